What follows belongs to an exercise in optimizing a design on an open flow for small area, a short achievable clock period and few clock cycles; a production flow would make more cautious choices.
The RTL was checked by simulation tests, not by an equivalence proof against the original design.
Order is by start time. A run may have started before the one above it ended, and the first run may already hold edits.
Not every run is shown, and edits may drop behaviour that the tests do not exercise.
No activity file was given, so power comes from the tool's default toggle rates.

--- flow/constraint.sdc ---
create_clock -name core_clock -period 11.0 [get_ports {clock}]
set_input_delay 2.2000 -clock core_clock [delete_from_list [all_inputs] [get_ports {clock}]]
set_output_delay 2.2000 -clock core_clock [all_outputs]
set_load 0.01 [all_outputs]
--- flow/design.v ---
package nfpm_pkg;
   localparam int MAX_POINTS_DEF  = 64;
   localparam int COORD_WIDTH_DEF = 16;
   localparam int CMD_W    = 2;
   localparam int STATUS_W = 3;
   localparam int INDEX_W  = 6;
   localparam int DIST_W   = 33;
   typedef enum logic [CMD_W-1:0] {
      CMD_CLEAR  = 2'd0,
      CMD_ADD    = 2'd1,
      CMD_QUERY  = 2'd2,
      CMD_REPORT = 2'd3
   } cmd_type;
   typedef enum logic [STATUS_W-1:0] {
      STS_MATCHED = 3'd0,
      STS_NO_FREE = 3'd1,
      STS_UNUSED  = 3'd2,
      STS_NONE    = 3'd3,
      STS_FULL    = 3'd4
   } status_type;
   typedef enum logic [2:0] {
      ST_IDLE,
      ST_Q_SEEK,
      ST_Q_X,
      ST_Q_Y,
      ST_Q_CMP,
      ST_REPORT,
      ST_SINGLE
   } state_type;
endpackage
module nfpm_ram #(
   parameter int WIDTH = 32,
   parameter int DEPTH = 64,
   localparam int AW = (DEPTH > 1) ? $clog2(DEPTH) : 1
) (
   input  logic             clock,
   input  logic             wr_en,
   input  logic [AW-1:0]    wr_addr,
   input  logic [WIDTH-1:0] wr_data,
   input  logic             rd_en,
   input  logic [AW-1:0]    rd_addr,
   output logic [WIDTH-1:0] rd_data
);
   logic [WIDTH-1:0] mem [DEPTH];
   logic [WIDTH-1:0] rd_data_ff;
   always_ff @(posedge clock) begin
      if (wr_en) begin
         mem[wr_addr] <= wr_data;
      end
      if (rd_en) begin
         rd_data_ff <= mem[rd_addr];
      end
   end
   assign rd_data = rd_data_ff;
endmodule
module nearest_free_point_matcher #(
   parameter int MAX_POINTS  = nfpm_pkg::MAX_POINTS_DEF,
   parameter int COORD_WIDTH = nfpm_pkg::COORD_WIDTH_DEF
) (
   input  logic                                clock,
   input  logic                                reset,
   input  logic                                req_valid,
   output logic                                req_ready,
   input  logic [nfpm_pkg::CMD_W-1:0]          req_cmd,
   input  logic signed [COORD_WIDTH-1:0]       req_pos_x,
   input  logic signed [COORD_WIDTH-1:0]       req_pos_y,
   output logic                                rsp_valid,
   input  logic                                rsp_ready,
   output logic [nfpm_pkg::STATUS_W-1:0]       rsp_status,
   output logic [nfpm_pkg::INDEX_W-1:0]        rsp_point_index,
   output logic [nfpm_pkg::DIST_W-1:0]         rsp_dist_sq,
   output logic                                rsp_last
);
   localparam int IW     = (MAX_POINTS > 1) ? $clog2(MAX_POINTS) : 1;
   localparam int CNT_W  = $clog2(MAX_POINTS + 1);
   localparam int SQ_W   = 2 * COORD_WIDTH;
   localparam int SUM_W  = 2 * COORD_WIDTH + 1;
   localparam int DIST_W = nfpm_pkg::DIST_W;
   localparam int INDEX_W = nfpm_pkg::INDEX_W;
   nfpm_pkg::state_type  state_ff, state_in;
   logic [CNT_W-1:0]     count_ff, count_in;
   logic [MAX_POINTS-1:0] used_ff, used_in;
   logic [CNT_W-1:0]     idx_ff, idx_in;
   logic                 found_ff, found_in;
   logic [IW-1:0]        best_idx_ff, best_idx_in;
   logic [SUM_W-1:0]     best_dist_ff, best_dist_in;
   logic signed [COORD_WIDTH-1:0] qx_ff, qx_in, qy_ff, qy_in;
   logic [SQ_W-1:0]      sq_a_ff, sq_a_in, sq_b_ff, sq_b_in;
   nfpm_pkg::status_type pend_ff, pend_in;
   logic                 rsp_valid_ff, rsp_valid_in;
   nfpm_pkg::status_type rsp_status_ff, rsp_status_in;
   logic [INDEX_W-1:0]   rsp_index_ff, rsp_index_in;
   logic [DIST_W-1:0]    rsp_dist_ff, rsp_dist_in;
   logic                 rsp_last_ff, rsp_last_in;
   logic                 ram_wr_en;
   logic                 ram_rd_en;
   logic [2*COORD_WIDTH-1:0] ram_wr_data;
   logic [2*COORD_WIDTH-1:0] ram_rd_data;
   logic signed [COORD_WIDTH-1:0] opnd_a, opnd_b;
   logic signed [COORD_WIDTH:0]   diff;
   logic [COORD_WIDTH:0]          diff_neg;
   logic [COORD_WIDTH-1:0]        mag;
   logic [SQ_W-1:0]               sq_prod;
   logic [SUM_W-1:0]              sum;
   logic                  accept;
   logic                  out_free;
   logic                  table_full;
   logic                  scan_done;
   logic                  cur_used;
   logic [MAX_POINTS-1:0] free_vec;
   logic [MAX_POINTS-1:0] above_vec;
   logic                  more_above;
   logic [IW+INDEX_W-1:0] idx_ext;
   logic [IW+INDEX_W-1:0] best_ext;
   logic [SUM_W+DIST_W-1:0] dist_ext;
   nfpm_ram #(
      .WIDTH (2 * COORD_WIDTH),
      .DEPTH (MAX_POINTS)
   ) u_ram (
      .clock   (clock),
      .wr_en   (ram_wr_en),
      .wr_addr (count_ff[IW-1:0]),
      .wr_data (ram_wr_data),
      .rd_en   (ram_rd_en),
      .rd_addr (idx_ff[IW-1:0]),
      .rd_data (ram_rd_data)
   );
   assign ram_wr_data = {req_pos_x, req_pos_y};
   always_comb begin
      if (state_ff == nfpm_pkg::ST_Q_Y) begin
         opnd_a = ram_rd_data[COORD_WIDTH-1:0];
         opnd_b = qy_ff;
      end else begin
         opnd_a = ram_rd_data[2*COORD_WIDTH-1:COORD_WIDTH];
         opnd_b = qx_ff;
      end
   end
   assign diff     = $signed({opnd_a[COORD_WIDTH-1], opnd_a})
                   - $signed({opnd_b[COORD_WIDTH-1], opnd_b});
   assign diff_neg = -diff;
   assign mag      = diff[COORD_WIDTH] ? diff_neg[COORD_WIDTH-1:0] : diff[COORD_WIDTH-1:0];
   assign sq_prod  = {{COORD_WIDTH{1'b0}}, mag} * {{COORD_WIDTH{1'b0}}, mag};
   assign sum      = {1'b0, sq_a_ff} + {1'b0, sq_b_ff};
   assign accept     = req_valid && req_ready;
   assign out_free   = !rsp_valid_ff || rsp_ready;
   assign table_full = (count_ff == CNT_W'(MAX_POINTS));
   assign scan_done  = (idx_ff == count_ff);
   assign cur_used   = used_ff[idx_ff[IW-1:0]];
   assign idx_ext    = {{INDEX_W{1'b0}}, idx_ff[IW-1:0]};
   assign best_ext   = {{INDEX_W{1'b0}}, best_idx_ff};
   assign dist_ext   = {{DIST_W{1'b0}}, best_dist_ff};
   always_comb begin
      for (int k = 0; k < MAX_POINTS; k++) begin
         free_vec[k]  = !used_ff[k] && (CNT_W'(k) < count_ff);
         above_vec[k] = (CNT_W'(k) > idx_ff);
      end
   end
   assign more_above = |(free_vec & above_vec);
   always_comb begin
      state_in      = state_ff;
      count_in      = count_ff;
      used_in       = used_ff;
      idx_in        = idx_ff;
      found_in      = found_ff;
      best_idx_in   = best_idx_ff;
      best_dist_in  = best_dist_ff;
      qx_in         = qx_ff;
      qy_in         = qy_ff;
      sq_a_in       = sq_a_ff;
      sq_b_in       = sq_b_ff;
      pend_in       = pend_ff;
      ram_wr_en     = 1'b0;
      ram_rd_en     = 1'b0;
      rsp_valid_in  = rsp_valid_ff && !rsp_ready;
      rsp_status_in = rsp_status_ff;
      rsp_index_in  = rsp_index_ff;
      rsp_dist_in   = rsp_dist_ff;
      rsp_last_in   = rsp_last_ff;
      unique case (state_ff)
         nfpm_pkg::ST_IDLE: begin
            if (accept) begin
               idx_in   = '0;
               found_in = 1'b0;
               qx_in    = req_pos_x;
               qy_in    = req_pos_y;
               unique case (req_cmd)
                  nfpm_pkg::CMD_CLEAR: begin
                     count_in = '0;
                     used_in  = '0;
                  end
                  nfpm_pkg::CMD_ADD: begin
                     if (table_full) begin
                        pend_in  = nfpm_pkg::STS_FULL;
                        state_in = nfpm_pkg::ST_SINGLE;
                     end else begin
                        ram_wr_en                  = 1'b1;
                        used_in[count_ff[IW-1:0]]  = 1'b0;
                        count_in                   = count_ff + CNT_W'(1);
                     end
                  end
                  nfpm_pkg::CMD_QUERY: begin
                     state_in = nfpm_pkg::ST_Q_SEEK;
                  end
                  nfpm_pkg::CMD_REPORT: begin
                     state_in = nfpm_pkg::ST_REPORT;
                  end
               endcase
            end
         end
         nfpm_pkg::ST_Q_SEEK: begin
            if (scan_done) begin
               pend_in  = found_ff ? nfpm_pkg::STS_MATCHED : nfpm_pkg::STS_NO_FREE;
               state_in = nfpm_pkg::ST_SINGLE;
            end else if (cur_used) begin
               idx_in = idx_ff + CNT_W'(1);
            end else begin
               ram_rd_en = 1'b1;
               state_in  = nfpm_pkg::ST_Q_X;
            end
         end
         nfpm_pkg::ST_Q_X: begin
            sq_a_in  = sq_prod;
            state_in = nfpm_pkg::ST_Q_Y;
         end
         nfpm_pkg::ST_Q_Y: begin
            sq_b_in  = sq_prod;
            state_in = nfpm_pkg::ST_Q_CMP;
         end
         nfpm_pkg::ST_Q_CMP: begin
            if (!found_ff || (sum < best_dist_ff)) begin
               found_in     = 1'b1;
               best_idx_in  = idx_ff[IW-1:0];
               best_dist_in = sum;
            end
            idx_in   = idx_ff + CNT_W'(1);
            state_in = nfpm_pkg::ST_Q_SEEK;
         end
         nfpm_pkg::ST_REPORT: begin
            if (scan_done) begin
               if (found_ff) begin
                  state_in = nfpm_pkg::ST_IDLE;
               end else begin
                  pend_in  = nfpm_pkg::STS_NONE;
                  state_in = nfpm_pkg::ST_SINGLE;
               end
            end else if (cur_used) begin
               idx_in = idx_ff + CNT_W'(1);
            end else if (out_free) begin
               rsp_valid_in  = 1'b1;
               rsp_status_in = nfpm_pkg::STS_UNUSED;
               rsp_index_in  = idx_ext[INDEX_W-1:0];
               rsp_dist_in   = '0;
               rsp_last_in   = !more_above;
               found_in      = 1'b1;
               idx_in        = idx_ff + CNT_W'(1);
            end
         end
         nfpm_pkg::ST_SINGLE: begin
            if (out_free) begin
               rsp_valid_in  = 1'b1;
               rsp_status_in = pend_ff;
               rsp_last_in   = 1'b1;
               if (pend_ff == nfpm_pkg::STS_MATCHED) begin
                  rsp_index_in         = best_ext[INDEX_W-1:0];
                  rsp_dist_in          = dist_ext[DIST_W-1:0];
                  used_in[best_idx_ff] = 1'b1;
               end else begin
                  rsp_index_in = '0;
                  rsp_dist_in  = '0;
               end
               state_in = nfpm_pkg::ST_IDLE;
            end
         end
         default: begin
            state_in = nfpm_pkg::ST_IDLE;
         end
      endcase
   end
   always_ff @(posedge clock) begin
      if (reset) begin
         state_ff     <= nfpm_pkg::ST_IDLE;
         count_ff     <= '0;
         used_ff      <= '0;
         idx_ff       <= '0;
         found_ff     <= 1'b0;
         rsp_valid_ff <= 1'b0;
      end else begin
         state_ff     <= state_in;
         count_ff     <= count_in;
         used_ff      <= used_in;
         idx_ff       <= idx_in;
         found_ff     <= found_in;
         rsp_valid_ff <= rsp_valid_in;
      end
   end
   always_ff @(posedge clock) begin
      best_idx_ff   <= best_idx_in;
      best_dist_ff  <= best_dist_in;
      qx_ff         <= qx_in;
      qy_ff         <= qy_in;
      sq_a_ff       <= sq_a_in;
      sq_b_ff       <= sq_b_in;
      pend_ff       <= pend_in;
      rsp_status_ff <= rsp_status_in;
      rsp_index_ff  <= rsp_index_in;
      rsp_dist_ff   <= rsp_dist_in;
      rsp_last_ff   <= rsp_last_in;
   end
   assign req_ready       = (state_ff == nfpm_pkg::ST_IDLE);
   assign rsp_valid       = rsp_valid_ff;
   assign rsp_status      = rsp_status_ff;
   assign rsp_point_index = rsp_index_ff;
   assign rsp_dist_sq     = rsp_dist_ff;
   assign rsp_last        = rsp_last_ff;
endmodule
--- flow/config.mk ---
export PLATFORM = sky130hd
export DESIGN_NAME = nearest_free_point_matcher
export DESIGN_NICKNAME = nearest_free_point_matcher
export VERILOG_FILES = /design/flow/design.v
export SDC_FILE = /design/flow/constraint.sdc
export NUM_CORES = 4
export LEC_CHECK = 0
export CAP_MARGIN = 20
export CORE_MARGIN = 2
export CORE_UTILIZATION = 40
export SLEW_MARGIN = 20
--- flow/run.sh ---
#!/bin/bash
# synth_recipe.tcl (not shown) runs the flow's synth.tcl, then flattens the netlist and writes it again
# the make line also repeats each setting of config.mk as NAME=value (left out here)
make -C /OpenROAD-flow-scripts/flow DESIGN_CONFIG=/design/flow/config.mk WORK_HOME=/design/flow/orfs CLKGATE_MAP_FILE= SYNTH_SCRIPT=/design/flow/synth_recipe.tcl finish
==> run summary, run 1 <==
The net count after synthesis is 5897. The top cell type by area accounts for 66.7% of the synthesized area. The final antenna-violating net count is 0. The CTS H-tree depth came out at 4.

Global routing finished with a remaining overflow of 0. The clock transition at the registers of the reported paths is 60 ps. The post-synthesis register bit count came out at 2342. After technology mapping, the gate count stands at 5502.

The clock tree from TritonCTS is built. The CTS sink count came out at 2342. The worst hold path terminates at found_ff. Across the run, the number of max-cap violations was 0. The largest individual stage delay along the critical path comes from the cell fa_1.

The area of the placeable core came out at 253000 um2. For this run, asynchronously set or reset flops after synthesis account for 0%. Dividing the final minimum period by the clock period gives 93.9%. The final period demand of the worst path is 10330 ps. The clock root buffer master is clkbuf_16. The DRC violation total after the first TritonRoute iteration came out at 5761. The die footprint is 258000 um2. The number of nets in the layout came out at 6109.

The headroom to the max-slew limit came out at 22.1%. The run finished with no timing, DRC or antenna violations. In the synthesized netlist the dominant register cell turns out to be edfxtp_1. The overall routed net length came out at 275000 um. The count of buffers from port buffering is 82.

After synthesis, flip-flops and latches occupy 68.3% of the total area. Summed over all failing endpoints, the final setup total negative slack is 0 ps. Sorting the synthesized cells by area gives the leading types as edfxtp_1, mux4_2, fa_1. Summed over all instances, the cell type with the most area after synthesis is edfxtp_1. The worst register-to-register path ends at sq_b_ff[26]. The worst register-to-register path begins at state_ff[2]. Relative to the synthesized area, the layout overhead comes to 13.1%. The combined area of all synthesized cells came out at 102000 um2. The die extent in x came out at 508 um. The number of top-level pins came out at 83. The pin count of the biggest net entering global routing is 128. The first detailed-routing pass ran for 5 iterations. On the final layout, the worst clock skew is 97.2 ps. For the pin with the worst max-slew slack, the measured transition is 1150 ps. The count of standard-cell rows is 185. The average size of a mapped cell is 18.5 um2. Once detailed placement completed, the half-perimeter wirelength came to 162000 um. The initial antenna violation count came out at 13. The number of global-route vias before repair was 54600. The clock insertion delay at the later pin of the skew report is 910 ps. The setup-violating endpoint count in the final report is 0. By count the netlist is led by edfxtp_1, mux4_2, inv_1, nand2_1, nor2_1.

Clock tree synthesis inserted a total of 231 buffers. The initial core utilization is 40.2%. The quantity of hold-fixing buffers added after cts is 0. The depth of the worst hold-timing path is 2. The first global-routing pass estimated 395000 um of wire. At the worst endpoint, the required time is 11510 ps. Counting flops with a built-in enable in the synthesized netlist gives 2259. The cell with the most instances after synthesis is edfxtp_1. STA puts the critical path data arrival time at 10850 ps. The share of final-layout standard cells stronger than drive strength 1 is 22.5%. The capturing element type of the critical path is a flop. The depth of the most critical reg-to-reg path is 34. After detailed routing, the average wire length per cell comes to 29.6 um. The count of buffer and inverter cells on the critical path came out at 6.

The via count came out at 53900. The final count of pins violating max slew was 0. Dividing the detail-routed via count by the number of cells gives 5.81. The final weighted congestion of routability-driven global placement came out at 0.897. The min-delay analysis places its worst path in the category reg2reg. The synthesis warning total is 2. STA classifies the critical path startpoint as a flop. The global routing usage summed across all routing layers is 21.2%. In this run the register-to-register setup slack is 670 ps. The critical path in this run is classified as reg2reg.

In this run the most critical hold path is launched from found_ff. Setup repair after global routing left no endpoint under its margin. The remaining design rule violation count came out at 0.

The peak per-stage delay on the critical path came out at 600 ps. The distinct cell type count after synthesis came out at 103. The dominant delay contributor by cell family on the critical path is adder cells. The most critical setup path has its startpoint at state_ff[2]. The worst-case clock buffer depth is 3. For this run, the top clock speed supported by timing is 0.0968 GHz. The vertical extent of the die is 508 um.

The final number of hold-violating endpoints is 0. The most frequent cell on the critical path is fa_1. The largest fanout of any net on the critical path came out at 12.
worst register-to-register path, delay by kind of cell (launching register included):
family                     cells  cell delay, ps
adders and majority gates      8            4060
xor gates and xnor gates       1             380
buffers and inverters          6             850
muxes                          1             150
DFF                            1             300
and+or+nand+nor                4             670
AOI/OAI and AO/OA             14            3590
cell type report:
type                    instances  area, um2
fillers                     21500     138000
flip-flops and latches       2342      69500
multi-input cells            2576      30600
clock buffers                 276       5950
well taps                    3366       4210
repair buffers                256       2070
clock inverters               149       1650
inverters                     307       1160
diodes                          3       7.51
metrics by stage:
stage / hold slack (ps) / area (um2) / util, % / instances / worst slack, ps
final: 538 / 115000 / 45.4 / 9275 / 667
after global routing: 577 / 115000 / 45.4 / 9273 / 13.1
after CTS: 536 / 115000 / 45.3 / 9263 / 23.2
after detailed placement: 526 / 107000 / 42.3 / 8838 / 106
after global placement: 534 / 107000 / 42.3 / 8838 / 368
after floorplan: 406 / 102000 / - / 5502 / 548
logic make-up after synthesis:
| logic type | after synthesis | synth area share, % |
|---|---|---|
| fa+ha+maj | 359 | 5.63 |
| xor+xnor | 107 | 0.969 |
| mux | 715 | 15.2 |
| flops | 2342 | 68.3 |
| simple gates | 757 | 3.47 |
| compound gates | 638 | 4.15 |
| buf+inv | 584 | 2.31 |
metal layers:
| layer | track usage (%) | wire length [um] | vias up |
|---|---|---|---|
| li1 | - | - | 22500 |
| met4 | 5.16 | 6670 | 8 |
| met5 | 0 | 53 | - |
| met3 | 3.24 | 18700 | 378 |
| met1 | 29.8 | 116000 | 28900 |
| met2 | 34.7 | 134000 | 2057 |
flip-flops by register name (all words and copies together) (netlist names), 7 cells and up:
name              count
u_ram.mem          2048
idx_ff                7
best_dist_ff         33
qy_ff                16
used_ff              64
rsp_dist_ff          33
sq_a_ff              31
sq_b_ff              31
count_ff              7
u_ram.rd_data_ff     32
qx_ff                16
how the worst max path moves through the flow:
stage	end	cells past startpoint	slack, ps
finish	sq_b_ff[26]	34	670
global route	sq_a_ff[26]	38	10
CTS	sq_b_ff[26]	40	20
detailed placement	sq_b_ff[26]	40	110
global placement	sq_a_ff[26]	40	370
floorplan	sq_a_ff[26]	39	550
timing repair:
action / in CTS / in global routing
endpoints found under the setup margin: 0 / 12
setup buffers: 0 / 9
gates resized for setup: 0 / 14
cell usage in the layout, fill, tap and decap left out, types with 43 or more instances in the layout:
| cell type | instances |
|---|---|
| fa_1 | 165 |
| clkdlybuf4s50_1 | 49 |
| clkbuf_16 | 231 |
| nor2_4 | 64 |
| o21ai_0 | 131 |
| dfxtp_1 | 77 |
| nor2_1 | 167 |
| nor4_1 | 43 |
| buf_4 | 186 |
| xnor2_1 | 62 |
| edfxtp_1 | 2259 |
| mux4_2 | 663 |
| mux2i_1 | 46 |
| a21o_1 | 51 |
| clkinv_1 | 61 |
| a21oi_1 | 158 |
| nand2_1 | 251 |
| ha_1 | 192 |
| clkbuf_1 | 45 |
| a211oi_1 | 91 |
| inv_1 | 297 |
Testbench counts, summed over its fixed seeds: cycles 365,430.
Power of run 1 is not shown: default switching activity piles up to over one toggle a cycle in this logic, so the estimate is an artifact.
==> run 2: changes to the inputs <==
==> flow/design.v (replaced) <==
package nfpm_pkg;
   localparam int MAX_POINTS_DEF  = 64;
   localparam int COORD_WIDTH_DEF = 16;
   localparam int NTAPS = 8;
   localparam int CMD_W    = 2;
   localparam int STATUS_W = 3;
   localparam int INDEX_W  = 6;
   localparam int DIST_W   = 33;
   typedef enum logic [CMD_W-1:0] {
      CMD_CLEAR  = 2'd0,
      CMD_ADD    = 2'd1,
      CMD_QUERY  = 2'd2,
      CMD_REPORT = 2'd3
   } cmd_type;
   typedef enum logic [STATUS_W-1:0] {
      STS_MATCHED = 3'd0,
      STS_NO_FREE = 3'd1,
      STS_UNUSED  = 3'd2,
      STS_NONE    = 3'd3,
      STS_FULL    = 3'd4
   } status_type;
   typedef enum logic [2:0] {
      ST_IDLE,
      ST_Q_SEEK,
      ST_Q_X,
      ST_Q_Y,
      ST_Q_CMP,
      ST_REPORT,
      ST_SINGLE
   } state_type;
endpackage
module nfpm_dist (
   input  logic [15:0] tx,
   input  logic        sx,
   input  logic [15:0] ty,
   input  logic        sy,
   output logic [32:0] ra,
   output logic [32:0] rb
);
   logic p1;
   logic p2;
   logic p3;
   logic p4;
   logic p5;
   logic p6;
   logic p7;
   logic p8;
   logic p9;
   logic p10;
   logic p11;
   logic p12;
   logic p13;
   logic p14;
   logic p15;
   logic p16;
   logic p17;
   logic p18;
   logic p19;
   logic p20;
   logic p21;
   logic p22;
   logic p23;
   logic p24;
   logic p25;
   logic p26;
   logic p27;
   logic p28;
   logic p29;
   logic p30;
   logic p31;
   logic p32;
   logic p33;
   logic p34;
   logic p35;
   logic p36;
   logic p37;
   logic p38;
   logic p39;
   logic p40;
   logic p41;
   logic p42;
   logic p43;
   logic p44;
   logic p45;
   logic p46;
   logic p47;
   logic p48;
   logic p49;
   logic p50;
   logic p51;
   logic p52;
   logic p53;
   logic p54;
   logic p55;
   logic p56;
   logic p57;
   logic p58;
   logic p59;
   logic p60;
   logic p61;
   logic p62;
   logic p63;
   logic p64;
   logic p65;
   logic p66;
   logic p67;
   logic p68;
   logic p69;
   logic p70;
   logic p71;
   logic p72;
   logic p73;
   logic p74;
   logic p75;
   logic p76;
   logic p77;
   logic p78;
   logic p79;
   logic p80;
   logic p81;
   logic p82;
   logic p83;
   logic p84;
   logic p85;
   logic p86;
   logic p87;
   logic p88;
   logic p89;
   logic p90;
   logic p91;
   logic p92;
   logic p93;
   logic p94;
   logic p95;
   logic p96;
   logic p97;
   logic p98;
   logic p99;
   logic p100;
   logic p101;
   logic p102;
   logic p103;
   logic p104;
   logic p105;
   logic p106;
   logic p107;
   logic p108;
   logic p109;
   logic p110;
   logic p111;
   logic p112;
   logic p113;
   logic p114;
   logic p115;
   logic p116;
   logic p117;
   logic p118;
   logic p119;
   logic p120;
   logic p121;
   logic p122;
   logic p123;
   logic p124;
   logic p125;
   logic p126;
   logic p127;
   logic p128;
   logic p129;
   logic p130;
   logic p131;
   logic p132;
   logic p133;
   logic p134;
   logic p135;
   logic p136;
   logic p137;
   logic p138;
   logic p139;
   logic p140;
   logic p141;
   logic p142;
   logic p143;
   logic p144;
   logic p145;
   logic p146;
   logic p147;
   logic p148;
   logic p149;
   logic p150;
   logic p151;
   logic p152;
   logic p153;
   logic p154;
   logic p155;
   logic p156;
   logic p157;
   logic p158;
   logic p159;
   logic p160;
   logic p161;
   logic p162;
   logic p163;
   logic p164;
   logic p165;
   logic p166;
   logic p167;
   logic p168;
   logic p169;
   logic p170;
   logic p171;
   logic p172;
   logic p173;
   logic p174;
   logic p175;
   logic p176;
   logic p177;
   logic p178;
   logic p179;
   logic p180;
   logic p181;
   logic p182;
   logic p183;
   logic p184;
   logic p185;
   logic p186;
   logic p187;
   logic p188;
   logic p189;
   logic p190;
   logic p191;
   logic p192;
   logic p193;
   logic p194;
   logic p195;
   logic p196;
   logic p197;
   logic p198;
   logic p199;
   logic p200;
   logic p201;
   logic p202;
   logic p203;
   logic p204;
   logic p205;
   logic p206;
   logic p207;
   logic p208;
   logic p209;
   logic p210;
   logic p211;
   logic p212;
   logic p213;
   logic p214;
   logic p215;
   logic p216;
   logic p217;
   logic p218;
   logic p219;
   logic p220;
   logic p221;
   logic p222;
   logic p223;
   logic p224;
   logic p225;
   logic p226;
   logic p227;
   logic p228;
   logic p229;
   logic p230;
   logic p231;
   logic p232;
   logic p233;
   logic p234;
   logic p235;
   logic p236;
   logic p237;
   logic p238;
   logic p239;
   logic p240;
   logic p241;
   logic p242;
   logic p243;
   logic p244;
   logic p245;
   logic p246;
   logic p247;
   logic p248;
   logic p249;
   logic p250;
   logic p251;
   logic p252;
   logic p253;
   logic p254;
   logic p255;
   logic p256;
   logic p257;
   logic p258;
   logic p259;
   logic p260;
   logic p261;
   logic p262;
   logic p263;
   logic p264;
   logic p265;
   logic p266;
   logic p267;
   logic p268;
   logic p269;
   logic p270;
   logic p271;
   logic p272;
   logic s273;
   logic c274;
   logic s275;
   logic c276;
   logic s277;
   logic c278;
   logic s279;
   logic c280;
   logic s281;
   logic c282;
   logic s283;
   logic c284;
   logic s285;
   logic c286;
   logic s287;
   logic c288;
   logic s289;
   logic c290;
   logic s291;
   logic c292;
   logic s293;
   logic c294;
   logic s295;
   logic c296;
   logic s297;
   logic c298;
   logic s299;
   logic c300;
   logic s301;
   logic c302;
   logic s303;
   logic c304;
   logic s305;
   logic c306;
   logic s307;
   logic c308;
   logic s309;
   logic c310;
   logic s311;
   logic c312;
   logic s313;
   logic c314;
   logic s315;
   logic c316;
   logic s317;
   logic c318;
   logic s319;
   logic c320;
   logic s321;
   logic c322;
   logic s323;
   logic c324;
   logic s325;
   logic c326;
   logic s327;
   logic c328;
   logic s329;
   logic c330;
   logic s331;
   logic c332;
   logic s333;
   logic c334;
   logic s335;
   logic c336;
   logic s337;
   logic c338;
   logic s339;
   logic c340;
   logic s341;
   logic c342;
   logic s343;
   logic c344;
   logic s345;
   logic c346;
   logic s347;
   logic c348;
   logic s349;
   logic c350;
   logic s351;
   logic c352;
   logic s353;
   logic c354;
   logic s355;
   logic c356;
   logic s357;
   logic c358;
   logic s359;
   logic c360;
   logic s361;
   logic c362;
   logic s363;
   logic c364;
   logic s365;
   logic c366;
   logic s367;
   logic c368;
   logic s369;
   logic c370;
   logic s371;
   logic c372;
   logic s373;
   logic c374;
   logic s375;
   logic c376;
   logic s377;
   logic c378;
   logic s379;
   logic c380;
   logic s381;
   logic c382;
   logic s383;
   logic c384;
   logic s385;
   logic c386;
   logic s387;
   logic c388;
   logic s389;
   logic c390;
   logic s391;
   logic c392;
   logic s393;
   logic c394;
   logic s395;
   logic c396;
   logic s397;
   logic c398;
   logic s399;
   logic c400;
   logic s401;
   logic c402;
   logic s403;
   logic c404;
   logic s405;
   logic c406;
   logic s407;
   logic c408;
   logic s409;
   logic c410;
   logic s411;
   logic c412;
   logic s413;
   logic c414;
   logic s415;
   logic c416;
   logic s417;
   logic c418;
   logic s419;
   logic c420;
   logic s421;
   logic c422;
   logic s423;
   logic c424;
   logic s425;
   logic c426;
   logic s427;
   logic c428;
   logic s429;
   logic c430;
   logic s431;
   logic c432;
   logic s433;
   logic c434;
   logic s435;
   logic c436;
   logic s437;
   logic c438;
   logic s439;
   logic c440;
   logic s441;
   logic c442;
   logic s443;
   logic c444;
   logic s445;
   logic c446;
   logic s447;
   logic c448;
   logic s449;
   logic c450;
   logic s451;
   logic c452;
   logic s453;
   logic c454;
   logic s455;
   logic c456;
   logic s457;
   logic c458;
   logic s459;
   logic c460;
   logic s461;
   logic c462;
   logic s463;
   logic c464;
   logic s465;
   logic c466;
   logic s467;
   logic c468;
   logic s469;
   logic c470;
   logic s471;
   logic c472;
   logic s473;
   logic c474;
   logic s475;
   logic c476;
   logic s477;
   logic c478;
   logic s479;
   logic c480;
   logic s481;
   logic c482;
   logic s483;
   logic c484;
   logic s485;
   logic c486;
   logic s487;
   logic c488;
   logic s489;
   logic c490;
   logic s491;
   logic c492;
   logic s493;
   logic c494;
   logic s495;
   logic c496;
   logic s497;
   logic c498;
   logic s499;
   logic c500;
   logic s501;
   logic c502;
   logic s503;
   logic c504;
   logic s505;
   logic c506;
   logic s507;
   logic c508;
   logic s509;
   logic c510;
   logic s511;
   logic c512;
   logic s513;
   logic c514;
   logic s515;
   logic c516;
   logic s517;
   logic c518;
   logic s519;
   logic c520;
   logic s521;
   logic c522;
   logic s523;
   logic c524;
   logic s525;
   logic c526;
   logic s527;
   logic c528;
   logic s529;
   logic c530;
   logic s531;
   logic c532;
   logic s533;
   logic c534;
   logic s535;
   logic c536;
   logic s537;
   logic c538;
   logic s539;
   logic c540;
   logic s541;
   logic c542;
   logic s543;
   logic c544;
   logic s545;
   logic c546;
   logic s547;
   logic c548;
   logic s549;
   logic c550;
   logic s551;
   logic c552;
   logic s553;
   logic c554;
   logic s555;
   logic c556;
   logic s557;
   logic c558;
   logic s559;
   logic c560;
   logic s561;
   logic c562;
   logic s563;
   logic c564;
   logic s565;
   logic c566;
   logic s567;
   logic c568;
   logic s569;
   logic c570;
   logic s571;
   logic c572;
   logic s573;
   logic c574;
   logic s575;
   logic c576;
   logic s577;
   logic c578;
   logic s579;
   logic c580;
   logic s581;
   logic c582;
   logic s583;
   logic c584;
   logic s585;
   logic c586;
   logic s587;
   logic c588;
   logic s589;
   logic c590;
   logic s591;
   logic c592;
   logic s593;
   logic c594;
   logic s595;
   logic c596;
   logic s597;
   logic c598;
   logic s599;
   logic c600;
   logic s601;
   logic c602;
   logic s603;
   logic c604;
   logic s605;
   logic c606;
   logic s607;
   logic c608;
   logic s609;
   logic c610;
   logic s611;
   logic c612;
   logic s613;
   logic c614;
   logic s615;
   logic c616;
   logic s617;
   logic c618;
   logic s619;
   logic c620;
   logic s621;
   logic c622;
   logic s623;
   logic c624;
   logic s625;
   logic c626;
   logic s627;
   logic c628;
   logic s629;
   logic c630;
   logic s631;
   logic c632;
   logic s633;
   logic c634;
   logic s635;
   logic c636;
   logic s637;
   logic c638;
   logic s639;
   logic c640;
   logic s641;
   logic c642;
   logic s643;
   logic c644;
   logic s645;
   logic c646;
   logic s647;
   logic c648;
   logic s649;
   logic c650;
   logic s651;
   logic c652;
   logic s653;
   logic c654;
   logic s655;
   logic c656;
   logic s657;
   logic c658;
   logic s659;
   logic c660;
   logic s661;
   logic c662;
   logic s663;
   logic c664;
   logic s665;
   logic c666;
   logic s667;
   logic c668;
   logic s669;
   logic c670;
   logic s671;
   logic c672;
   logic s673;
   logic c674;
   logic s675;
   logic c676;
   logic s677;
   logic c678;
   logic s679;
   logic c680;
   logic s681;
   logic c682;
   logic s683;
   logic c684;
   logic s685;
   logic c686;
   logic s687;
   logic c688;
   logic s689;
   logic c690;
   logic s691;
   logic c692;
   logic s693;
   logic c694;
   logic s695;
   logic c696;
   logic s697;
   logic c698;
   logic s699;
   logic c700;
   logic s701;
   logic c702;
   logic s703;
   logic c704;
   logic s705;
   logic c706;
   logic s707;
   logic c708;
   logic s709;
   logic c710;
   logic s711;
   logic c712;
   logic s713;
   logic c714;
   logic s715;
   logic c716;
   logic s717;
   logic c718;
   logic s719;
   logic c720;
   logic s721;
   logic c722;
   logic s723;
   logic c724;
   logic s725;
   logic c726;
   logic s727;
   logic c728;
   logic s729;
   logic c730;
   logic s731;
   logic c732;
   logic s733;
   logic c734;
   logic s735;
   logic c736;
   logic s737;
   logic c738;
   logic s739;
   logic c740;
   logic s741;
   logic c742;
   logic s743;
   logic c744;
   logic s745;
   logic c746;
   logic s747;
   logic c748;
   logic s749;
   logic c750;
   logic s751;
   logic c752;
   logic s753;
   logic c754;
   logic s755;
   logic c756;
   logic s757;
   logic c758;
   logic s759;
   logic c760;
   logic s761;
   logic c762;
   logic s763;
   logic c764;
   logic s765;
   logic c766;
   logic s767;
   logic c768;
   logic s769;
   logic c770;
   logic s771;
   logic c772;
   logic s773;
   logic c774;
   logic s775;
   logic c776;
   logic s777;
   logic c778;
   logic s779;
   logic c780;
   logic s781;
   logic c782;
   logic s783;
   logic c784;
   logic s785;
   logic c786;
   logic s787;
   logic c788;
   logic s789;
   logic c790;
   logic s791;
   logic c792;
   logic s793;
   logic c794;
   logic s795;
   logic c796;
   logic s797;
   logic c798;
   logic s799;
   logic c800;
   logic s801;
   logic c802;
   logic s803;
   logic c804;
   logic s805;
   logic c806;
   logic s807;
   logic c808;
   logic s809;
   logic c810;
   logic s811;
   logic c812;
   logic s813;
   logic c814;
   logic s815;
   logic c816;
   logic s817;
   logic c818;
   assign p1 = tx[0] & tx[1];
   assign p2 = tx[0] & tx[2];
   assign p3 = tx[0] & tx[3];
   assign p4 = tx[0] & tx[4];
   assign p5 = tx[0] & tx[5];
   assign p6 = tx[0] & tx[6];
   assign p7 = tx[0] & tx[7];
   assign p8 = tx[0] & tx[8];
   assign p9 = tx[0] & tx[9];
   assign p10 = tx[0] & tx[10];
   assign p11 = tx[0] & tx[11];
   assign p12 = tx[0] & tx[12];
   assign p13 = tx[0] & tx[13];
   assign p14 = tx[0] & tx[14];
   assign p15 = tx[0] & tx[15];
   assign p16 = sx & tx[0];
   assign p17 = tx[1] & tx[2];
   assign p18 = tx[1] & tx[3];
   assign p19 = tx[1] & tx[4];
   assign p20 = tx[1] & tx[5];
   assign p21 = tx[1] & tx[6];
   assign p22 = tx[1] & tx[7];
   assign p23 = tx[1] & tx[8];
   assign p24 = tx[1] & tx[9];
   assign p25 = tx[1] & tx[10];
   assign p26 = tx[1] & tx[11];
   assign p27 = tx[1] & tx[12];
   assign p28 = tx[1] & tx[13];
   assign p29 = tx[1] & tx[14];
   assign p30 = tx[1] & tx[15];
   assign p31 = sx & tx[1];
   assign p32 = tx[2] & tx[3];
   assign p33 = tx[2] & tx[4];
   assign p34 = tx[2] & tx[5];
   assign p35 = tx[2] & tx[6];
   assign p36 = tx[2] & tx[7];
   assign p37 = tx[2] & tx[8];
   assign p38 = tx[2] & tx[9];
   assign p39 = tx[2] & tx[10];
   assign p40 = tx[2] & tx[11];
   assign p41 = tx[2] & tx[12];
   assign p42 = tx[2] & tx[13];
   assign p43 = tx[2] & tx[14];
   assign p44 = tx[2] & tx[15];
   assign p45 = sx & tx[2];
   assign p46 = tx[3] & tx[4];
   assign p47 = tx[3] & tx[5];
   assign p48 = tx[3] & tx[6];
   assign p49 = tx[3] & tx[7];
   assign p50 = tx[3] & tx[8];
   assign p51 = tx[3] & tx[9];
   assign p52 = tx[3] & tx[10];
   assign p53 = tx[3] & tx[11];
   assign p54 = tx[3] & tx[12];
   assign p55 = tx[3] & tx[13];
   assign p56 = tx[3] & tx[14];
   assign p57 = tx[3] & tx[15];
   assign p58 = sx & tx[3];
   assign p59 = tx[4] & tx[5];
   assign p60 = tx[4] & tx[6];
   assign p61 = tx[4] & tx[7];
   assign p62 = tx[4] & tx[8];
   assign p63 = tx[4] & tx[9];
   assign p64 = tx[4] & tx[10];
   assign p65 = tx[4] & tx[11];
   assign p66 = tx[4] & tx[12];
   assign p67 = tx[4] & tx[13];
   assign p68 = tx[4] & tx[14];
   assign p69 = tx[4] & tx[15];
   assign p70 = sx & tx[4];
   assign p71 = tx[5] & tx[6];
   assign p72 = tx[5] & tx[7];
   assign p73 = tx[5] & tx[8];
   assign p74 = tx[5] & tx[9];
   assign p75 = tx[5] & tx[10];
   assign p76 = tx[5] & tx[11];
   assign p77 = tx[5] & tx[12];
   assign p78 = tx[5] & tx[13];
   assign p79 = tx[5] & tx[14];
   assign p80 = tx[5] & tx[15];
   assign p81 = sx & tx[5];
   assign p82 = tx[6] & tx[7];
   assign p83 = tx[6] & tx[8];
   assign p84 = tx[6] & tx[9];
   assign p85 = tx[6] & tx[10];
   assign p86 = tx[6] & tx[11];
   assign p87 = tx[6] & tx[12];
   assign p88 = tx[6] & tx[13];
   assign p89 = tx[6] & tx[14];
   assign p90 = tx[6] & tx[15];
   assign p91 = sx & tx[6];
   assign p92 = tx[7] & tx[8];
   assign p93 = tx[7] & tx[9];
   assign p94 = tx[7] & tx[10];
   assign p95 = tx[7] & tx[11];
   assign p96 = tx[7] & tx[12];
   assign p97 = tx[7] & tx[13];
   assign p98 = tx[7] & tx[14];
   assign p99 = tx[7] & tx[15];
   assign p100 = sx & tx[7];
   assign p101 = tx[8] & tx[9];
   assign p102 = tx[8] & tx[10];
   assign p103 = tx[8] & tx[11];
   assign p104 = tx[8] & tx[12];
   assign p105 = tx[8] & tx[13];
   assign p106 = tx[8] & tx[14];
   assign p107 = tx[8] & tx[15];
   assign p108 = sx & tx[8];
   assign p109 = tx[9] & tx[10];
   assign p110 = tx[9] & tx[11];
   assign p111 = tx[9] & tx[12];
   assign p112 = tx[9] & tx[13];
   assign p113 = tx[9] & tx[14];
   assign p114 = tx[9] & tx[15];
   assign p115 = sx & tx[9];
   assign p116 = tx[10] & tx[11];
   assign p117 = tx[10] & tx[12];
   assign p118 = tx[10] & tx[13];
   assign p119 = tx[10] & tx[14];
   assign p120 = tx[10] & tx[15];
   assign p121 = sx & tx[10];
   assign p122 = tx[11] & tx[12];
   assign p123 = tx[11] & tx[13];
   assign p124 = tx[11] & tx[14];
   assign p125 = tx[11] & tx[15];
   assign p126 = sx & tx[11];
   assign p127 = tx[12] & tx[13];
   assign p128 = tx[12] & tx[14];
   assign p129 = tx[12] & tx[15];
   assign p130 = sx & tx[12];
   assign p131 = tx[13] & tx[14];
   assign p132 = tx[13] & tx[15];
   assign p133 = sx & tx[13];
   assign p134 = tx[14] & tx[15];
   assign p135 = sx & tx[14];
   assign p136 = sx & tx[15];
   assign p137 = ty[0] & ty[1];
   assign p138 = ty[0] & ty[2];
   assign p139 = ty[0] & ty[3];
   assign p140 = ty[0] & ty[4];
   assign p141 = ty[0] & ty[5];
   assign p142 = ty[0] & ty[6];
   assign p143 = ty[0] & ty[7];
   assign p144 = ty[0] & ty[8];
   assign p145 = ty[0] & ty[9];
   assign p146 = ty[0] & ty[10];
   assign p147 = ty[0] & ty[11];
   assign p148 = ty[0] & ty[12];
   assign p149 = ty[0] & ty[13];
   assign p150 = ty[0] & ty[14];
   assign p151 = ty[0] & ty[15];
   assign p152 = sy & ty[0];
   assign p153 = ty[1] & ty[2];
   assign p154 = ty[1] & ty[3];
   assign p155 = ty[1] & ty[4];
   assign p156 = ty[1] & ty[5];
   assign p157 = ty[1] & ty[6];
   assign p158 = ty[1] & ty[7];
   assign p159 = ty[1] & ty[8];
   assign p160 = ty[1] & ty[9];
   assign p161 = ty[1] & ty[10];
   assign p162 = ty[1] & ty[11];
   assign p163 = ty[1] & ty[12];
   assign p164 = ty[1] & ty[13];
   assign p165 = ty[1] & ty[14];
   assign p166 = ty[1] & ty[15];
   assign p167 = sy & ty[1];
   assign p168 = ty[2] & ty[3];
   assign p169 = ty[2] & ty[4];
   assign p170 = ty[2] & ty[5];
   assign p171 = ty[2] & ty[6];
   assign p172 = ty[2] & ty[7];
   assign p173 = ty[2] & ty[8];
   assign p174 = ty[2] & ty[9];
   assign p175 = ty[2] & ty[10];
   assign p176 = ty[2] & ty[11];
   assign p177 = ty[2] & ty[12];
   assign p178 = ty[2] & ty[13];
   assign p179 = ty[2] & ty[14];
   assign p180 = ty[2] & ty[15];
   assign p181 = sy & ty[2];
   assign p182 = ty[3] & ty[4];
   assign p183 = ty[3] & ty[5];
   assign p184 = ty[3] & ty[6];
   assign p185 = ty[3] & ty[7];
   assign p186 = ty[3] & ty[8];
   assign p187 = ty[3] & ty[9];
   assign p188 = ty[3] & ty[10];
   assign p189 = ty[3] & ty[11];
   assign p190 = ty[3] & ty[12];
   assign p191 = ty[3] & ty[13];
   assign p192 = ty[3] & ty[14];
   assign p193 = ty[3] & ty[15];
   assign p194 = sy & ty[3];
   assign p195 = ty[4] & ty[5];
   assign p196 = ty[4] & ty[6];
   assign p197 = ty[4] & ty[7];
   assign p198 = ty[4] & ty[8];
   assign p199 = ty[4] & ty[9];
   assign p200 = ty[4] & ty[10];
   assign p201 = ty[4] & ty[11];
   assign p202 = ty[4] & ty[12];
   assign p203 = ty[4] & ty[13];
   assign p204 = ty[4] & ty[14];
   assign p205 = ty[4] & ty[15];
   assign p206 = sy & ty[4];
   assign p207 = ty[5] & ty[6];
   assign p208 = ty[5] & ty[7];
   assign p209 = ty[5] & ty[8];
   assign p210 = ty[5] & ty[9];
   assign p211 = ty[5] & ty[10];
   assign p212 = ty[5] & ty[11];
   assign p213 = ty[5] & ty[12];
   assign p214 = ty[5] & ty[13];
   assign p215 = ty[5] & ty[14];
   assign p216 = ty[5] & ty[15];
   assign p217 = sy & ty[5];
   assign p218 = ty[6] & ty[7];
   assign p219 = ty[6] & ty[8];
   assign p220 = ty[6] & ty[9];
   assign p221 = ty[6] & ty[10];
   assign p222 = ty[6] & ty[11];
   assign p223 = ty[6] & ty[12];
   assign p224 = ty[6] & ty[13];
   assign p225 = ty[6] & ty[14];
   assign p226 = ty[6] & ty[15];
   assign p227 = sy & ty[6];
   assign p228 = ty[7] & ty[8];
   assign p229 = ty[7] & ty[9];
   assign p230 = ty[7] & ty[10];
   assign p231 = ty[7] & ty[11];
   assign p232 = ty[7] & ty[12];
   assign p233 = ty[7] & ty[13];
   assign p234 = ty[7] & ty[14];
   assign p235 = ty[7] & ty[15];
   assign p236 = sy & ty[7];
   assign p237 = ty[8] & ty[9];
   assign p238 = ty[8] & ty[10];
   assign p239 = ty[8] & ty[11];
   assign p240 = ty[8] & ty[12];
   assign p241 = ty[8] & ty[13];
   assign p242 = ty[8] & ty[14];
   assign p243 = ty[8] & ty[15];
   assign p244 = sy & ty[8];
   assign p245 = ty[9] & ty[10];
   assign p246 = ty[9] & ty[11];
   assign p247 = ty[9] & ty[12];
   assign p248 = ty[9] & ty[13];
   assign p249 = ty[9] & ty[14];
   assign p250 = ty[9] & ty[15];
   assign p251 = sy & ty[9];
   assign p252 = ty[10] & ty[11];
   assign p253 = ty[10] & ty[12];
   assign p254 = ty[10] & ty[13];
   assign p255 = ty[10] & ty[14];
   assign p256 = ty[10] & ty[15];
   assign p257 = sy & ty[10];
   assign p258 = ty[11] & ty[12];
   assign p259 = ty[11] & ty[13];
   assign p260 = ty[11] & ty[14];
   assign p261 = ty[11] & ty[15];
   assign p262 = sy & ty[11];
   assign p263 = ty[12] & ty[13];
   assign p264 = ty[12] & ty[14];
   assign p265 = ty[12] & ty[15];
   assign p266 = sy & ty[12];
   assign p267 = ty[13] & ty[14];
   assign p268 = ty[13] & ty[15];
   assign p269 = sy & ty[13];
   assign p270 = ty[14] & ty[15];
   assign p271 = sy & ty[14];
   assign p272 = sy & ty[15];
   assign s273 = p15 ^ p29;
   assign c274 = p15 & p29;
   assign s275 = p9 ^ p23;
   assign c276 = p9 & p23;
   assign s277 = p11 ^ p25 ^ p38;
   assign c278 = (p11 & p25) | (p11 & p38) | (p25 & p38);
   assign s279 = p50 ^ p61;
   assign c280 = p50 & p61;
   assign s281 = p12 ^ p26 ^ p39;
   assign c282 = (p12 & p26) | (p12 & p39) | (p26 & p39);
   assign s283 = p51 ^ p62;
   assign c284 = p51 & p62;
   assign s285 = p13 ^ p27 ^ p40;
   assign c286 = (p13 & p27) | (p13 & p40) | (p27 & p40);
   assign s287 = p52 ^ p63 ^ p73;
   assign c288 = (p52 & p63) | (p52 & p73) | (p63 & p73);
   assign s289 = p82 ^ tx[7] ^ p133;
   assign c290 = (p82 & tx[7]) | (p82 & p133) | (tx[7] & p133);
   assign s291 = p149 ^ p163;
   assign c292 = p149 & p163;
   assign s293 = p14 ^ p28 ^ p41;
   assign c294 = (p14 & p28) | (p14 & p41) | (p28 & p41);
   assign s295 = p53 ^ p64 ^ p74;
   assign c296 = (p53 & p64) | (p53 & p74) | (p64 & p74);
   assign s297 = p83 ^ p135 ^ p150;
   assign c298 = (p83 & p135) | (p83 & p150) | (p135 & p150);
   assign s299 = p164 ^ p177;
   assign c300 = p164 & p177;
   assign s301 = s273 ^ p42 ^ p54;
   assign c302 = (s273 & p42) | (s273 & p54) | (p42 & p54);
   assign s303 = p65 ^ p75 ^ p84;
   assign c304 = (p65 & p75) | (p65 & p84) | (p75 & p84);
   assign s305 = p92 ^ tx[8] ^ p136;
   assign c306 = (p92 & tx[8]) | (p92 & p136) | (tx[8] & p136);
   assign s307 = p151 ^ p165 ^ p178;
   assign c308 = (p151 & p165) | (p151 & p178) | (p165 & p178);
   assign s309 = p190 ^ p201 ^ p211;
   assign c310 = (p190 & p201) | (p190 & p211) | (p201 & p211);
   assign s311 = p30 ^ p43 ^ p55;
   assign c312 = (p30 & p43) | (p30 & p55) | (p43 & p55);
   assign s313 = p66 ^ p76 ^ p85;
   assign c314 = (p66 & p76) | (p66 & p85) | (p76 & p85);
   assign s315 = p93 ^ p166 ^ p179;
   assign c316 = (p93 & p166) | (p93 & p179) | (p166 & p179);
   assign s317 = p191 ^ p202;
   assign c318 = p191 & p202;
   assign s319 = p44 ^ p56 ^ p67;
   assign c320 = (p44 & p56) | (p44 & p67) | (p56 & p67);
   assign s321 = p77 ^ p86 ^ p94;
   assign c322 = (p77 & p86) | (p77 & p94) | (p86 & p94);
   assign s323 = p101 ^ tx[9] ^ p180;
   assign c324 = (p101 & tx[9]) | (p101 & p180) | (tx[9] & p180);
   assign s325 = p192 ^ p203;
   assign c326 = p192 & p203;
   assign s327 = p57 ^ p68 ^ p78;
   assign c328 = (p57 & p68) | (p57 & p78) | (p68 & p78);
   assign s329 = p87 ^ p95;
   assign c330 = p87 & p95;
   assign s331 = p69 ^ p79 ^ p88;
   assign c332 = (p69 & p79) | (p69 & p88) | (p79 & p88);
   assign s333 = p96 ^ p103;
   assign c334 = p96 & p103;
   assign s335 = p5 ^ p19;
   assign c336 = p5 & p19;
   assign s337 = p7 ^ p21 ^ p34;
   assign c338 = (p7 & p21) | (p7 & p34) | (p21 & p34);
   assign s339 = p46 ^ tx[4];
   assign c340 = p46 & tx[4];
   assign s341 = p8 ^ p22 ^ p35;
   assign c342 = (p8 & p22) | (p8 & p35) | (p22 & p35);
   assign s343 = p47 ^ p108;
   assign c344 = p47 & p108;
   assign s345 = s275 ^ p36 ^ p48;
   assign c346 = (s275 & p36) | (s275 & p48) | (p36 & p48);
   assign s347 = p59 ^ tx[5] ^ p115;
   assign c348 = (p59 & tx[5]) | (p59 & p115) | (tx[5] & p115);
   assign s349 = p145 ^ p159 ^ p172;
   assign c350 = (p145 & p159) | (p145 & p172) | (p159 & p172);
   assign s351 = p10 ^ p24 ^ p37;
   assign c352 = (p10 & p24) | (p10 & p37) | (p24 & p37);
   assign s353 = p49 ^ p60 ^ p121;
   assign c354 = (p49 & p60) | (p49 & p121) | (p60 & p121);
   assign s355 = p146 ^ p160 ^ p173;
   assign c356 = (p146 & p160) | (p146 & p173) | (p160 & p173);
   assign s357 = p185 ^ p196;
   assign c358 = p185 & p196;
   assign s359 = s277 ^ s279 ^ p71;
   assign c360 = (s277 & s279) | (s277 & p71) | (s279 & p71);
   assign s361 = tx[6] ^ p126 ^ p147;
   assign c362 = (tx[6] & p126) | (tx[6] & p147) | (p126 & p147);
   assign s363 = p161 ^ p174 ^ p186;
   assign c364 = (p161 & p174) | (p161 & p186) | (p174 & p186);
   assign s365 = p197 ^ p207 ^ ty[6];
   assign c366 = (p197 & p207) | (p197 & ty[6]) | (p207 & ty[6]);
   assign s367 = s281 ^ s283 ^ p72;
   assign c368 = (s281 & s283) | (s281 & p72) | (s283 & p72);
   assign s369 = p130 ^ p148 ^ p162;
   assign c370 = (p130 & p148) | (p130 & p162) | (p148 & p162);
   assign s371 = p175 ^ p187 ^ p198;
   assign c372 = (p175 & p187) | (p175 & p198) | (p187 & p198);
   assign s373 = p208 ^ p266 ^ c278;
   assign c374 = (p208 & p266) | (p208 & c278) | (p266 & c278);
   assign s375 = s285 ^ s287 ^ s289;
   assign c376 = (s285 & s287) | (s285 & s289) | (s287 & s289);
   assign s377 = s291 ^ p176 ^ p188;
   assign c378 = (s291 & p176) | (s291 & p188) | (p176 & p188);
   assign s379 = p199 ^ p209 ^ p218;
   assign c380 = (p199 & p209) | (p199 & p218) | (p209 & p218);
   assign s381 = ty[7] ^ p269 ^ c282;
   assign c382 = (ty[7] & p269) | (ty[7] & c282) | (p269 & c282);
   assign s383 = s293 ^ s295 ^ s297;
   assign c384 = (s293 & s295) | (s293 & s297) | (s295 & s297);
   assign s385 = s299 ^ p189 ^ p200;
   assign c386 = (s299 & p189) | (s299 & p200) | (p189 & p200);
   assign s387 = p210 ^ p219 ^ p271;
   assign c388 = (p210 & p219) | (p210 & p271) | (p219 & p271);
   assign s389 = c286 ^ c288 ^ c290;
   assign c390 = (c286 & c288) | (c286 & c290) | (c288 & c290);
   assign s391 = s301 ^ s303 ^ s305;
   assign c392 = (s301 & s303) | (s301 & s305) | (s303 & s305);
   assign s393 = s307 ^ s309 ^ p220;
   assign c394 = (s307 & s309) | (s307 & p220) | (s309 & p220);
   assign s395 = p228 ^ ty[8] ^ p272;
   assign c396 = (p228 & ty[8]) | (p228 & p272) | (ty[8] & p272);
   assign s397 = c294 ^ c296 ^ c298;
   assign c398 = (c294 & c296) | (c294 & c298) | (c296 & c298);
   assign s399 = s311 ^ s313 ^ s315;
   assign c400 = (s311 & s313) | (s311 & s315) | (s313 & s315);
   assign s401 = s317 ^ p212 ^ p221;
   assign c402 = (s317 & p212) | (s317 & p221) | (p212 & p221);
   assign s403 = p229 ^ c274 ^ c302;
   assign c404 = (p229 & c274) | (p229 & c302) | (c274 & c302);
   assign s405 = c304 ^ c306 ^ c308;
   assign c406 = (c304 & c306) | (c304 & c308) | (c306 & c308);
   assign s407 = s319 ^ s321 ^ s323;
   assign c408 = (s319 & s321) | (s319 & s323) | (s321 & s323);
   assign s409 = s325 ^ p213 ^ p222;
   assign c410 = (s325 & p213) | (s325 & p222) | (p213 & p222);
   assign s411 = p230 ^ p237 ^ ty[9];
   assign c412 = (p230 & p237) | (p230 & ty[9]) | (p237 & ty[9]);
   assign s413 = c312 ^ c314 ^ c316;
   assign c414 = (c312 & c314) | (c312 & c316) | (c314 & c316);
   assign s415 = s327 ^ s329 ^ p102;
   assign c416 = (s327 & s329) | (s327 & p102) | (s329 & p102);
   assign s417 = p193 ^ p204 ^ p214;
   assign c418 = (p193 & p204) | (p193 & p214) | (p204 & p214);
   assign s419 = p223 ^ p231 ^ p238;
   assign c420 = (p223 & p231) | (p223 & p238) | (p231 & p238);
   assign s421 = c320 ^ c322 ^ c324;
   assign c422 = (c320 & c322) | (c320 & c324) | (c322 & c324);
   assign s423 = s331 ^ s333 ^ p109;
   assign c424 = (s331 & s333) | (s331 & p109) | (s333 & p109);
   assign s425 = tx[10] ^ p205 ^ p215;
   assign c426 = (tx[10] & p205) | (tx[10] & p215) | (p205 & p215);
   assign s427 = p224 ^ p232 ^ p239;
   assign c428 = (p224 & p232) | (p224 & p239) | (p232 & p239);
   assign s429 = p245 ^ ty[10] ^ c328;
   assign c430 = (p245 & ty[10]) | (p245 & c328) | (ty[10] & c328);
   assign s431 = p80 ^ p89 ^ p97;
   assign c432 = (p80 & p89) | (p80 & p97) | (p89 & p97);
   assign s433 = p104 ^ p110 ^ p216;
   assign c434 = (p104 & p110) | (p104 & p216) | (p110 & p216);
   assign s435 = p225 ^ p233 ^ p240;
   assign c436 = (p225 & p233) | (p225 & p240) | (p233 & p240);
   assign s437 = p246 ^ c332;
   assign c438 = p246 & c332;
   assign s439 = p90 ^ p98 ^ p105;
   assign c440 = (p90 & p98) | (p90 & p105) | (p98 & p105);
   assign s441 = p111 ^ p116 ^ tx[11];
   assign c442 = (p111 & p116) | (p111 & tx[11]) | (p116 & tx[11]);
   assign s443 = p226 ^ p234 ^ p241;
   assign c444 = (p226 & p234) | (p226 & p241) | (p234 & p241);
   assign s445 = p247 ^ p252;
   assign c446 = p247 & p252;
   assign s447 = p99 ^ p106 ^ p112;
   assign c448 = (p99 & p106) | (p99 & p112) | (p106 & p112);
   assign s449 = p117 ^ p235;
   assign c450 = p117 & p235;
   assign s451 = p107 ^ p113 ^ p118;
   assign c452 = (p107 & p113) | (p107 & p118) | (p113 & p118);
   assign s453 = p122 ^ tx[12];
   assign c454 = p122 & tx[12];
   assign s455 = p3 ^ p17 ^ tx[2];
   assign c456 = (p3 & p17) | (p3 & tx[2]) | (p17 & tx[2]);
   assign s457 = p4 ^ p18;
   assign c458 = p4 & p18;
   assign s459 = s335 ^ p32 ^ tx[3];
   assign c460 = (s335 & p32) | (s335 & tx[3]) | (p32 & tx[3]);
   assign s461 = p81 ^ p141 ^ p155;
   assign c462 = (p81 & p141) | (p81 & p155) | (p141 & p155);
   assign s463 = p6 ^ p20 ^ p33;
   assign c464 = (p6 & p20) | (p6 & p33) | (p20 & p33);
   assign s465 = p91 ^ p142 ^ p156;
   assign c466 = (p91 & p142) | (p91 & p156) | (p142 & p156);
   assign s467 = p169 ^ p227;
   assign c468 = p169 & p227;
   assign s469 = s337 ^ s339 ^ p100;
   assign c470 = (s337 & s339) | (s337 & p100) | (s339 & p100);
   assign s471 = p143 ^ p157 ^ p170;
   assign c472 = (p143 & p157) | (p143 & p170) | (p157 & p170);
   assign s473 = p182 ^ ty[4] ^ p236;
   assign c474 = (p182 & ty[4]) | (p182 & p236) | (ty[4] & p236);
   assign s475 = s341 ^ s343 ^ p144;
   assign c476 = (s341 & s343) | (s341 & p144) | (s343 & p144);
   assign s477 = p158 ^ p171 ^ p183;
   assign c478 = (p158 & p171) | (p158 & p183) | (p171 & p183);
   assign s479 = p244 ^ c338 ^ c340;
   assign c480 = (p244 & c338) | (p244 & c340) | (c338 & c340);
   assign s481 = s345 ^ s347 ^ s349;
   assign c482 = (s345 & s347) | (s345 & s349) | (s347 & s349);
   assign s483 = p184 ^ p195 ^ ty[5];
   assign c484 = (p184 & p195) | (p184 & ty[5]) | (p195 & ty[5]);
   assign s485 = p251 ^ c342 ^ c344;
   assign c486 = (p251 & c342) | (p251 & c344) | (c342 & c344);
   assign s487 = s351 ^ s353 ^ s355;
   assign c488 = (s351 & s353) | (s351 & s355) | (s353 & s355);
   assign s489 = s357 ^ p257 ^ c276;
   assign c490 = (s357 & p257) | (s357 & c276) | (p257 & c276);
   assign s491 = c346 ^ c348 ^ c350;
   assign c492 = (c346 & c348) | (c346 & c350) | (c348 & c350);
   assign s493 = s359 ^ s361 ^ s363;
   assign c494 = (s359 & s361) | (s359 & s363) | (s361 & s363);
   assign s495 = s365 ^ p262 ^ c352;
   assign c496 = (s365 & p262) | (s365 & c352) | (p262 & c352);
   assign s497 = c354 ^ c356 ^ c358;
   assign c498 = (c354 & c356) | (c354 & c358) | (c356 & c358);
   assign s499 = s367 ^ s369 ^ s371;
   assign c500 = (s367 & s369) | (s367 & s371) | (s369 & s371);
   assign s501 = s373 ^ c280 ^ c360;
   assign c502 = (s373 & c280) | (s373 & c360) | (c280 & c360);
   assign s503 = c362 ^ c364 ^ c366;
   assign c504 = (c362 & c364) | (c362 & c366) | (c364 & c366);
   assign s505 = s375 ^ s377 ^ s379;
   assign c506 = (s375 & s377) | (s375 & s379) | (s377 & s379);
   assign s507 = s381 ^ c284 ^ c368;
   assign c508 = (s381 & c284) | (s381 & c368) | (c284 & c368);
   assign s509 = c370 ^ c372 ^ c374;
   assign c510 = (c370 & c372) | (c370 & c374) | (c372 & c374);
   assign s511 = s383 ^ s385 ^ s387;
   assign c512 = (s383 & s385) | (s383 & s387) | (s385 & s387);
   assign s513 = s389 ^ c292 ^ c376;
   assign c514 = (s389 & c292) | (s389 & c376) | (c292 & c376);
   assign s515 = c378 ^ c380 ^ c382;
   assign c516 = (c378 & c380) | (c378 & c382) | (c380 & c382);
   assign s517 = s391 ^ s393 ^ s395;
   assign c518 = (s391 & s393) | (s391 & s395) | (s393 & s395);
   assign s519 = s397 ^ c300 ^ c384;
   assign c520 = (s397 & c300) | (s397 & c384) | (c300 & c384);
   assign s521 = c386 ^ c388 ^ c390;
   assign c522 = (c386 & c388) | (c386 & c390) | (c388 & c390);
   assign s523 = s399 ^ s401 ^ s403;
   assign c524 = (s399 & s401) | (s399 & s403) | (s401 & s403);
   assign s525 = s405 ^ c310 ^ c392;
   assign c526 = (s405 & c310) | (s405 & c392) | (c310 & c392);
   assign s527 = c394 ^ c396 ^ c398;
   assign c528 = (c394 & c396) | (c394 & c398) | (c396 & c398);
   assign s529 = s407 ^ s409 ^ s411;
   assign c530 = (s407 & s409) | (s407 & s411) | (s409 & s411);
   assign s531 = s413 ^ c318 ^ c400;
   assign c532 = (s413 & c318) | (s413 & c400) | (c318 & c400);
   assign s533 = c402 ^ c404 ^ c406;
   assign c534 = (c402 & c404) | (c402 & c406) | (c404 & c406);
   assign s535 = s415 ^ s417 ^ s419;
   assign c536 = (s415 & s417) | (s415 & s419) | (s417 & s419);
   assign s537 = s421 ^ c326 ^ c408;
   assign c538 = (s421 & c326) | (s421 & c408) | (c326 & c408);
   assign s539 = c410 ^ c412 ^ c414;
   assign c540 = (c410 & c412) | (c410 & c414) | (c412 & c414);
   assign s541 = s423 ^ s425 ^ s427;
   assign c542 = (s423 & s425) | (s423 & s427) | (s425 & s427);
   assign s543 = s429 ^ c330 ^ c416;
   assign c544 = (s429 & c330) | (s429 & c416) | (c330 & c416);
   assign s545 = c418 ^ c420 ^ c422;
   assign c546 = (c418 & c420) | (c418 & c422) | (c420 & c422);
   assign s547 = s431 ^ s433 ^ s435;
   assign c548 = (s431 & s433) | (s431 & s435) | (s433 & s435);
   assign s549 = s437 ^ c334 ^ c424;
   assign c550 = (s437 & c334) | (s437 & c424) | (c334 & c424);
   assign s551 = c426 ^ c428 ^ c430;
   assign c552 = (c426 & c428) | (c426 & c430) | (c428 & c430);
   assign s553 = s439 ^ s441 ^ s443;
   assign c554 = (s439 & s441) | (s439 & s443) | (s441 & s443);
   assign s555 = s445 ^ ty[11] ^ c432;
   assign c556 = (s445 & ty[11]) | (s445 & c432) | (ty[11] & c432);
   assign s557 = c434 ^ c436 ^ c438;
   assign c558 = (c434 & c436) | (c434 & c438) | (c436 & c438);
   assign s559 = s447 ^ s449 ^ p242;
   assign c560 = (s447 & s449) | (s447 & p242) | (s449 & p242);
   assign s561 = p248 ^ p253 ^ c440;
   assign c562 = (p248 & p253) | (p248 & c440) | (p253 & c440);
   assign s563 = c442 ^ c444 ^ c446;
   assign c564 = (c442 & c444) | (c442 & c446) | (c444 & c446);
   assign s565 = s451 ^ s453 ^ p243;
   assign c566 = (s451 & s453) | (s451 & p243) | (s453 & p243);
   assign s567 = p249 ^ p254 ^ p258;
   assign c568 = (p249 & p254) | (p249 & p258) | (p254 & p258);
   assign s569 = ty[12] ^ c448 ^ c450;
   assign c570 = (ty[12] & c448) | (ty[12] & c450) | (c448 & c450);
   assign s571 = p114 ^ p119 ^ p123;
   assign c572 = (p114 & p119) | (p114 & p123) | (p119 & p123);
   assign s573 = p250 ^ p255 ^ p259;
   assign c574 = (p250 & p255) | (p250 & p259) | (p255 & p259);
   assign s575 = c452 ^ c454;
   assign c576 = c452 & c454;
   assign s577 = p120 ^ p124 ^ p127;
   assign c578 = (p120 & p124) | (p120 & p127) | (p124 & p127);
   assign s579 = tx[13] ^ p256 ^ p260;
   assign c580 = (tx[13] & p256) | (tx[13] & p260) | (p256 & p260);
   assign s581 = p263 ^ ty[13];
   assign c582 = p263 & ty[13];
   assign s583 = p125 ^ p128;
   assign c584 = p125 & p128;
   assign s585 = p129 ^ p131;
   assign c586 = p129 & p131;
   assign s587 = p1 ^ tx[1] ^ p31;
   assign c588 = (p1 & tx[1]) | (p1 & p31) | (tx[1] & p31);
   assign s589 = p2 ^ p45;
   assign c590 = p2 & p45;
   assign s591 = s455 ^ p58 ^ p139;
   assign c592 = (s455 & p58) | (s455 & p139) | (p58 & p139);
   assign s593 = p153 ^ ty[2];
   assign c594 = p153 & ty[2];
   assign s595 = s457 ^ p70 ^ p140;
   assign c596 = (s457 & p70) | (s457 & p140) | (p70 & p140);
   assign s597 = p154 ^ p206 ^ c456;
   assign c598 = (p154 & p206) | (p154 & c456) | (p206 & c456);
   assign s599 = s459 ^ s461 ^ p168;
   assign c600 = (s459 & s461) | (s459 & p168) | (s461 & p168);
   assign s601 = ty[3] ^ p217 ^ c458;
   assign c602 = (ty[3] & p217) | (ty[3] & c458) | (p217 & c458);
   assign s603 = s463 ^ s465 ^ s467;
   assign c604 = (s463 & s465) | (s463 & s467) | (s465 & s467);
   assign s605 = c336 ^ c460 ^ c462;
   assign c606 = (c336 & c460) | (c336 & c462) | (c460 & c462);
   assign s607 = s469 ^ s471 ^ s473;
   assign c608 = (s469 & s471) | (s469 & s473) | (s471 & s473);
   assign s609 = c464 ^ c466 ^ c468;
   assign c610 = (c464 & c466) | (c464 & c468) | (c466 & c468);
   assign s611 = s475 ^ s477 ^ s479;
   assign c612 = (s475 & s477) | (s475 & s479) | (s477 & s479);
   assign s613 = c470 ^ c472 ^ c474;
   assign c614 = (c470 & c472) | (c470 & c474) | (c472 & c474);
   assign s615 = s481 ^ s483 ^ s485;
   assign c616 = (s481 & s483) | (s481 & s485) | (s483 & s485);
   assign s617 = c476 ^ c478 ^ c480;
   assign c618 = (c476 & c478) | (c476 & c480) | (c478 & c480);
   assign s619 = s487 ^ s489 ^ s491;
   assign c620 = (s487 & s489) | (s487 & s491) | (s489 & s491);
   assign s621 = c482 ^ c484 ^ c486;
   assign c622 = (c482 & c484) | (c482 & c486) | (c484 & c486);
   assign s623 = s493 ^ s495 ^ s497;
   assign c624 = (s493 & s495) | (s493 & s497) | (s495 & s497);
   assign s625 = c488 ^ c490 ^ c492;
   assign c626 = (c488 & c490) | (c488 & c492) | (c490 & c492);
   assign s627 = s499 ^ s501 ^ s503;
   assign c628 = (s499 & s501) | (s499 & s503) | (s501 & s503);
   assign s629 = c494 ^ c496 ^ c498;
   assign c630 = (c494 & c496) | (c494 & c498) | (c496 & c498);
   assign s631 = s505 ^ s507 ^ s509;
   assign c632 = (s505 & s507) | (s505 & s509) | (s507 & s509);
   assign s633 = c500 ^ c502 ^ c504;
   assign c634 = (c500 & c502) | (c500 & c504) | (c502 & c504);
   assign s635 = s511 ^ s513 ^ s515;
   assign c636 = (s511 & s513) | (s511 & s515) | (s513 & s515);
   assign s637 = c506 ^ c508 ^ c510;
   assign c638 = (c506 & c508) | (c506 & c510) | (c508 & c510);
   assign s639 = s517 ^ s519 ^ s521;
   assign c640 = (s517 & s519) | (s517 & s521) | (s519 & s521);
   assign s641 = c512 ^ c514 ^ c516;
   assign c642 = (c512 & c514) | (c512 & c516) | (c514 & c516);
   assign s643 = s523 ^ s525 ^ s527;
   assign c644 = (s523 & s525) | (s523 & s527) | (s525 & s527);
   assign s645 = c518 ^ c520 ^ c522;
   assign c646 = (c518 & c520) | (c518 & c522) | (c520 & c522);
   assign s647 = s529 ^ s531 ^ s533;
   assign c648 = (s529 & s531) | (s529 & s533) | (s531 & s533);
   assign s649 = c524 ^ c526 ^ c528;
   assign c650 = (c524 & c526) | (c524 & c528) | (c526 & c528);
   assign s651 = s535 ^ s537 ^ s539;
   assign c652 = (s535 & s537) | (s535 & s539) | (s537 & s539);
   assign s653 = c530 ^ c532 ^ c534;
   assign c654 = (c530 & c532) | (c530 & c534) | (c532 & c534);
   assign s655 = s541 ^ s543 ^ s545;
   assign c656 = (s541 & s543) | (s541 & s545) | (s543 & s545);
   assign s657 = c536 ^ c538 ^ c540;
   assign c658 = (c536 & c538) | (c536 & c540) | (c538 & c540);
   assign s659 = s547 ^ s549 ^ s551;
   assign c660 = (s547 & s549) | (s547 & s551) | (s549 & s551);
   assign s661 = c542 ^ c544 ^ c546;
   assign c662 = (c542 & c544) | (c542 & c546) | (c544 & c546);
   assign s663 = s553 ^ s555 ^ s557;
   assign c664 = (s553 & s555) | (s553 & s557) | (s555 & s557);
   assign s665 = c548 ^ c550 ^ c552;
   assign c666 = (c548 & c550) | (c548 & c552) | (c550 & c552);
   assign s667 = s559 ^ s561 ^ s563;
   assign c668 = (s559 & s561) | (s559 & s563) | (s561 & s563);
   assign s669 = c554 ^ c556 ^ c558;
   assign c670 = (c554 & c556) | (c554 & c558) | (c556 & c558);
   assign s671 = s565 ^ s567 ^ s569;
   assign c672 = (s565 & s567) | (s565 & s569) | (s567 & s569);
   assign s673 = c560 ^ c562 ^ c564;
   assign c674 = (c560 & c562) | (c560 & c564) | (c562 & c564);
   assign s675 = s571 ^ s573 ^ s575;
   assign c676 = (s571 & s573) | (s571 & s575) | (s573 & s575);
   assign s677 = c566 ^ c568 ^ c570;
   assign c678 = (c566 & c568) | (c566 & c570) | (c568 & c570);
   assign s679 = s577 ^ s579 ^ s581;
   assign c680 = (s577 & s579) | (s577 & s581) | (s579 & s581);
   assign s681 = c572 ^ c574 ^ c576;
   assign c682 = (c572 & c574) | (c572 & c576) | (c574 & c576);
   assign s683 = s583 ^ p261 ^ p264;
   assign c684 = (s583 & p261) | (s583 & p264) | (p261 & p264);
   assign s685 = c578 ^ c580 ^ c582;
   assign c686 = (c578 & c580) | (c578 & c582) | (c580 & c582);
   assign s687 = s585 ^ tx[14] ^ p265;
   assign c688 = (s585 & tx[14]) | (s585 & p265) | (tx[14] & p265);
   assign s689 = p267 ^ ty[14] ^ c584;
   assign c690 = (p267 & ty[14]) | (p267 & c584) | (ty[14] & c584);
   assign s691 = p132 ^ p268;
   assign c692 = p132 & p268;
   assign s693 = p134 ^ tx[15];
   assign c694 = p134 & tx[15];
   assign s695 = tx[0] ^ sx;
   assign c696 = tx[0] & sx;
   assign s697 = s587 ^ p137;
   assign c698 = s587 & p137;
   assign s699 = s589 ^ p138 ^ p181;
   assign c700 = (s589 & p138) | (s589 & p181) | (p138 & p181);
   assign s701 = s591 ^ s593 ^ p194;
   assign c702 = (s591 & s593) | (s591 & p194) | (s593 & p194);
   assign s703 = s595 ^ s597 ^ c592;
   assign c704 = (s595 & s597) | (s595 & c592) | (s597 & c592);
   assign s705 = s599 ^ s601 ^ c596;
   assign c706 = (s599 & s601) | (s599 & c596) | (s601 & c596);
   assign s707 = s603 ^ s605 ^ c600;
   assign c708 = (s603 & s605) | (s603 & c600) | (s605 & c600);
   assign s709 = s607 ^ s609 ^ c604;
   assign c710 = (s607 & s609) | (s607 & c604) | (s609 & c604);
   assign s711 = s611 ^ s613 ^ c608;
   assign c712 = (s611 & s613) | (s611 & c608) | (s613 & c608);
   assign s713 = s615 ^ s617 ^ c612;
   assign c714 = (s615 & s617) | (s615 & c612) | (s617 & c612);
   assign s715 = s619 ^ s621 ^ c616;
   assign c716 = (s619 & s621) | (s619 & c616) | (s621 & c616);
   assign s717 = s623 ^ s625 ^ c620;
   assign c718 = (s623 & s625) | (s623 & c620) | (s625 & c620);
   assign s719 = s627 ^ s629 ^ c624;
   assign c720 = (s627 & s629) | (s627 & c624) | (s629 & c624);
   assign s721 = s631 ^ s633 ^ c628;
   assign c722 = (s631 & s633) | (s631 & c628) | (s633 & c628);
   assign s723 = s635 ^ s637 ^ c632;
   assign c724 = (s635 & s637) | (s635 & c632) | (s637 & c632);
   assign s725 = s639 ^ s641 ^ c636;
   assign c726 = (s639 & s641) | (s639 & c636) | (s641 & c636);
   assign s727 = s643 ^ s645 ^ c640;
   assign c728 = (s643 & s645) | (s643 & c640) | (s645 & c640);
   assign s729 = s647 ^ s649 ^ c644;
   assign c730 = (s647 & s649) | (s647 & c644) | (s649 & c644);
   assign s731 = s651 ^ s653 ^ c648;
   assign c732 = (s651 & s653) | (s651 & c648) | (s653 & c648);
   assign s733 = s655 ^ s657 ^ c652;
   assign c734 = (s655 & s657) | (s655 & c652) | (s657 & c652);
   assign s735 = s659 ^ s661 ^ c656;
   assign c736 = (s659 & s661) | (s659 & c656) | (s661 & c656);
   assign s737 = s663 ^ s665 ^ c660;
   assign c738 = (s663 & s665) | (s663 & c660) | (s665 & c660);
   assign s739 = s667 ^ s669 ^ c664;
   assign c740 = (s667 & s669) | (s667 & c664) | (s669 & c664);
   assign s741 = s671 ^ s673 ^ c668;
   assign c742 = (s671 & s673) | (s671 & c668) | (s673 & c668);
   assign s743 = s675 ^ s677 ^ c672;
   assign c744 = (s675 & s677) | (s675 & c672) | (s677 & c672);
   assign s745 = s679 ^ s681 ^ c676;
   assign c746 = (s679 & s681) | (s679 & c676) | (s681 & c676);
   assign s747 = s683 ^ s685 ^ c680;
   assign c748 = (s683 & s685) | (s683 & c680) | (s685 & c680);
   assign s749 = s687 ^ s689 ^ c684;
   assign c750 = (s687 & s689) | (s687 & c684) | (s689 & c684);
   assign s751 = s691 ^ c586 ^ c688;
   assign c752 = (s691 & c586) | (s691 & c688) | (c586 & c688);
   assign s753 = s693 ^ p270 ^ ty[15];
   assign c754 = (s693 & p270) | (s693 & ty[15]) | (p270 & ty[15]);
   assign s755 = s695 ^ ty[0];
   assign c756 = s695 & ty[0];
   assign s757 = p16 ^ p152 ^ c696;
   assign c758 = (p16 & p152) | (p16 & c696) | (p152 & c696);
   assign s759 = s697 ^ ty[1] ^ p167;
   assign c760 = (s697 & ty[1]) | (s697 & p167) | (ty[1] & p167);
   assign s761 = s699 ^ c588 ^ c698;
   assign c762 = (s699 & c588) | (s699 & c698) | (c588 & c698);
   assign s763 = s701 ^ c590 ^ c700;
   assign c764 = (s701 & c590) | (s701 & c700) | (c590 & c700);
   assign s765 = s703 ^ c594 ^ c702;
   assign c766 = (s703 & c594) | (s703 & c702) | (c594 & c702);
   assign s767 = s705 ^ c598 ^ c704;
   assign c768 = (s705 & c598) | (s705 & c704) | (c598 & c704);
   assign s769 = s707 ^ c602 ^ c706;
   assign c770 = (s707 & c602) | (s707 & c706) | (c602 & c706);
   assign s771 = s709 ^ c606 ^ c708;
   assign c772 = (s709 & c606) | (s709 & c708) | (c606 & c708);
   assign s773 = s711 ^ c610 ^ c710;
   assign c774 = (s711 & c610) | (s711 & c710) | (c610 & c710);
   assign s775 = s713 ^ c614 ^ c712;
   assign c776 = (s713 & c614) | (s713 & c712) | (c614 & c712);
   assign s777 = s715 ^ c618 ^ c714;
   assign c778 = (s715 & c618) | (s715 & c714) | (c618 & c714);
   assign s779 = s717 ^ c622 ^ c716;
   assign c780 = (s717 & c622) | (s717 & c716) | (c622 & c716);
   assign s781 = s719 ^ c626 ^ c718;
   assign c782 = (s719 & c626) | (s719 & c718) | (c626 & c718);
   assign s783 = s721 ^ c630 ^ c720;
   assign c784 = (s721 & c630) | (s721 & c720) | (c630 & c720);
   assign s785 = s723 ^ c634 ^ c722;
   assign c786 = (s723 & c634) | (s723 & c722) | (c634 & c722);
   assign s787 = s725 ^ c638 ^ c724;
   assign c788 = (s725 & c638) | (s725 & c724) | (c638 & c724);
   assign s789 = s727 ^ c642 ^ c726;
   assign c790 = (s727 & c642) | (s727 & c726) | (c642 & c726);
   assign s791 = s729 ^ c646 ^ c728;
   assign c792 = (s729 & c646) | (s729 & c728) | (c646 & c728);
   assign s793 = s731 ^ c650 ^ c730;
   assign c794 = (s731 & c650) | (s731 & c730) | (c650 & c730);
   assign s795 = s733 ^ c654 ^ c732;
   assign c796 = (s733 & c654) | (s733 & c732) | (c654 & c732);
   assign s797 = s735 ^ c658 ^ c734;
   assign c798 = (s735 & c658) | (s735 & c734) | (c658 & c734);
   assign s799 = s737 ^ c662 ^ c736;
   assign c800 = (s737 & c662) | (s737 & c736) | (c662 & c736);
   assign s801 = s739 ^ c666 ^ c738;
   assign c802 = (s739 & c666) | (s739 & c738) | (c666 & c738);
   assign s803 = s741 ^ c670 ^ c740;
   assign c804 = (s741 & c670) | (s741 & c740) | (c670 & c740);
   assign s805 = s743 ^ c674 ^ c742;
   assign c806 = (s743 & c674) | (s743 & c742) | (c674 & c742);
   assign s807 = s745 ^ c678 ^ c744;
   assign c808 = (s745 & c678) | (s745 & c744) | (c678 & c744);
   assign s809 = s747 ^ c682 ^ c746;
   assign c810 = (s747 & c682) | (s747 & c746) | (c682 & c746);
   assign s811 = s749 ^ c686 ^ c748;
   assign c812 = (s749 & c686) | (s749 & c748) | (c686 & c748);
   assign s813 = s751 ^ c690 ^ c750;
   assign c814 = (s751 & c690) | (s751 & c750) | (c690 & c750);
   assign s815 = s753 ^ c692 ^ c752;
   assign c816 = (s753 & c692) | (s753 & c752) | (c692 & c752);
   assign s817 = c694 ^ c754;
   assign c818 = c694 & c754;
   assign ra = {c818, s817, s815, s813, s811, s809, s807, s805, s803, s801, s799, s797, s795, s793, s791, s789, s787, s785, s783, s781, s779, s777, s775, s773, s771, s769, s767, s765, s763, s761, s759, s757, s755};
   assign rb = {1'b0, c816, c814, c812, c810, c808, c806, c804, c802, c800, c798, c796, c794, c792, c790, c788, c786, c784, c782, c780, c778, c776, c774, c772, c770, c768, c766, c764, c762, c760, c758, c756, sy};
endmodule
module nearest_free_point_matcher #(
   parameter int MAX_POINTS  = nfpm_pkg::MAX_POINTS_DEF,
   parameter int COORD_WIDTH = nfpm_pkg::COORD_WIDTH_DEF
) (
   input  logic                                clock,
   input  logic                                reset,
   input  logic                                req_valid,
   output logic                                req_ready,
   input  logic [nfpm_pkg::CMD_W-1:0]          req_cmd,
   input  logic signed [COORD_WIDTH-1:0]       req_pos_x,
   input  logic signed [COORD_WIDTH-1:0]       req_pos_y,
   output logic                                rsp_valid,
   input  logic                                rsp_ready,
   output logic [nfpm_pkg::STATUS_W-1:0]       rsp_status,
   output logic [nfpm_pkg::INDEX_W-1:0]        rsp_point_index,
   output logic [nfpm_pkg::DIST_W-1:0]         rsp_dist_sq,
   output logic                                rsp_last
);
   localparam int N   = 64;               
   localparam int NT  = nfpm_pkg::NTAPS;  
   localparam int P   = N / NT;           
   localparam int LP  = $clog2(P);
   localparam int KW  = 1 + 33 + 6;       
   logic [31:0]  ring [N];
   logic [N-1:0] fr;                      
   logic [5:0]   rot;
   logic [5:0]   base;
   logic [6:0]   count;
   logic [6:0]   nfree;
   logic [N-1:0] free_vec;                
   logic         in_v;
   logic [1:0]   in_cmd;
   logic [15:0]  in_x, in_y;
   logic         ab_v;
   logic [5:0]   ab_label;
   logic [31:0]  ab_data;
   logic         sc_act;
   logic [LP-1:0] sc_cnt;
   logic         sc_prev;                 
   logic signed [15:0] qx, qy;
   logic         wp_v;
   logic [5:0]   wp_idx;
   logic         mark_p;
   logic         res_v, res_found;
   logic [5:0]   res_idx;
   logic [32:0]  res_dist;
   logic         single_v;
   logic [2:0]   single_st;
   logic         rep_act;
   logic [N-1:0] rem;
   logic [6:0]   rep_left;
   logic         o_v;
   logic [2:0]   o_st;
   logic [5:0]   o_idx;
   logic [32:0]  o_dist;
   logic         o_last;
   logic         s1_v, s1_first, s1_last;
   logic [5:0]   s1_ci;
   logic [15:0]  s1_tx [NT];
   logic [15:0]  s1_ty [NT];
   logic [NT-1:0] s1_sx, s1_sy, s1_f;
   logic         s2_v, s2_first, s2_last;
   logic [5:0]   s2_ci;
   logic [32:0]  s2_ra [NT];
   logic [32:0]  s2_rb [NT];
   logic [NT-1:0] s2_f;
   logic         s3_v, s3_first, s3_last;
   logic [KW-1:0] s3_k [NT/2];
   logic         s4_v, s4_first, s4_last;
   logic [KW-1:0] s4_k;
   logic [KW-1:0] acc;
   logic [5:0]   wr_t;
   logic [NT-1:0] wr_en, wr_hit;
   logic [5:0]   mpos;
   logic         do_clear;
   logic [31:0]  ring_d [N];
   logic [N-1:0] fr_d;
   assign wr_t = ab_label - rot - 6'd1;
   always_comb begin
      for (int j = 0; j < NT; j++) begin
         wr_hit[j] = ab_v && (wr_t == 6'(j * P));
         wr_en[j]  = wr_hit[j] && !do_clear;
      end
   end
   assign mpos = wp_idx + base - rot;
   always_comb begin
      for (int p = 0; p < N; p++) begin
         ring_d[p] = ring[(p + 1) % N];
         fr_d[p]   = fr[(p + 1) % N] && !(mark_p && mpos == 6'((p + 1) % N)) && !do_clear;
         if (p % P == 0) begin
            if (wr_en[p / P]) begin
               ring_d[p] = ab_data;
               fr_d[p]   = 1'b1;
            end
         end
      end
   end
   always_ff @(posedge clock) begin
      for (int p = 0; p < N; p++) ring[p] <= ring_d[p];
   end
   logic busy;
   logic out_free;
   logic cons;
   logic q_ok, slot_ok;
   logic inflight;
   logic full;
   logic ab_free;
   logic sc_read;
   logic [5:0] add_label;
   assign sc_read  = sc_act;
   assign inflight = sc_act || s1_v || s2_v || s3_v || s4_v;
   assign busy     = inflight || mark_p;
   assign out_free = !o_v || rsp_ready;
   assign full     = (count == 7'd64);
   assign ab_free  = !ab_v || (wr_hit != '0);
   assign slot_ok  = (32'(inflight) + 32'(res_v) + 32'(o_v)) <= 1;
   assign q_ok     = !sc_act && !sc_prev && slot_ok;
   assign add_label = (count == 7'd0) ? (rot + 6'd2) : (base + count[5:0]);
   always_comb begin
      cons = 1'b0;
      if (in_v) begin
         unique case (in_cmd)
            nfpm_pkg::CMD_CLEAR:  cons = !busy;
            nfpm_pkg::CMD_ADD:    cons = full ? (!busy && !res_v && !rep_act && !single_v)
                                              : (ab_free && (!sc_act || sc_cnt == LP'(P - 1)));
            nfpm_pkg::CMD_QUERY:  cons = q_ok;
            nfpm_pkg::CMD_REPORT: cons = !busy && !res_v && !rep_act && !single_v;
         endcase
      end
   end
   assign req_ready = !in_v || cons;
   assign do_clear  = cons && in_cmd == nfpm_pkg::CMD_CLEAR;
   logic nf_inc;
   assign nf_inc    = cons && in_cmd == nfpm_pkg::CMD_ADD && !full;
   logic [N-1:0] rem_pref;
   logic [N-1:0] rem_low;
   logic [5:0]   rem_idx;
   always_comb begin
      rem_pref[0] = 1'b0;
      for (int i = 1; i < N; i++) rem_pref[i] = rem_pref[i-1] | rem[i-1];
      rem_low = rem & ~rem_pref;
      rem_idx = '0;
      for (int i = 0; i < N; i++) if (rem_low[i]) rem_idx = rem_idx | 6'(i);
   end
   logic [KW-1:0] merged;
   assign merged = (s4_first || s4_k < acc) ? s4_k : acc;
   always_ff @(posedge clock) begin
      if (reset) begin
         in_v     <= 1'b0;
         ab_v     <= 1'b0;
         sc_act   <= 1'b0;
         sc_cnt   <= '0;
         sc_prev  <= 1'b0;
         count    <= '0;
         nfree    <= '0;
         free_vec <= '0;
         fr       <= '0;
         rot      <= '0;
         base     <= '0;
         wp_v     <= 1'b0;
         mark_p   <= 1'b0;
         res_v    <= 1'b0;
         single_v <= 1'b0;
         rep_act  <= 1'b0;
         o_v      <= 1'b0;
         s1_v     <= 1'b0;
         s2_v     <= 1'b0;
         s3_v     <= 1'b0;
         s4_v     <= 1'b0;
      end else begin
         rot     <= rot + 6'd1;
         fr      <= fr_d;
         sc_prev <= sc_act;
         if (req_ready) begin
            in_v   <= req_valid;
            in_cmd <= req_cmd;
            in_x   <= req_pos_x;
            in_y   <= req_pos_y;
         end
         nfree <= nfree + 7'(nf_inc) - 7'(mark_p);
         if (wr_en != '0) ab_v <= 1'b0;
         if (mark_p) begin
            free_vec[wp_idx] <= 1'b0;
            mark_p           <= 1'b0;
         end
         if (sc_act) begin
            sc_cnt <= sc_cnt + LP'(1);
            if (sc_cnt == LP'(P - 1)) sc_act <= 1'b0;
         end
         if (cons) begin
            unique case (in_cmd)
               nfpm_pkg::CMD_CLEAR: begin
                  count    <= '0;
                  nfree    <= '0;
                  free_vec <= '0;
                  ab_v     <= 1'b0;
                  wp_v     <= 1'b0;
               end
               nfpm_pkg::CMD_ADD: begin
                  if (full) begin
                     single_v  <= 1'b1;
                     single_st <= nfpm_pkg::STS_FULL;
                  end else begin
                     ab_v     <= 1'b1;
                     ab_label <= add_label;
                     ab_data  <= {in_x, in_y};
                     if (count == 7'd0) base <= rot + 6'd2;
                     count    <= count + 7'd1;
                     free_vec[count[5:0]] <= 1'b1;
                  end
               end
               nfpm_pkg::CMD_QUERY: begin
                  qx     <= in_x;
                  qy     <= in_y;
                  sc_act <= 1'b1;
                  sc_cnt <= '0;
               end
               nfpm_pkg::CMD_REPORT: begin
                  if (nfree == 7'd0) begin
                     single_v  <= 1'b1;
                     single_st <= nfpm_pkg::STS_NONE;
                  end else begin
                     rep_act  <= 1'b1;
                     rem      <= free_vec;
                     rep_left <= nfree;
                  end
               end
            endcase
         end
         s1_v <= sc_act;
         s2_v <= s1_v;
         s3_v <= s2_v;
         s4_v <= s3_v;
         if (out_free) begin
            o_v <= 1'b0;
            if (rep_act) begin
               o_v      <= 1'b1;
               o_st     <= nfpm_pkg::STS_UNUSED;
               o_idx    <= rem_idx;
               o_dist   <= '0;
               o_last   <= (rep_left == 7'd1);
               rem      <= rem & rem_pref;
               rep_left <= rep_left - 7'd1;
               if (rep_left == 7'd1) rep_act <= 1'b0;
            end else if (single_v) begin
               o_v      <= 1'b1;
               o_st     <= single_st;
               o_idx    <= '0;
               o_dist   <= '0;
               o_last   <= 1'b1;
               single_v <= 1'b0;
            end else if (res_v) begin
               o_v      <= 1'b1;
               o_st     <= res_found ? nfpm_pkg::STS_MATCHED : nfpm_pkg::STS_NO_FREE;
               o_idx    <= res_found ? res_idx : 6'd0;
               o_dist   <= res_found ? res_dist : 33'd0;
               o_last   <= 1'b1;
               res_v    <= 1'b0;
            end
         end
         if (s4_v && s4_last) begin
            res_v     <= 1'b1;
            res_found <= !merged[KW-1];
            res_idx   <= merged[5:0];
            res_dist  <= merged[38:6];
            wp_v      <= !merged[KW-1];
            wp_idx    <= merged[5:0];
            mark_p    <= !merged[KW-1];
         end
      end
   end
   always_ff @(posedge clock) begin
      s1_first <= (sc_cnt == '0);
      s1_last  <= (sc_cnt == LP'(P - 1));
      s1_ci    <= rot + 6'd1 - base;
      for (int j = 0; j < NT; j++) begin : rd
         logic signed [16:0] dx, dy;
         dx = $signed({ring_d[j*P][31], ring_d[j*P][31:16]}) - $signed({qx[15], qx});
         dy = $signed({ring_d[j*P][15], ring_d[j*P][15:0]})  - $signed({qy[15], qy});
         s1_tx[j] <= dx[15:0] ^ {16{dx[16]}};
         s1_sx[j] <= dx[16];
         s1_ty[j] <= dy[15:0] ^ {16{dy[16]}};
         s1_sy[j] <= dy[16];
         s1_f[j]  <= fr_d[j*P];
      end
   end
   logic [32:0] cs_a [NT];
   logic [32:0] cs_b [NT];
   for (genvar j = 0; j < NT; j++) begin : g_dist
      nfpm_dist u_dist (
         .tx (s1_tx[j]),
         .sx (s1_sx[j]),
         .ty (s1_ty[j]),
         .sy (s1_sy[j]),
         .ra (cs_a[j]),
         .rb (cs_b[j])
      );
   end
   always_ff @(posedge clock) begin
      s2_first <= s1_first;
      s2_last  <= s1_last;
      s2_ci    <= s1_ci;
      s2_f     <= s1_f;
      for (int j = 0; j < NT; j++) begin
         s2_ra[j] <= cs_a[j];
         s2_rb[j] <= cs_b[j];
      end
   end
   logic [KW-1:0] leaf [NT];
   always_comb begin
      for (int j = 0; j < NT; j++) begin
         logic [5:0]  idx;
         logic [32:0] d;
         logic        ok;
         idx = s2_ci + 6'(j * P);
         d   = s2_ra[j] + s2_rb[j];
         ok  = s2_f[j] && !(wp_v && wp_idx == idx);
         leaf[j] = {!ok, d, idx};
      end
   end
   always_ff @(posedge clock) begin
      s3_first <= s2_first;
      s3_last  <= s2_last;
      for (int m = 0; m < NT / 2; m++) begin
         s3_k[m] <= (leaf[2*m+1] < leaf[2*m]) ? leaf[2*m+1] : leaf[2*m];
      end
   end
   logic [KW-1:0] lvl [NT];
   always_comb begin
      for (int m = 0; m < NT / 2; m++) lvl[m] = s3_k[m];
      for (int m = NT / 2; m < NT; m++) lvl[m] = '0;
      for (int w = NT / 4; w >= 1; w = w / 2) begin
         for (int m = 0; m < w; m++) begin
            lvl[m] = (lvl[2*m+1] < lvl[2*m]) ? lvl[2*m+1] : lvl[2*m];
         end
      end
   end
   always_ff @(posedge clock) begin
      s4_first <= s3_first;
      s4_last  <= s3_last;
      s4_k     <= lvl[0];
      if (s4_v) acc <= merged;
   end
   assign rsp_valid       = o_v;
   assign rsp_status      = o_st;
   assign rsp_point_index = o_idx;
   assign rsp_dist_sq     = o_dist;
   assign rsp_last        = o_last;
endmodule
==> run 2 against run 1 <==
  * Routed wire length rose by 81%
  * Sequential cell count rose by 1195
  * Non-clock buffer count rose by 79
  * Largest cell class is now multi-input combinational cells
==> run summary, run 2 <==
The vertical extent of the die is 675 um. The kind of launch point of the worst setup path is a flop. Between clock sinks in the finished design, the worst skew comes to 96.2 ps. Ranked by flip-flop count, first place goes to ring. For this run, the leading register cell type out of synthesis is dfxtp_1. The overall routed net length came out at 498000 um. Summing all multi-input logic gate instances after layout gives 96500 um2. Among all stages on the critical path, the largest delay is contributed by o22ai_2. The area of the placeable core came out at 448000 um2. The number of buffers created by CTS came out at 358. The finished layout cell area came out at 201000 um2. After synthesis the netlist holds a flip-flop and latch count of 3537. The final weighted congestion of routability-driven global placement is 0.903. The number of fill cells in the layout came out at 41400.

The die extent in x came out at 675 um. The worst hold path belongs to the class reg2reg. The maximum achievable frequency is 0.123 GHz. In this run the remaining antenna-violating nets after routing total 0. The placement-stage cell area came out at 188000 um2. In the synthesized netlist, the cells that appear most often are dfxtp_1, inv_1, fa_1, and2_1, ha_1.

The initial core utilization is 40.1%. The die footprint came out at 455000 um2. Setup violations remaining at the end of the flow were counted as 0. The worst IR drop on VDD is 273 uV. dfxtp_1 is the most common cell in the netlist. For this run, the slowest stage of the critical path takes 770 ps.

The average size of a mapped cell came out at 11.1 um2. Clock latency on the worst-skew pair, taken at its later pin, is 1000 ps. The largest registers in the layout are ring: 2048 flops, s2_ra: 264 flops, s2_rb: 256 flops. The first detailed-routing pass ran for 6 iterations. Setup repair after global routing left no endpoint under its margin. Leaving out fill and tap cells, the most frequent cell in the layout is dfxtp_1. The count of flip-flops with a built-in enable after synthesis came out at 300. CTS placed an instance of clkbuf_16 at the clock tree root. The count of standard-cell rows is 246. The global-route wire length before repair came out at 739000 um. The biggest area contributor in the post-synthesis netlist is dfxtp_1. The number of hold buffers added after CTS was 0. The worst pin sits at a relative slew slack of 15.1%. The CTS sink count came out at 3537. The final period demand of the worst path came out at 8140 ps. In the routed design, unresolved DRC markers number 0.

The post-synthesis sequential area ratio is 41.0%. The layout-stage area growth over the synthesis result is 11.7%. The synthesized-area fraction occupied by adder cells came out at 28.1%. For the worst setup path, the data arrival time is 9020 ps. The utilization after layout came out at 44.9%. The synthesis warning total came out at 21. The number of global-route vias before repair is 115000. Cells with a size suffix above 1 make up 7.70% of the layout. Power spread over the standard cell area amounts to 244 nW/um2.

The via count is 113000. The number of gates resized after cts is 0. Dividing the detail-routed wire length by the instance count gives 22.0 um. The kind of critical path is reg2reg. TritonCTS built the clock tree.

Summed over all layers, the global routing overflow is 0. Summed over all nets, the half-perimeter wirelength after detailed placement is 367000 um. The most frequent cell on the critical path is a21oi_1.

The final number of hold-violating endpoints is 0. In the synthesized netlist, the number of instances is 16200. Of the post-synthesis cell area, the dominant cell type holds 36.0%.

The flow ran to the end and the layout has no timing, DRC or antenna violations. In the post-synthesis netlist, the biggest area contributors are dfxtp_1, fa_1, ha_1. The largest fanout of any net on the critical path is 30.

The initial antenna violation count is 44. The DRC violation total after the first TritonRoute iteration is 8018. The final count of pins violating max slew is 0. The final total negative setup slack is 0 ps. The worst-case clock buffer depth is 4.

The number of max-capacitance violations reported is 0. The leakage power figure came out at 0.0908 uW. The number of flip-flops in the largest register is 2048. For this design the top-level I/O count stands at 83. The CTS H-tree depth came out at 5. The count of buffers from port buffering came out at 82. Entering global routing, the biggest net connects 72 pins. The number of nets in the layout came out at 19300. The async set-reset flop share out of synthesis is 0%. The top cell types in the final layout, fill and taps aside, are dfxtp_1, inv_1, fa_1.

The worst setup path is captured at a flop. The post-CTS setup buffer count came out at 0. The portion of netlist area occupied by mux cells is 2.82%. After synthesis, the largest family of logic cells by area is adder cells. The transition time at the pin with the least slew margin came out at 1270 ps. The synthesized netlist devotes 6.95% of its cell area to compound gates. The synthesized netlist devotes 4.26% of its cell area to XOR and XNOR gates.

Clock-pin slew was measured on the worst setup and hold paths at 60 ps. The net count after synthesis came out at 19100. Using the TritonRoute via totals, the vias-per-cell ratio works out to 4.97. The sequential cell area in the final layout came out at 73800 um2. The global routing usage summed across all routing layers is 21.7%.

The required time at the endpoint of the critical path came out at 11870 ps. Dividing the final minimum period by the clock period gives 74.0%. The combined area of all synthesized cells came out at 180000 um2.

The post-synthesis simple-gate area fraction came out at 11.4%. The distinct cell type count after synthesis is 99.
run 2: cell count changes after synthesis, moves of 296 or more:
| cell | delta |
|---|---|
| edfxtp_1 | -1959 |
| xnor2_1 | +583 |
| and2_1 | +1759 |
| clkbuf_1 | +296 |
| mux4_2 | -663 |
| dfxtp_1 | +3154 |
| nand2_1 | +575 |
| inv_1 | +1825 |
| o21ai_0 | +407 |
| fa_1 | +1652 |
| ha_1 | +938 |
| a21oi_1 | +344 |
run 2: critical path: cells and delay by family, from the launching register on:
kind,cells,cell delay (ps)
compound gates,12,2790
xor+xnor,3,560
fa+ha+maj,4,1240
buf+inv,3,610
flops,1,510
mux,1,300
simple gates,6,2000
run 2: kinds of logic after synthesis:
| logic type | count (synthesis) |
|---|---|
| muxes | 458 |
| adders and majority gates | 2947 |
| and+or+nand+nor | 3764 |
| xor gates and xnor gates | 876 |
| buffers and inverters | 2626 |
| AOI/OAI and AO/OA | 1956 |
| DFF | 3537 |
run 2: cell type report:
cell class                      instances  share of cell area (%)
Tap cell                             5952                    3.70
Sequential cell                      3537                    36.7
Clock buffer                          473                    5.05
Antenna cell                           12                  0.0149
Clock inverter                        186                    1.25
Inverter                             2127                    3.97
Multi-Input combinational cell      10000                    48.0
Timing Repair Buffer                  335                    1.36
run 2: metrics by stage:
stage | worst slack, ps | instances | hold slack, ps | total power (uW)
floorplan | 4380 | 16200 | 310 | 29200
global placement | 2780 | 22000 | 310 | 35900
detailed placement | 2690 | 22000 | 312 | 36200
CTS | 2700 | 22600 | 297 | 49200
global route | 2250 | 22600 | 303 | 52300
finish | 2860 | 22600 | 296 | 49000
run 2: per-layer routing:
| layer | vias up | GRT usage, % | part of all wire, % |
|---|---|---|---|
| li1 | 51900 | - | - |
| met1 | 56500 | 29.7 | 44 |
| met2 | 3306 | 35.2 | 46 |
| met3 | 795 | 3.48 | 6.5 |
| met4 | 8 | 6.98 | 3.5 |
| met5 | - | 0 | 0.011 |
run 2: path summary, 6_finish.rpt:
| path | startpoint | end | slack (ps) | cells after the start |
|---|---|---|---|---|
| setup / recovery | rot[0] | s1_tx[1][13] | 2860 | 29 |
| hold / removal | ring[29][3] | ring[28][3] | 300 | 0 |
| setup reg to reg | rot[0] | s1_tx[1][13] | 2860 | 29 |
| hold reg to reg | ring[29][3] | ring[28][3] | 300 | 0 |
run 2: power breakdown:
group,leakage [uW],total (uW),switching (uW),internal (uW)
combinational,0.0555,20700,12500,8200
clock,0.00619,12900,5360,7570
sequential,0.0292,15400,839,14500
Testbench counts for the RTL of run 2, summed over its fixed seeds: cycles 31,324.
==> run 3: changes to the inputs <==
--- a/flow/design.v
+++ b/flow/design.v
@@ -1698,7 +1698,6 @@
    localparam int NT  = nfpm_pkg::NTAPS;  
    localparam int P   = N / NT;           
    localparam int LP  = $clog2(P);
-   localparam int KW  = 1 + 33 + 6;       
    logic [31:0]  ring [N];
    logic [N-1:0] fr;                      
    logic [5:0]   rot;
@@ -1714,7 +1713,6 @@
    logic [31:0]  ab_data;
    logic         sc_act;
    logic [LP-1:0] sc_cnt;
-   logic         sc_prev;                 
    logic signed [15:0] qx, qy;
    logic         wp_v;
    logic [5:0]   wp_idx;
@@ -1743,34 +1741,64 @@
    logic [32:0]  s2_rb [NT];
    logic [NT-1:0] s2_f;
    logic         s3_v, s3_first, s3_last;
-   logic [KW-1:0] s3_k [NT/2];
-   logic         s4_v, s4_first, s4_last;
-   logic [KW-1:0] s4_k;
-   logic [KW-1:0] acc;
+   logic [5:0]   s3_ci;
+   logic [32:0]  s3_d [NT];
+   logic [NT-1:0] s3_f;
+   logic [32:0]  acc_d;
+   logic [5:0]   acc_i;
+   logic         acc_v;
+   localparam int NC = NT + 1;            
+   logic [32:0]  cd [NC];
+   logic [5:0]   cx [NC];
+   logic [NC-1:0] el;
+   logic [NC-1:0] bt [NC];                
+   logic [NC-1:0] win;
+   logic [32:0]  sel_d;
+   logic [5:0]   sel_i;
+   logic         sel_v;
+   logic [5-LP:0] hi [NT];
    logic [5:0]   wr_t;
    logic [NT-1:0] wr_en, wr_hit;
    logic [5:0]   mpos;
    logic         do_clear;
    logic [31:0]  ring_d [N];
    logic [N-1:0] fr_d;
-   assign wr_t = ab_label - rot - 6'd1;
+   logic         ab_load;
+   logic         ab_v_n;
+   logic [5:0]   wr_t_n;
+   logic [NT-1:0] wr_hit_n;
    always_comb begin
+      ab_v_n = ab_v && (wr_hit == '0) && !do_clear;
+      wr_t_n = wr_t - 6'd1;
+      if (ab_load) begin
+         ab_v_n = 1'b1;
+         wr_t_n = add_label - rot - 6'd2;
+      end
       for (int j = 0; j < NT; j++) begin
-         wr_hit[j] = ab_v && (wr_t == 6'(j * P));
-         wr_en[j]  = wr_hit[j] && !do_clear;
+         wr_hit_n[j] = ab_v_n && (wr_t_n == 6'(j * P));
+         wr_en[j]    = wr_hit[j] && !do_clear;
+      end
+   end
+   always_ff @(posedge clock) begin
+      if (reset) begin
+         wr_hit <= '0;
+      end else begin
+         wr_hit <= wr_hit_n;
       end
+      wr_t <= wr_t_n;
    end
    assign mpos = wp_idx + base - rot;
    always_comb begin
       for (int p = 0; p < N; p++) begin
          ring_d[p] = ring[(p + 1) % N];
-         fr_d[p]   = fr[(p + 1) % N] && !(mark_p && mpos == 6'((p + 1) % N)) && !do_clear;
+         fr_d[p]   = fr[(p + 1) % N] && !(mark_p && mpos == 6'((p + 1) % N));
          if (p % P == 0) begin
-            if (wr_en[p / P]) begin
+            if (wr_hit[p / P]) begin
                ring_d[p] = ab_data;
                fr_d[p]   = 1'b1;
             end
          end
+         fr_d[p] = fr_d[p] && !do_clear;
       end
    end
    always_ff @(posedge clock) begin
@@ -1786,13 +1814,13 @@
    logic sc_read;
    logic [5:0] add_label;
    assign sc_read  = sc_act;
-   assign inflight = sc_act || s1_v || s2_v || s3_v || s4_v;
+   assign inflight = sc_act || s1_v || s2_v || s3_v;
    assign busy     = inflight || mark_p;
    assign out_free = !o_v || rsp_ready;
    assign full     = (count == 7'd64);
    assign ab_free  = !ab_v || (wr_hit != '0);
    assign slot_ok  = (32'(inflight) + 32'(res_v) + 32'(o_v)) <= 1;
-   assign q_ok     = !sc_act && !sc_prev && slot_ok;
+   assign q_ok     = (!sc_act || sc_cnt == LP'(P - 1)) && slot_ok;
    assign add_label = (count == 7'd0) ? (rot + 6'd2) : (base + count[5:0]);
    always_comb begin
       cons = 1'b0;
@@ -1808,6 +1836,7 @@
    end
    assign req_ready = !in_v || cons;
    assign do_clear  = cons && in_cmd == nfpm_pkg::CMD_CLEAR;
+   assign ab_load   = cons && in_cmd == nfpm_pkg::CMD_ADD && !full;
    logic nf_inc;
    assign nf_inc    = cons && in_cmd == nfpm_pkg::CMD_ADD && !full;
    logic [N-1:0] rem_pref;
@@ -1820,15 +1849,12 @@
       rem_idx = '0;
       for (int i = 0; i < N; i++) if (rem_low[i]) rem_idx = rem_idx | 6'(i);
    end
-   logic [KW-1:0] merged;
-   assign merged = (s4_first || s4_k < acc) ? s4_k : acc;
    always_ff @(posedge clock) begin
       if (reset) begin
          in_v     <= 1'b0;
          ab_v     <= 1'b0;
          sc_act   <= 1'b0;
          sc_cnt   <= '0;
-         sc_prev  <= 1'b0;
          count    <= '0;
          nfree    <= '0;
          free_vec <= '0;
@@ -1844,11 +1870,10 @@
          s1_v     <= 1'b0;
          s2_v     <= 1'b0;
          s3_v     <= 1'b0;
-         s4_v     <= 1'b0;
       end else begin
          rot     <= rot + 6'd1;
+         ab_v    <= ab_v_n;
          fr      <= fr_d;
-         sc_prev <= sc_act;
          if (req_ready) begin
             in_v   <= req_valid;
             in_cmd <= req_cmd;
@@ -1856,7 +1881,6 @@
             in_y   <= req_pos_y;
          end
          nfree <= nfree + 7'(nf_inc) - 7'(mark_p);
-         if (wr_en != '0) ab_v <= 1'b0;
          if (mark_p) begin
             free_vec[wp_idx] <= 1'b0;
             mark_p           <= 1'b0;
@@ -1871,7 +1895,6 @@
                   count    <= '0;
                   nfree    <= '0;
                   free_vec <= '0;
-                  ab_v     <= 1'b0;
                   wp_v     <= 1'b0;
                end
                nfpm_pkg::CMD_ADD: begin
@@ -1879,7 +1902,6 @@
                      single_v  <= 1'b1;
                      single_st <= nfpm_pkg::STS_FULL;
                   end else begin
-                     ab_v     <= 1'b1;
                      ab_label <= add_label;
                      ab_data  <= {in_x, in_y};
                      if (count == 7'd0) base <= rot + 6'd2;
@@ -1908,7 +1930,6 @@
          s1_v <= sc_act;
          s2_v <= s1_v;
          s3_v <= s2_v;
-         s4_v <= s3_v;
          if (out_free) begin
             o_v <= 1'b0;
             if (rep_act) begin
@@ -1936,14 +1957,14 @@
                res_v    <= 1'b0;
             end
          end
-         if (s4_v && s4_last) begin
+         if (s3_v && s3_last) begin
             res_v     <= 1'b1;
-            res_found <= !merged[KW-1];
-            res_idx   <= merged[5:0];
-            res_dist  <= merged[38:6];
-            wp_v      <= !merged[KW-1];
-            wp_idx    <= merged[5:0];
-            mark_p    <= !merged[KW-1];
+            res_found <= sel_v;
+            res_idx   <= sel_i;
+            res_dist  <= sel_d;
+            wp_v      <= sel_v;
+            wp_idx    <= sel_i;
+            mark_p    <= sel_v;
          end
       end
    end
@@ -1984,40 +2005,47 @@
          s2_rb[j] <= cs_b[j];
       end
    end
-   logic [KW-1:0] leaf [NT];
-   always_comb begin
-      for (int j = 0; j < NT; j++) begin
-         logic [5:0]  idx;
-         logic [32:0] d;
-         logic        ok;
-         idx = s2_ci + 6'(j * P);
-         d   = s2_ra[j] + s2_rb[j];
-         ok  = s2_f[j] && !(wp_v && wp_idx == idx);
-         leaf[j] = {!ok, d, idx};
-      end
-   end
    always_ff @(posedge clock) begin
       s3_first <= s2_first;
       s3_last  <= s2_last;
-      for (int m = 0; m < NT / 2; m++) begin
-         s3_k[m] <= (leaf[2*m+1] < leaf[2*m]) ? leaf[2*m+1] : leaf[2*m];
-      end
+      s3_ci    <= s2_ci;
+      s3_f     <= s2_f;
+      for (int j = 0; j < NT; j++) s3_d[j] <= s2_ra[j] + s2_rb[j];
    end
-   logic [KW-1:0] lvl [NT];
    always_comb begin
-      for (int m = 0; m < NT / 2; m++) lvl[m] = s3_k[m];
-      for (int m = NT / 2; m < NT; m++) lvl[m] = '0;
-      for (int w = NT / 4; w >= 1; w = w / 2) begin
-         for (int m = 0; m < w; m++) begin
-            lvl[m] = (lvl[2*m+1] < lvl[2*m]) ? lvl[2*m+1] : lvl[2*m];
+      for (int j = 0; j < NT; j++) begin
+         hi[j] = s3_ci[5:LP] + (6-LP)'(j);
+         cx[j] = s3_ci + 6'(j * P);
+         cd[j] = s3_d[j];
+         el[j] = s3_f[j] && !(wp_v && wp_idx == cx[j]);
+      end
+      cd[NT] = acc_d;
+      cx[NT] = acc_i;
+      el[NT] = acc_v && !s3_first;
+      for (int a = 0; a < NC; a++) begin
+         bt[a][a] = 1'b1;
+         for (int b = a + 1; b < NC; b++) begin
+            logic ilt;
+            ilt = (b < NT) ? (hi[a] < hi[b]) : (cx[a] < cx[b]);
+            bt[a][b] = (cd[a] < cd[b]) || (cd[a] == cd[b] && ilt);
+            bt[b][a] = !bt[a][b];
          end
       end
+      for (int a = 0; a < NC; a++) win[a] = el[a] && ((bt[a] | ~el) == '1);
+      sel_d = '0;
+      sel_i = '0;
+      for (int a = 0; a < NC; a++) begin
+         sel_d = sel_d | (cd[a] & {33{win[a]}});
+         sel_i = sel_i | (cx[a] & {6{win[a]}});
+      end
+      sel_v = (el != '0);
    end
    always_ff @(posedge clock) begin
-      s4_first <= s3_first;
-      s4_last  <= s3_last;
-      s4_k     <= lvl[0];
-      if (s4_v) acc <= merged;
+      if (s3_v) begin
+         acc_d <= sel_d;
+         acc_i <= sel_i;
+         acc_v <= sel_v;
+      end
    end
    assign rsp_valid       = o_v;
    assign rsp_status      = o_st;
==> run 3 against run 2 <==
  * Still clean
  * Fmax grew 28%
  * Core utilization fell by 0.17 points
  * Sequential share of layout area fell by 3.0 points
  * Largest cell class unchanged
==> run summary, run 3 <==
The final worst-path cycle share came out at 58.0%. The startpoint identified for the worst hold timing path is ring[51][22]. In this run the number of H-tree levels came out at 5. In the final layout, the registers with the most flip-flops are ring: 2048 flops, s2_ra: 264 flops, s3_d: 264 flops. The final number of hold-violating endpoints was 0. The via count came out at 137000.

The vertical extent of the die is 714 um. The clock skew after layout is 106 ps. The number of standard cells after synthesis is 18800.

The final weighted congestion of routability-driven global placement came out at 1.02. The number of top-level pins came out at 83. The library cell used most frequently in the layout, excluding fill and tap cells, is dfxtp_1.

The worst-case clock buffer depth came out at 4. Each instance of the synthesized netlist takes up on average 10.8 um2. Clock-pin slew was measured on the worst setup and hold paths at 60 ps. The worst hold path was traced through 0 stages. The initial core utilization came out at 40.2%. Of the total synthesized cell area, the portion taken by full adders, half adders and majority gates is 30.8%.

The highest-delay cell along the critical path is nand4b_1. The dominant combinational cell family by area after synthesis is adder cells. The origin of the critical flop-to-flop path is acc_d[21]. The tightest min-delay check is of the reg2reg type. STA classifies the critical path startpoint as a flop.

After synthesis, the share of flip-flops with an asynchronous set or reset is 0%. For the worst-skew pair, the clock arrives at the later sink with an insertion delay of 1030 ps. The final routed wire length divided by cell count is 25.9 um. On the worst path, the slowest cell contributes a delay of 550 ps.

The count of standard-cell rows is 260. Of all nets on the critical path, the largest fanout is 34. Cells fill 44.7% of the core in the end.

The number of global-route vias before repair is 137000. The share of final-layout standard cells stronger than drive strength 1 is 6.78%. The CTS sink count is 3629. Post-CTS timing repair inserted 0 buffers for setup. Summing the sequential cell areas from Yosys gives 37.5% of the chip area. In the layout the commonest cells are dfxtp_1, inv_1, ha_1. The critical path is of the reg2out type. The remaining design rule violation count came out at 0.

The synthesis warning total is 25. At the pin with the least slew margin, the transition time is 1330 ps. During placement, the flow inserted port buffers numbering 82. After the last flow step, the layout net total stands at 22900.

Once detail routing completed, the nets flagged for antenna violations numbered 0. The depth of the most critical reg-to-reg path came out at 15. The number of flip-flops in the largest register came out at 2048.

The synthesized-area fraction occupied by xor and xnor cells came out at 3.62%. The required time at the endpoint of the critical path came out at 8800 ps. The internal reg-to-reg setup slack is 5160 ps. The endpoint identified for the worst register-to-register timing path is res_dist[14]. The DRC violation total after the first TritonRoute iteration is 11800. The post-synthesis register bit count came out at 3629. The portion of netlist area occupied by mux cells is 1.49%. From left edge to right edge, the die measures 714 um. For this run, the leading register cell type out of synthesis is dfxtp_1.

The pin count of the biggest net entering global routing came out at 77. The maximum achievable frequency is 0.157 GHz. Setup repair after global routing left no endpoint under its margin. The first-pass iteration count of the detailed router is 7. The overall routed net length is 674000 um. For hold timing, the worst endpoint is ring[50][22]. The area of the placeable core is 502000 um2. The die footprint came out at 510000 um2.

The initial antenna violation count is 74. The final count of pins violating max slew was 0. TritonCTS built the clock tree. Measured against its own limit, the worst slew margin works out to 10.6%. Yosys attributes the largest share of cell area to dfxtp_1, fa_1, ha_1. The setup-violating endpoint count in the final report came out at 0. Counting flops with a built-in enable in the synthesized netlist gives 294.

For this design, the CTS-stage hold fixing added 0 buffers. The post-synthesis simple-gate area fraction is 12.3%. The number of gates resized after cts came out at 0. The final period demand of the worst path is 6380 ps. The most common cell in the synthesized netlist is dfxtp_1.

Summed over its instances, the top area cell type makes up 33.1% of the synthesized netlist area. The largest total area in the synthesized netlist belongs to dfxtp_1. The tree is rooted in a clkbuf_16.

The signal on the critical path passes through buf_4 -> nor4_1 -> nand4b_1 -> a21boi_0 -> a22oi_1 -> a2bb2oi_1 -> and2_1 -> inv_1 -> clkdlybuf4s50_1. The worst setup path is captured at an output pin. The global-route wire length before repair came out at 967000 um. The remaining global-route overflow is 0. The flow ran to the end and the layout has no timing, DRC or antenna violations. The layout-stage area growth over the synthesis result came out at 11.2%. The dominant delay contributor by cell family on the critical path is simple AND/OR/NAND/NOR gates. The HPWL after detailed placement came out at 520000 um.

The data arrival time of the worst path is 4180 ps. The critical path starts at wr_hit[2]. The number of buffers created by CTS came out at 367. Sorting the synthesized cells by how often they occur yields dfxtp_1, inv_1, ha_1, fa_1, and2_1. The mean number of vias per cell came out at 5.28. The final total negative setup slack is 0 ps. The register with the most flip-flops in the final layout is ring. For this run, the total global-route usage over all layers was measured as 26.0%. The number of max-capacitance violations reported is 0. The count of buffer and inverter cells on the critical path came out at 3. The synthesized netlist devotes 9.14% of its cell area to compound gates. The distinct cell type count after synthesis is 106. The combined area of all synthesized cells came out at 202000 um2. The number of fill cells in the layout came out at 46900. The number of nets in the synthesized netlist is 22700.
-- run 3: cell types whose count changed in the layout (fill, tap and decap cells not counted), moves of 62 or more --
cell	previous run	this run
ha_1	1130	2068
a21o_1	268	503
nor2_1	369	590
nand4_1	63	254
a21oi_1	498	666
o21a_1	80	228
nor2b_1	114	260
inv_1	2124	2248
mux2i_1	144	29
nand2_1	823	932
o21ai_0	535	638
nand3_1	108	198
dfxtp_1	3232	3320
nor3_1	101	163
-- run 3: cell families after synthesis --
| logic type | after synthesis |
|---|---|
| AND/OR/NAND/NOR | 4596 |
| XOR/XNOR | 834 |
| multiplexers | 270 |
| adder cells (fa/ha/maj) | 3885 |
| buffers and inverters | 2748 |
| flip-flops | 3629 |
| AO/OA/AOI/OAI | 2791 |
-- run 3: through the flow --
step	area (um2)	instances	hold slack (ps)	setup slack (ps)
floorplan	202000	18800	310	4910
global placement	211000	25300	310	5450
detailed placement	211000	25300	312	5620
CTS	224000	26000	260	4610
global route	224000	26000	251	4420
finish	224000	26000	244	4620
-- run 3: worst max-delay path by stage --
stage,end,slack (ps),cells past startpoint
after detailed placement,acc_d[21],5620,13
final,req_ready,4620,9
after CTS,req_ready,4610,9
after global placement,acc_d[29],5450,16
after global routing,req_ready,4420,9
after floorplan,o_dist[0],4910,3
-- run 3: layout make-up --
type	instances	area, um2	area share [%]
multi-input combinational	12400	116000	51.7
sequential	3629	75600	33.7
clock buffer	508	10600	4.72
inverter	2254	8460	3.77
tap	6681	8360	3.73
timing repair buffer	378	3050	1.36
clock inverter	160	2070	0.922
antenna	39	97.6	0.0435
-- run 3: layer usage --
layer  part of all wire, %  routed length [um]  GRT usage [%]  up-vias
met5                 0.018                 121              0        -
met4                   5.0               33400           11.4       20
met3                   7.5               50300           4.64     1225
met2                    43              292000           40.0     5091
met1                    44              297000           35.9    68600
li1                      -                   -              -    62300
Testbench counts for the RTL of run 3, summed over its fixed seeds: cycles 27,003.
Power of run 3 is not shown: the default activity estimate is doubtful for this run.
==> run 4: changes to the inputs <==
--- a/flow/design.v
+++ b/flow/design.v
@@ -1703,11 +1703,13 @@
    logic [5:0]   rot;
    logic [5:0]   base;
    logic [6:0]   count;
-   logic [6:0]   nfree;
    logic [N-1:0] free_vec;                
    logic         in_v;
    logic [1:0]   in_cmd;
    logic [15:0]  in_x, in_y;
+   logic         sk_v;
+   logic [1:0]   sk_cmd;
+   logic [15:0]  sk_x, sk_y;
    logic         ab_v;
    logic [5:0]   ab_label;
    logic [31:0]  ab_data;
@@ -1717,19 +1719,20 @@
    logic         wp_v;
    logic [5:0]   wp_idx;
    logic         mark_p;
-   logic         res_v, res_found;
-   logic [5:0]   res_idx;
-   logic [32:0]  res_dist;
+   localparam int RD = 4;                 
+   logic [39:0]  rf [RD];
+   logic [1:0]   rf_wp, rf_rp;
+   logic [2:0]   rf_n;
+   logic [1:0]   infl;                    
    logic         single_v;
    logic [2:0]   single_st;
    logic         rep_act;
    logic [N-1:0] rem;
-   logic [6:0]   rep_left;
-   logic         o_v;
-   logic [2:0]   o_st;
-   logic [5:0]   o_idx;
-   logic [32:0]  o_dist;
-   logic         o_last;
+   logic [2:0]   pre;
+   logic [1:0]   fix;
+   logic         mark_rem;
+   logic         o_v, o2_v, x_v;
+   logic [42:0]  o_item, o2_item, x_item;
    logic         s1_v, s1_first, s1_last;
    logic [5:0]   s1_ci;
    logic [15:0]  s1_tx [NT];
@@ -1747,12 +1750,16 @@
    logic [32:0]  acc_d;
    logic [5:0]   acc_i;
    logic         acc_v;
-   localparam int NC = NT + 1;            
-   logic [32:0]  cd [NC];
-   logic [5:0]   cx [NC];
-   logic [NC-1:0] el;
-   logic [NC-1:0] bt [NC];                
-   logic [NC-1:0] win;
+   logic [5:0]   cx [NT];
+   logic [NT-1:0] bt [NT];                
+   logic [NT-1:0] lose [NT];
+   logic [NT-1:0] win1, win2;
+   logic [32:0]  b1_d, b2_d;
+   logic [5:0]   b1_i, b2_i;
+   logic         s4_v, s4_first, s4_last;
+   logic [32:0]  s4_b1d, s4_b2d;
+   logic [5:0]   s4_b1i, s4_b2i;
+   logic         s4_b1v, s4_b2v;
    logic [32:0]  sel_d;
    logic [5:0]   sel_i;
    logic         sel_v;
@@ -1807,83 +1814,141 @@
    logic busy;
    logic out_free;
    logic cons;
-   logic q_ok, slot_ok;
-   logic inflight;
+   logic q_ok;
    logic full;
    logic ab_free;
-   logic sc_read;
+   logic scan_free;
    logic [5:0] add_label;
-   assign sc_read  = sc_act;
-   assign inflight = sc_act || s1_v || s2_v || s3_v;
-   assign busy     = inflight || mark_p;
-   assign out_free = !o_v || rsp_ready;
-   assign full     = (count == 7'd64);
-   assign ab_free  = !ab_v || (wr_hit != '0);
-   assign slot_ok  = (32'(inflight) + 32'(res_v) + 32'(o_v)) <= 1;
-   assign q_ok     = (!sc_act || sc_cnt == LP'(P - 1)) && slot_ok;
+   logic push, pop, rep_go;
+   logic rep_cons;
+   assign busy      = (infl != 2'd0) || mark_p;
+   assign out_free  = !o2_v;
+   assign full      = (count == 7'd64);
+   assign ab_free   = !ab_v || (wr_hit != '0);
+   assign scan_free = !sc_act || sc_cnt == LP'(P - 1);
+   assign q_ok      = scan_free && (3'(infl) + rf_n) < 3'(RD);
    assign add_label = (count == 7'd0) ? (rot + 6'd2) : (base + count[5:0]);
    always_comb begin
       cons = 1'b0;
       if (in_v) begin
          unique case (in_cmd)
             nfpm_pkg::CMD_CLEAR:  cons = !busy;
-            nfpm_pkg::CMD_ADD:    cons = full ? (!busy && !res_v && !rep_act && !single_v)
-                                              : (ab_free && (!sc_act || sc_cnt == LP'(P - 1)));
+            nfpm_pkg::CMD_ADD:    cons = full ? (!busy && rf_n == '0 && !rep_act && !single_v)
+                                              : (ab_free && scan_free);
             nfpm_pkg::CMD_QUERY:  cons = q_ok;
-            nfpm_pkg::CMD_REPORT: cons = !busy && !res_v && !rep_act && !single_v;
+            nfpm_pkg::CMD_REPORT: cons = !rep_act && !single_v;
          endcase
       end
    end
-   assign req_ready = !in_v || cons;
+   assign req_ready = !sk_v;
    assign do_clear  = cons && in_cmd == nfpm_pkg::CMD_CLEAR;
    assign ab_load   = cons && in_cmd == nfpm_pkg::CMD_ADD && !full;
-   logic nf_inc;
-   assign nf_inc    = cons && in_cmd == nfpm_pkg::CMD_ADD && !full;
+   assign rep_cons  = cons && in_cmd == nfpm_pkg::CMD_REPORT;
+   assign push   = s4_v && s4_last;
+   assign rep_go = rep_act && pre == '0;
+   assign pop    = out_free && !rep_go && !single_v && rf_n != '0;
    logic [N-1:0] rem_pref;
    logic [N-1:0] rem_low;
    logic [5:0]   rem_idx;
+   logic         rem_last;
    always_comb begin
       rem_pref[0] = 1'b0;
       for (int i = 1; i < N; i++) rem_pref[i] = rem_pref[i-1] | rem[i-1];
       rem_low = rem & ~rem_pref;
       rem_idx = '0;
       for (int i = 0; i < N; i++) if (rem_low[i]) rem_idx = rem_idx | 6'(i);
+      rem_last = (rem & rem_pref) == '0;
+   end
+   always_comb begin
+      x_v    = out_free && (rep_go || single_v || rf_n != '0);
+      x_item = '0;
+      if (rep_go) begin
+         if (rem == '0) x_item = {nfpm_pkg::STS_NONE, 6'd0, 33'd0, 1'b1};
+         else           x_item = {nfpm_pkg::STS_UNUSED, rem_idx, 33'd0, rem_last};
+      end else if (single_v) begin
+         x_item = {single_st, 6'd0, 33'd0, 1'b1};
+      end else if (rf_head[39]) begin
+         x_item = {nfpm_pkg::STS_MATCHED, rf_head[38:33], rf_head[32:0], 1'b1};
+      end else begin
+         x_item = {nfpm_pkg::STS_NO_FREE, 6'd0, 33'd0, 1'b1};
+      end
+   end
+   always_ff @(posedge clock) begin
+      if (!sk_v) begin
+         sk_cmd <= req_cmd;
+         sk_x   <= req_pos_x;
+         sk_y   <= req_pos_y;
+      end
+   end
+   logic [39:0] rf_head;
+   assign rf_head = rf[rf_rp];
+   always_ff @(posedge clock) begin
+      if (push) rf[rf_wp] <= {sel_v, sel_i, sel_d};
    end
    always_ff @(posedge clock) begin
       if (reset) begin
          in_v     <= 1'b0;
+         sk_v     <= 1'b0;
          ab_v     <= 1'b0;
          sc_act   <= 1'b0;
          sc_cnt   <= '0;
          count    <= '0;
-         nfree    <= '0;
          free_vec <= '0;
          fr       <= '0;
          rot      <= '0;
          base     <= '0;
          wp_v     <= 1'b0;
          mark_p   <= 1'b0;
-         res_v    <= 1'b0;
+         rf_wp    <= '0;
+         rf_rp    <= '0;
+         rf_n     <= '0;
+         infl     <= '0;
+         fix      <= '0;
+         mark_rem <= 1'b0;
          single_v <= 1'b0;
          rep_act  <= 1'b0;
          o_v      <= 1'b0;
+         o2_v     <= 1'b0;
          s1_v     <= 1'b0;
          s2_v     <= 1'b0;
          s3_v     <= 1'b0;
+         s4_v     <= 1'b0;
       end else begin
          rot     <= rot + 6'd1;
          ab_v    <= ab_v_n;
          fr      <= fr_d;
-         if (req_ready) begin
-            in_v   <= req_valid;
-            in_cmd <= req_cmd;
-            in_x   <= req_pos_x;
-            in_y   <= req_pos_y;
+         if (!in_v || cons) begin
+            if (sk_v) begin
+               in_v   <= 1'b1;
+               in_cmd <= sk_cmd;
+               in_x   <= sk_x;
+               in_y   <= sk_y;
+               sk_v   <= 1'b0;
+            end else begin
+               in_v   <= req_valid;
+               in_cmd <= req_cmd;
+               in_x   <= req_pos_x;
+               in_y   <= req_pos_y;
+            end
+         end else if (req_valid && !sk_v) begin
+            sk_v <= 1'b1;
          end
-         nfree <= nfree + 7'(nf_inc) - 7'(mark_p);
+         mark_p   <= 1'b0;
+         mark_rem <= 1'b0;
          if (mark_p) begin
             free_vec[wp_idx] <= 1'b0;
-            mark_p           <= 1'b0;
+            if (mark_rem) rem[wp_idx] <= 1'b0;
+         end
+         infl <= infl + 2'(cons && in_cmd == nfpm_pkg::CMD_QUERY) - 2'(push);
+         rf_n <= rf_n + 3'(push) - 3'(pop);
+         if (push) rf_wp <= rf_wp + 2'd1;
+         if (pop)  rf_rp <= rf_rp + 2'd1;
+         if (rep_cons) begin
+            fix <= infl - 2'(push);
+            pre <= rf_n + 3'(infl) - 3'(pop);
+         end else begin
+            if (push && fix != '0) fix <= fix - 2'd1;
+            if (pop && rep_act)    pre <= pre - 3'd1;
          end
          if (sc_act) begin
             sc_cnt <= sc_cnt + LP'(1);
@@ -1893,7 +1958,6 @@
             unique case (in_cmd)
                nfpm_pkg::CMD_CLEAR: begin
                   count    <= '0;
-                  nfree    <= '0;
                   free_vec <= '0;
                   wp_v     <= 1'b0;
                end
@@ -1916,71 +1980,57 @@
                   sc_cnt <= '0;
                end
                nfpm_pkg::CMD_REPORT: begin
-                  if (nfree == 7'd0) begin
-                     single_v  <= 1'b1;
-                     single_st <= nfpm_pkg::STS_NONE;
-                  end else begin
-                     rep_act  <= 1'b1;
-                     rem      <= free_vec;
-                     rep_left <= nfree;
-                  end
+                  rep_act <= 1'b1;
+                  rem     <= free_vec;
+                  if (mark_p) rem[wp_idx] <= 1'b0;
                end
             endcase
          end
          s1_v <= sc_act;
          s2_v <= s1_v;
          s3_v <= s2_v;
+         s4_v <= s3_v;
          if (out_free) begin
-            o_v <= 1'b0;
-            if (rep_act) begin
-               o_v      <= 1'b1;
-               o_st     <= nfpm_pkg::STS_UNUSED;
-               o_idx    <= rem_idx;
-               o_dist   <= '0;
-               o_last   <= (rep_left == 7'd1);
-               rem      <= rem & rem_pref;
-               rep_left <= rep_left - 7'd1;
-               if (rep_left == 7'd1) rep_act <= 1'b0;
+            if (rep_go) begin
+               if (rem == '0) begin
+                  rep_act <= 1'b0;
+               end else begin
+                  rem     <= rem & rem_pref;
+                  if (rem_last) rep_act <= 1'b0;
+               end
             end else if (single_v) begin
-               o_v      <= 1'b1;
-               o_st     <= single_st;
-               o_idx    <= '0;
-               o_dist   <= '0;
-               o_last   <= 1'b1;
                single_v <= 1'b0;
-            end else if (res_v) begin
-               o_v      <= 1'b1;
-               o_st     <= res_found ? nfpm_pkg::STS_MATCHED : nfpm_pkg::STS_NO_FREE;
-               o_idx    <= res_found ? res_idx : 6'd0;
-               o_dist   <= res_found ? res_dist : 33'd0;
-               o_last   <= 1'b1;
-               res_v    <= 1'b0;
             end
          end
-         if (s3_v && s3_last) begin
-            res_v     <= 1'b1;
-            res_found <= sel_v;
-            res_idx   <= sel_i;
-            res_dist  <= sel_d;
+         if (!o_v || rsp_ready) begin
+            o_v <= o2_v || x_v;
+            o_item <= o2_v ? o2_item : x_item;
+            o2_v <= 1'b0;
+         end else if (x_v) begin
+            o2_v    <= 1'b1;
+            o2_item <= x_item;
+         end
+         if (push) begin
             wp_v      <= sel_v;
             wp_idx    <= sel_i;
             mark_p    <= sel_v;
+            mark_rem  <= sel_v && (rep_cons ? infl != '0 : fix != '0);
          end
       end
    end
    always_ff @(posedge clock) begin
       s1_first <= (sc_cnt == '0);
       s1_last  <= (sc_cnt == LP'(P - 1));
-      s1_ci    <= rot + 6'd1 - base;
+      s1_ci    <= rot - base;
       for (int j = 0; j < NT; j++) begin : rd
          logic signed [16:0] dx, dy;
-         dx = $signed({ring_d[j*P][31], ring_d[j*P][31:16]}) - $signed({qx[15], qx});
-         dy = $signed({ring_d[j*P][15], ring_d[j*P][15:0]})  - $signed({qy[15], qy});
+         dx = $signed({ring[j*P][31], ring[j*P][31:16]}) - $signed({qx[15], qx});
+         dy = $signed({ring[j*P][15], ring[j*P][15:0]})  - $signed({qy[15], qy});
          s1_tx[j] <= dx[15:0] ^ {16{dx[16]}};
          s1_sx[j] <= dx[16];
          s1_ty[j] <= dy[15:0] ^ {16{dy[16]}};
          s1_sy[j] <= dy[16];
-         s1_f[j]  <= fr_d[j*P];
+         s1_f[j]  <= fr[j*P];
       end
    end
    logic [32:0] cs_a [NT];
@@ -2016,40 +2066,65 @@
       for (int j = 0; j < NT; j++) begin
          hi[j] = s3_ci[5:LP] + (6-LP)'(j);
          cx[j] = s3_ci + 6'(j * P);
-         cd[j] = s3_d[j];
-         el[j] = s3_f[j] && !(wp_v && wp_idx == cx[j]);
       end
-      cd[NT] = acc_d;
-      cx[NT] = acc_i;
-      el[NT] = acc_v && !s3_first;
-      for (int a = 0; a < NC; a++) begin
+      for (int a = 0; a < NT; a++) begin
          bt[a][a] = 1'b1;
-         for (int b = a + 1; b < NC; b++) begin
-            logic ilt;
-            ilt = (b < NT) ? (hi[a] < hi[b]) : (cx[a] < cx[b]);
-            bt[a][b] = (cd[a] < cd[b]) || (cd[a] == cd[b] && ilt);
+         for (int b = a + 1; b < NT; b++) begin
+            bt[a][b] = (s3_d[a] < s3_d[b]) || (s3_d[a] == s3_d[b] && hi[a] < hi[b]);
             bt[b][a] = !bt[a][b];
          end
       end
-      for (int a = 0; a < NC; a++) win[a] = el[a] && ((bt[a] | ~el) == '1);
-      sel_d = '0;
-      sel_i = '0;
-      for (int a = 0; a < NC; a++) begin
-         sel_d = sel_d | (cd[a] & {33{win[a]}});
-         sel_i = sel_i | (cx[a] & {6{win[a]}});
+      for (int a = 0; a < NT; a++) begin
+         lose[a]  = s3_f & ~bt[a];
+         win1[a]  = s3_f[a] && lose[a] == '0;
+         win2[a]  = s3_f[a] && lose[a] != '0 && (lose[a] & (lose[a] - NT'(1))) == '0;
+      end
+      b1_d = '0;
+      b1_i = '0;
+      b2_d = '0;
+      b2_i = '0;
+      for (int a = 0; a < NT; a++) begin
+         b1_d = b1_d | (s3_d[a] & {33{win1[a]}});
+         b1_i = b1_i | (cx[a] & {6{win1[a]}});
+         b2_d = b2_d | (s3_d[a] & {33{win2[a]}});
+         b2_i = b2_i | (cx[a] & {6{win2[a]}});
+      end
+   end
+   always_ff @(posedge clock) begin
+      s4_first <= s3_first;
+      s4_last  <= s3_last;
+      s4_b1d   <= b1_d;
+      s4_b1i   <= b1_i;
+      s4_b1v   <= s3_f != '0;
+      s4_b2d   <= b2_d;
+      s4_b2i   <= b2_i;
+      s4_b2v   <= win2 != '0;
+   end
+   always_comb begin
+      logic ex1, lt1, lt2, av, take;
+      ex1   = wp_v && s4_b1i == wp_idx;
+      av    = acc_v && !s4_first;
+      lt1   = (s4_b1d < acc_d) || (s4_b1d == acc_d && s4_b1i < acc_i);
+      lt2   = (s4_b2d < acc_d) || (s4_b2d == acc_d && s4_b2i < acc_i);
+      take  = ex1 ? (s4_b2v && (!av || lt2)) : (s4_b1v && (!av || lt1));
+      sel_v = take || av;
+      sel_d = acc_d;
+      sel_i = acc_i;
+      if (take) begin
+         sel_d = ex1 ? s4_b2d : s4_b1d;
+         sel_i = ex1 ? s4_b2i : s4_b1i;
       end
-      sel_v = (el != '0);
    end
    always_ff @(posedge clock) begin
-      if (s3_v) begin
+      if (s4_v) begin
          acc_d <= sel_d;
          acc_i <= sel_i;
          acc_v <= sel_v;
       end
    end
    assign rsp_valid       = o_v;
-   assign rsp_status      = o_st;
-   assign rsp_point_index = o_idx;
-   assign rsp_dist_sq     = o_dist;
-   assign rsp_last        = o_last;
+   assign rsp_status      = o_item[42:40];
+   assign rsp_point_index = o_item[39:34];
+   assign rsp_dist_sq     = o_item[33:1];
+   assign rsp_last        = o_item[0];
 endmodule
==> run 4 against run 3 <==
  * Via count increased by 5.1%
  * Routed wire length increased by 7.9%
  * Sequential cell count rose by 288
==> run summary, run 4 <==
The flow ran to the end and the layout has no timing, DRC or antenna violations. The power share of the combinational group is 49.8%. Clock tree synthesis selected as its root buffer the cell clkbuf_16.

Counting stages on the worst path, the most repeated cell is nor3_1. In the final layout, the registers with the most flip-flops are ring: 2048 flops, s2_ra: 264 flops, s3_d: 264 flops. The class of the most critical hold timing path is reg2reg. The kind of critical path is reg2reg. The final antenna-violating net count is 0. The library cell used most frequently in the layout, excluding fill and tap cells, is dfxtp_1.

The remaining design rule violation count is 0. For this run, the post-layout net count is 23400. The analysis attributes to net switching a power of 29700 uW. The H-tree was split into 5 levels. Derived from the worst setup path, the maximum achievable clock frequency is 0.153 GHz. More flip-flops sit in one register than any other, and that register is ring. The total met2 wirelength after detailed routing came out at 316000 um. The kind of launch point of the worst setup path is a flop. The biggest area contributor in the post-synthesis netlist is dfxtp_1.

The synthesis warning total is 25. Traced cell by cell, the critical path runs through inv_1 -> ha_1 -> nand4_1 -> nor3_1 -> nor3b_1 -> o31ai_1 -> a211oi_1 -> o22ai_1 -> nor3_1 -> or3b_2 -> a31oi_4 -> buf_4 -> nor4_1 -> a21boi_0. The pin count of the biggest net entering global routing is 105. The final weighted congestion of routability-driven global placement came out at 1.05.

The final worst-path cycle share came out at 59.5%. The final number of hold-violating endpoints came out at 0. The CTS sink count came out at 3917. The required time at the endpoint of the critical path came out at 11890 ps. The share of the synthesized area in the top cell type is 32.9%. In the layout the commonest cells are dfxtp_1, inv_1, ha_1. The average instance in the mapped netlist occupies 10.8 um2. The die extent in x is 730 um. The worst-case clock buffer depth is 4. Setup violations remaining at the end of the flow were counted as 0. For this run, the detailed router's first-pass iteration total came to 12. The final total negative setup slack is 0 ps. The layout-stage area growth over the synthesis result is 11.9%. The post-CTS setup buffer count came out at 0. The area of the placeable core is 525000 um2. Sorting the synthesized cells by how often they occur yields dfxtp_1, inv_1, ha_1, fa_1, and2_1.

Setup repair after global routing left no endpoint under its margin. The first global-routing pass estimated 1030000 um of wire. The data arrival time of the worst path is 7440 ps. In the synthesized netlist the dominant register cell turns out to be dfxtp_1. The detailed route wirelength on metal3 is 52600 um.

By instance count, the leading cell after synthesis is dfxtp_1. The analysis attributes to cell leakage a power of 0.104 uW. The post-synthesis register bit count came out at 3917. The combined area of all synthesized cells came out at 211000 um2. The number of standard cells after synthesis is 19500.

The number of fill cells in the layout came out at 49100. The cell-internal power is 37100 uW. The number of flip-flops in the largest register came out at 2048. The final count of pins violating max slew is 0. The peak per-stage delay on the critical path came out at 980 ps.

Yosys mapped the design onto 90 distinct sky130hd cell types. The overall routed net length came out at 727000 um. Global routing finished with a remaining overflow of 0. The async set-reset flop share out of synthesis is 0%. The routed length on met1 is 307000 um. Cells with a size suffix above 1 make up 7.51% of the layout. The vertical extent of the die is 730 um. The number of buffers created by CTS is 400. The initial core utilization is 40.2%. The transition time at the pin with the least slew margin is 1340 ps. Dividing total power by cell area gives a power density of 283 nW/um2. The worst hold path was traced through 0 stages. STA classifies the critical path endpoint as a flop. The count of buffers from port buffering is 82.

The switching share of power came out at 44.5%. Across every metal layer, demand over resource in global routing totals 26.8%. The net count after synthesis came out at 23200.

The quantity of hold-fixing buffers added after cts came out at 0. The clock transition at the registers of the reported paths is 70 ps. The detailed router finished its first iteration with 12100 violations. TritonCTS built the clock tree.

The number of max-capacitance violations reported came out at 0. On the critical path, the stage with the largest delay is an instance of nor3_1. Dividing the detail-routed via count by the number of cells gives 5.28. The worst register-to-register path has a depth of 14. The largest fanout of any net on the critical path is 20. The via count is 144000. The HPWL after detailed placement is 564000 um.

The post-synthesis sequential area ratio is 39.4%. The clock skew after layout came out at 101 ps. The clock insertion delay at the later pin of the skew report came out at 1040 ps. The utilization after layout came out at 44.9%. Across the VDD grid, the largest voltage drop is 251 uV. The final period demand of the worst path is 6550 ps. The count of standard-cell rows is 266. After detailed routing, no signal wire sits above met5. The headroom to the max-slew limit is 10.3%.

The number of gates resized after cts came out at 0. The count of flip-flops with a built-in enable after synthesis is 457. Yosys attributes the largest share of cell area to dfxtp_1, fa_1, ha_1. The die covers 532000 um2. The share of total power dissipated in the clock network is 21.7%. The number of top-level pins came out at 83. The number of global-route vias before repair is 143000.

The final routed wire length divided by cell count came out at 26.6 um. Per report_power, the sequential group accounts for 28.5% of the total. The initial antenna violation count is 136.
## run 4: cell count changes after synthesis, sizes merged, moves of 70 or more
cell	delta
clkbuf	+124
a21o	-252
edfxtp	+163
a21oi	+177
nor2b	-78
nor2	+122
mux2	+93
ha	-198
o211ai	+70
dfxtp	+125
## run 4: power groups by stage
stage,Clock (uW),Sequential (uW),Combinational (uW)
floorplan,0,18000,19300
global placement,0,19200,32700
detailed placement,0,19200,32700
CTS,14700,18900,32900
global route,15300,19100,36600
finish,14500,19000,33300
## run 4: through the flow
stage               total power [uW]  setup WS [ps]  hold slack, ps  instance area (um2)  instances
floorplan                      37300           1130             310               211000      19500
global placement               51900           4580             310               220000      26300
detailed placement             52000           4900             312               221000      26300
CTS                            66600           4860             297               235000      27000
global route                   71000           4510             305               236000      27300
finish                         66700           4450             296               236000      27300
## run 4: critical path: cells and delay by family (launching register included)
| kind | cells | cell delay (ps) |
|---|---|---|
| compound gates | 5 | 1940 |
| simple gates | 6 | 2850 |
| fa+ha+maj | 1 | 340 |
| buf+inv | 2 | 710 |
| flops | 1 | 490 |
## run 4: cell families (layout without fill, tap and decap cells)
logic type | after synthesis | in the layout | share of synthesized area, %
simple gates | 4797 | 4797 | 12.1
mux | 430 | 430 | 2.48
fa+ha+maj | 3696 | 3696 | 28.4
xor+xnor | 829 | 829 | 3.45
buf+inv | 2883 | 3395 | 5.15
other cells | 0 | 351 | 0
flops | 3917 | 3917 | 39.4
compound gates | 2964 | 2964 | 8.99
## run 4: cell type report
class                   count  area [um2]  share of cell area, %
inverters                2298        8630                   3.66
repair buffers            360        2920                   1.24
well taps                6968        8720                   3.70
diodes                    351         878                  0.373
flip-flops and latches   3917       83000                   35.2
multi-input cells       12700      117000                   49.8
clock inverters           184        2600                   1.10
clock buffers             553       11600                   4.92
## run 4: metal layers
layer | vias up | global-route usage (%)
met5 | - | 0
met4 | 42 | 16.7
met3 | 1314 | 5.28
met2 | 5144 | 40.7
met1 | 72400 | 35.3
li1 | 65400 | -
## run 4: path summary, 6_finish.rpt
kind | slack [ps] | startpoint | to
worst max-delay path | 4450 | s3_d[5][18] | s4_b2i[2]
worst min-delay path | 300 | ring[6][27] | ring[5][27]
worst max register to register | 4450 | s3_d[5][18] | s4_b2i[2]
worst min register to register | 300 | ring[6][27] | ring[5][27]
Testbench counts for the RTL of run 4, summed over its fixed seeds: cycles 25,043.
==> run 5: changes to the inputs <==
==> flow/design.v (replaced) <==
package nfpm_pkg;
   localparam int MAX_POINTS_DEF  = 64;
   localparam int COORD_WIDTH_DEF = 16;
   localparam int NTAPS = 8;
   localparam int CMD_W    = 2;
   localparam int STATUS_W = 3;
   localparam int INDEX_W  = 6;
   localparam int DIST_W   = 33;
   typedef enum logic [CMD_W-1:0] {
      CMD_CLEAR  = 2'd0,
      CMD_ADD    = 2'd1,
      CMD_QUERY  = 2'd2,
      CMD_REPORT = 2'd3
   } cmd_type;
   typedef enum logic [STATUS_W-1:0] {
      STS_MATCHED = 3'd0,
      STS_NO_FREE = 3'd1,
      STS_UNUSED  = 3'd2,
      STS_NONE    = 3'd3,
      STS_FULL    = 3'd4
   } status_type;
   typedef enum logic [2:0] {
      ST_IDLE,
      ST_Q_SEEK,
      ST_Q_X,
      ST_Q_Y,
      ST_Q_CMP,
      ST_REPORT,
      ST_SINGLE
   } state_type;
endpackage
module nfpm_dist (
   input  logic [15:0] tx,
   input  logic [15:0] ty,
   output logic [32:0] ra,
   output logic [32:0] rb
);
   logic p1;
   logic p2;
   logic p3;
   logic p4;
   logic p5;
   logic p6;
   logic p7;
   logic p8;
   logic p9;
   logic p10;
   logic p11;
   logic p12;
   logic p13;
   logic p14;
   logic p15;
   logic p16;
   logic p17;
   logic p18;
   logic p19;
   logic p20;
   logic p21;
   logic p22;
   logic p23;
   logic p24;
   logic p25;
   logic p26;
   logic p27;
   logic p28;
   logic p29;
   logic p30;
   logic p31;
   logic p32;
   logic p33;
   logic p34;
   logic p35;
   logic p36;
   logic p37;
   logic p38;
   logic p39;
   logic p40;
   logic p41;
   logic p42;
   logic p43;
   logic p44;
   logic p45;
   logic p46;
   logic p47;
   logic p48;
   logic p49;
   logic p50;
   logic p51;
   logic p52;
   logic p53;
   logic p54;
   logic p55;
   logic p56;
   logic p57;
   logic p58;
   logic p59;
   logic p60;
   logic p61;
   logic p62;
   logic p63;
   logic p64;
   logic p65;
   logic p66;
   logic p67;
   logic p68;
   logic p69;
   logic p70;
   logic p71;
   logic p72;
   logic p73;
   logic p74;
   logic p75;
   logic p76;
   logic p77;
   logic p78;
   logic p79;
   logic p80;
   logic p81;
   logic p82;
   logic p83;
   logic p84;
   logic p85;
   logic p86;
   logic p87;
   logic p88;
   logic p89;
   logic p90;
   logic p91;
   logic p92;
   logic p93;
   logic p94;
   logic p95;
   logic p96;
   logic p97;
   logic p98;
   logic p99;
   logic p100;
   logic p101;
   logic p102;
   logic p103;
   logic p104;
   logic p105;
   logic p106;
   logic p107;
   logic p108;
   logic p109;
   logic p110;
   logic p111;
   logic p112;
   logic p113;
   logic p114;
   logic p115;
   logic p116;
   logic p117;
   logic p118;
   logic p119;
   logic p120;
   logic p121;
   logic p122;
   logic p123;
   logic p124;
   logic p125;
   logic p126;
   logic p127;
   logic p128;
   logic p129;
   logic p130;
   logic p131;
   logic p132;
   logic p133;
   logic p134;
   logic p135;
   logic p136;
   logic p137;
   logic p138;
   logic p139;
   logic p140;
   logic p141;
   logic p142;
   logic p143;
   logic p144;
   logic p145;
   logic p146;
   logic p147;
   logic p148;
   logic p149;
   logic p150;
   logic p151;
   logic p152;
   logic p153;
   logic p154;
   logic p155;
   logic p156;
   logic p157;
   logic p158;
   logic p159;
   logic p160;
   logic p161;
   logic p162;
   logic p163;
   logic p164;
   logic p165;
   logic p166;
   logic p167;
   logic p168;
   logic p169;
   logic p170;
   logic p171;
   logic p172;
   logic p173;
   logic p174;
   logic p175;
   logic p176;
   logic p177;
   logic p178;
   logic p179;
   logic p180;
   logic p181;
   logic p182;
   logic p183;
   logic p184;
   logic p185;
   logic p186;
   logic p187;
   logic p188;
   logic p189;
   logic p190;
   logic p191;
   logic p192;
   logic p193;
   logic p194;
   logic p195;
   logic p196;
   logic p197;
   logic p198;
   logic p199;
   logic p200;
   logic p201;
   logic p202;
   logic p203;
   logic p204;
   logic p205;
   logic p206;
   logic p207;
   logic p208;
   logic p209;
   logic p210;
   logic p211;
   logic p212;
   logic p213;
   logic p214;
   logic p215;
   logic p216;
   logic p217;
   logic p218;
   logic p219;
   logic p220;
   logic p221;
   logic p222;
   logic p223;
   logic p224;
   logic p225;
   logic p226;
   logic p227;
   logic p228;
   logic p229;
   logic p230;
   logic p231;
   logic p232;
   logic p233;
   logic p234;
   logic p235;
   logic p236;
   logic p237;
   logic p238;
   logic p239;
   logic p240;
   logic s241;
   logic c242;
   logic s243;
   logic c244;
   logic s245;
   logic c246;
   logic s247;
   logic c248;
   logic s249;
   logic c250;
   logic s251;
   logic c252;
   logic s253;
   logic c254;
   logic s255;
   logic c256;
   logic s257;
   logic c258;
   logic s259;
   logic c260;
   logic s261;
   logic c262;
   logic s263;
   logic c264;
   logic s265;
   logic c266;
   logic s267;
   logic c268;
   logic s269;
   logic c270;
   logic s271;
   logic c272;
   logic s273;
   logic c274;
   logic s275;
   logic c276;
   logic s277;
   logic c278;
   logic s279;
   logic c280;
   logic s281;
   logic c282;
   logic s283;
   logic c284;
   logic s285;
   logic c286;
   logic s287;
   logic c288;
   logic s289;
   logic c290;
   logic s291;
   logic c292;
   logic s293;
   logic c294;
   logic s295;
   logic c296;
   logic s297;
   logic c298;
   logic s299;
   logic c300;
   logic s301;
   logic c302;
   logic s303;
   logic c304;
   logic s305;
   logic c306;
   logic s307;
   logic c308;
   logic s309;
   logic c310;
   logic s311;
   logic c312;
   logic s313;
   logic c314;
   logic s315;
   logic c316;
   logic s317;
   logic c318;
   logic s319;
   logic c320;
   logic s321;
   logic c322;
   logic s323;
   logic c324;
   logic s325;
   logic c326;
   logic s327;
   logic c328;
   logic s329;
   logic c330;
   logic s331;
   logic c332;
   logic s333;
   logic c334;
   logic s335;
   logic c336;
   logic s337;
   logic c338;
   logic s339;
   logic c340;
   logic s341;
   logic c342;
   logic s343;
   logic c344;
   logic s345;
   logic c346;
   logic s347;
   logic c348;
   logic s349;
   logic c350;
   logic s351;
   logic c352;
   logic s353;
   logic c354;
   logic s355;
   logic c356;
   logic s357;
   logic c358;
   logic s359;
   logic c360;
   logic s361;
   logic c362;
   logic s363;
   logic c364;
   logic s365;
   logic c366;
   logic s367;
   logic c368;
   logic s369;
   logic c370;
   logic s371;
   logic c372;
   logic s373;
   logic c374;
   logic s375;
   logic c376;
   logic s377;
   logic c378;
   logic s379;
   logic c380;
   logic s381;
   logic c382;
   logic s383;
   logic c384;
   logic s385;
   logic c386;
   logic s387;
   logic c388;
   logic s389;
   logic c390;
   logic s391;
   logic c392;
   logic s393;
   logic c394;
   logic s395;
   logic c396;
   logic s397;
   logic c398;
   logic s399;
   logic c400;
   logic s401;
   logic c402;
   logic s403;
   logic c404;
   logic s405;
   logic c406;
   logic s407;
   logic c408;
   logic s409;
   logic c410;
   logic s411;
   logic c412;
   logic s413;
   logic c414;
   logic s415;
   logic c416;
   logic s417;
   logic c418;
   logic s419;
   logic c420;
   logic s421;
   logic c422;
   logic s423;
   logic c424;
   logic s425;
   logic c426;
   logic s427;
   logic c428;
   logic s429;
   logic c430;
   logic s431;
   logic c432;
   logic s433;
   logic c434;
   logic s435;
   logic c436;
   logic s437;
   logic c438;
   logic s439;
   logic c440;
   logic s441;
   logic c442;
   logic s443;
   logic c444;
   logic s445;
   logic c446;
   logic s447;
   logic c448;
   logic s449;
   logic c450;
   logic s451;
   logic c452;
   logic s453;
   logic c454;
   logic s455;
   logic c456;
   logic s457;
   logic c458;
   logic s459;
   logic c460;
   logic s461;
   logic c462;
   logic s463;
   logic c464;
   logic s465;
   logic c466;
   logic s467;
   logic c468;
   logic s469;
   logic c470;
   logic s471;
   logic c472;
   logic s473;
   logic c474;
   logic s475;
   logic c476;
   logic s477;
   logic c478;
   logic s479;
   logic c480;
   logic s481;
   logic c482;
   logic s483;
   logic c484;
   logic s485;
   logic c486;
   logic s487;
   logic c488;
   logic s489;
   logic c490;
   logic s491;
   logic c492;
   logic s493;
   logic c494;
   logic s495;
   logic c496;
   logic s497;
   logic c498;
   logic s499;
   logic c500;
   logic s501;
   logic c502;
   logic s503;
   logic c504;
   logic s505;
   logic c506;
   logic s507;
   logic c508;
   logic s509;
   logic c510;
   logic s511;
   logic c512;
   logic s513;
   logic c514;
   logic s515;
   logic c516;
   logic s517;
   logic c518;
   logic s519;
   logic c520;
   logic s521;
   logic c522;
   logic s523;
   logic c524;
   logic s525;
   logic c526;
   logic s527;
   logic c528;
   logic s529;
   logic c530;
   logic s531;
   logic c532;
   logic s533;
   logic c534;
   logic s535;
   logic c536;
   logic s537;
   logic c538;
   logic s539;
   logic c540;
   logic s541;
   logic c542;
   logic s543;
   logic c544;
   logic s545;
   logic c546;
   logic s547;
   logic c548;
   logic s549;
   logic c550;
   logic s551;
   logic c552;
   logic s553;
   logic c554;
   logic s555;
   logic c556;
   logic s557;
   logic c558;
   logic s559;
   logic c560;
   logic s561;
   logic c562;
   logic s563;
   logic c564;
   logic s565;
   logic c566;
   logic s567;
   logic c568;
   logic s569;
   logic c570;
   logic s571;
   logic c572;
   logic s573;
   logic c574;
   logic s575;
   logic c576;
   logic s577;
   logic c578;
   logic s579;
   logic c580;
   logic s581;
   logic c582;
   logic s583;
   logic c584;
   logic s585;
   logic c586;
   logic s587;
   logic c588;
   logic s589;
   logic c590;
   logic s591;
   logic c592;
   logic s593;
   logic c594;
   logic s595;
   logic c596;
   logic s597;
   logic c598;
   logic s599;
   logic c600;
   logic s601;
   logic c602;
   logic s603;
   logic c604;
   logic s605;
   logic c606;
   logic s607;
   logic c608;
   logic s609;
   logic c610;
   logic s611;
   logic c612;
   logic s613;
   logic c614;
   logic s615;
   logic c616;
   logic s617;
   logic c618;
   logic s619;
   logic c620;
   logic s621;
   logic c622;
   logic s623;
   logic c624;
   logic s625;
   logic c626;
   logic s627;
   logic c628;
   logic s629;
   logic c630;
   logic s631;
   logic c632;
   logic s633;
   logic c634;
   logic s635;
   logic c636;
   logic s637;
   logic c638;
   logic s639;
   logic c640;
   logic s641;
   logic c642;
   logic s643;
   logic c644;
   logic s645;
   logic c646;
   logic s647;
   logic c648;
   logic s649;
   logic c650;
   logic s651;
   logic c652;
   logic s653;
   logic c654;
   logic s655;
   logic c656;
   logic s657;
   logic c658;
   logic s659;
   logic c660;
   logic s661;
   logic c662;
   logic s663;
   logic c664;
   logic s665;
   logic c666;
   logic s667;
   logic c668;
   logic s669;
   logic c670;
   logic s671;
   logic c672;
   logic s673;
   logic c674;
   logic s675;
   logic c676;
   logic s677;
   logic c678;
   logic s679;
   logic c680;
   logic s681;
   logic c682;
   logic s683;
   logic c684;
   logic s685;
   logic c686;
   logic s687;
   logic c688;
   logic s689;
   logic c690;
   logic s691;
   logic c692;
   assign p1 = tx[0] & tx[1];
   assign p2 = tx[0] & tx[2];
   assign p3 = tx[0] & tx[3];
   assign p4 = tx[0] & tx[4];
   assign p5 = tx[0] & tx[5];
   assign p6 = tx[0] & tx[6];
   assign p7 = tx[0] & tx[7];
   assign p8 = tx[0] & tx[8];
   assign p9 = tx[0] & tx[9];
   assign p10 = tx[0] & tx[10];
   assign p11 = tx[0] & tx[11];
   assign p12 = tx[0] & tx[12];
   assign p13 = tx[0] & tx[13];
   assign p14 = tx[0] & tx[14];
   assign p15 = tx[0] & tx[15];
   assign p16 = tx[1] & tx[2];
   assign p17 = tx[1] & tx[3];
   assign p18 = tx[1] & tx[4];
   assign p19 = tx[1] & tx[5];
   assign p20 = tx[1] & tx[6];
   assign p21 = tx[1] & tx[7];
   assign p22 = tx[1] & tx[8];
   assign p23 = tx[1] & tx[9];
   assign p24 = tx[1] & tx[10];
   assign p25 = tx[1] & tx[11];
   assign p26 = tx[1] & tx[12];
   assign p27 = tx[1] & tx[13];
   assign p28 = tx[1] & tx[14];
   assign p29 = tx[1] & tx[15];
   assign p30 = tx[2] & tx[3];
   assign p31 = tx[2] & tx[4];
   assign p32 = tx[2] & tx[5];
   assign p33 = tx[2] & tx[6];
   assign p34 = tx[2] & tx[7];
   assign p35 = tx[2] & tx[8];
   assign p36 = tx[2] & tx[9];
   assign p37 = tx[2] & tx[10];
   assign p38 = tx[2] & tx[11];
   assign p39 = tx[2] & tx[12];
   assign p40 = tx[2] & tx[13];
   assign p41 = tx[2] & tx[14];
   assign p42 = tx[2] & tx[15];
   assign p43 = tx[3] & tx[4];
   assign p44 = tx[3] & tx[5];
   assign p45 = tx[3] & tx[6];
   assign p46 = tx[3] & tx[7];
   assign p47 = tx[3] & tx[8];
   assign p48 = tx[3] & tx[9];
   assign p49 = tx[3] & tx[10];
   assign p50 = tx[3] & tx[11];
   assign p51 = tx[3] & tx[12];
   assign p52 = tx[3] & tx[13];
   assign p53 = tx[3] & tx[14];
   assign p54 = tx[3] & tx[15];
   assign p55 = tx[4] & tx[5];
   assign p56 = tx[4] & tx[6];
   assign p57 = tx[4] & tx[7];
   assign p58 = tx[4] & tx[8];
   assign p59 = tx[4] & tx[9];
   assign p60 = tx[4] & tx[10];
   assign p61 = tx[4] & tx[11];
   assign p62 = tx[4] & tx[12];
   assign p63 = tx[4] & tx[13];
   assign p64 = tx[4] & tx[14];
   assign p65 = tx[4] & tx[15];
   assign p66 = tx[5] & tx[6];
   assign p67 = tx[5] & tx[7];
   assign p68 = tx[5] & tx[8];
   assign p69 = tx[5] & tx[9];
   assign p70 = tx[5] & tx[10];
   assign p71 = tx[5] & tx[11];
   assign p72 = tx[5] & tx[12];
   assign p73 = tx[5] & tx[13];
   assign p74 = tx[5] & tx[14];
   assign p75 = tx[5] & tx[15];
   assign p76 = tx[6] & tx[7];
   assign p77 = tx[6] & tx[8];
   assign p78 = tx[6] & tx[9];
   assign p79 = tx[6] & tx[10];
   assign p80 = tx[6] & tx[11];
   assign p81 = tx[6] & tx[12];
   assign p82 = tx[6] & tx[13];
   assign p83 = tx[6] & tx[14];
   assign p84 = tx[6] & tx[15];
   assign p85 = tx[7] & tx[8];
   assign p86 = tx[7] & tx[9];
   assign p87 = tx[7] & tx[10];
   assign p88 = tx[7] & tx[11];
   assign p89 = tx[7] & tx[12];
   assign p90 = tx[7] & tx[13];
   assign p91 = tx[7] & tx[14];
   assign p92 = tx[7] & tx[15];
   assign p93 = tx[8] & tx[9];
   assign p94 = tx[8] & tx[10];
   assign p95 = tx[8] & tx[11];
   assign p96 = tx[8] & tx[12];
   assign p97 = tx[8] & tx[13];
   assign p98 = tx[8] & tx[14];
   assign p99 = tx[8] & tx[15];
   assign p100 = tx[9] & tx[10];
   assign p101 = tx[9] & tx[11];
   assign p102 = tx[9] & tx[12];
   assign p103 = tx[9] & tx[13];
   assign p104 = tx[9] & tx[14];
   assign p105 = tx[9] & tx[15];
   assign p106 = tx[10] & tx[11];
   assign p107 = tx[10] & tx[12];
   assign p108 = tx[10] & tx[13];
   assign p109 = tx[10] & tx[14];
   assign p110 = tx[10] & tx[15];
   assign p111 = tx[11] & tx[12];
   assign p112 = tx[11] & tx[13];
   assign p113 = tx[11] & tx[14];
   assign p114 = tx[11] & tx[15];
   assign p115 = tx[12] & tx[13];
   assign p116 = tx[12] & tx[14];
   assign p117 = tx[12] & tx[15];
   assign p118 = tx[13] & tx[14];
   assign p119 = tx[13] & tx[15];
   assign p120 = tx[14] & tx[15];
   assign p121 = ty[0] & ty[1];
   assign p122 = ty[0] & ty[2];
   assign p123 = ty[0] & ty[3];
   assign p124 = ty[0] & ty[4];
   assign p125 = ty[0] & ty[5];
   assign p126 = ty[0] & ty[6];
   assign p127 = ty[0] & ty[7];
   assign p128 = ty[0] & ty[8];
   assign p129 = ty[0] & ty[9];
   assign p130 = ty[0] & ty[10];
   assign p131 = ty[0] & ty[11];
   assign p132 = ty[0] & ty[12];
   assign p133 = ty[0] & ty[13];
   assign p134 = ty[0] & ty[14];
   assign p135 = ty[0] & ty[15];
   assign p136 = ty[1] & ty[2];
   assign p137 = ty[1] & ty[3];
   assign p138 = ty[1] & ty[4];
   assign p139 = ty[1] & ty[5];
   assign p140 = ty[1] & ty[6];
   assign p141 = ty[1] & ty[7];
   assign p142 = ty[1] & ty[8];
   assign p143 = ty[1] & ty[9];
   assign p144 = ty[1] & ty[10];
   assign p145 = ty[1] & ty[11];
   assign p146 = ty[1] & ty[12];
   assign p147 = ty[1] & ty[13];
   assign p148 = ty[1] & ty[14];
   assign p149 = ty[1] & ty[15];
   assign p150 = ty[2] & ty[3];
   assign p151 = ty[2] & ty[4];
   assign p152 = ty[2] & ty[5];
   assign p153 = ty[2] & ty[6];
   assign p154 = ty[2] & ty[7];
   assign p155 = ty[2] & ty[8];
   assign p156 = ty[2] & ty[9];
   assign p157 = ty[2] & ty[10];
   assign p158 = ty[2] & ty[11];
   assign p159 = ty[2] & ty[12];
   assign p160 = ty[2] & ty[13];
   assign p161 = ty[2] & ty[14];
   assign p162 = ty[2] & ty[15];
   assign p163 = ty[3] & ty[4];
   assign p164 = ty[3] & ty[5];
   assign p165 = ty[3] & ty[6];
   assign p166 = ty[3] & ty[7];
   assign p167 = ty[3] & ty[8];
   assign p168 = ty[3] & ty[9];
   assign p169 = ty[3] & ty[10];
   assign p170 = ty[3] & ty[11];
   assign p171 = ty[3] & ty[12];
   assign p172 = ty[3] & ty[13];
   assign p173 = ty[3] & ty[14];
   assign p174 = ty[3] & ty[15];
   assign p175 = ty[4] & ty[5];
   assign p176 = ty[4] & ty[6];
   assign p177 = ty[4] & ty[7];
   assign p178 = ty[4] & ty[8];
   assign p179 = ty[4] & ty[9];
   assign p180 = ty[4] & ty[10];
   assign p181 = ty[4] & ty[11];
   assign p182 = ty[4] & ty[12];
   assign p183 = ty[4] & ty[13];
   assign p184 = ty[4] & ty[14];
   assign p185 = ty[4] & ty[15];
   assign p186 = ty[5] & ty[6];
   assign p187 = ty[5] & ty[7];
   assign p188 = ty[5] & ty[8];
   assign p189 = ty[5] & ty[9];
   assign p190 = ty[5] & ty[10];
   assign p191 = ty[5] & ty[11];
   assign p192 = ty[5] & ty[12];
   assign p193 = ty[5] & ty[13];
   assign p194 = ty[5] & ty[14];
   assign p195 = ty[5] & ty[15];
   assign p196 = ty[6] & ty[7];
   assign p197 = ty[6] & ty[8];
   assign p198 = ty[6] & ty[9];
   assign p199 = ty[6] & ty[10];
   assign p200 = ty[6] & ty[11];
   assign p201 = ty[6] & ty[12];
   assign p202 = ty[6] & ty[13];
   assign p203 = ty[6] & ty[14];
   assign p204 = ty[6] & ty[15];
   assign p205 = ty[7] & ty[8];
   assign p206 = ty[7] & ty[9];
   assign p207 = ty[7] & ty[10];
   assign p208 = ty[7] & ty[11];
   assign p209 = ty[7] & ty[12];
   assign p210 = ty[7] & ty[13];
   assign p211 = ty[7] & ty[14];
   assign p212 = ty[7] & ty[15];
   assign p213 = ty[8] & ty[9];
   assign p214 = ty[8] & ty[10];
   assign p215 = ty[8] & ty[11];
   assign p216 = ty[8] & ty[12];
   assign p217 = ty[8] & ty[13];
   assign p218 = ty[8] & ty[14];
   assign p219 = ty[8] & ty[15];
   assign p220 = ty[9] & ty[10];
   assign p221 = ty[9] & ty[11];
   assign p222 = ty[9] & ty[12];
   assign p223 = ty[9] & ty[13];
   assign p224 = ty[9] & ty[14];
   assign p225 = ty[9] & ty[15];
   assign p226 = ty[10] & ty[11];
   assign p227 = ty[10] & ty[12];
   assign p228 = ty[10] & ty[13];
   assign p229 = ty[10] & ty[14];
   assign p230 = ty[10] & ty[15];
   assign p231 = ty[11] & ty[12];
   assign p232 = ty[11] & ty[13];
   assign p233 = ty[11] & ty[14];
   assign p234 = ty[11] & ty[15];
   assign p235 = ty[12] & ty[13];
   assign p236 = ty[12] & ty[14];
   assign p237 = ty[12] & ty[15];
   assign p238 = ty[13] & ty[14];
   assign p239 = ty[13] & ty[15];
   assign p240 = ty[14] & ty[15];
   assign s241 = p11 ^ p24;
   assign c242 = p11 & p24;
   assign s243 = p13 ^ p26 ^ p38;
   assign c244 = (p13 & p26) | (p13 & p38) | (p26 & p38);
   assign s245 = p49 ^ p59;
   assign c246 = p49 & p59;
   assign s247 = p14 ^ p27 ^ p39;
   assign c248 = (p14 & p27) | (p14 & p39) | (p27 & p39);
   assign s249 = p50 ^ p60;
   assign c250 = p50 & p60;
   assign s251 = p15 ^ p28 ^ p40;
   assign c252 = (p15 & p28) | (p15 & p40) | (p28 & p40);
   assign s253 = p51 ^ p61 ^ p70;
   assign c254 = (p51 & p61) | (p51 & p70) | (p61 & p70);
   assign s255 = p78 ^ p85 ^ tx[8];
   assign c256 = (p78 & p85) | (p78 & tx[8]) | (p85 & tx[8]);
   assign s257 = p135 ^ p148;
   assign c258 = p135 & p148;
   assign s259 = p29 ^ p41 ^ p52;
   assign c260 = (p29 & p41) | (p29 & p52) | (p41 & p52);
   assign s261 = p62 ^ p71 ^ p79;
   assign c262 = (p62 & p71) | (p62 & p79) | (p71 & p79);
   assign s263 = p86 ^ p149;
   assign c264 = p86 & p149;
   assign s265 = p42 ^ p53 ^ p63;
   assign c266 = (p42 & p53) | (p42 & p63) | (p53 & p63);
   assign s267 = p72 ^ p80 ^ p87;
   assign c268 = (p72 & p80) | (p72 & p87) | (p80 & p87);
   assign s269 = p93 ^ tx[9] ^ p162;
   assign c270 = (p93 & tx[9]) | (p93 & p162) | (tx[9] & p162);
   assign s271 = p54 ^ p64 ^ p73;
   assign c272 = (p54 & p64) | (p54 & p73) | (p64 & p73);
   assign s273 = p65 ^ p74 ^ p82;
   assign c274 = (p65 & p74) | (p65 & p82) | (p74 & p82);
   assign s275 = p7 ^ p20;
   assign c276 = p7 & p20;
   assign s277 = p9 ^ p22 ^ p34;
   assign c278 = (p9 & p22) | (p9 & p34) | (p22 & p34);
   assign s279 = p45 ^ p55;
   assign c280 = p45 & p55;
   assign s281 = p10 ^ p23 ^ p35;
   assign c282 = (p10 & p23) | (p10 & p35) | (p23 & p35);
   assign s283 = p46 ^ p56;
   assign c284 = p46 & p56;
   assign s285 = s241 ^ p36 ^ p47;
   assign c286 = (s241 & p36) | (s241 & p47) | (p36 & p47);
   assign s287 = p57 ^ p66 ^ tx[6];
   assign c288 = (p57 & p66) | (p57 & tx[6]) | (p66 & tx[6]);
   assign s289 = p131 ^ p144 ^ p156;
   assign c290 = (p131 & p144) | (p131 & p156) | (p144 & p156);
   assign s291 = p12 ^ p25 ^ p37;
   assign c292 = (p12 & p25) | (p12 & p37) | (p25 & p37);
   assign s293 = p48 ^ p58 ^ p67;
   assign c294 = (p48 & p58) | (p48 & p67) | (p58 & p67);
   assign s295 = p132 ^ p145 ^ p157;
   assign c296 = (p132 & p145) | (p132 & p157) | (p145 & p157);
   assign s297 = p168 ^ p178;
   assign c298 = p168 & p178;
   assign s299 = s243 ^ s245 ^ p68;
   assign c300 = (s243 & s245) | (s243 & p68) | (s245 & p68);
   assign s301 = p76 ^ tx[7] ^ p133;
   assign c302 = (p76 & tx[7]) | (p76 & p133) | (tx[7] & p133);
   assign s303 = p146 ^ p158 ^ p169;
   assign c304 = (p146 & p158) | (p146 & p169) | (p158 & p169);
   assign s305 = p179 ^ p188 ^ p196;
   assign c306 = (p179 & p188) | (p179 & p196) | (p188 & p196);
   assign s307 = s247 ^ s249 ^ p69;
   assign c308 = (s247 & s249) | (s247 & p69) | (s249 & p69);
   assign s309 = p77 ^ p134 ^ p147;
   assign c310 = (p77 & p134) | (p77 & p147) | (p134 & p147);
   assign s311 = p159 ^ p170 ^ p180;
   assign c312 = (p159 & p170) | (p159 & p180) | (p170 & p180);
   assign s313 = p189 ^ p197 ^ c244;
   assign c314 = (p189 & p197) | (p189 & c244) | (p197 & c244);
   assign s315 = s251 ^ s253 ^ s255;
   assign c316 = (s251 & s253) | (s251 & s255) | (s253 & s255);
   assign s317 = s257 ^ p160 ^ p171;
   assign c318 = (s257 & p160) | (s257 & p171) | (p160 & p171);
   assign s319 = p181 ^ p190 ^ p198;
   assign c320 = (p181 & p190) | (p181 & p198) | (p190 & p198);
   assign s321 = p205 ^ ty[8] ^ c248;
   assign c322 = (p205 & ty[8]) | (p205 & c248) | (ty[8] & c248);
   assign s323 = s259 ^ s261 ^ s263;
   assign c324 = (s259 & s261) | (s259 & s263) | (s261 & s263);
   assign s325 = p161 ^ p172 ^ p182;
   assign c326 = (p161 & p172) | (p161 & p182) | (p172 & p182);
   assign s327 = p191 ^ p199 ^ p206;
   assign c328 = (p191 & p199) | (p191 & p206) | (p199 & p206);
   assign s329 = c252 ^ c254 ^ c256;
   assign c330 = (c252 & c254) | (c252 & c256) | (c254 & c256);
   assign s331 = s265 ^ s267 ^ s269;
   assign c332 = (s265 & s267) | (s265 & s269) | (s267 & s269);
   assign s333 = p173 ^ p183 ^ p192;
   assign c334 = (p173 & p183) | (p173 & p192) | (p183 & p192);
   assign s335 = p200 ^ p207 ^ p213;
   assign c336 = (p200 & p207) | (p200 & p213) | (p207 & p213);
   assign s337 = ty[9] ^ c260 ^ c262;
   assign c338 = (ty[9] & c260) | (ty[9] & c262) | (c260 & c262);
   assign s339 = s271 ^ p81 ^ p88;
   assign c340 = (s271 & p81) | (s271 & p88) | (p81 & p88);
   assign s341 = p94 ^ p174 ^ p184;
   assign c342 = (p94 & p174) | (p94 & p184) | (p174 & p184);
   assign s343 = p193 ^ p201 ^ p208;
   assign c344 = (p193 & p201) | (p193 & p208) | (p201 & p208);
   assign s345 = p214 ^ c266 ^ c268;
   assign c346 = (p214 & c266) | (p214 & c268) | (c266 & c268);
   assign s347 = s273 ^ p89 ^ p95;
   assign c348 = (s273 & p89) | (s273 & p95) | (p89 & p95);
   assign s349 = p100 ^ tx[10] ^ p185;
   assign c350 = (p100 & tx[10]) | (p100 & p185) | (tx[10] & p185);
   assign s351 = p194 ^ p202 ^ p209;
   assign c352 = (p194 & p202) | (p194 & p209) | (p202 & p209);
   assign s353 = p215 ^ p220 ^ ty[10];
   assign c354 = (p215 & p220) | (p215 & ty[10]) | (p220 & ty[10]);
   assign s355 = p75 ^ p83 ^ p90;
   assign c356 = (p75 & p83) | (p75 & p90) | (p83 & p90);
   assign s357 = p96 ^ p101 ^ p195;
   assign c358 = (p96 & p101) | (p96 & p195) | (p101 & p195);
   assign s359 = p203 ^ p210 ^ p216;
   assign c360 = (p203 & p210) | (p203 & p216) | (p210 & p216);
   assign s361 = p84 ^ p91 ^ p97;
   assign c362 = (p84 & p91) | (p84 & p97) | (p91 & p97);
   assign s363 = p102 ^ p106 ^ tx[11];
   assign c364 = (p102 & p106) | (p102 & tx[11]) | (p106 & tx[11]);
   assign s365 = p204 ^ p211 ^ p217;
   assign c366 = (p204 & p211) | (p204 & p217) | (p211 & p217);
   assign s367 = p92 ^ p98 ^ p103;
   assign c368 = (p92 & p98) | (p92 & p103) | (p98 & p103);
   assign s369 = p99 ^ p104 ^ p108;
   assign c370 = (p99 & p104) | (p99 & p108) | (p104 & p108);
   assign s371 = p5 ^ p18 ^ p30;
   assign c372 = (p5 & p18) | (p5 & p30) | (p18 & p30);
   assign s373 = p6 ^ p19;
   assign c374 = p6 & p19;
   assign s375 = s275 ^ p32 ^ p43;
   assign c376 = (s275 & p32) | (s275 & p43) | (p32 & p43);
   assign s377 = tx[4] ^ p127 ^ p140;
   assign c378 = (tx[4] & p127) | (tx[4] & p140) | (p127 & p140);
   assign s379 = p8 ^ p21 ^ p33;
   assign c380 = (p8 & p21) | (p8 & p33) | (p21 & p33);
   assign s381 = p44 ^ p128 ^ p141;
   assign c382 = (p44 & p128) | (p44 & p141) | (p128 & p141);
   assign s383 = p153 ^ p164;
   assign c384 = p153 & p164;
   assign s385 = s277 ^ s279 ^ tx[5];
   assign c386 = (s277 & s279) | (s277 & tx[5]) | (s279 & tx[5]);
   assign s387 = p129 ^ p142 ^ p154;
   assign c388 = (p129 & p142) | (p129 & p154) | (p142 & p154);
   assign s389 = p165 ^ p175 ^ ty[5];
   assign c390 = (p165 & p175) | (p165 & ty[5]) | (p175 & ty[5]);
   assign s391 = s281 ^ s283 ^ p130;
   assign c392 = (s281 & s283) | (s281 & p130) | (s283 & p130);
   assign s393 = p143 ^ p155 ^ p166;
   assign c394 = (p143 & p155) | (p143 & p166) | (p155 & p166);
   assign s395 = p176 ^ c278 ^ c280;
   assign c396 = (p176 & c278) | (p176 & c280) | (c278 & c280);
   assign s397 = s285 ^ s287 ^ s289;
   assign c398 = (s285 & s287) | (s285 & s289) | (s287 & s289);
   assign s399 = p167 ^ p177 ^ p186;
   assign c400 = (p167 & p177) | (p167 & p186) | (p177 & p186);
   assign s401 = ty[6] ^ c282 ^ c284;
   assign c402 = (ty[6] & c282) | (ty[6] & c284) | (c282 & c284);
   assign s403 = s291 ^ s293 ^ s295;
   assign c404 = (s291 & s293) | (s291 & s295) | (s293 & s295);
   assign s405 = s297 ^ p187 ^ c242;
   assign c406 = (s297 & p187) | (s297 & c242) | (p187 & c242);
   assign s407 = c286 ^ c288 ^ c290;
   assign c408 = (c286 & c288) | (c286 & c290) | (c288 & c290);
   assign s409 = s299 ^ s301 ^ s303;
   assign c410 = (s299 & s301) | (s299 & s303) | (s301 & s303);
   assign s411 = s305 ^ ty[7] ^ c292;
   assign c412 = (s305 & ty[7]) | (s305 & c292) | (ty[7] & c292);
   assign s413 = c294 ^ c296 ^ c298;
   assign c414 = (c294 & c296) | (c294 & c298) | (c296 & c298);
   assign s415 = s307 ^ s309 ^ s311;
   assign c416 = (s307 & s309) | (s307 & s311) | (s309 & s311);
   assign s417 = s313 ^ c246 ^ c300;
   assign c418 = (s313 & c246) | (s313 & c300) | (c246 & c300);
   assign s419 = c302 ^ c304 ^ c306;
   assign c420 = (c302 & c304) | (c302 & c306) | (c304 & c306);
   assign s421 = s315 ^ s317 ^ s319;
   assign c422 = (s315 & s317) | (s315 & s319) | (s317 & s319);
   assign s423 = s321 ^ c250 ^ c308;
   assign c424 = (s321 & c250) | (s321 & c308) | (c250 & c308);
   assign s425 = c310 ^ c312 ^ c314;
   assign c426 = (c310 & c312) | (c310 & c314) | (c312 & c314);
   assign s427 = s323 ^ s325 ^ s327;
   assign c428 = (s323 & s325) | (s323 & s327) | (s325 & s327);
   assign s429 = s329 ^ c258 ^ c316;
   assign c430 = (s329 & c258) | (s329 & c316) | (c258 & c316);
   assign s431 = c318 ^ c320 ^ c322;
   assign c432 = (c318 & c320) | (c318 & c322) | (c320 & c322);
   assign s433 = s331 ^ s333 ^ s335;
   assign c434 = (s331 & s333) | (s331 & s335) | (s333 & s335);
   assign s435 = s337 ^ c264 ^ c324;
   assign c436 = (s337 & c264) | (s337 & c324) | (c264 & c324);
   assign s437 = c326 ^ c328 ^ c330;
   assign c438 = (c326 & c328) | (c326 & c330) | (c328 & c330);
   assign s439 = s339 ^ s341 ^ s343;
   assign c440 = (s339 & s341) | (s339 & s343) | (s341 & s343);
   assign s441 = s345 ^ c270 ^ c332;
   assign c442 = (s345 & c270) | (s345 & c332) | (c270 & c332);
   assign s443 = c334 ^ c336 ^ c338;
   assign c444 = (c334 & c336) | (c334 & c338) | (c336 & c338);
   assign s445 = s347 ^ s349 ^ s351;
   assign c446 = (s347 & s349) | (s347 & s351) | (s349 & s351);
   assign s447 = s353 ^ c272 ^ c340;
   assign c448 = (s353 & c272) | (s353 & c340) | (c272 & c340);
   assign s449 = c342 ^ c344 ^ c346;
   assign c450 = (c342 & c344) | (c342 & c346) | (c344 & c346);
   assign s451 = s355 ^ s357 ^ s359;
   assign c452 = (s355 & s357) | (s355 & s359) | (s357 & s359);
   assign s453 = p221 ^ c274 ^ c348;
   assign c454 = (p221 & c274) | (p221 & c348) | (c274 & c348);
   assign s455 = c350 ^ c352 ^ c354;
   assign c456 = (c350 & c352) | (c350 & c354) | (c352 & c354);
   assign s457 = s361 ^ s363 ^ s365;
   assign c458 = (s361 & s363) | (s361 & s365) | (s363 & s365);
   assign s459 = p222 ^ p226 ^ ty[11];
   assign c460 = (p222 & p226) | (p222 & ty[11]) | (p226 & ty[11]);
   assign s461 = c356 ^ c358 ^ c360;
   assign c462 = (c356 & c358) | (c356 & c360) | (c358 & c360);
   assign s463 = s367 ^ p107 ^ p212;
   assign c464 = (s367 & p107) | (s367 & p212) | (p107 & p212);
   assign s465 = p218 ^ p223 ^ p227;
   assign c466 = (p218 & p223) | (p218 & p227) | (p223 & p227);
   assign s467 = c362 ^ c364 ^ c366;
   assign c468 = (c362 & c364) | (c362 & c366) | (c364 & c366);
   assign s469 = s369 ^ p111 ^ tx[12];
   assign c470 = (s369 & p111) | (s369 & tx[12]) | (p111 & tx[12]);
   assign s471 = p219 ^ p224 ^ p228;
   assign c472 = (p219 & p224) | (p219 & p228) | (p224 & p228);
   assign s473 = p231 ^ ty[12] ^ c368;
   assign c474 = (p231 & ty[12]) | (p231 & c368) | (ty[12] & c368);
   assign s475 = p105 ^ p109 ^ p112;
   assign c476 = (p105 & p109) | (p105 & p112) | (p109 & p112);
   assign s477 = p225 ^ p229 ^ p232;
   assign c478 = (p225 & p229) | (p225 & p232) | (p229 & p232);
   assign s479 = p110 ^ p113 ^ p115;
   assign c480 = (p110 & p113) | (p110 & p115) | (p113 & p115);
   assign s481 = tx[13] ^ p230 ^ p233;
   assign c482 = (tx[13] & p230) | (tx[13] & p233) | (p230 & p233);
   assign s483 = p3 ^ p16 ^ tx[2];
   assign c484 = (p3 & p16) | (p3 & tx[2]) | (p16 & tx[2]);
   assign s485 = p4 ^ p17;
   assign c486 = p4 & p17;
   assign s487 = s371 ^ tx[3] ^ p125;
   assign c488 = (s371 & tx[3]) | (s371 & p125) | (tx[3] & p125);
   assign s489 = p138 ^ p150;
   assign c490 = p138 & p150;
   assign s491 = s373 ^ p31 ^ p126;
   assign c492 = (s373 & p31) | (s373 & p126) | (p31 & p126);
   assign s493 = p139 ^ p151 ^ c372;
   assign c494 = (p139 & p151) | (p139 & c372) | (p151 & c372);
   assign s495 = s375 ^ s377 ^ p152;
   assign c496 = (s375 & s377) | (s375 & p152) | (s377 & p152);
   assign s497 = p163 ^ ty[4] ^ c374;
   assign c498 = (p163 & ty[4]) | (p163 & c374) | (ty[4] & c374);
   assign s499 = s379 ^ s381 ^ s383;
   assign c500 = (s379 & s381) | (s379 & s383) | (s381 & s383);
   assign s501 = c276 ^ c376 ^ c378;
   assign c502 = (c276 & c376) | (c276 & c378) | (c376 & c378);
   assign s503 = s385 ^ s387 ^ s389;
   assign c504 = (s385 & s387) | (s385 & s389) | (s387 & s389);
   assign s505 = c380 ^ c382 ^ c384;
   assign c506 = (c380 & c382) | (c380 & c384) | (c382 & c384);
   assign s507 = s391 ^ s393 ^ s395;
   assign c508 = (s391 & s393) | (s391 & s395) | (s393 & s395);
   assign s509 = c386 ^ c388 ^ c390;
   assign c510 = (c386 & c388) | (c386 & c390) | (c388 & c390);
   assign s511 = s397 ^ s399 ^ s401;
   assign c512 = (s397 & s399) | (s397 & s401) | (s399 & s401);
   assign s513 = c392 ^ c394 ^ c396;
   assign c514 = (c392 & c394) | (c392 & c396) | (c394 & c396);
   assign s515 = s403 ^ s405 ^ s407;
   assign c516 = (s403 & s405) | (s403 & s407) | (s405 & s407);
   assign s517 = c398 ^ c400 ^ c402;
   assign c518 = (c398 & c400) | (c398 & c402) | (c400 & c402);
   assign s519 = s409 ^ s411 ^ s413;
   assign c520 = (s409 & s411) | (s409 & s413) | (s411 & s413);
   assign s521 = c404 ^ c406 ^ c408;
   assign c522 = (c404 & c406) | (c404 & c408) | (c406 & c408);
   assign s523 = s415 ^ s417 ^ s419;
   assign c524 = (s415 & s417) | (s415 & s419) | (s417 & s419);
   assign s525 = c410 ^ c412 ^ c414;
   assign c526 = (c410 & c412) | (c410 & c414) | (c412 & c414);
   assign s527 = s421 ^ s423 ^ s425;
   assign c528 = (s421 & s423) | (s421 & s425) | (s423 & s425);
   assign s529 = c416 ^ c418 ^ c420;
   assign c530 = (c416 & c418) | (c416 & c420) | (c418 & c420);
   assign s531 = s427 ^ s429 ^ s431;
   assign c532 = (s427 & s429) | (s427 & s431) | (s429 & s431);
   assign s533 = c422 ^ c424 ^ c426;
   assign c534 = (c422 & c424) | (c422 & c426) | (c424 & c426);
   assign s535 = s433 ^ s435 ^ s437;
   assign c536 = (s433 & s435) | (s433 & s437) | (s435 & s437);
   assign s537 = c428 ^ c430 ^ c432;
   assign c538 = (c428 & c430) | (c428 & c432) | (c430 & c432);
   assign s539 = s439 ^ s441 ^ s443;
   assign c540 = (s439 & s441) | (s439 & s443) | (s441 & s443);
   assign s541 = c434 ^ c436 ^ c438;
   assign c542 = (c434 & c436) | (c434 & c438) | (c436 & c438);
   assign s543 = s445 ^ s447 ^ s449;
   assign c544 = (s445 & s447) | (s445 & s449) | (s447 & s449);
   assign s545 = c440 ^ c442 ^ c444;
   assign c546 = (c440 & c442) | (c440 & c444) | (c442 & c444);
   assign s547 = s451 ^ s453 ^ s455;
   assign c548 = (s451 & s453) | (s451 & s455) | (s453 & s455);
   assign s549 = c446 ^ c448 ^ c450;
   assign c550 = (c446 & c448) | (c446 & c450) | (c448 & c450);
   assign s551 = s457 ^ s459 ^ s461;
   assign c552 = (s457 & s459) | (s457 & s461) | (s459 & s461);
   assign s553 = c452 ^ c454 ^ c456;
   assign c554 = (c452 & c454) | (c452 & c456) | (c454 & c456);
   assign s555 = s463 ^ s465 ^ s467;
   assign c556 = (s463 & s465) | (s463 & s467) | (s465 & s467);
   assign s557 = c458 ^ c460 ^ c462;
   assign c558 = (c458 & c460) | (c458 & c462) | (c460 & c462);
   assign s559 = s469 ^ s471 ^ s473;
   assign c560 = (s469 & s471) | (s469 & s473) | (s471 & s473);
   assign s561 = c464 ^ c466 ^ c468;
   assign c562 = (c464 & c466) | (c464 & c468) | (c466 & c468);
   assign s563 = s475 ^ s477 ^ c370;
   assign c564 = (s475 & s477) | (s475 & c370) | (s477 & c370);
   assign s565 = c470 ^ c472 ^ c474;
   assign c566 = (c470 & c472) | (c470 & c474) | (c472 & c474);
   assign s567 = s479 ^ s481 ^ p235;
   assign c568 = (s479 & s481) | (s479 & p235) | (s481 & p235);
   assign s569 = ty[13] ^ c476 ^ c478;
   assign c570 = (ty[13] & c476) | (ty[13] & c478) | (c476 & c478);
   assign s571 = p114 ^ p116 ^ p234;
   assign c572 = (p114 & p116) | (p114 & p234) | (p116 & p234);
   assign s573 = p236 ^ c480 ^ c482;
   assign c574 = (p236 & c480) | (p236 & c482) | (c480 & c482);
   assign s575 = p117 ^ p118 ^ tx[14];
   assign c576 = (p117 & p118) | (p117 & tx[14]) | (p118 & tx[14]);
   assign s577 = p237 ^ p238 ^ ty[14];
   assign c578 = (p237 & p238) | (p237 & ty[14]) | (p238 & ty[14]);
   assign s579 = p1 ^ tx[1];
   assign c580 = p1 & tx[1];
   assign s581 = s483 ^ p123;
   assign c582 = s483 & p123;
   assign s583 = s485 ^ p124 ^ p137;
   assign c584 = (s485 & p124) | (s485 & p137) | (p124 & p137);
   assign s585 = s487 ^ s489 ^ ty[3];
   assign c586 = (s487 & s489) | (s487 & ty[3]) | (s489 & ty[3]);
   assign s587 = s491 ^ s493 ^ c488;
   assign c588 = (s491 & s493) | (s491 & c488) | (s493 & c488);
   assign s589 = s495 ^ s497 ^ c492;
   assign c590 = (s495 & s497) | (s495 & c492) | (s497 & c492);
   assign s591 = s499 ^ s501 ^ c496;
   assign c592 = (s499 & s501) | (s499 & c496) | (s501 & c496);
   assign s593 = s503 ^ s505 ^ c500;
   assign c594 = (s503 & s505) | (s503 & c500) | (s505 & c500);
   assign s595 = s507 ^ s509 ^ c504;
   assign c596 = (s507 & s509) | (s507 & c504) | (s509 & c504);
   assign s597 = s511 ^ s513 ^ c508;
   assign c598 = (s511 & s513) | (s511 & c508) | (s513 & c508);
   assign s599 = s515 ^ s517 ^ c512;
   assign c600 = (s515 & s517) | (s515 & c512) | (s517 & c512);
   assign s601 = s519 ^ s521 ^ c516;
   assign c602 = (s519 & s521) | (s519 & c516) | (s521 & c516);
   assign s603 = s523 ^ s525 ^ c520;
   assign c604 = (s523 & s525) | (s523 & c520) | (s525 & c520);
   assign s605 = s527 ^ s529 ^ c524;
   assign c606 = (s527 & s529) | (s527 & c524) | (s529 & c524);
   assign s607 = s531 ^ s533 ^ c528;
   assign c608 = (s531 & s533) | (s531 & c528) | (s533 & c528);
   assign s609 = s535 ^ s537 ^ c532;
   assign c610 = (s535 & s537) | (s535 & c532) | (s537 & c532);
   assign s611 = s539 ^ s541 ^ c536;
   assign c612 = (s539 & s541) | (s539 & c536) | (s541 & c536);
   assign s613 = s543 ^ s545 ^ c540;
   assign c614 = (s543 & s545) | (s543 & c540) | (s545 & c540);
   assign s615 = s547 ^ s549 ^ c544;
   assign c616 = (s547 & s549) | (s547 & c544) | (s549 & c544);
   assign s617 = s551 ^ s553 ^ c548;
   assign c618 = (s551 & s553) | (s551 & c548) | (s553 & c548);
   assign s619 = s555 ^ s557 ^ c552;
   assign c620 = (s555 & s557) | (s555 & c552) | (s557 & c552);
   assign s621 = s559 ^ s561 ^ c556;
   assign c622 = (s559 & s561) | (s559 & c556) | (s561 & c556);
   assign s623 = s563 ^ s565 ^ c560;
   assign c624 = (s563 & s565) | (s563 & c560) | (s565 & c560);
   assign s625 = s567 ^ s569 ^ c564;
   assign c626 = (s567 & s569) | (s567 & c564) | (s569 & c564);
   assign s627 = s571 ^ s573 ^ c568;
   assign c628 = (s571 & s573) | (s571 & c568) | (s573 & c568);
   assign s629 = s575 ^ s577 ^ c572;
   assign c630 = (s575 & s577) | (s575 & c572) | (s577 & c572);
   assign s631 = p119 ^ p239 ^ c576;
   assign c632 = (p119 & p239) | (p119 & c576) | (p239 & c576);
   assign s633 = p120 ^ tx[15] ^ p240;
   assign c634 = (p120 & tx[15]) | (p120 & p240) | (tx[15] & p240);
   assign s635 = s579 ^ p121;
   assign c636 = s579 & p121;
   assign s637 = p2 ^ p122 ^ c580;
   assign c638 = (p2 & p122) | (p2 & c580) | (p122 & c580);
   assign s639 = s581 ^ p136 ^ ty[2];
   assign c640 = (s581 & p136) | (s581 & ty[2]) | (p136 & ty[2]);
   assign s641 = s583 ^ c484 ^ c582;
   assign c642 = (s583 & c484) | (s583 & c582) | (c484 & c582);
   assign s643 = s585 ^ c486 ^ c584;
   assign c644 = (s585 & c486) | (s585 & c584) | (c486 & c584);
   assign s645 = s587 ^ c490 ^ c586;
   assign c646 = (s587 & c490) | (s587 & c586) | (c490 & c586);
   assign s647 = s589 ^ c494 ^ c588;
   assign c648 = (s589 & c494) | (s589 & c588) | (c494 & c588);
   assign s649 = s591 ^ c498 ^ c590;
   assign c650 = (s591 & c498) | (s591 & c590) | (c498 & c590);
   assign s651 = s593 ^ c502 ^ c592;
   assign c652 = (s593 & c502) | (s593 & c592) | (c502 & c592);
   assign s653 = s595 ^ c506 ^ c594;
   assign c654 = (s595 & c506) | (s595 & c594) | (c506 & c594);
   assign s655 = s597 ^ c510 ^ c596;
   assign c656 = (s597 & c510) | (s597 & c596) | (c510 & c596);
   assign s657 = s599 ^ c514 ^ c598;
   assign c658 = (s599 & c514) | (s599 & c598) | (c514 & c598);
   assign s659 = s601 ^ c518 ^ c600;
   assign c660 = (s601 & c518) | (s601 & c600) | (c518 & c600);
   assign s661 = s603 ^ c522 ^ c602;
   assign c662 = (s603 & c522) | (s603 & c602) | (c522 & c602);
   assign s663 = s605 ^ c526 ^ c604;
   assign c664 = (s605 & c526) | (s605 & c604) | (c526 & c604);
   assign s665 = s607 ^ c530 ^ c606;
   assign c666 = (s607 & c530) | (s607 & c606) | (c530 & c606);
   assign s667 = s609 ^ c534 ^ c608;
   assign c668 = (s609 & c534) | (s609 & c608) | (c534 & c608);
   assign s669 = s611 ^ c538 ^ c610;
   assign c670 = (s611 & c538) | (s611 & c610) | (c538 & c610);
   assign s671 = s613 ^ c542 ^ c612;
   assign c672 = (s613 & c542) | (s613 & c612) | (c542 & c612);
   assign s673 = s615 ^ c546 ^ c614;
   assign c674 = (s615 & c546) | (s615 & c614) | (c546 & c614);
   assign s675 = s617 ^ c550 ^ c616;
   assign c676 = (s617 & c550) | (s617 & c616) | (c550 & c616);
   assign s677 = s619 ^ c554 ^ c618;
   assign c678 = (s619 & c554) | (s619 & c618) | (c554 & c618);
   assign s679 = s621 ^ c558 ^ c620;
   assign c680 = (s621 & c558) | (s621 & c620) | (c558 & c620);
   assign s681 = s623 ^ c562 ^ c622;
   assign c682 = (s623 & c562) | (s623 & c622) | (c562 & c622);
   assign s683 = s625 ^ c566 ^ c624;
   assign c684 = (s625 & c566) | (s625 & c624) | (c566 & c624);
   assign s685 = s627 ^ c570 ^ c626;
   assign c686 = (s627 & c570) | (s627 & c626) | (c570 & c626);
   assign s687 = s629 ^ c574 ^ c628;
   assign c688 = (s629 & c574) | (s629 & c628) | (c574 & c628);
   assign s689 = s631 ^ c578 ^ c630;
   assign c690 = (s631 & c578) | (s631 & c630) | (c578 & c630);
   assign s691 = s633 ^ ty[15] ^ c632;
   assign c692 = (s633 & ty[15]) | (s633 & c632) | (ty[15] & c632);
   assign ra = {1'b0, c634, s691, s689, s687, s685, s683, s681, s679, s677, s675, s673, s671, s669, s667, s665, s663, s661, s659, s657, s655, s653, s651, s649, s647, s645, s643, s641, s639, s637, s635, 1'b0, tx[0]};
   assign rb = {1'b0, c692, c690, c688, c686, c684, c682, c680, c678, c676, c674, c672, c670, c668, c666, c664, c662, c660, c658, c656, c654, c652, c650, c648, c646, c644, c642, c640, c638, c636, ty[1], 1'b0, ty[0]};
endmodule
module nearest_free_point_matcher #(
   parameter int MAX_POINTS  = nfpm_pkg::MAX_POINTS_DEF,
   parameter int COORD_WIDTH = nfpm_pkg::COORD_WIDTH_DEF
) (
   input  logic                                clock,
   input  logic                                reset,
   input  logic                                req_valid,
   output logic                                req_ready,
   input  logic [nfpm_pkg::CMD_W-1:0]          req_cmd,
   input  logic signed [COORD_WIDTH-1:0]       req_pos_x,
   input  logic signed [COORD_WIDTH-1:0]       req_pos_y,
   output logic                                rsp_valid,
   input  logic                                rsp_ready,
   output logic [nfpm_pkg::STATUS_W-1:0]       rsp_status,
   output logic [nfpm_pkg::INDEX_W-1:0]        rsp_point_index,
   output logic [nfpm_pkg::DIST_W-1:0]         rsp_dist_sq,
   output logic                                rsp_last
);
   localparam int N   = 64;               
   localparam int NT  = nfpm_pkg::NTAPS;  
   localparam int P   = N / NT;           
   localparam int LP  = $clog2(P);
   logic [31:0]  ring [N];
   logic [N-1:0] fr;                      
   logic [5:0]   rot;
   logic [5:0]   base;
   logic [6:0]   count;
   logic [N-1:0] free_vec;                
   logic         in_v;
   logic [1:0]   in_cmd;
   logic [15:0]  in_x, in_y;
   logic         sk_v;
   logic [1:0]   sk_cmd;
   logic [15:0]  sk_x, sk_y;
   logic         ab_v;
   logic [5:0]   ab_label;
   logic [31:0]  ab_data;
   logic         sc_act;
   logic [LP-1:0] sc_cnt;
   logic signed [15:0] qx, qy;
   logic         wp_v;
   logic [5:0]   wp_idx;
   logic         mark_p;
   localparam int RD = 4;                 
   logic [39:0]  rf [RD];
   logic [1:0]   rf_wp, rf_rp;
   logic [2:0]   rf_n;
   logic [1:0]   infl;                    
   logic         single_v;
   logic         rep_act;
   logic [N-1:0] rem;
   logic [2:0]   pre;
   logic [1:0]   fix;
   logic         mark_rem;
   logic [1:0]   kill;
   logic [1:0]   kill_eff;
   logic         o_v, o2_v, x_v;
   logic [42:0]  o_item, o2_item, x_item;
   logic         s1_v, s1_first, s1_last;
   logic [5:0]   s1_ci;
   logic [15:0]  s1_tx [NT];
   logic [15:0]  s1_ty [NT];
   logic [NT-1:0] s1_f;
   logic         s2_v, s2_first, s2_last;
   logic [5:0]   s2_ci;
   logic [32:0]  s2_ra [NT];
   logic [32:0]  s2_rb [NT];
   logic [NT-1:0] s2_f;
   logic         s3_v, s3_first, s3_last;
   logic [5:0]   s3_ci;
   logic [32:0]  s3_d [NT];
   logic [NT-1:0] s3_f;
   logic [32:0]  acc_d;
   logic [5:0]   acc_i;
   logic         acc_v;
   logic [5:0]   cx [NT];
   logic [NT-1:0] bt [NT];                
   logic [NT-1:0] lose [NT];
   logic [NT-1:0] win1, win2;
   logic [32:0]  b1_d, b2_d;
   logic [5:0]   b1_i, b2_i;
   logic         s4_v, s4_first, s4_last;
   logic [32:0]  s4_b1d, s4_b2d;
   logic [5:0]   s4_b1i, s4_b2i;
   logic         s4_b1v, s4_b2v;
   logic [32:0]  sel_d;
   logic [5:0]   sel_i;
   logic         sel_v;
   logic [5-LP:0] hi [NT];
   logic [5:0]   wr_t;
   logic [NT-1:0] wr_en, wr_hit;
   logic [5:0]   mpos;
   logic         do_clear;
   logic [31:0]  ring_d [N];
   logic [N-1:0] fr_d;
   logic         ab_load;
   logic         ab_v_n;
   logic [5:0]   wr_t_n;
   logic [NT-1:0] wr_hit_n;
   always_comb begin
      ab_v_n = ab_v && (wr_hit == '0) && !do_clear;
      wr_t_n = wr_t - 6'd1;
      if (ab_load) begin
         ab_v_n = 1'b1;
         wr_t_n = add_label - rot - 6'd2;
      end
      for (int j = 0; j < NT; j++) begin
         wr_hit_n[j] = ab_v_n && (wr_t_n == 6'(j * P));
         wr_en[j]    = wr_hit[j] && !do_clear;
      end
   end
   always_ff @(posedge clock) begin
      if (reset) begin
         wr_hit <= '0;
      end else begin
         wr_hit <= wr_hit_n;
      end
      wr_t <= wr_t_n;
   end
   assign mpos = wp_idx + base - rot;
   always_comb begin
      for (int p = 0; p < N; p++) begin
         ring_d[p] = ring[(p + 1) % N];
         fr_d[p]   = fr[(p + 1) % N] && !(mark_p && mpos == 6'((p + 1) % N));
         if (p % P == 0) begin
            if (wr_hit[p / P]) begin
               ring_d[p] = ab_data;
               fr_d[p]   = 1'b1;
            end
         end
         fr_d[p] = fr_d[p] && !do_clear;
      end
   end
   always_ff @(posedge clock) begin
      for (int p = 0; p < N; p++) ring[p] <= ring_d[p];
   end
   logic busy;
   logic out_free;
   logic cons;
   logic q_ok;
   logic full;
   logic ab_free;
   logic scan_free;
   logic [5:0] add_label;
   logic push, pop, rep_go;
   logic rep_cons;
   assign busy      = (infl != 2'd0) || mark_p;
   assign out_free  = !o2_v;
   assign full      = (count == 7'd64);
   assign ab_free   = !ab_v || (wr_hit != '0);
   assign scan_free = !sc_act || sc_cnt == LP'(P - 1);
   assign q_ok      = scan_free && (3'(infl) + rf_n) < 3'(RD);
   assign add_label = (count == 7'd0) ? (rot + 6'd2) : (base + count[5:0]);
   always_comb begin
      cons = 1'b0;
      if (in_v) begin
         unique case (in_cmd)
            nfpm_pkg::CMD_CLEAR:  cons = scan_free;
            nfpm_pkg::CMD_ADD:    cons = full ? (!busy && rf_n == '0 && !rep_act && !single_v)
                                              : (ab_free && scan_free);
            nfpm_pkg::CMD_QUERY:  cons = q_ok;
            nfpm_pkg::CMD_REPORT: cons = !rep_act && !single_v && kill == '0;
         endcase
      end
   end
   assign req_ready = !sk_v;
   assign do_clear  = cons && in_cmd == nfpm_pkg::CMD_CLEAR;
   assign ab_load   = cons && in_cmd == nfpm_pkg::CMD_ADD && !full;
   assign rep_cons  = cons && in_cmd == nfpm_pkg::CMD_REPORT;
   assign kill_eff  = do_clear ? infl : kill;
   assign push   = s4_v && s4_last;
   assign rep_go = rep_act && pre == '0;
   assign pop    = out_free && !rep_go && !single_v && rf_n != '0;
   logic [N-1:0] rem_pref;
   logic [N-1:0] rem_low;
   logic [5:0]   rem_idx;
   logic         rem_last;
   always_comb begin
      rem_pref[0] = 1'b0;
      for (int i = 1; i < N; i++) rem_pref[i] = rem_pref[i-1] | rem[i-1];
      rem_low = rem & ~rem_pref;
      rem_idx = '0;
      for (int i = 0; i < N; i++) if (rem_low[i]) rem_idx = rem_idx | 6'(i);
      rem_last = (rem & rem_pref) == '0;
   end
   always_comb begin
      x_v    = out_free && (rep_go || single_v || rf_n != '0);
      x_item = '0;
      if (rep_go) begin
         if (rem == '0) x_item = {nfpm_pkg::STS_NONE, 6'd0, 33'd0, 1'b1};
         else           x_item = {nfpm_pkg::STS_UNUSED, rem_idx, 33'd0, rem_last};
      end else if (single_v) begin
         x_item = {nfpm_pkg::STS_FULL, 6'd0, 33'd0, 1'b1};
      end else if (rf_head[39]) begin
         x_item = {nfpm_pkg::STS_MATCHED, rf_head[38:33], rf_head[32:0], 1'b1};
      end else begin
         x_item = {nfpm_pkg::STS_NO_FREE, 6'd0, 33'd0, 1'b1};
      end
   end
   always_ff @(posedge clock) begin
      if (!sk_v) begin
         sk_cmd <= req_cmd;
         sk_x   <= req_pos_x;
         sk_y   <= req_pos_y;
      end
   end
   logic [39:0] rf_head;
   assign rf_head = rf[rf_rp];
   always_ff @(posedge clock) begin
      if (push) rf[rf_wp] <= {sel_v, sel_i, sel_d};
   end
   always_ff @(posedge clock) begin
      if (reset) begin
         in_v     <= 1'b0;
         sk_v     <= 1'b0;
         ab_v     <= 1'b0;
         sc_act   <= 1'b0;
         sc_cnt   <= '0;
         count    <= '0;
         free_vec <= '0;
         fr       <= '0;
         rot      <= '0;
         wp_v     <= 1'b0;
         mark_p   <= 1'b0;
         rf_wp    <= '0;
         rf_rp    <= '0;
         rf_n     <= '0;
         infl     <= '0;
         fix      <= '0;
         kill     <= '0;
         mark_rem <= 1'b0;
         single_v <= 1'b0;
         rep_act  <= 1'b0;
         o_v      <= 1'b0;
         o2_v     <= 1'b0;
         s1_v     <= 1'b0;
         s2_v     <= 1'b0;
         s3_v     <= 1'b0;
         s4_v     <= 1'b0;
      end else begin
         rot     <= rot + 6'd1;
         ab_v    <= ab_v_n;
         fr      <= fr_d;
         if (!in_v || cons) begin
            if (sk_v) begin
               in_v   <= 1'b1;
               sk_v   <= 1'b0;
            end else begin
               in_v   <= req_valid;
            end
         end else if (req_valid && !sk_v) begin
            sk_v <= 1'b1;
         end
         mark_p   <= 1'b0;
         mark_rem <= 1'b0;
         if (mark_p)   free_vec[wp_idx] <= 1'b0;
         infl <= infl + 2'(cons && in_cmd == nfpm_pkg::CMD_QUERY) - 2'(push);
         rf_n <= rf_n + 3'(push) - 3'(pop);
         if (push) rf_wp <= rf_wp + 2'd1;
         if (pop)  rf_rp <= rf_rp + 2'd1;
         if (rep_cons) begin
            fix <= infl - 2'(push);
         end else begin
            if (push && fix != '0) fix <= fix - 2'd1;
         end
         if (sc_act) begin
            sc_cnt <= sc_cnt + LP'(1);
            if (sc_cnt == LP'(P - 1)) sc_act <= 1'b0;
         end
         if (cons) begin
            unique case (in_cmd)
               nfpm_pkg::CMD_CLEAR: begin
                  count    <= '0;
                  free_vec <= '0;
                  if (infl == '0) wp_v <= 1'b0;
               end
               nfpm_pkg::CMD_ADD: begin
                  if (full) begin
                     single_v  <= 1'b1;
                  end else begin
                     count    <= count + 7'd1;
                     free_vec[count[5:0]] <= 1'b1;
                  end
               end
               nfpm_pkg::CMD_QUERY: begin
                  sc_act <= 1'b1;
                  sc_cnt <= '0;
               end
               nfpm_pkg::CMD_REPORT: begin
                  rep_act <= 1'b1;
               end
            endcase
         end
         s1_v <= sc_act;
         s2_v <= s1_v;
         s3_v <= s2_v;
         s4_v <= s3_v;
         if (out_free) begin
            if (rep_go) begin
               if (rem_last) rep_act <= 1'b0;
            end else if (single_v) begin
               single_v <= 1'b0;
            end
         end
         if (!o_v || rsp_ready) begin
            o_v  <= o2_v || x_v;
            o2_v <= 1'b0;
         end else if (x_v) begin
            o2_v <= 1'b1;
         end
         kill <= (push && kill_eff != '0) ? kill_eff - 2'd1 : kill_eff;
         if (push) begin
            wp_v      <= sel_v && kill_eff == '0;
            mark_p    <= sel_v && kill_eff == '0;
            mark_rem  <= sel_v && (rep_cons ? infl != '0 : fix != '0);
         end
      end
   end
   always_ff @(posedge clock) begin
      if (!in_v || cons) begin
         if (sk_v) begin
            in_cmd <= sk_cmd;
            in_x   <= sk_x;
            in_y   <= sk_y;
         end else begin
            in_cmd <= req_cmd;
            in_x   <= req_pos_x;
            in_y   <= req_pos_y;
         end
      end
      if (ab_load) begin
         ab_label <= add_label;
         ab_data  <= {in_x, in_y};
         if (count == 7'd0) base <= rot + 6'd2;
      end
      if (cons && in_cmd == nfpm_pkg::CMD_QUERY) begin
         qx <= in_x;
         qy <= in_y;
      end
      if (push) wp_idx <= sel_i;
      if (mark_rem) rem[wp_idx] <= 1'b0;
      if (rep_cons) begin
         rem <= free_vec;
         if (mark_p) rem[wp_idx] <= 1'b0;
         pre <= rf_n + 3'(infl) - 3'(pop);
      end else if (pop && rep_act) begin
         pre <= pre - 3'd1;
      end
      if (out_free && rep_go) rem <= rem & rem_pref;
      if (!o_v || rsp_ready) begin
         o_item <= o2_v ? o2_item : x_item;
      end else if (x_v) begin
         o2_item <= x_item;
      end
   end
   always_ff @(posedge clock) begin
      s1_first <= (sc_cnt == '0);
      s1_last  <= (sc_cnt == LP'(P - 1));
      s1_ci    <= rot - base;
      for (int j = 0; j < NT; j++) begin : rd
         logic signed [16:0] dx, dy, nx, ny;
         dx = $signed({ring[j*P][31], ring[j*P][31:16]}) - $signed({qx[15], qx});
         nx = $signed({qx[15], qx}) - $signed({ring[j*P][31], ring[j*P][31:16]});
         dy = $signed({ring[j*P][15], ring[j*P][15:0]})  - $signed({qy[15], qy});
         ny = $signed({qy[15], qy}) - $signed({ring[j*P][15], ring[j*P][15:0]});
         s1_tx[j] <= dx[16] ? nx[15:0] : dx[15:0];
         s1_ty[j] <= dy[16] ? ny[15:0] : dy[15:0];
         s1_f[j]  <= fr[j*P];
      end
   end
   logic [32:0] cs_a [NT];
   logic [32:0] cs_b [NT];
   for (genvar j = 0; j < NT; j++) begin : g_dist
      nfpm_dist u_dist (
         .tx (s1_tx[j]),
         .ty (s1_ty[j]),
         .ra (cs_a[j]),
         .rb (cs_b[j])
      );
   end
   always_ff @(posedge clock) begin
      s2_first <= s1_first;
      s2_last  <= s1_last;
      s2_ci    <= s1_ci;
      s2_f     <= s1_f;
      for (int j = 0; j < NT; j++) begin
         s2_ra[j] <= cs_a[j];
         s2_rb[j] <= cs_b[j];
      end
   end
   always_ff @(posedge clock) begin
      s3_first <= s2_first;
      s3_last  <= s2_last;
      s3_ci    <= s2_ci;
      s3_f     <= s2_f;
      for (int j = 0; j < NT; j++) s3_d[j] <= s2_ra[j] + s2_rb[j];
   end
   always_comb begin
      for (int j = 0; j < NT; j++) begin
         hi[j] = s3_ci[5:LP] + (6-LP)'(j);
         cx[j] = s3_ci + 6'(j * P);
      end
      for (int a = 0; a < NT; a++) begin
         bt[a][a] = 1'b1;
         for (int b = a + 1; b < NT; b++) begin
            bt[a][b] = (s3_d[a] < s3_d[b]) || (s3_d[a] == s3_d[b] && hi[a] < hi[b]);
            bt[b][a] = !bt[a][b];
         end
      end
      for (int a = 0; a < NT; a++) begin
         lose[a]  = s3_f & ~bt[a];
         win1[a]  = s3_f[a] && lose[a] == '0;
         win2[a]  = s3_f[a] && lose[a] != '0 && (lose[a] & (lose[a] - NT'(1))) == '0;
      end
      b1_d = '0;
      b1_i = '0;
      b2_d = '0;
      b2_i = '0;
      for (int a = 0; a < NT; a++) begin
         b1_d = b1_d | (s3_d[a] & {33{win1[a]}});
         b1_i = b1_i | (cx[a] & {6{win1[a]}});
         b2_d = b2_d | (s3_d[a] & {33{win2[a]}});
         b2_i = b2_i | (cx[a] & {6{win2[a]}});
      end
   end
   always_ff @(posedge clock) begin
      s4_first <= s3_first;
      s4_last  <= s3_last;
      s4_b1d   <= b1_d;
      s4_b1i   <= b1_i;
      s4_b1v   <= s3_f != '0;
      s4_b2d   <= b2_d;
      s4_b2i   <= b2_i;
      s4_b2v   <= win2 != '0;
   end
   always_comb begin
      logic ex1, lt1, lt2, av, take;
      ex1   = wp_v && s4_b1i == wp_idx;
      av    = acc_v && !s4_first;
      lt1   = (s4_b1d < acc_d) || (s4_b1d == acc_d && s4_b1i < acc_i);
      lt2   = (s4_b2d < acc_d) || (s4_b2d == acc_d && s4_b2i < acc_i);
      take  = ex1 ? (s4_b2v && (!av || lt2)) : (s4_b1v && (!av || lt1));
      sel_v = take || av;
      sel_d = acc_d;
      sel_i = acc_i;
      if (take) begin
         sel_d = ex1 ? s4_b2d : s4_b1d;
         sel_i = ex1 ? s4_b2i : s4_b1i;
      end
   end
   always_ff @(posedge clock) begin
      if (s4_v) begin
         acc_d <= sel_d;
         acc_i <= sel_i;
         acc_v <= sel_v;
      end
   end
   assign rsp_valid       = o_v;
   assign rsp_status      = o_item[42:40];
   assign rsp_point_index = o_item[39:34];
   assign rsp_dist_sq     = o_item[33:1];
   assign rsp_last        = o_item[0];
endmodule
--- a/flow/config.mk
+++ b/flow/config.mk
@@ -8,4 +8,5 @@
 export CAP_MARGIN = 20
 export CORE_MARGIN = 2
 export CORE_UTILIZATION = 40
+export SETUP_SLACK_MARGIN = 5
 export SLEW_MARGIN = 20
==> run 5 against run 4 <==
  * Clock-buffer cell count down 16
  * Sequential cell count down 38
  * Total power down 6.0%
  * Area after synthesis down 0.15%
  * Die area down 0.15%
  * Register-to-register slack better by 570 ps
  * First-iteration DRC count up 3.0%
  * Cell area down 0.25%
  * Critical path type unchanged
  * Critical endpoint is now s4_b2d[21]
==> run summary, run 5 <==
The synthesized design contains 463 enable-type register cells. The final period demand of the worst path is 5980 ps. The final count of pins violating max slew came out at 0. The worst register-to-register path ends at s4_b2d[21]. Setup repair after global routing left no endpoint under its margin. The most common cell in the synthesized netlist is dfxtp_1. The run finished with no timing, DRC or antenna violations. The number of buffers created by CTS is 401. The clock insertion delay at the later pin of the skew report is 1100 ps. Clock-pin slew was measured on the worst setup and hold paths at 60 ps. The synthesized-area fraction occupied by adder cells came out at 27.2%. Leaving out fill and tap cells, the most frequent cells in the layout are dfxtp_1, inv_1, ha_1. In this run the worst setup path terminates at s4_b2d[21].

The number of max-capacitance violations reported is 0. The count of buffers from port buffering came out at 82. The worst setup path is captured at a flop. The distinct cell type count after synthesis is 102. The die footprint is 532000 um2. The post-synthesis sequential area ratio came out at 39.1%. The critical path goes through ha_1 -> inv_1 -> ha_1 -> a211o_1 -> nor3_1 -> o2111ai_1 -> a21oi_1 -> a22oi_1 -> nor2b_1 -> a32oi_1 -> a21oi_4 -> buf_4 -> a22oi_1 -> o21ai_0 -> or3_1. The logic depth of the worst path, buffers included came out at 15.

The highest-delay cell along the critical path is ha_1. The worst-case clock buffer depth came out at 4. The post-synthesis register bit count is 3879. The area of the placeable core came out at 524000 um2. The share of final-layout standard cells stronger than drive strength 1 came out at 7.60%. The post-synthesis simple-gate area fraction came out at 12.3%.

The final total negative setup slack came out at 0 ps. The final routed wire length divided by cell count is 26.5 um. The worst IR drop on VDD came out at 230 uV. Summing the areas of all xor and xnor instances in the mapped netlist gives 2.62% of the synthesized area. After synthesis, the largest family of logic cells by area is adder cells. The count of standard-cell rows came out at 266. The final weighted congestion of routability-driven global placement came out at 1.05. The maximum achievable frequency came out at 0.167 GHz. The transition time at the pin with the least slew margin came out at 1380 ps.

The combined area of all synthesized cells came out at 210000 um2. The complex-gate fraction of the synthesized area came out at 10.3%. The pin count of the biggest net entering global routing came out at 111. The setup-violating endpoint count in the final report is 0. The HPWL after detailed placement came out at 568000 um. The startpoint identified for the worst register-to-register timing path is s3_ci[3]. The final-layout worst hold slack is 247 ps.

The required time at the endpoint of the critical path is 11880 ps. The via count came out at 147000. In the synthesized netlist the dominant register cell turns out to be dfxtp_1. The tightest min-delay check is of the reg2reg type. The CTS H-tree depth is 5. The ratio of total power to cell area came out at 267 nW/um2. The synthesized design spends more area on one cell type than any other, namely dfxtp_1. Together, buffers and inverters on the worst path number 2. Yosys printed 25 warnings. Across all register-to-register paths, the minimum setup slack is 5020 ps. The finished layout cell area came out at 235000 um2. The register with the highest flop count is ring. The layout-stage area growth over the synthesis result is 11.8%. The average size of a mapped cell is 10.6 um2. The overall routed net length came out at 732000 um. In the final layout, the registers with the most flip-flops are ring: 2048 flops, s3_d: 264 flops. Sorting the synthesized cells by area gives the leading types as dfxtp_1, fa_1, ha_1. On the worst path, the slowest cell contributes a delay of 660 ps. Once the floorplan was initialized, standard cells occupied 40.1% of the core. The clock tree from TritonCTS is built. The commonest cells after synthesis are dfxtp_1, inv_1, ha_1, and2_1, fa_1. The number of cells on the worst reg-to-reg path is 15. The number of fill cells in the layout is 49300. The number of nets in the layout is 23600. In the finished design, the share of the clock period the worst path needs comes to 54.4%. The final number of hold-violating endpoints came out at 0. The global routing usage summed across all routing layers came out at 27.0%. At the placement stage, the worst setup path has a slack of 4930 ps. The DRC violation total after the first TritonRoute iteration is 12500. The mean number of vias per cell is 5.32. The worst setup path is launched from a flop. The first global-routing pass estimated 1040000 um of wire. The initial antenna violation count was 122. The number of standard cells after synthesis is 19800.

The cell sitting at the root of the clock tree is a clkbuf_16. The worst setup margin is 5020 ps. The number of top-level pins is 83.

The worst setup path is of the reg2reg kind. In this run the cell area measured after placement is 220000 um2. In the routed design, unresolved DRC markers number 0. In the synthesized netlist, mux cells make up 3.55% of the area.

The most common cell after layout, fill and taps aside is dfxtp_1. Headroom to the max-slew limit came out at 7.17%. The utilization after layout is 44.9%. In this run the worst path has a maximum fanout of 24.

Between clock sinks in the finished design, the worst skew comes to 132 ps. The number of global-route vias before repair came out at 144000. The data arrival time of the worst path is 6860 ps.

The remaining global-route overflow came out at 0. The net count after synthesis is 23400. After synthesis, the share of flip-flops with an asynchronous set or reset is 0%.

The quantity of hold-fixing buffers added after cts is 0. The first-pass iteration count of the detailed router came out at 13. The vertical extent of the die is 729 um.

The critical path starts at s3_ci[3]. The leakage power figure is 0.103 uW. The share of the synthesized area in the top cell type came out at 32.5%. The clock net in this run drives a total of 3879 sinks. The number of flip-flops in the largest register is 2048.

The die extent in x is 729 um. The cell family contributing the most delay on the critical path is compound AO/OA/AOI/OAI gates. Once detail routing completed, the nets flagged for antenna violations numbered 0.
-- run 5: changes by cell type in the layout (fill, tap and decap cells not counted), sizes merged, moves of 56 or more --
cell / change
nand3: -66
a211oi: +75
o21a: -56
a21o: +207
nand4: +84
inv: -168
and2: -66
mux2i: +192
nor2b: +62
ha: +161
xnor2: -213
o21ai: +240
nor2: -70
fa: -232
-- run 5: kinds of logic after synthesis --
| kind of cell | after synthesis |
|---|---|
| fa+ha+maj | 3622 |
| flops | 3879 |
| simple gates | 4811 |
| buf+inv | 2732 |
| compound gates | 3442 |
| xor+xnor | 630 |
| mux | 650 |
-- run 5: metal layers --
| layer | track usage [%] | part of all wire [%] | wire length [um] | vias up |
|---|---|---|---|---|
| li1 | - | - | - | 67200 |
| met1 | 36.2 | 43 | 317000 | 73400 |
| met2 | 41.8 | 44 | 322000 | 4994 |
| met3 | 4.35 | 6.5 | 47400 | 1255 |
| met4 | 14.4 | 6.1 | 44900 | 36 |
| met5 | 0 | 0.031 | 229 | - |
-- run 5: per-stage QoR --
step,total power (uW),std cells
floorplan,35200,19800
global placement,48200,26500
detailed placement,48300,26500
CTS,62700,27200
global route,66600,27600
finish,62700,27600
-- run 5: how the worst min path moves through the flow --
stage	end	depth (start not counted)	slack [ps]	startpoint
global placement	ring[34][27]	0	310	ring[35][27]
floorplan	ring[10][0]	0	310	ring[11][0]
CTS	ring[51][27]	0	230	ring[52][27]
detailed placement	ring[17][6]	0	310	ring[18][6]
finish	ring[51][27]	0	250	ring[52][27]
global route	ring[51][27]	0	250	ring[52][27]
-- run 5: where the power goes --
group / leakage, uW / internal (uW) / switching (uW) / total (uW)
registers: 0.0322 / 16400 / 1980 / 18300
clock network: 0.00676 / 8100 / 6110 / 14200
logic: 0.0645 / 10800 / 19400 / 30200
-- run 5: area by class of cell --
type	count	area, um2	area share, %
inverter	2113	7930	3.37
clock inverter	209	2510	1.07
multi-input combinational	13200	118000	50.3
sequential	3879	82300	35.0
timing repair buffer	376	3040	1.29
antenna	376	941	0.400
clock buffer	537	11400	4.84
tap	6968	8720	3.71
-- run 5: what timing repair did --
item | CTS | global route
resized for setup | 2 | 4
setup buffers | 1 | 2
setup endpoints to repair | 3 | 30
pin swaps | 1 | 1
Testbench counts for the RTL of run 5, summed over its fixed seeds: cycles 24,679.
==> run 6: changes to the inputs <==
--- a/flow/design.v
+++ b/flow/design.v
@@ -1462,6 +1462,7 @@
    logic         sc_act;
    logic [LP-1:0] sc_cnt;
    logic signed [15:0] qx, qy;
+   logic [6:0]   qcnt;                    
    logic         wp_v;
    logic [5:0]   wp_idx;
    logic         mark_p;
@@ -1504,9 +1505,9 @@
    logic [32:0]  b1_d, b2_d;
    logic [5:0]   b1_i, b2_i;
    logic         s4_v, s4_first, s4_last;
-   logic [32:0]  s4_b1d, s4_b2d;
-   logic [5:0]   s4_b1i, s4_b2i;
-   logic         s4_b1v, s4_b2v;
+   logic [5:0]   s4_ci;
+   logic [NT-1:0] s4_w1, s4_w2;
+   logic [32:0]  s4_d [NT];
    logic [32:0]  sel_d;
    logic [5:0]   sel_i;
    logic         sel_v;
@@ -1581,7 +1582,7 @@
          unique case (in_cmd)
             nfpm_pkg::CMD_CLEAR:  cons = scan_free;
             nfpm_pkg::CMD_ADD:    cons = full ? (!busy && rf_n == '0 && !rep_act && !single_v)
-                                              : (ab_free && scan_free);
+                                              : ab_free;
             nfpm_pkg::CMD_QUERY:  cons = q_ok;
             nfpm_pkg::CMD_REPORT: cons = !rep_act && !single_v && kill == '0;
          endcase
@@ -1758,8 +1759,9 @@
          if (count == 7'd0) base <= rot + 6'd2;
       end
       if (cons && in_cmd == nfpm_pkg::CMD_QUERY) begin
-         qx <= in_x;
-         qy <= in_y;
+         qx   <= in_x;
+         qy   <= in_y;
+         qcnt <= count;
       end
       if (push) wp_idx <= sel_i;
       if (mark_rem) rem[wp_idx] <= 1'b0;
@@ -1789,7 +1791,7 @@
          ny = $signed({qy[15], qy}) - $signed({ring[j*P][15], ring[j*P][15:0]});
          s1_tx[j] <= dx[16] ? nx[15:0] : dx[15:0];
          s1_ty[j] <= dy[16] ? ny[15:0] : dy[15:0];
-         s1_f[j]  <= fr[j*P];
+         s1_f[j]  <= fr[j*P] && {1'b0, 6'(rot - base + 6'(j * P))} < qcnt;
       end
    end
    logic [32:0] cs_a [NT];
@@ -1819,10 +1821,21 @@
       s3_f     <= s2_f;
       for (int j = 0; j < NT; j++) s3_d[j] <= s2_ra[j] + s2_rb[j];
    end
+   function automatic logic one_of(input logic [NT-1:0] v);
+      logic [NT-1:0] an, tw;
+      an = v;
+      tw = '0;
+      for (int w = NT / 2; w >= 1; w = w / 2) begin
+         for (int m = 0; m < w; m++) begin
+            tw[m] = tw[2*m] | tw[2*m+1] | (an[2*m] & an[2*m+1]);
+            an[m] = an[2*m] | an[2*m+1];
+         end
+      end
+      one_of = an[0] && !tw[0];
+   endfunction
    always_comb begin
       for (int j = 0; j < NT; j++) begin
          hi[j] = s3_ci[5:LP] + (6-LP)'(j);
-         cx[j] = s3_ci + 6'(j * P);
       end
       for (int a = 0; a < NT; a++) begin
          bt[a][a] = 1'b1;
@@ -1834,42 +1847,45 @@
       for (int a = 0; a < NT; a++) begin
          lose[a]  = s3_f & ~bt[a];
          win1[a]  = s3_f[a] && lose[a] == '0;
-         win2[a]  = s3_f[a] && lose[a] != '0 && (lose[a] & (lose[a] - NT'(1))) == '0;
-      end
-      b1_d = '0;
-      b1_i = '0;
-      b2_d = '0;
-      b2_i = '0;
-      for (int a = 0; a < NT; a++) begin
-         b1_d = b1_d | (s3_d[a] & {33{win1[a]}});
-         b1_i = b1_i | (cx[a] & {6{win1[a]}});
-         b2_d = b2_d | (s3_d[a] & {33{win2[a]}});
-         b2_i = b2_i | (cx[a] & {6{win2[a]}});
+         win2[a]  = s3_f[a] && one_of(lose[a]);
       end
    end
    always_ff @(posedge clock) begin
       s4_first <= s3_first;
       s4_last  <= s3_last;
-      s4_b1d   <= b1_d;
-      s4_b1i   <= b1_i;
-      s4_b1v   <= s3_f != '0;
-      s4_b2d   <= b2_d;
-      s4_b2i   <= b2_i;
-      s4_b2v   <= win2 != '0;
+      s4_ci    <= s3_ci;
+      s4_w1    <= win1;
+      s4_w2    <= win2;
+      for (int j = 0; j < NT; j++) s4_d[j] <= s3_d[j];
    end
    always_comb begin
-      logic ex1, lt1, lt2, av, take;
-      ex1   = wp_v && s4_b1i == wp_idx;
+      logic ex1, lt1, lt2, av, take, v1, v2;
+      logic [NT-1:0] exw;
+      b1_d = '0;
+      b1_i = '0;
+      b2_d = '0;
+      b2_i = '0;
+      for (int a = 0; a < NT; a++) begin
+         cx[a]  = s4_ci + 6'(a * P);
+         exw[a] = cx[a] == wp_idx;
+         b1_d = b1_d | (s4_d[a] & {33{s4_w1[a]}});
+         b1_i = b1_i | (cx[a] & {6{s4_w1[a]}});
+         b2_d = b2_d | (s4_d[a] & {33{s4_w2[a]}});
+         b2_i = b2_i | (cx[a] & {6{s4_w2[a]}});
+      end
+      v1    = s4_w1 != '0;
+      v2    = s4_w2 != '0;
+      ex1   = wp_v && (s4_w1 & exw) != '0;
       av    = acc_v && !s4_first;
-      lt1   = (s4_b1d < acc_d) || (s4_b1d == acc_d && s4_b1i < acc_i);
-      lt2   = (s4_b2d < acc_d) || (s4_b2d == acc_d && s4_b2i < acc_i);
-      take  = ex1 ? (s4_b2v && (!av || lt2)) : (s4_b1v && (!av || lt1));
+      lt1   = {b1_d, b1_i} < {acc_d, acc_i};
+      lt2   = {b2_d, b2_i} < {acc_d, acc_i};
+      take  = ex1 ? (v2 && (!av || lt2)) : (v1 && (!av || lt1));
       sel_v = take || av;
       sel_d = acc_d;
       sel_i = acc_i;
       if (take) begin
-         sel_d = ex1 ? s4_b2d : s4_b1d;
-         sel_i = ex1 ? s4_b2i : s4_b1i;
+         sel_d = ex1 ? b2_d : b1_d;
+         sel_i = ex1 ? b2_i : b1_i;
       end
    end
    always_ff @(posedge clock) begin
--- a/flow/config.mk
+++ b/flow/config.mk
@@ -7,6 +7,7 @@
 export LEC_CHECK = 0
 export CAP_MARGIN = 20
 export CORE_MARGIN = 2
-export CORE_UTILIZATION = 40
+export CORE_UTILIZATION = 55
+export CTS_BUF_LIST = sky130_fd_sc_hd__clkbuf_8
 export SETUP_SLACK_MARGIN = 5
 export SLEW_MARGIN = 20
==> run 6 against run 5 <==
  * Still clean
  * Global-route usage rose by 9.3 points
  * Combinational power rose by 21%
  * Synthesized cell count rose by 0.98%
  * Critical path depth fell by 2
  * First-iteration DRC count rose by 16%
  * Core utilization rose by 16 points
==> run summary, run 6 <==
The area of the placeable core is 392000 um2. The ratio of total power to cell area came out at 300 nW/um2. The async set-reset flop share out of synthesis is 0%. Leaving out fill and tap cells, the most frequent cell in the layout is dfxtp_1. The layout-stage area growth over the synthesis result is 10.3%.

Port buffering added 82 buffers. The average size of a mapped cell came out at 10.8 um2. The share of the synthesized area in the top cell type came out at 33.6%. The finished layout cell area came out at 238000 um2. The worst IR drop on VDD is 251 uV. The number of standard cells after synthesis came out at 20000. The top cell types in the final layout, fill and taps aside, are dfxtp_1, inv_1, ha_1. The final worst-path cycle share came out at 49.6%. The overall routed net length came out at 728000 um.

The die covers 397000 um2. The die extent in x is 630 um. Once the floorplan was initialized, standard cells occupied 55.1% of the core. The count of standard-cell rows came out at 230.

In the synthesized netlist, the cells that appear most often are dfxtp_1, inv_1, ha_1, and2_1, fa_1. The final weighted congestion of routability-driven global placement is 1.06. The number of global-route vias before repair was 151000. The data arrival time of the worst path is 6430 ps. The combined area of all synthesized cells came out at 216000 um2. Synthesis produced a netlist with a net count of 23600.

Setup repair after global routing left no endpoint under its margin. The global routing usage summed across all routing layers came out at 36.3%. Once detail routing completed, the nets flagged for antenna violations numbered 0. Based on the critical path, the design can be clocked at up to 0.183 GHz. The met2 demand-to-capacity share in global routing is 53.8%. Sorting the synthesized cells by area gives the leading types as dfxtp_1, fa_1, ha_1.

The first detailed-routing pass ran for 12 iterations. The pin count of the biggest net entering global routing came out at 82. Once the clock tree was built, the setup fixing pass inserted 0 buffers. The most area-hungry cell type in the Yosys netlist is dfxtp_1.

The clock period could shrink to 5460 ps. The via count came out at 153000. The kind of critical path is reg2reg. The share of final-layout standard cells stronger than drive strength 1 came out at 8.92%. The CTS sink count came out at 4092. The tree is rooted in a clkbuf_8.

In the global route stage, met3 resource usage came out at 8.28%. The remaining design rule violation count came out at 0. 83 I/O pins were placed. The capturing element type of the critical path is a flop. The global routing stage identified its most utilized layer as met2. The final routed wire length divided by cell count is 27.7 um. The headroom to the max-slew limit is 6.33%. The clock tree synthesis step divided the H-tree into 6 levels. Yosys instantiated no cell more often than dfxtp_1. The initial antenna violation count came out at 118. The met1 routing resource usage after global routing is 47.9%.

The number of flip-flops in the largest register came out at 2048. The setup-violating endpoint count in the final report came out at 0. The remaining global-route overflow came out at 0. The run finished with no timing, DRC or antenna violations. On the final layout, the worst clock skew is 104 ps. The synthesis warning total is 27.

The post-synthesis register bit count came out at 4092. The required time at the endpoint of the critical path came out at 11970 ps. Counting flops per register, the top entry is ring. After the first detailed-routing iteration, the DRC count stood at 14500.

The kind of launch point of the worst setup path is a flop. The most used flip-flop cell after synthesis is dfxtp_1. The placement-stage cell area came out at 223000 um2.

The number of max-capacitance violations reported is 0. The final count of pins violating max slew was 0. The class of the most critical hold timing path is reg2reg.

The global-route wire length before repair is 1040000 um. The vertical extent of the die came out at 630 um. The number of buffers created by CTS is 656. Counting the fill cells in the layout gives 32800.

The distinct cell type count after synthesis is 90. The worst-case clock buffer depth is 4. The number of nets in the layout is 24000.

Summed over all failing endpoints, the final setup total negative slack is 0 ps. The clock tree from TritonCTS is built. The quantity of hold-fixing buffers added after cts came out at 0. The transition time at the pin with the least slew margin came out at 1400 ps. The HPWL after detailed placement came out at 543000 um. The number of gates resized after cts came out at 0. The clock insertion delay at the later pin of the skew report is 1250 ps.

The final number of hold-violating endpoints is 0. The clock transition at the registers of the reported paths is 60 ps. In the final layout, the registers with the most flip-flops are ring: 2048 flops, s3_d: 264 flops, s4_d: 264 flops. In the routed layout, each cell is associated on average with a via count of 5.82. The post-synthesis sequential area ratio is 40.1%. Of all nets on the critical path, the largest fanout is 36. The count of flip-flops with a built-in enable after synthesis came out at 470.

Summed over all cells, the static leakage comes to 0.107 uW.
[run 6: worst max-delay path, cell delays in order (launching register included)]
cell and delay, ps:
dfxtp_1 310, buf_4 280, or4_1 610, nor2_1 520, nor2b_1 110, ha_1 300
a21o_1 160, a2111oi_0 490, o21ai_0 280, a211o_1 380, a41o_1 370, nand3_2 270
buf_4 560, mux2i_1 490
[run 6: kinds of logic after synthesis]
group / Yosys count / synth area share (%)
AND/OR/NAND/NOR: 4555 / 11.5
buffers and inverters: 2789 / 4.86
adder cells (fa/ha/maj): 3650 / 26.7
multiplexers: 641 / 3.41
AO/OA/AOI/OAI: 3593 / 10.8
flip-flops: 4092 / 40.1
XOR/XNOR: 640 / 2.60
[run 6: final cells by class]
cell class | instances | area, um2 | share of cell area [%]
Timing Repair Buffer | 389 | 3140 | 1.32
Sequential cell | 4092 | 86700 | 36.4
Clock buffer | 798 | 11000 | 4.61
Clock inverter | 400 | 3080 | 1.29
Antenna cell | 205 | 513 | 0.216
Inverter | 2140 | 8030 | 3.37
Tap cell | 5220 | 6530 | 2.74
Multi-Input combinational cell | 13100 | 119000 | 50.0
[run 6: path summary, 6_finish.rpt]
kind / from / cells past startpoint / end / slack [ps]
min reg2reg: ring[15][2] / 0 / ring[14][2] / 250
min: ring[15][2] / 0 / ring[14][2] / 250
max: s4_w2[3] / 13 / rf[0][24] / 5540
max reg2reg: s4_w2[3] / 13 / rf[0][24] / 5540
[run 6: per-layer routing]
metal / share of wire, % / routed length [um] / up-vias
li1: - / - / 68700
met2: 42 / 308000 / 6896
met1: 42 / 303000 / 75800
met4: 7.4 / 53700 / 44
met5: 0.043 / 316 / -
met3: 8.7 / 63500 / 1737
[run 6: per-stage QoR]
step                setup WS, ps  utilization [%]  power (uW)  hold WS [ps]  instances
detailed placement          5580             57.1       57400           312      24900
global placement            5600             57.0       56600           310      24900
finish                      5540             60.8       71500           253      26300
CTS                         5500             60.6       71200           270      26100
global route                5240             60.7       77000           288      26200
floorplan                   5840                -       43900           310      20000
[run 6: power by group]
part,internal (uW),total [uW],switching [uW],leakage [uW]
clock network,7400,13700,6310,0.00793
registers,18200,21300,3060,0.0340
logic,14600,36500,21800,0.0648
total,40300,71500,31200,0.107
Testbench counts for the RTL of run 6, summed over its fixed seeds: cycles 24,507.
==> run 7: changes to the inputs <==
--- a/flow/design.v
+++ b/flow/design.v
@@ -1505,6 +1505,7 @@
    logic [32:0]  b1_d, b2_d;
    logic [5:0]   b1_i, b2_i;
    logic         s4_v, s4_first, s4_last;
+   logic         done;                    
    logic [5:0]   s4_ci;
    logic [NT-1:0] s4_w1, s4_w2;
    logic [32:0]  s4_d [NT];
@@ -1542,11 +1543,16 @@
       end
       wr_t <= wr_t_n;
    end
-   assign mpos = wp_idx + base - rot;
+   logic         mark_f;
+   always_ff @(posedge clock) begin
+      if (reset) mark_f <= 1'b0;
+      else       mark_f <= mark_p;
+      mpos <= wp_idx + base - rot - 6'd1;
+   end
    always_comb begin
       for (int p = 0; p < N; p++) begin
          ring_d[p] = ring[(p + 1) % N];
-         fr_d[p]   = fr[(p + 1) % N] && !(mark_p && mpos == 6'((p + 1) % N));
+         fr_d[p]   = fr[(p + 1) % N] && !(mark_f && mpos == 6'((p + 1) % N));
          if (p % P == 0) begin
             if (wr_hit[p / P]) begin
                ring_d[p] = ab_data;
@@ -1593,7 +1599,7 @@
    assign ab_load   = cons && in_cmd == nfpm_pkg::CMD_ADD && !full;
    assign rep_cons  = cons && in_cmd == nfpm_pkg::CMD_REPORT;
    assign kill_eff  = do_clear ? infl : kill;
-   assign push   = s4_v && s4_last;
+   assign push   = done;
    assign rep_go = rep_act && pre == '0;
    assign pop    = out_free && !rep_go && !single_v && rf_n != '0;
    logic [N-1:0] rem_pref;
@@ -1601,8 +1607,12 @@
    logic [5:0]   rem_idx;
    logic         rem_last;
    always_comb begin
-      rem_pref[0] = 1'b0;
-      for (int i = 1; i < N; i++) rem_pref[i] = rem_pref[i-1] | rem[i-1];
+      logic [N-1:0] incl;
+      incl = rem;
+      for (int s = 1; s < N; s = s * 2) begin
+         for (int i = N - 1; i >= s; i--) incl[i] = incl[i] | incl[i-s];
+      end
+      rem_pref = {incl[N-2:0], 1'b0};
       rem_low = rem & ~rem_pref;
       rem_idx = '0;
       for (int i = 0; i < N; i++) if (rem_low[i]) rem_idx = rem_idx | 6'(i);
@@ -1632,7 +1642,7 @@
    logic [39:0] rf_head;
    assign rf_head = rf[rf_rp];
    always_ff @(posedge clock) begin
-      if (push) rf[rf_wp] <= {sel_v, sel_i, sel_d};
+      if (push) rf[rf_wp] <= {acc_v, acc_i, acc_d};
    end
    always_ff @(posedge clock) begin
       if (reset) begin
@@ -1662,6 +1672,7 @@
          s2_v     <= 1'b0;
          s3_v     <= 1'b0;
          s4_v     <= 1'b0;
+         done     <= 1'b0;
       end else begin
          rot     <= rot + 6'd1;
          ab_v    <= ab_v_n;
@@ -1734,10 +1745,11 @@
             o2_v <= 1'b1;
          end
          kill <= (push && kill_eff != '0) ? kill_eff - 2'd1 : kill_eff;
+         done <= s4_v && s4_last;
          if (push) begin
-            wp_v      <= sel_v && kill_eff == '0;
-            mark_p    <= sel_v && kill_eff == '0;
-            mark_rem  <= sel_v && (rep_cons ? infl != '0 : fix != '0);
+            wp_v      <= acc_v && kill_eff == '0;
+            mark_p    <= acc_v && kill_eff == '0;
+            mark_rem  <= acc_v && (rep_cons ? infl != '0 : fix != '0);
          end
       end
    end
@@ -1763,7 +1775,7 @@
          qy   <= in_y;
          qcnt <= count;
       end
-      if (push) wp_idx <= sel_i;
+      if (push) wp_idx <= acc_i;
       if (mark_rem) rem[wp_idx] <= 1'b0;
       if (rep_cons) begin
          rem <= free_vec;
@@ -1859,15 +1871,18 @@
       for (int j = 0; j < NT; j++) s4_d[j] <= s3_d[j];
    end
    always_comb begin
-      logic ex1, lt1, lt2, av, take, v1, v2;
+      logic ex1, lt1, lt2, av, take, v1, v2, ex_v;
+      logic [5:0] ex_i;
       logic [NT-1:0] exw;
+      ex_v  = done ? acc_v : wp_v;
+      ex_i  = done ? acc_i : wp_idx;
       b1_d = '0;
       b1_i = '0;
       b2_d = '0;
       b2_i = '0;
       for (int a = 0; a < NT; a++) begin
          cx[a]  = s4_ci + 6'(a * P);
-         exw[a] = cx[a] == wp_idx;
+         exw[a] = cx[a] == ex_i;
          b1_d = b1_d | (s4_d[a] & {33{s4_w1[a]}});
          b1_i = b1_i | (cx[a] & {6{s4_w1[a]}});
          b2_d = b2_d | (s4_d[a] & {33{s4_w2[a]}});
@@ -1875,7 +1890,7 @@
       end
       v1    = s4_w1 != '0;
       v2    = s4_w2 != '0;
-      ex1   = wp_v && (s4_w1 & exw) != '0;
+      ex1   = ex_v && (s4_w1 & exw) != '0;
       av    = acc_v && !s4_first;
       lt1   = {b1_d, b1_i} < {acc_d, acc_i};
       lt2   = {b2_d, b2_i} < {acc_d, acc_i};
==> run 7 against run 6 <==
  * Die area down 0.29%
  * Sequential power about the same
  * Clock power about the same
  * Fmax rose by 7.5%
  * Register-to-register slack improved by 380 ps
  * Area after synthesis fell by 0.29%
  * Setup slack gained 380 ps
  * Sequential share of layout area up 0.21 points
  * Non-clock buffer count fell by 51
  * Sequential cell count increased by 8
  * Global-route usage is 1.7 points lower
  * Via count decreased by 2.8%
==> run summary, run 7 <==
The ratio of total power to cell area came out at 301 nW/um2. The top cell type by area accounts for 33.8% of the synthesized area. The synthesis warning total is 27. The register with the most flip-flops in the layout has 2048 of them. The final worst-path cycle share came out at 46.2%.

The worst setup path is launched from a flop. Dividing the detail-routed wire length by the instance count gives 26.6 um. Fill cells in the final layout number 32600. The clock drives 4100 sinks. The headroom to the max-slew limit is 9.33%. The leakage power figure came out at 0.107 uW. The origin of the critical flop-to-flop path is qy[5]. The most area-hungry cell type in the Yosys netlist is dfxtp_1. The clock transition at the registers of the reported paths came out at 70 ps.

The critical path is of the reg2reg type. In the post-synthesis netlist, the cell with the most instances is dfxtp_1. The most critical setup path has its endpoint at s1_ty[1][14]. The H-tree was split into 6 levels. Setup total negative slack on the finished layout was measured at 0 ps. The die footprint is 396000 um2. The clock root buffer master is clkbuf_8. The number of max-capacitance violations reported is 0.

The die is 630 um tall. The combined area of all synthesized cells came out at 215000 um2. The average size of a mapped cell came out at 10.9 um2. The worst path meets setup with 5920 ps of slack. STA classifies the critical path endpoint as a flop. For this run, the register share of the synthesized area comes to 40.3%. The class of the most critical hold timing path is reg2reg. The via count is 149000. Once detailed placement completed, the half-perimeter wirelength came to 533000 um. The number of top-level pins is 83. For this run, design rule violations remaining after detail routing come to 0. The number of standard cells after synthesis came out at 19800.

The count of buffers from port buffering is 82. The final period demand of the worst path is 5080 ps. After floorplanning, the core was divided into 229 placement rows. The total area inside the core boundary comes to 389000 um2.

The run finished with no timing, DRC or antenna violations. The final antenna-violating net count came out at 0. The depth of the most critical reg-to-reg path is 10.

The overall routed net length came out at 694000 um. The most used flip-flop cell after synthesis is dfxtp_1. TritonCTS built the clock tree. The register with the highest flop count is ring. The library cells used most frequently in the layout, excluding fill and tap cells, are dfxtp_1, inv_1, ha_1. The layout-stage area growth over the synthesis result is 10.1%. The initial antenna violation count is 117.

The count of flip-flops with a built-in enable after synthesis is 464. Setup repair after global routing left no endpoint under its margin. The worst IR drop on VDD came out at 244 uV. The global-route wire length before repair is 999000 um. The worst-case clock buffer depth is 4. The final-layout worst hold slack is 274 ps. The final number of hold-violating endpoints came to 0. The depth of the worst hold-timing path came out at 0.

Ranked by total cell area, the synthesized netlist is headed by dfxtp_1, fa_1, ha_1. The remaining global-route overflow is 0. The data arrival time of the worst path is 6200 ps. The internal reg-to-reg setup slack is 5920 ps. The largest fanout of any net on the critical path came out at 14.

Leaving out fill and tap cells, the most frequent cell in the layout is dfxtp_1. For the worst-skew pair, the clock arrives at the later sink with an insertion delay of 1310 ps. Setup violations remaining at the end of the flow were counted as 0. The synthesized netlist contains 118 unique library cells. The share of final-layout standard cells stronger than drive strength 1 came out at 9.08%. The maximum achievable frequency came out at 0.197 GHz. The pin count of the biggest net entering global routing came out at 96. The final weighted congestion of routability-driven global placement came out at 1.05. The initial core utilization came out at 55.3%. The final total power came out at 71300 uW.

For the pin with the worst max-slew slack, the measured transition is 1360 ps. In the final layout, the registers with the most flip-flops are ring: 2048 flops, s3_d: 264 flops, s4_d: 264 flops. The number of global-route vias before repair is 146000. Summing all multi-input logic gate instances after layout gives 118000 um2. The quantity of hold-fixing buffers added after cts came out at 0. The post-CTS setup buffer count came out at 0.

Across every metal layer, demand over resource in global routing totals 34.5%. The synthesized design contains 4100 register bits. Counting every net in the synthesized netlist gives 23500. The async set-reset flop share out of synthesis came out at 0%. Sorting the synthesized cells by how often they occur yields dfxtp_1, inv_1, ha_1, and2_1, fa_1. The clock skew after layout came out at 107 ps. In this run the horizontal extent of the chip is 630 um. The critical path startpoint is qy[5].

The sequential cell area in the final layout is 86800 um2. For the worst setup path, the data required time is 12120 ps. The endpoint identified for the worst register-to-register timing path is s1_ty[1][14]. The worst setup timing slack at the placement stage is 6040 ps. The mean number of vias per cell is 5.71. The number of nets in the layout is 23800. The first-pass iteration count of the detailed router came out at 7. The number of gates resized after cts is 0.

In this run, CTS created clock tree buffers numbering 655. The DRC violation total after the first TritonRoute iteration is 13500. The final count of pins violating max slew came to 0.
-- run 7: cell count changes after synthesis, sizes merged, moves of 32 or more --
cell	change
o21a	-35
nor2b	+32
buf	+36
nand2	-66
a21o	+195
a21oi	-60
clkbuf	-47
nor2	+46
mux2i	-68
inv	-44
mux2	+45
o311a	-59
nand4	+39
-- run 7: through the flow --
stage	util, %	cells	cell area, um2
2_1_floorplan	-	19800	215000
3_3_place_gp	57.0	24700	222000
3_5_place_dp	57.1	24700	222000
4_1_cts	60.7	25900	237000
5_1_grt	60.8	26000	237000
6_report	60.9	26100	237000
-- run 7: area by class of cell --
type | count | area share (%)
Clock buffer | 814 | 4.73
Timing Repair Buffer | 338 | 1.16
Sequential cell | 4100 | 36.6
Tap cell | 5197 | 2.74
Clock inverter | 375 | 1.28
Antenna cell | 181 | 0.191
Inverter | 2096 | 3.32
Multi-Input combinational cell | 13000 | 50.0
-- run 7: cell families (layout without fill, tap and decap cells) --
family / Yosys count / count (layout) / share of synthesized area (%)
simple gates: 4547 / 4547 / 11.6
compound gates: 3518 / 3518 / 10.6
buf+inv: 2734 / 3623 / 4.82
other cells: 0 / 181 / 0
fa+ha+maj: 3648 / 3648 / 26.7
flops: 4100 / 4100 / 40.3
xor+xnor: 636 / 636 / 2.59
mux: 618 / 618 / 3.34
-- run 7: report_power, final --
part           total (uW)  switching, uW  internal, uW
Clock               13900           6370          7570
Combinational       36000          21500         14500
Sequential          21400           3190         18200
Total               71300          31000         40300
-- run 7: how the worst min path moves through the flow --
stage                  from            to
2_1_floorplan   ring[11][0]   ring[10][0]
6_report           s1_ci[2]      s2_ci[2]
3_5_place_dp   ring[34][15]  ring[33][15]
3_3_place_gp    ring[38][3]   ring[37][3]
4_1_cts            s1_ci[2]      s2_ci[2]
5_1_grt            s1_ci[2]      s2_ci[2]
-- run 7: critical path, cell delays in order, from the launching register on --
cell and delay (ps):
edfxtp_1 780, inv_1 520, ha_1 720, o21ai_0 470, a21oi_1 420, a41oi_1 220
a31oi_1 310, a211oi_1 190, mux2i_4 750, mux2_2 420, xnor2_1 120
-- run 7: layer usage --
layer	GRT usage [%]	wire (um)
met5	0	258
met3	6.56	53000
met2	52.3	301000
met4	20.2	45600
met1	46.3	294000
Testbench counts for the RTL of run 7, summed over its fixed seeds: cycles 24,600.
==> run 8: changes to the inputs <==
--- a/flow/design.v
+++ b/flow/design.v
@@ -1461,7 +1461,11 @@
    logic [31:0]  ab_data;
    logic         sc_act;
    logic [LP-1:0] sc_cnt;
-   logic signed [15:0] qx, qy;
+   logic [15:0]  qxc [2];
+   logic [15:0]  qyc [2];
+   function automatic logic [15:0] qmask(input int k);
+      qmask = (k == 0) ? 16'h0000 : 16'hffff;
+   endfunction
    logic [6:0]   qcnt;                    
    logic         wp_v;
    logic [5:0]   wp_idx;
@@ -1771,8 +1775,10 @@
          if (count == 7'd0) base <= rot + 6'd2;
       end
       if (cons && in_cmd == nfpm_pkg::CMD_QUERY) begin
-         qx   <= in_x;
-         qy   <= in_y;
+         for (int k = 0; k < 2; k++) begin
+            qxc[k] <= in_x ^ qmask(k);
+            qyc[k] <= in_y ^ qmask(k);
+         end
          qcnt <= count;
       end
       if (push) wp_idx <= acc_i;
@@ -1797,6 +1803,9 @@
       s1_ci    <= rot - base;
       for (int j = 0; j < NT; j++) begin : rd
          logic signed [16:0] dx, dy, nx, ny;
+         logic [15:0] qx, qy;
+         qx = qxc[(2 * j) / NT] ^ qmask((2 * j) / NT);
+         qy = qyc[(2 * j) / NT] ^ qmask((2 * j) / NT);
          dx = $signed({ring[j*P][31], ring[j*P][31:16]}) - $signed({qx[15], qx});
          nx = $signed({qx[15], qx}) - $signed({ring[j*P][31], ring[j*P][31:16]});
          dy = $signed({ring[j*P][15], ring[j*P][15:0]})  - $signed({qy[15], qy});
--- a/flow/config.mk
+++ b/flow/config.mk
@@ -8,6 +8,5 @@
 export CAP_MARGIN = 20
 export CORE_MARGIN = 2
 export CORE_UTILIZATION = 55
-export CTS_BUF_LIST = sky130_fd_sc_hd__clkbuf_8
 export SETUP_SLACK_MARGIN = 5
 export SLEW_MARGIN = 20
==> run 8 against run 7 <==
  * Via count grew 0.57%
  * Setup slack lost 120 ps
  * Register-to-register slack lost 120 ps
  * Fmax shrank 2.2%
  * Critical path depth grew 6
  * Clock power grew 6%
  * Synthesized cell count grew 1.4%
  * Sequential power shrank 2%
  * Die area grew 0.61%
  * Critical endpoint is now acc_d[1]
  * Highest routed layer unchanged
==> run summary, run 8 <==
The run finished with no timing, DRC or antenna violations. Setup repair after global routing left no endpoint under its margin. The final routed wire length divided by cell count is 27.1 um. The routed length on met1 is 298000 um. The final total power is 69500 uW.

The setup-violating endpoint count in the final report came out at 0. The final antenna-violating net count is 0. The worst hold path terminates at ring[62][9]. The initial antenna violation count came out at 103. The largest registers in the layout are ring: 2048 flops, s3_d: 264 flops, s4_d: 264 flops. After the flow finishes, the layout carries non-filler instances totaling 26000. Registers take 87700 um2. The clock root buffer master is clkbuf_16.

The internal reg-to-reg setup slack came out at 5800 ps. The number of buffers created by CTS came out at 408. The first-pass iteration count of the detailed router is 7. In this run the most critical hold path is launched from ring[63][9]. For this run, the number of Yosys warnings is 31. The final-layout worst hold slack came out at 285 ps. The CTS sink count came out at 4132. For this design the ratio of total power to cell area is 291 nW/um2. The synthesized design devotes to its leading area cell type 33.6% of total area. The post-CTS setup buffer count came out at 0. The routed design has 706000 um of wire.

The final number of hold-violating endpoints is 0. Counting flops per register, the top entry is ring. The combined area of all synthesized cells is 217000 um2. In the final design database the tool counted 23900 nets.

Detailed placement finished with a half-perimeter wire length of 539000 um. The area of the placeable core came out at 392000 um2. The number of flip-flops in the largest register is 2048. The remaining design rule violation count is 0. The async set-reset flop share out of synthesis came out at 0%. The number of top-level pins is 83. At the worst endpoint, the required time is 11660 ps. The utilization after layout came out at 60.9%. The share of final-layout standard cells stronger than drive strength 1 is 7.57%.

The area of the multi-input gates came out at 118000 um2. The count of buffers from port buffering came out at 82. The worst IR drop on VDD came out at 208 uV. The average size of a mapped cell is 10.8 um2. The vertical extent of the die is 631 um. For this run, the leading register cell type out of synthesis is dfxtp_1. The clock transition at the registers of the reported paths is 70 ps. The H-tree was split into 5 levels. The global routing usage summed across all routing layers is 35.0%. The peak per-stage delay on the critical path came out at 890 ps.

The count of standard-cell rows is 230. The most numerous cell type found on the critical path is a21o_1. The total met2 wirelength after detailed routing is 303000 um. The die footprint is 399000 um2.

The data arrival time of the worst path came out at 5860 ps. At the later pin of the worst-skew pair, clock insertion delay measures 1020 ps. For this design, the CTS-stage hold fixing added 0 buffers. The initial core utilization came out at 55.2%. The net count after synthesis is 23800.

The depth of the most critical reg-to-reg path came out at 16. The headroom to the max-slew limit is 11.5%. After detailed routing, no signal wire sits above met5. Synthesis produced a netlist whose cell count is 20100. The pin count of the biggest net entering global routing came out at 105. The via count came out at 150000.

The count of buffer and inverter cells on the critical path came out at 2. The number of global-route vias before repair is 147000. The synthesized design contains 496 enable-type register cells. The die extent in x came out at 631 um. The detailed route wirelength on metal3 came out at 56900 um. For the final routed database, the setup TNS stands at 0 ps. By count the netlist is led by dfxtp_1, inv_1, ha_1, and2_1, fa_1. The depth of the worst hold-timing path came out at 0. The final count of pins violating max slew is 0. Traced cell by cell, the critical path runs through buf_4 -> a22oi_1 -> nand4_1 -> ha_1 -> a21o_1 -> a21o_1 -> a21o_1 -> a21o_1 -> a21o_1 -> a21o_1 -> a221oi_1 -> a21bo_2 -> a221o_1 -> a311oi_1 -> o31a_2 -> buf_16. The placed instance count came out at 25000. The final weighted congestion of routability-driven global placement came out at 1.09. The leakage power figure is 0.107 uW. The worst register-to-register path ends at acc_d[1]. In the layout the commonest cells are dfxtp_1, inv_1, ha_1.

The mean number of vias per cell came out at 5.76. The final period demand of the worst path is 5200 ps. The logic depth of the worst path, buffers included came out at 16. After filler insertion, the fill cell instance count of the layout stands at 32800. The highest-delay cell along the critical path is dfxtp_1. The worst register-to-register path begins at s4_w2[3]. The most area-hungry cell type in the Yosys netlist is dfxtp_1. Counting along the longest clock path gives a buffer depth of 4. On the final layout, the worst clock skew is 80.8 ps. The largest fanout of any net on the critical path is 23. In the post-synthesis netlist, the cell with the most instances is dfxtp_1. The DRC violation total after the first TritonRoute iteration came out at 13500. The number of gates resized after cts is 0. Counting flops and latches in the post-synthesis netlist gives 4132. The distinct cell type count after synthesis is 93. Leaving out fill and tap cells, the most frequent cell in the layout is dfxtp_1. The number of max-capacitance violations reported is 0. In this run the worst hold path is classified as reg2reg. The worst setup path is captured at a flop. TritonCTS built the clock tree. From synthesis to final layout, the design area changed by 10.4%.

The post-synthesis sequential area ratio came out at 40.5%. STA classifies the critical path startpoint as a flop. The first global-routing pass estimated 1010000 um of wire. Grouping stages by cell kind, the critical path spends the most delay in compound AO/OA/AOI/OAI gates. The kind of critical path is reg2reg. The worst path uses 47.2% of the clock period. The transition time at the pin with the least slew margin is 1320 ps. The remaining global-route overflow is 0. Ranked by total cell area, the synthesized netlist is headed by dfxtp_1, fa_1, ha_1.

For this run, the top clock speed supported by timing is 0.192 GHz.
## run 8: cell count changes after synthesis, moves of 26 or more
| cell | delta |
|---|---|
| a21oi_1 | +103 |
| buf_2 | -34 |
| edfxtp_1 | +32 |
| inv_1 | +117 |
| nand2b_1 | -28 |
| nor2_1 | +98 |
| nor2b_1 | -46 |
| o21bai_1 | +33 |
| xor2_1 | -26 |
## run 8: worst register-to-register path, stage by stage (launching register included)
cell and delay [ps]:
dfxtp_1 890, buf_4 430, a22oi_1 140, nand4_1 160
ha_1 250, a21o_1 180, a21o_1 170, a21o_1 180
a21o_1 170, a21o_1 160, a21o_1 180, a221oi_1 270
a21bo_2 280, a221o_1 310, a311oi_1 310, o31a_2 520
buf_16 250
## run 8: worst max-delay path by stage
stage                     startpoint  slack (ps)   endpoint
after floorplan             count[0]        5310    infl[0]
after global placement      s4_w2[5]        5660  acc_d[11]
after detailed placement    s4_w2[5]        5680   acc_d[3]
after CTS                   s4_w2[4]        5650   acc_d[3]
after global routing        s4_w2[4]        5600   acc_d[3]
final                       s4_w2[3]        5800   acc_d[1]
## run 8: layout make-up
class | count | share of cell area [%]
Multi-Input combinational cell | 13100 | 49.6
Antenna cell | 214 | 0.224
Sequential cell | 4132 | 36.7
Clock buffer | 557 | 4.99
Inverter | 2212 | 3.47
Clock inverter | 201 | 1.06
Tap cell | 5220 | 2.73
Timing Repair Buffer | 367 | 1.25
## run 8: through the flow
| step | setup slack, ps | instance area [um2] |
|---|---|---|
| finish | 5800 | 239000 |
| global route | 5600 | 239000 |
| CTS | 5650 | 238000 |
| detailed placement | 5680 | 224000 |
| global placement | 5660 | 224000 |
| floorplan | 5310 | 217000 |
## run 8: per-layer routing
metal / up-vias / GRT usage, %
met3: 1492 / 7.15
met5: - / 0
met1: 74200 / 46.9
met2: 5904 / 52.4
li1: 68100 / -
met4: 32 / 20.8
## run 8: cells by family (layout without fill, tap and decap cells)
group	after synthesis	count (layout)	share of synthesized area [%]
compound gates	3677	3677	10.9
other cells	0	214	0
fa+ha+maj	3643	3643	26.5
flops	4132	4132	40.5
simple gates	4572	4572	11.4
mux	592	592	3.19
xor+xnor	628	628	2.54
buf+inv	2835	3337	4.92
## run 8: report_power, final
part           internal (uW)  leakage, uW  switching [uW]
Sequential             18200       0.0345            2780
Combinational          13500       0.0658           20300
Clock                   8490      0.00704            6230
Testbench counts for the RTL of run 8, summed over its fixed seeds: cycles 24,600.
==> run 9: changes to the inputs <==
--- a/flow/design.v
+++ b/flow/design.v
@@ -1842,6 +1842,18 @@
       s3_f     <= s2_f;
       for (int j = 0; j < NT; j++) s3_d[j] <= s2_ra[j] + s2_rb[j];
    end
+   function automatic logic lt40(input logic [39:0] a, input logic [39:0] b);
+      logic [63:0] l, e;
+      l = {24'h0, ~a & b};
+      e = {24'hffffff, ~(a ^ b)};
+      for (int s = 32; s >= 1; s = s / 2) begin
+         for (int m = 0; m < s; m++) begin
+            l[m] = l[2*m+1] | (e[2*m+1] & l[2*m]);
+            e[m] = e[2*m+1] & e[2*m];
+         end
+      end
+      lt40 = l[0];
+   endfunction
    function automatic logic one_of(input logic [NT-1:0] v);
       logic [NT-1:0] an, tw;
       an = v;
@@ -1901,8 +1913,8 @@
       v2    = s4_w2 != '0;
       ex1   = ex_v && (s4_w1 & exw) != '0;
       av    = acc_v && !s4_first;
-      lt1   = {b1_d, b1_i} < {acc_d, acc_i};
-      lt2   = {b2_d, b2_i} < {acc_d, acc_i};
+      lt1   = lt40(40'({b1_d, b1_i}), 40'({acc_d, acc_i}));
+      lt2   = lt40(40'({b2_d, b2_i}), 40'({acc_d, acc_i}));
       take  = ex1 ? (v2 && (!av || lt2)) : (v1 && (!av || lt1));
       sel_v = take || av;
       sel_d = acc_d;
==> run 9 against run 8 <==
  * Still clean
  * Final cell count decreased by 0.36%
  * Critical path depth unchanged
  * Sequential cell count unchanged
  * Register-to-register slack got worse by 100 ps
  * Combinational power decreased by 8.6%
  * Non-clock buffer count decreased by 36
  * Setup slack got worse by 100 ps
  * Clock skew decreased by 5.7 ps
  * Largest power group unchanged
==> run summary, run 9 <==
The number of buffers and inverters on the critical path is 2. The layout-stage area growth over the synthesis result came out at 10.4%. The number of global-route vias before repair is 146000.

The combined area of all synthesized cells is 216000 um2. The register with the most flip-flops in the layout has 2048 of them. The final routed wire length divided by cell count is 27.2 um. In the final layout, flip-flops and latches occupy 87700 um2. The required time at the endpoint of the critical path came out at 11730 ps. The worst setup timing slack at the placement stage came out at 5780 ps.

The remaining global-route overflow came out at 0. The final total power came out at 66600 uW. The data arrival time of the worst path is 6030 ps. The worst-case clock buffer depth is 4. The die extent in x came out at 631 um. The peak per-stage delay on the critical path is 810 ps. The global routing usage summed across all routing layers came out at 34.9%. The net count after synthesis came out at 23600.

The count of buffers from port buffering is 82. The post-synthesis register bit count is 4132. The final number of hold-violating endpoints came to 0. The clock root buffer master is clkbuf_16.

The class of the most critical hold timing path is reg2reg. Setup repair after global routing left no endpoint under its margin. Dividing the synthesized area by the synthesized cell count gives 10.8 um2.

The filler cells instantiated in the layout total 32500. The worst IR drop on VDD came out at 211 uV. TritonCTS built the clock tree. The worst setup path is launched from a flop.

The final count of pins violating max slew came out at 0. The first global-routing pass estimated 1010000 um of wire. In this run, CTS created clock tree buffers numbering 412. The initial antenna violation count is 102. For this run, the post-layout net count is 23800. The setup path with the least slack is of type reg2reg. The count of standard-cell rows came out at 230.

The worst path uses 48.2% of the clock period. In this run the remaining antenna-violating nets after routing total 0. By area the synthesized netlist is led by dfxtp_1, fa_1, ha_1. The mean number of vias per cell came out at 5.73. For this run, the top clock speed supported by timing is 0.189 GHz.

The critical path goes through buf_4 -> a22oi_1 -> and4_1 -> ha_1 -> a21o_1 -> a21o_1 -> a21o_1 -> a21o_1 -> a21o_1 -> a21oi_1 -> o211ai_1 -> a2111oi_0 -> o21ai_0 -> o211ai_1 -> a21boi_4 -> buf_4. The pin count of the biggest net entering global routing is 107. 83 I/O pins were placed. The remaining design rule violation count came out at 0. In the layout the commonest cells are dfxtp_1, inv_1, ha_1. The share of the Yosys chip area taken by registers is 40.5%. For this block, the routed nets add up to 704000 um of wire. Max-cap violations in this run came to 0. The share of the synthesized area in the top cell type is 33.6%. At the end of routability-driven placement, the weighted congestion stood at 1.05. The CTS H-tree depth came out at 5. Summed over all cells, the static leakage comes to 0.107 uW.

Setup violations remaining at the end of the flow were counted as 0. After routing, the total negative slack on setup checks comes to 0 ps. The count of flip-flops with a built-in enable after synthesis is 496. Counting instances in the post-synthesis netlist gives the leading cell types as dfxtp_1, inv_1, ha_1, and2_1, fa_1.

The area of the multi-input gates came out at 119000 um2. The HPWL after detailed placement came out at 539000 um. The initial core utilization is 55.2%. At the later pin of the worst-skew pair, clock insertion delay measures 1050 ps.

The distinct cell type count after synthesis is 95. The most used flip-flop cell after synthesis is dfxtp_1. The share of final-layout standard cells stronger than drive strength 1 came out at 7.34%. The largest registers in the layout are ring: 2048 flops, s3_d: 264 flops, s4_d: 264 flops. The die covers 398000 um2. The number of setup buffers added after CTS is 0.

The worst path meets setup with 5700 ps of slack. The headroom to the max-slew limit came out at 17.4%. The CTS sink count is 4132.

The via count came out at 149000. The most numerous cell type found on the critical path is a21o_1. The clock transition at the registers of the reported paths is 60 ps.

For the pin with the worst max-slew slack, the measured transition is 1230 ps. From bottom edge to top edge, the die measures 631 um. In this design, the largest share of critical-path delay is due to compound AO/OA/AOI/OAI gates. The number of standard cells after synthesis is 20000. The final period demand of the worst path came out at 5300 ps.

The worst setup path is captured at a flop. The first-pass iteration count of the detailed router is 9. The async set-reset flop share out of synthesis came out at 0%. The largest fanout of any net on the critical path came out at 21. By instance count, the leading cell after synthesis is dfxtp_1. The most common cell after layout, fill and taps aside is dfxtp_1.

The ratio of total power to cell area came out at 279 nW/um2. In this run, the number of DRC markers left after iteration 0 of detailed routing was 13300. The most area-hungry cell type in the Yosys netlist is dfxtp_1. After clock tree synthesis, the flow added hold-fix buffers numbering 0. The run finished with no timing, DRC or antenna violations. The number of gates resized after cts is 0. The clock skew after layout came out at 75.1 ps. Counting flops per register, the top entry is ring. The synthesis warning total is 31. The highest-delay cell along the critical path is dfxtp_2. The area of the placeable core is 392000 um2.
## run 9: cell types whose count changed in the layout (fill, tap and decap cells not counted), moves of 23 or more
| cell | change |
|---|---|
| buf_4 | -32 |
| nand2_1 | +26 |
| nand4_1 | -80 |
| a21oi_1 | -88 |
| xnor2_1 | -29 |
| mux2_2 | -34 |
| diode_2 | +69 |
| inv_1 | -33 |
| o21ai_0 | -51 |
| and4_1 | +71 |
| nor3_1 | +34 |
| nor2_1 | -56 |
| mux2i_1 | +76 |
| nand2b_1 | +23 |
## run 9: power by group
group	switching, uW	internal, uW
Sequential	2840	18000
Combinational	18500	12400
Clock	6270	8590
Total	27600	39000
## run 9: cell type report
| class | count | share of cell area [%] |
|---|---|---|
| repair buffers | 331 | 1.12 |
| inverters | 2179 | 3.42 |
| flip-flops and latches | 4132 | 36.7 |
| diodes | 283 | 0.296 |
| well taps | 5220 | 2.73 |
| clock inverters | 193 | 1.08 |
| multi-input cells | 13000 | 49.6 |
| clock buffers | 572 | 5.02 |
## run 9: kinds of logic after synthesis
group / Yosys count / synth area share [%]
and+or+nand+nor: 4584 / 11.6
DFF: 4132 / 40.5
adders and majority gates: 3650 / 26.6
AOI/OAI and AO/OA: 3509 / 10.5
buffers and inverters: 2806 / 4.87
muxes: 636 / 3.38
xor gates and xnor gates: 633 / 2.56
## run 9: path summary, 6_finish.rpt
kind | startpoint | to | slack (ps) | cells past startpoint
hold reg to reg | ring[3][1] | ring[2][1] | 270 | 0
hold / removal | ring[3][1] | ring[2][1] | 270 | 0
setup reg to reg | s4_w1[0] | acc_d[20] | 5700 | 16
setup / recovery | s4_w1[0] | acc_d[20] | 5700 | 16
## run 9: metal layers
layer / wire (um) / track usage, % / vias up
met4: 43800 / 18.5 / 30
met3: 57700 / 7.09 / 1337
li1: - / - / 67600
met5: 301 / 0 / -
met2: 306000 / 53.4 / 5867
met1: 296000 / 46.9 / 73700
## run 9: metrics by stage
stage / hold WS, ps / instance area [um2] / cells / utilization, %
2_1_floorplan: 310 / 216000 / 20000 / -
3_3_place_gp: 310 / 224000 / 24900 / 57.1
3_5_place_dp: 312 / 224000 / 24900 / 57.1
4_1_cts: 267 / 238000 / 25600 / 60.8
5_1_grt: 262 / 239000 / 25900 / 60.9
6_report: 273 / 239000 / 25900 / 61.0
Testbench counts for the RTL of run 9, summed over its fixed seeds: cycles 24,600.
==> run 10: changes to the inputs <==
--- a/flow/config.mk
+++ b/flow/config.mk
@@ -8,5 +8,7 @@
 export CAP_MARGIN = 20
 export CORE_MARGIN = 2
 export CORE_UTILIZATION = 55
+export CTS_CLUSTER_DIAMETER = 100
+export CTS_CLUSTER_SIZE = 30
 export SETUP_SLACK_MARGIN = 5
 export SLEW_MARGIN = 20
==> run 10 against run 9 <==
  * Clock skew is 16 ps lower
  * Die area stayed put
  * Via count is 1.2% lower
  * Highest routed layer unchanged
  * First-iteration DRC count is 5.5% higher
  * Critical path type unchanged
  * Fmax is 0.32% higher
  * Final cell count is 1.8% lower
  * Non-clock buffer count stayed put
  * Critical endpoint is now acc_i[4]
  * Clock power is 42% lower
  * Still clean on timing, DRC and antenna
  * Routed wire length is 0.94% lower
  * Global-route usage is 0.40 points lower
  * Sequential power hardly changed
==> run summary, run 10 <==
The ratio of total power to cell area came out at 262 nW/um2. After clock tree synthesis, the clock-pin slew on the worst setup and hold paths is 110 ps. The average size of a mapped cell is 10.8 um2. The most critical setup path has its endpoint at acc_i[4]. The final layout contains routed wiring with a total length of 697000 um. The number of flip-flops in the largest register came out at 2048. The worst reg2reg path endpoint is acc_i[4]. The net count after synthesis is 23600.

STA classifies the critical path endpoint as a flop. The congestion estimate from routability-driven global placement came to 1.05. For this block, the initial DRC count from the detailed router was 14000. CTS built an H-tree with a depth of 4.

The worst-case clock buffer depth is 4. The worst IR drop on VDD is 217 uV. The final routed wire length divided by cell count came out at 27.4 um.

The quantity of hold-fixing buffers added after cts came out at 0. Entering global routing, the biggest net connects 107 pins. The async set-reset flop share out of synthesis came out at 0%.

In the final layout, the registers with the most flip-flops are ring: 2048 flops, s3_d: 264 flops, s4_d: 264 flops. The die extent in x is 631 um. The number of top-level pins is 83.

The total met2 wirelength after detailed routing came out at 301000 um. The mean number of vias per cell came out at 5.76. The number of clock buffers added by TritonCTS is 187. The combined area of all synthesized cells is 216000 um2. The distinct cell type count after synthesis came out at 95. The clock arrives with 59.1 ps of skew. For this design, the sink count on the clock tree is 4132. The leakage power figure is 0.103 uW. In the finished design, the share of the clock period the worst path needs comes to 48.0%. The remaining global-route overflow came out at 0.

Input and output buffers added on the ports amount to 82. The data arrival time of the worst path is 5980 ps. The routed length on met1 came out at 296000 um. The detailed router used layers up to and including met5. Of the cells placed in the final design, the portion with a size suffix greater than 1 is 5.41%. The register with the highest flop count is ring.

The pre-antenna-repair detailed-routing pass consisted of 11 iterations. The startpoint identified for the worst register-to-register timing path is s4_w1[0]. The worst setup timing slack at the placement stage came out at 5780 ps.

At the end of the flow, the number of nets in the layout was 23500. The internal reg-to-reg setup slack came out at 5720 ps. The clock root buffer master is clkbuf_16. The headroom to the max-slew limit came out at 13.0%. The depth of the most critical reg-to-reg path came out at 16.

The area growth from synthesis to layout is 6.57%. The via count is 147000. Wire segments on met3 add up to 54700 um in the final route.

The library cell used most frequently in the layout, excluding fill and tap cells, is dfxtp_1. The first global-routing pass estimated 999000 um of wire. In the global route stage, overall resource usage came out at 34.5%. The final period demand of the worst path is 5280 ps.

The post-synthesis sequential area ratio is 40.5%. Tracing the worst setup path back leads to its startpoint at s4_w1[0]. The post-CTS setup buffer count is 0.

Leaving out fill and tap cells, the most frequent cells in the layout are dfxtp_1, inv_1, ha_1. The most used flip-flop cell after synthesis is dfxtp_1. The count of flip-flops with a built-in enable after synthesis is 496. The share of the synthesized area in the top cell type is 33.6%. The run finished with no timing, DRC or antenna violations. The number of max-capacitance violations reported came out at 0. The setup-violating endpoint count in the final report is 0. The post-synthesis register bit count came out at 4132.

The remaining design rule violation count is 0. Derived from the worst setup path, the maximum achievable clock frequency is 0.189 GHz. The initial core utilization is 55.2%. The vertical extent of the die is 631 um. The number of standard cells after synthesis is 20000.

The die covers 398000 um2. The final count of pins violating max slew came out at 0. The transition time at the pin with the least slew margin came out at 1300 ps. The largest total area in the synthesized netlist belongs to dfxtp_1.

The number of global-route vias before repair came to 142000. Setup repair after global routing left no endpoint under its margin. The clock insertion delay at the later pin of the skew report came out at 990 ps. The area of the placeable core came out at 392000 um2. The final total negative setup slack is 0 ps. TritonCTS built the clock tree. The floorplan has 230 rows. The critical path is of the reg2reg type. The number of gates resized after cts is 0. STA classifies the critical path startpoint as a flop. The most common cell in the synthesized netlist is dfxtp_1. By area the synthesized netlist is led by dfxtp_1, fa_1, ha_1. The largest fanout of any net on the critical path is 21. The min-delay analysis places its worst path in the category reg2reg.

The required time at the endpoint of the critical path is 11700 ps. The worst setup margin is 5720 ps. The initial antenna violation count came out at 104. By count the netlist is led by dfxtp_1, inv_1, ha_1, and2_1, fa_1. The synthesis warning total is 31. The final number of hold-violating endpoints was 0. The final antenna-violating net count is 0. The HPWL after detailed placement came out at 539000 um.
## run 10: cell counts after synthesis
Identical to the previous run, type by type.
## run 10: worst min-delay path by stage
stage / start / endpoint / depth (start not counted)
after detailed placement: ring[15][29] / ring[14][29] / 0
final: ring[44][1] / ring[43][1] / 0
after global routing: ring[44][1] / ring[43][1] / 0
after global placement: ring[34][7] / ring[33][7] / 0
after floorplan: ring[11][0] / ring[10][0] / 0
after CTS: ring[44][1] / ring[43][1] / 0
## run 10: worst max-delay path, cell delays in order (launching register included)
cell and delay, ps:
dfxtp_2 820, buf_4 420, a22oi_1 140, and4_1 310, ha_1 340, a21o_1 170, a21o_1 170, a21o_1 180
a21o_1 180, a21o_1 170, a21oi_1 170, o211ai_1 120, a2111oi_0 640, o21ai_0 200, o211ai_1 360, a21boi_4 270
buf_4 320
## run 10: layout make-up
class	count	area, um2
Sequential cell	4132	87700
Inverter	2179	8180
Timing Repair Buffer	331	2690
Tap cell	5220	6530
Multi-Input combinational cell	13000	119000
Fill cell	33400	161000
Clock inverter	72	1250
Antenna cell	281	703
Clock buffer	238	4980
## run 10: stage by stage
stage | instance area, um2 | hold WS [ps] | utilization (%) | power, uW | instances
after detailed placement | 224000 | 312 | 57.1 | 51400 | 24900
after global routing | 231000 | 287 | 58.8 | 64800 | 25400
after CTS | 230000 | 302 | 58.7 | 60100 | 25200
final | 231000 | 285 | 58.8 | 60400 | 25500
after floorplan | 216000 | 310 | - | 39800 | 20000
after global placement | 224000 | 310 | 57.1 | 51000 | 24900
## run 10: routing by layer
metal	vias to the layer above	GRT usage [%]
li1	66900	-
met1	73000	46.8
met2	5590	52.7
met3	1284	6.30
met4	32	18.3
met5	-	0
## run 10: report_power, final
part           switching [uW]  internal, uW
logic                   18500         12400
registers                2830         18000
clock network            5230          3480
## run 10: logic make-up after synthesis
family	Yosys count	share of synthesized area [%]
fa+ha+maj	3650	26.6
mux	636	3.38
compound gates	3509	10.5
simple gates	4584	11.6
flops	4132	40.5
xor+xnor	633	2.56
buf+inv	2806	4.87

[re-timing with driven ports]
The flow's constraints put no driver on any port. The routed layouts listed below were extracted and timed again, unchanged, in two steps. Step 1 sets driving cells, clkbuf_16 on the clock port and buf_2 on the other inputs (assumed; they add their load-dependent delay and slew). Step 2 also shifts input and output timing later by t, the mid clock arrival at the registers, as if the neighbouring blocks saw the same clock. Three values: ideal, step 1, step 2; two values: the first two.
| run | t, ns | setup WS [ns] | worst setup path after step 2 | slew at the worst register clock pin (ns) |
|---|---|---|---|---|
| run 1 | 0.954 | 0.667 / 0.667 / 0.667 | register to register | 0.07 / 0.07 |
| run 2 | 1.063 | 2.858 / 2.858 / 2.858 | register to register | 0.07 / 0.07 |
| run 3 | 1.097 | 4.618 / 4.499 / 5.161 | register to register | 0.08 / 0.08 |
| run 4 | 1.118 | 4.450 / 4.450 / 4.450 | register to register | 0.07 / 0.07 |
| run 5 | 1.166 | 5.020 / 5.020 / 5.020 | register to register | 0.08 / 0.08 |
| run 6 | 1.317 | 5.541 / 5.541 / 5.541 | register to register | 0.07 / 0.07 |
| run 7 | 1.373 | 5.919 / 5.919 / 5.919 | register to register | 0.08 / 0.08 |
| run 8 | 1.110 | 5.803 / 5.803 / 5.803 | register to register | 0.07 / 0.07 |
| run 9 | 1.111 | 5.700 / 5.700 / 5.700 | register to register | 0.07 / 0.07 |
| run 10 | 1.074 | 5.717 / 5.717 / 5.717 | register to register | 0.12 / 0.12 |
After both steps setup and hold are still met in every run listed.
